This design comes from an exercise in tuning for small area, a short achievable clock period and few clock cycles per item on the open sky130 flow, not from production work. RTL that was checked went through simulation tests only; none was proved equivalent to the original. Runs are listed by start time; runs that overlapped did not see each other's results, and the first one shown may already differ from the original design. The series may have gaps, and a smaller design here may also do less where the tests do not look. The RTL of runs 2 to 4 and 6 to 8 was laid out without a check of its function.

`flow/config.mk`:
```
export PLATFORM = sky130hd
export DESIGN_NAME = dit_fft_8
export DESIGN_NICKNAME = dit_fft_8
export VERILOG_FILES = /design/flow/design.v
export SDC_FILE = /design/flow/constraint.sdc
export NUM_CORES = 4
export LEC_CHECK = 0
export CAP_MARGIN = 20
export CORE_MARGIN = 2
export CORE_UTILIZATION = 40
export SLEW_MARGIN = 20
```
`flow/constraint.sdc`:
```
create_clock -name core_clock -period 11.0 [get_ports {clk}]
set_input_delay 2.2000 -clock core_clock [delete_from_list [all_inputs] [get_ports {clk}]]
set_output_delay 2.2000 -clock core_clock [all_outputs]
set_load 0.01 [all_outputs]
```
`flow/design.v`:
```
package dit_fft_8_pkg;
    localparam int W    = 16;    
    localparam int FRAC = 8;     
    localparam int TW   = 181;   
    localparam int IW   = 20;
    typedef logic signed [IW-1:0] work_t;
    typedef logic        [W-1:0]  sample_t;
    typedef enum logic [2:0] {IDLE, LOAD, S1, S2, S3, DONE} state_t;
    typedef enum logic [1:0] {TW_W0, TW_W1, TW_W2, TW_W3} tw_sel_t;
    function automatic logic [2:0] bit_rev(input logic [2:0] i);
        bit_rev = {i[0], i[1], i[2]};
    endfunction
    function automatic work_t sm_to_tc(input sample_t sm);
        work_t mag;
        mag = work_t'({{(IW-W+1){1'b0}}, sm[W-2:0]});
        sm_to_tc = sm[W-1] ? -mag : mag;
    endfunction
    function automatic sample_t tc_to_sm(input work_t v);
        logic [IW-1:0] mag;
        mag = v[IW-1] ? -v : v;
        if (|mag[IW-1:W-1])
            tc_to_sm = {v[IW-1], {(W-1){1'b1}}};
        else
            tc_to_sm = {v[IW-1], mag[W-2:0]};
    endfunction
endpackage
module fft_butterfly (
    input  dit_fft_8_pkg::work_t   a_r,
    input  dit_fft_8_pkg::work_t   a_i,
    input  dit_fft_8_pkg::work_t   b_r,
    input  dit_fft_8_pkg::work_t   b_i,
    input  dit_fft_8_pkg::tw_sel_t tw_sel,
    output dit_fft_8_pkg::work_t   ap_r,
    output dit_fft_8_pkg::work_t   ap_i,
    output dit_fft_8_pkg::work_t   bp_r,
    output dit_fft_8_pkg::work_t   bp_i
);
    localparam int              PW   = dit_fft_8_pkg::IW + 9;
    localparam logic signed [8:0] TW_S = 9'(dit_fft_8_pkg::TW);
    dit_fft_8_pkg::work_t p_r, p_i, wb_r, wb_i;
    assign p_r = dit_fft_8_pkg::work_t'((PW'(b_r) * PW'(TW_S)) >>> dit_fft_8_pkg::FRAC);
    assign p_i = dit_fft_8_pkg::work_t'((PW'(b_i) * PW'(TW_S)) >>> dit_fft_8_pkg::FRAC);
    always_comb begin
        wb_r = b_r;
        wb_i = b_i;
        case (tw_sel)
            dit_fft_8_pkg::TW_W1:   begin wb_r = p_r + p_i; wb_i = p_i - p_r;    end
            dit_fft_8_pkg::TW_W2:   begin wb_r = b_i;       wb_i = -b_r;         end
            dit_fft_8_pkg::TW_W3:   begin wb_r = p_i - p_r; wb_i = -(p_r + p_i); end
            default: ;
        endcase
    end
    assign ap_r = a_r + wb_r;
    assign ap_i = a_i + wb_i;
    assign bp_r = a_r - wb_r;
    assign bp_i = a_i - wb_i;
endmodule
module dit_fft_8 (
    input  logic         clk,
    input  logic         RST_N,
    input  logic         write,
    input  logic         start,
    input  logic [dit_fft_8_pkg::W-1:0] in0_r, in1_r, in2_r, in3_r, in4_r, in5_r, in6_r, in7_r,
    input  logic [dit_fft_8_pkg::W-1:0] in0_i, in1_i, in2_i, in3_i, in4_i, in5_i, in6_i, in7_i,
    output logic [dit_fft_8_pkg::W-1:0] out0_r, out1_r, out2_r, out3_r, out4_r, out5_r, out6_r, out7_r,
    output logic [dit_fft_8_pkg::W-1:0] out0_i, out1_i, out2_i, out3_i, out4_i, out5_i, out6_i, out7_i,
    output logic         ready
);
    dit_fft_8_pkg::state_t     state, state_nxt;
    logic       start_q, start_edge;
    logic       launch, take_write, run_stage, publish;
    logic [7:0][dit_fft_8_pkg::W-1:0]  in_r, in_i, smp_r, smp_i, res_r, res_i;
    logic [7:0][dit_fft_8_pkg::IW-1:0] work_r, work_i, stage_r, stage_i;
    logic [3:0][2:0]    idx_a, idx_b;
    logic [3:0][1:0]    tw;
    logic [3:0][dit_fft_8_pkg::IW-1:0] ap_r, ap_i, bp_r, bp_i;
    assign in_r = {in7_r, in6_r, in5_r, in4_r, in3_r, in2_r, in1_r, in0_r};
    assign in_i = {in7_i, in6_i, in5_i, in4_i, in3_i, in2_i, in1_i, in0_i};
    assign {out7_r, out6_r, out5_r, out4_r, out3_r, out2_r, out1_r, out0_r} = res_r;
    assign {out7_i, out6_i, out5_i, out4_i, out3_i, out2_i, out1_i, out0_i} = res_i;
    assign start_edge = start & ~start_q;
    always_ff @(posedge clk or posedge RST_N) begin
        if (RST_N) start_q <= 1'b0;
        else       start_q <= start;
    end
    always_ff @(posedge clk or posedge RST_N) begin
        if (RST_N) state <= dit_fft_8_pkg::IDLE;
        else       state <= state_nxt;
    end
    always_comb begin
        state_nxt = state;
        case (state)
            dit_fft_8_pkg::IDLE, dit_fft_8_pkg::DONE: if (start_edge) state_nxt = dit_fft_8_pkg::LOAD;
            dit_fft_8_pkg::LOAD:       state_nxt = dit_fft_8_pkg::S1;
            dit_fft_8_pkg::S1:         state_nxt = dit_fft_8_pkg::S2;
            dit_fft_8_pkg::S2:         state_nxt = dit_fft_8_pkg::S3;
            dit_fft_8_pkg::S3:         state_nxt = dit_fft_8_pkg::DONE;
            default:    state_nxt = dit_fft_8_pkg::IDLE;
        endcase
    end
    always_comb begin
        take_write = 1'b0;
        launch     = 1'b0;
        run_stage  = 1'b0;
        publish    = 1'b0;
        case (state)
            dit_fft_8_pkg::IDLE, dit_fft_8_pkg::DONE:   begin take_write = write; launch = start_edge; end
            dit_fft_8_pkg::LOAD, dit_fft_8_pkg::S1, dit_fft_8_pkg::S2: run_stage = 1'b1;
            dit_fft_8_pkg::S3:           publish   = 1'b1;
            default:      ;
        endcase
    end
    always_comb begin
        for (int k = 0; k < 4; k++) begin
            idx_a[k] = 3'(2 * k);
            idx_b[k] = 3'(2 * k + 1);
            tw[k]    = 2'(dit_fft_8_pkg::TW_W0);
        end
        case (state)
            dit_fft_8_pkg::S1: for (int k = 0; k < 4; k++) begin
                idx_a[k] = {k[1], 1'b0, k[0]};
                idx_b[k] = {k[1], 1'b1, k[0]};
                tw[k]    = k[0] ? 2'(dit_fft_8_pkg::TW_W2) : 2'(dit_fft_8_pkg::TW_W0);
            end
            dit_fft_8_pkg::S2: for (int k = 0; k < 4; k++) begin
                idx_a[k] = {1'b0, k[1:0]};
                idx_b[k] = {1'b1, k[1:0]};
                tw[k]    = 2'(k);
            end
            default: ;
        endcase
    end
    for (genvar k = 0; k < 4; k++) begin : g_bf
        fft_butterfly u_bf (
            .a_r    (work_r[idx_a[k]]),
            .a_i    (work_i[idx_a[k]]),
            .b_r    (work_r[idx_b[k]]),
            .b_i    (work_i[idx_b[k]]),
            .tw_sel (dit_fft_8_pkg::tw_sel_t'(tw[k])),
            .ap_r   (ap_r[k]),
            .ap_i   (ap_i[k]),
            .bp_r   (bp_r[k]),
            .bp_i   (bp_i[k])
        );
    end
    always_comb begin
        stage_r = work_r;
        stage_i = work_i;
        for (int k = 0; k < 4; k++) begin
            stage_r[idx_a[k]] = ap_r[k];
            stage_i[idx_a[k]] = ap_i[k];
            stage_r[idx_b[k]] = bp_r[k];
            stage_i[idx_b[k]] = bp_i[k];
        end
    end
    always_ff @(posedge clk or posedge RST_N) begin
        if (RST_N) begin
            smp_r <= '0;
            smp_i <= '0;
        end else if (take_write) begin
            smp_r <= in_r;
            smp_i <= in_i;
        end
    end
    always_ff @(posedge clk or posedge RST_N) begin
        if (RST_N) begin
            work_r <= '0;
            work_i <= '0;
        end else if (launch) begin
            for (int i = 0; i < 8; i++) begin
                work_r[i] <= dit_fft_8_pkg::sm_to_tc(take_write ? in_r[dit_fft_8_pkg::bit_rev(3'(i))] : smp_r[dit_fft_8_pkg::bit_rev(3'(i))]);
                work_i[i] <= dit_fft_8_pkg::sm_to_tc(take_write ? in_i[dit_fft_8_pkg::bit_rev(3'(i))] : smp_i[dit_fft_8_pkg::bit_rev(3'(i))]);
            end
        end else if (run_stage) begin
            work_r <= stage_r;
            work_i <= stage_i;
        end
    end
    always_ff @(posedge clk or posedge RST_N) begin
        if (RST_N) begin
            res_r <= '0;
            res_i <= '0;
        end else if (publish) begin
            for (int i = 0; i < 8; i++) begin
                res_r[i] <= dit_fft_8_pkg::tc_to_sm(work_r[i]);
                res_i[i] <= dit_fft_8_pkg::tc_to_sm(work_i[i]);
            end
        end
    end
    always_ff @(posedge clk or posedge RST_N) begin
        if (RST_N)                    ready <= 1'b0;
        else if (publish)             ready <= 1'b1;
        else if (launch || take_write) ready <= 1'b0;
    end
endmodule
```
`flow/run.sh`:
```
#!/bin/bash
# synth_recipe.tcl (not shown) runs the flow's synth.tcl, then flattens the netlist and writes it again
# the make line also repeats each setting of config.mk as NAME=value (left out here)
make -C /OpenROAD-flow-scripts/flow DESIGN_CONFIG=/design/flow/config.mk WORK_HOME=/design/flow/orfs CLKGATE_MAP_FILE= SYNTH_SCRIPT=/design/flow/synth_recipe.tcl finish
```
==> results of run 1 <==
==> what timing repair did <==
action                     CTS  global route
gates resized for setup      0             4
setup endpoints to repair    0            11
setup buffers                0             4
==> layer usage <==
metal | GRT usage [%] | vias up | routed length, um
met2 | 50.5 | 4222 | 156000
met4 | 14.3 | 40 | 18100
li1 | - | 36200 | -
met1 | 50.3 | 39700 | 167000
met3 | 8.96 | 782 | 41100
met5 | 0 | - | 261
==> registers in the layout, indices dropped and copies added, names as in the netlist <==
| signal | count |
|---|---|
| ready | 1 |
| smp_i | 128 |
| state | 3 |
| work_i | 160 |
| res_i | 128 |
| start_q | 1 |
| work_r | 160 |
| smp_r | 128 |
| res_r | 128 |
==> synthesized netlist by cell type, types with 17 or more instances <==
cell type	count
a21o_1	88
buf_1	72
a22oi_1	23
xnor2_1	614
o22ai_1	50
or2_2	21
and2_1	25
a31oi_1	133
o41ai_1	38
nand3_1	114
a221oi_1	36
nor3_1	223
nand4_1	23
a211oi_1	173
nor4_1	65
o221ai_1	24
nand3b_1	17
nor2_1	957
o211ai_1	132
fa_1	232
o21a_1	68
or4_1	43
nand2_1	1222
o22a_1	24
nand2b_1	41
and3_1	67
and4_1	17
o21ai_0	575
dfrtp_1	837
o21bai_1	99
inv_1	1092
mux2i_1	377
nor2b_1	72
ha_1	768
xor2_1	284
o31ai_1	72
a21oi_1	879
clkbuf_1	479
or3_1	117
buf_2	34
==> how the worst max path moves through the flow <==
stage / endpoint / slack [ns]
after floorplan: ready / -2.70
after global placement: work_i[119] / 0.49
after detailed placement: work_i[119] / 0.51
after CTS: work_i[119] / 0.44
after global routing: work_r[139] / 0.01
final: work_i[119] / 0.25
==> critical path, delay by kind of cell, from the launching register on <==
family          cells  cell delay (ns)
buf+inv             8             1.29
compound gates     15             3.47
mux                 1             0.61
xor+xnor            3             0.68
simple gates        5             1.40
fa+ha+maj           7             2.73
flops               1             0.38
==> logic make-up after synthesis <==
family	Yosys count	synth area share, %
AO/OA/AOI/OAI	2586	19.3
XOR/XNOR	900	9.54
adder cells (fa/ha/maj)	1000	17.2
buffers and inverters	1711	7.91
flip-flops	837	25.3
multiplexers	382	4.62
other	2	0.00907
AND/OR/NAND/NOR	3045	16.1
==> through the flow <==
stage / instances / instance area [um2] / TNS [ns] / utilization [%] / hold WS [ns]
6_report: 13600 / 95700 / 0 / 46.3 / 0.474
5_1_grt: 13600 / 95700 / 0 / 46.3 / 0.498
4_1_cts: 13600 / 95600 / 0 / 46.3 / 0.478
3_5_place_dp: 13400 / 91800 / 0 / 44.5 / 0.463
3_3_place_gp: 13400 / 91800 / 0 / 44.5 / 0.460
2_1_floorplan: 10500 / 82800 / -2258.45 / - / 0.455
==> cell type report <==
type / instances / area share (%)
inverters: 1105 / 4.34
well taps: 2704 / 3.54
multi-input cells: 7916 / 58.0
repair buffers: 857 / 8.28
clock buffers: 138 / 3.12
diodes: 7 / 0.0183
clock inverters: 56 / 0.795
flip-flops and latches: 837 / 21.9
==> summary.txt, run 1 <==
Yosys
  – Warnings from Yosys: 2
  – Post-synthesis sequential area ratio: 25.3%
  – Synth area leaders: dfrtp_1 (25%), ha_1 (12%), xnor2_1 (6.5%)
  – Synth Flop Type: dfrtp_1
  – Cells after Synth: 10500
  – Post-synth top area cell: dfrtp_1
  – Cell variety after synth: 91
  – Post-synth EDFFs: 0
  – Synthesized flop and latch total: 837
  – Avg Inst Size Synth: 7.92 um2
  – Post-synth top area share: 25.3%
  – Async SR Flop Fraction: 100%
  – Mapped Area: 82800 um2

Floorplan
  – Die area: 211000 um2
  – Core box area: 206000 um2
  – Rows: 167
  – Die Ht: 459 um
  – Initial core utilization: 40.1%
  – Die width: 459 um
  – I/O pin cnt: 517

Worst hold path
  – WHS Path Cells: 2
  – Beginning of the worst hold path: res_i[47]
  – Hold Crit Class: register to register
  – Hold path endpoint: res_i[47]

Timing
  – Unrepaired setup endpoints after global routing: false
  – Slew Viols, Final: 0
  – Minimum clock period: 10.75 ns
  – Max Clk Rate: 93.1 MHz
  – Final hold vios: 0
  – Worst clock skew: 0.0581 ns
  – Final Cycle Share: 97.7%
  – Slew margin rel.: 13.5%
  – Worst Slack Setup Final: 0.254 ns
  – Slew @ Worst Pin: 1.29 ns
  – Final setup violating endpoints: 0

Detailed routing
  – # DRC: 0
  – DRT antenna net count: 0
  – Total Routed Length: 382 mm
  – DR vias/cell: 5.94
  – Routed vias: 80900
  – Initial drt markers: 9557
  – Drt first pass iters: 6
  – WL/cell: 28.1 um

GRT
  – Total track usage: 35.3%
  – GR Overflow Total: 0
  – Largest net degree at the start of global routing: 183
  – First-pass GRT wire length: 547 mm
  – Vias in the first global route: 77000
  – Initial antenna violation count: 38

Clock tree
  – Clk pin slew, worst setup/hold paths: 0.06 ns
  – CTS tree: done
  – Clock root buffer: clkbuf_16
  – CTS Buf Count: 104
  – CTS H-tree lvls: 3
  – CTS max path bufs: 3
  – Clock Latency Late Sink: 0.80 ns
  – Post-CTS Hold Fix Bufs: 0
  – Sink Count: 837

Placement
  – GPL Wtd Cong: 1.05
  – Count of buffers from port buffering: 516
  – Pre-CTS setup slack: 0.511 ns
  – Dpl hpwl: 304 mm

Worst setup path
  – Reg2reg start: state[2]
  – Largest fanout on the critical path: 19
  – Setup crit end kind: register
  – Critical Path Start Type: register
  – RR Endpoint: work_i[119]
  – CP Data Required Time: 11.65 ns
  – Slowest CP cell: mux2i_1
  – Critical path class: register to register
  – Slack of the worst reg-to-reg path: 0.25 ns
  – Crit path launch: state[2]
  – Delay of the slowest critical-path stage: 0.61 ns
  – Worst R2R Path Depth: 39
  – CP arrival: 11.40 ns

Layout
  – Area taken by multi-input logic gates: 55500 um2
  – Most frequent cells in the layout: nand2_1 (1221), inv_1 (1091), nor2_1 (953)
  – Number of fill cells: 20500
  – Syn-to-layout area delta: 15.5%
  – Sequential Area: 20900 um2
  – Most common cell after layout, fill and taps aside: nand2_1
  – Nets@finish: 12100
  – Share of layout cells above drive strength 1: 5.59%

Run
  – Max-cap viol count: 0

Run status
  – Status: complete, no violations
Testbench counts, summed over its fixed seeds: cycles 4,800, items 960.
Power of run 1 is left out: the tool's default activity adds up to more than one toggle a clock period on the data nets, which glitch-free logic cannot reach.
==> run 2, diff against run 1 <==
==> flow/design.v (replaced) <==
package dit_fft_8_pkg;
    localparam int W    = 16;    
    localparam int FRAC = 8;     
    localparam int TW   = 181;   
    localparam int IW   = 20;
    typedef logic signed [IW-1:0] work_t;
    typedef logic        [W-1:0]  sample_t;
    typedef enum logic [2:0] {IDLE, LOAD, S1, S2, S3, DONE} state_t;
    typedef enum logic [1:0] {TW_W0, TW_W1, TW_W2, TW_W3} tw_sel_t;
    function automatic logic [2:0] bit_rev(input logic [2:0] i);
        bit_rev = {i[0], i[1], i[2]};
    endfunction
    function automatic work_t sm_to_tc(input sample_t sm);
        work_t mag;
        mag = work_t'({{(IW-W+1){1'b0}}, sm[W-2:0]});
        sm_to_tc = sm[W-1] ? -mag : mag;
    endfunction
    function automatic sample_t tc_to_sm(input work_t v);
        logic [IW-1:0] mag;
        mag = v[IW-1] ? -v : v;
        if (|mag[IW-1:W-1])
            tc_to_sm = {v[IW-1], {(W-1){1'b1}}};
        else
            tc_to_sm = {v[IW-1], mag[W-2:0]};
    endfunction
endpackage
module fft_tw_prod (
    input  logic signed [17:0] b,
    output logic        [19:0] uh,
    output logic        [19:0] vh,
    output logic               c
);
    logic [27:0] t7, t5, t4, t2, t0, s1, k1, s2, k2, u, v;
    logic [8:0]  lo;
    assign t0 = 28'($signed(b));
    assign t2 = t0 << 2;
    assign t4 = t0 << 4;
    assign t5 = t0 << 5;
    assign t7 = t0 << 7;
    assign s1 = t7 ^ t5 ^ t4;
    assign k1 = ((t7 & t5) | (t7 & t4) | (t5 & t4)) << 1;
    assign s2 = s1 ^ k1 ^ t2;
    assign k2 = ((s1 & k1) | (s1 & t2) | (k1 & t2)) << 1;
    assign u  = s2 ^ k2 ^ t0;
    assign v  = ((s2 & k2) | (s2 & t0) | (k2 & t0)) << 1;
    assign lo = {1'b0, u[7:0]} + {1'b0, v[7:0]};
    assign uh = u[27:8];
    assign vh = v[27:8];
    assign c  = lo[8];
endmodule
module fft_tw_sum (
    input  logic [19:0] x,
    input  logic [19:0] y,
    input  logic [19:0] z,
    input  logic [19:0] w,
    input  logic        ca,
    input  logic        cb,
    output logic [19:0] s,
    output logic [19:0] k
);
    logic [19:0] s1, k1;
    assign s1 = x ^ y ^ z;
    assign k1 = {((x[18:0] & y[18:0]) | (x[18:0] & z[18:0]) | (y[18:0] & z[18:0])), ca};
    assign s  = s1 ^ k1 ^ w;
    assign k  = {((s1[18:0] & k1[18:0]) | (s1[18:0] & w[18:0]) | (k1[18:0] & w[18:0])), cb};
endmodule
module dit_fft_8 (
    input  logic         clk,
    input  logic         RST_N,
    input  logic         write,
    input  logic         start,
    input  logic [dit_fft_8_pkg::W-1:0] in0_r, in1_r, in2_r, in3_r, in4_r, in5_r, in6_r, in7_r,
    input  logic [dit_fft_8_pkg::W-1:0] in0_i, in1_i, in2_i, in3_i, in4_i, in5_i, in6_i, in7_i,
    output logic [dit_fft_8_pkg::W-1:0] out0_r, out1_r, out2_r, out3_r, out4_r, out5_r, out6_r, out7_r,
    output logic [dit_fft_8_pkg::W-1:0] out0_i, out1_i, out2_i, out3_i, out4_i, out5_i, out6_i, out7_i,
    output logic         ready
);
    logic                    start_q, launch, busy;
    logic [7:0][15:0]        in_r, in_i, res_r, res_i;
    logic [7:0][15:0]        yp_r, yp_i;      
    logic [7:0]              sg_r, sg_i;      
    logic [7:0]              ng_r, ng_i;      
    logic [7:0][17:0]        b_r, b_i;        
    logic [7:0][17:0]        frm_r, frm_i;    
    logic [7:0][19:0]        x_r, x_i;        
    logic [7:0][19:0]        res_tr, res_ti;  
    assign in_r = {in7_r, in6_r, in5_r, in4_r, in3_r, in2_r, in1_r, in0_r};
    assign in_i = {in7_i, in6_i, in5_i, in4_i, in3_i, in2_i, in1_i, in0_i};
    assign {out7_r, out6_r, out5_r, out4_r, out3_r, out2_r, out1_r, out0_r} = res_r;
    assign {out7_i, out6_i, out5_i, out4_i, out3_i, out2_i, out1_i, out0_i} = res_i;
    assign launch = start & ~start_q;
    always_ff @(posedge clk or posedge RST_N) begin
        if (RST_N) start_q <= 1'b0;
        else       start_q <= start;
    end
    always_comb begin
        for (int n = 0; n < 8; n++) begin
            sg_r[n] = in_r[n][15];
            sg_i[n] = in_i[n][15];
            ng_r[n] = ~in_r[n][15];
            ng_i[n] = ~in_i[n][15];
            yp_r[n] = {in_r[n][15], in_r[n][14:0] ^ {15{in_r[n][15]}}};
            yp_i[n] = {in_i[n][15], in_i[n][14:0] ^ {15{in_i[n][15]}}};
        end
    end
    for (genvar g = 0; g < 2; g++) begin : g_s12
        localparam int NA = g, NB = g + 4, NC = g + 2, ND = g + 6;
        logic signed [17:0] pa_r, pb_r, pc_r, pd_r, pa_i, pb_i, pc_i, pd_i;
        logic signed [17:0] na_r, nb_r, nc_r, nd_r, na_i, nb_i, nc_i, nd_i;
        assign pa_r = $signed(yp_r[NA]);  assign na_r = ~pa_r;
        assign pb_r = $signed(yp_r[NB]);  assign nb_r = ~pb_r;
        assign pc_r = $signed(yp_r[NC]);  assign nc_r = ~pc_r;
        assign pd_r = $signed(yp_r[ND]);  assign nd_r = ~pd_r;
        assign pa_i = $signed(yp_i[NA]);  assign na_i = ~pa_i;
        assign pb_i = $signed(yp_i[NB]);  assign nb_i = ~pb_i;
        assign pc_i = $signed(yp_i[NC]);  assign nc_i = ~pc_i;
        assign pd_i = $signed(yp_i[ND]);  assign nd_i = ~pd_i;
        assign b_r[4*g+0] = pa_r + pb_r + pc_r + pd_r + 18'(sg_r[NA]) + 18'(sg_r[NB]) + 18'(sg_r[NC]) + 18'(sg_r[ND]);
        assign b_i[4*g+0] = pa_i + pb_i + pc_i + pd_i + 18'(sg_i[NA]) + 18'(sg_i[NB]) + 18'(sg_i[NC]) + 18'(sg_i[ND]);
        assign b_r[4*g+2] = pa_r + pb_r + nc_r + nd_r + 18'(sg_r[NA]) + 18'(sg_r[NB]) + 18'(ng_r[NC]) + 18'(ng_r[ND]);
        assign b_i[4*g+2] = pa_i + pb_i + nc_i + nd_i + 18'(sg_i[NA]) + 18'(sg_i[NB]) + 18'(ng_i[NC]) + 18'(ng_i[ND]);
        assign b_r[4*g+1] = pa_r + nb_r + pc_i + nd_i + 18'(sg_r[NA]) + 18'(ng_r[NB]) + 18'(sg_i[NC]) + 18'(ng_i[ND]);
        assign b_i[4*g+1] = pa_i + nb_i + nc_r + pd_r + 18'(sg_i[NA]) + 18'(ng_i[NB]) + 18'(ng_r[NC]) + 18'(sg_r[ND]);
        assign b_r[4*g+3] = pa_r + nb_r + nc_i + pd_i + 18'(sg_r[NA]) + 18'(ng_r[NB]) + 18'(ng_i[NC]) + 18'(sg_i[ND]);
        assign b_i[4*g+3] = pa_i + nb_i + pc_r + nd_r + 18'(sg_i[NA]) + 18'(ng_i[NB]) + 18'(sg_r[NC]) + 18'(ng_r[ND]);
    end
    always_ff @(posedge clk or posedge RST_N) begin
        if (RST_N) begin
            frm_r <= '0;
            frm_i <= '0;
        end else if (write) begin
            frm_r <= b_r;
            frm_i <= b_i;
        end
    end
    logic signed [17:0] f0r, f0i, f2r, f2i, f4r, f4i, f6r, f6i;
    assign f0r = $signed(frm_r[0]);  assign f0i = $signed(frm_i[0]);
    assign f2r = $signed(frm_r[2]);  assign f2i = $signed(frm_i[2]);
    assign f4r = $signed(frm_r[4]);  assign f4i = $signed(frm_i[4]);
    assign f6r = $signed(frm_r[6]);  assign f6i = $signed(frm_i[6]);
    assign x_r[0] = 20'(f0r + f4r);  assign x_i[0] = 20'(f0i + f4i);
    assign x_r[4] = 20'(f0r - f4r);  assign x_i[4] = 20'(f0i - f4i);
    assign x_r[2] = 20'(f2r + f6i);  assign x_i[2] = 20'(f2i - f6r);
    assign x_r[6] = 20'(f2r - f6i);  assign x_i[6] = 20'(f2i + f6r);
    logic [19:0] u5r, v5r, u5i, v5i, u7r, v7r, u7i, v7i;
    logic        c5r, c5i, c7r, c7i;
    fft_tw_prod u_p5r (.b(frm_r[5]), .uh(u5r), .vh(v5r), .c(c5r));
    fft_tw_prod u_p5i (.b(frm_i[5]), .uh(u5i), .vh(v5i), .c(c5i));
    fft_tw_prod u_p7r (.b(frm_r[7]), .uh(u7r), .vh(v7r), .c(c7r));
    fft_tw_prod u_p7i (.b(frm_i[7]), .uh(u7i), .vh(v7i), .c(c7i));
    logic [19:0] s5s, k5s, s5d, k5d, s7s, k7s, s7d, k7d;
    fft_tw_sum u_t5s (.x(u5r), .y(v5r), .z(u5i), .w(v5i), .ca(c5r), .cb(c5i), .s(s5s), .k(k5s));
    fft_tw_sum u_t5d (.x(~u5r), .y(~v5r), .z(u5i), .w(v5i), .ca(~c5r), .cb(c5i), .s(s5d), .k(k5d));
    fft_tw_sum u_t7s (.x(u7r), .y(v7r), .z(u7i), .w(v7i), .ca(c7r), .cb(c7i), .s(s7s), .k(k7s));
    fft_tw_sum u_t7d (.x(~u7r), .y(~v7r), .z(u7i), .w(v7i), .ca(~c7r), .cb(c7i), .s(s7d), .k(k7d));
    logic signed [19:0] f1r, f1i, f3r, f3i;
    assign f1r = 20'($signed(frm_r[1]));  assign f1i = 20'($signed(frm_i[1]));
    assign f3r = 20'($signed(frm_r[3]));  assign f3i = 20'($signed(frm_i[3]));
    assign x_r[1] = f1r + s5s + k5s;
    assign x_r[5] = f1r - s5s - k5s;
    assign x_i[1] = f1i + s5d + k5d + 20'd1;
    assign x_i[5] = f1i - s5d - k5d - 20'd1;
    assign x_r[3] = f3r + s7d + k7d + 20'd1;
    assign x_r[7] = f3r - s7d - k7d - 20'd1;
    assign x_i[3] = f3i - s7s - k7s;
    assign x_i[7] = f3i + s7s + k7s;
    always_ff @(posedge clk) begin
        res_tr <= x_r;
        res_ti <= x_i;
    end
    always_comb begin
        for (int i = 0; i < 8; i++) begin
            res_r[i] = dit_fft_8_pkg::tc_to_sm(res_tr[i]);
            res_i[i] = dit_fft_8_pkg::tc_to_sm(res_ti[i]);
        end
    end
    always_ff @(posedge clk or posedge RST_N) begin
        if (RST_N) begin
            busy  <= 1'b0;
            ready <= 1'b0;
        end else begin
            busy  <= launch;
            if (busy)                  ready <= 1'b1;
            else if (launch || write)  ready <= 1'b0;
        end
    end
endmodule
==> run 2 against run 1 <==
Against the previous run:
- design area decreased by 7.0%
- fmax increased by 27%
- clock-buffer cell count fell by 28
- clock skew fell by 0.012 ns
- flip-flop and latch count fell by 238
==> summary.txt, run 2 <==
Run status
  – Status: complete, no violations

Clock tree
  – Sink Count: 599
  – Clk pin slew, worst setup/hold paths: 0.06 ns
  – CTS max path bufs: 3
  – CTS H-tree lvls: 3
  – Number of post-CTS setup repair buffers: 0
  – CTS Buf Count: 76
  – Clock root buffer: clkbuf_16
  – Clock Latency Late Sink: 0.73 ns
  – CTS tree: done
  – Resize count post-CTS: 0
  – Post-CTS Hold Fix Bufs: 0

Timing
  – Fin Setup TNS: 0 ns
  – Final Cycle Share: 77.1%
  – Worst Slack Setup Final: 2.52 ns
  – Worst clock skew: 0.0466 ns
  – Final hold vios: 0
  – Max Clk Rate: 118 MHz
  – Final setup violating endpoints: 0
  – Slew margin rel.: 26.3%
  – Minimum clock period: 8.48 ns
  – Unrepaired setup endpoints after global routing: false
  – Slew Viols, Final: 0
  – Slew @ Worst Pin: 1.11 ns

Layout
  – Most frequent cells in the layout: inv_1 (1392), ha_1 (1034), fa_1 (756)
  – Syn-to-layout area delta: 13.5%
  – Registers with the most flip-flops: res_ti (154), res_tr (154)
  – Share of layout cells above drive strength 1: 3.30%
  – Nets@finish: 11200
  – Most common cell after layout, fill and taps aside: inv_1

GRT
  – Vias in the first global route: 62900
  – GR Overflow Total: 0
  – Initial antenna violation count: 17
  – First-pass GRT wire length: 394 mm
  – Largest net degree at the start of global routing: 141
  – Total track usage: 26.4%

Detailed routing
  – DRT antenna net count: 0
  – # DRC: 0
  – Initial drt markers: 3725
  – DR vias/cell: 5.22
  – Total Routed Length: 266 mm
  – Routed vias: 62000
  – WL/cell: 22.3 um
  – Drt first pass iters: 6

Yosys
  – Post-synth top area share: 19.3%
  – Post-synthesis sequential area ratio: 17.2%
  – Cells after Synth: 8774
  – Post-synth top area cell: fa_1
  – Synth Flop Type: dfxtp_1
  – Synth area leaders: fa_1 (19%), ha_1 (17%), dfrtp_1 (9.3%)
  – Post-synth EDFFs: 0
  – Async SR Flop Fraction: 48.6%
  – Avg Inst Size Synth: 8.93 um2
  – Most frequent cell after synthesis: inv_1
  – Synthesized flop and latch total: 599
  – Mapped Area: 78400 um2
  – Warnings from Yosys: 1
  – Cell variety after synth: 89
  – Synth top cells by count: inv_1 (1394), ha_1 (1034), fa_1 (756), nand2_1 (652), xor2_1 (634)

Floorplan
  – Initial core utilization: 40.2%
  – I/O pin cnt: 517
  – Core box area: 195000 um2
  – Die Ht: 447 um
  – Rows: 162
  – Die area: 200000 um2
  – Die width: 447 um

Worst setup path
  – Reg2reg start: frm_r[94]
  – Largest fanout on the critical path: 9
  – Critical path class: primary input to register
  – Slack of the worst reg-to-reg path: 3.75 ns
  – Setup crit end kind: register
  – Worst R2R Path Depth: 24
  – Critical Path Start Type: primary input
  – CP Data Required Time: 11.65 ns
  – CP arrival: 9.13 ns
  – RR Endpoint: res_tr[118]

Worst hold path
  – WHS Path Cells: 1
  – Hold Crit Class: register to register
  – Hold path endpoint: busy
  – Beginning of the worst hold path: start_q

Placement
  – Dpl hpwl: 231 mm
  – Pre-CTS setup slack: 1.87 ns
  – GPL Wtd Cong: 0.989
  – Count of buffers from port buffering: 516

Run
  – Max-cap viol count: 0
-- run 2: cell types whose count changed after synthesis, moves of 308 or more --
cell / before / now
a21oi_1: 879 / 454
nor2_1: 957 / 425
dfrtp_1: 837 / 291
clkbuf_1: 479 / 150
fa_1: 232 / 756
xor2_1: 284 / 634
mux2i_1: 377 / 27
dfxtp_1: 0 / 308
nand2_1: 1222 / 652
-- run 2: area by class of cell --
type                            count  area (um2)
Antenna cell                        6        15.0
Clock buffer                      110        2270
Clock inverter                     30         423
Fill cell                       19000      106000
Inverter                         1394        5240
Multi-Input combinational cell   6581       58900
Sequential cell                   599       13400
Tap cell                         2624        3280
Timing Repair Buffer              545        5400
-- run 2: cell families (layout without fill, tap and decap cells) --
family	Yosys count	in the layout	synth area share, %
mux	107	107	1.50
compound gates	1713	1713	13.9
buf+inv	1594	2079	7.74
simple gates	1807	1807	10.8
fa+ha+maj	1812	1812	36.1
other cells	0	6	0
xor+xnor	1142	1142	12.8
flops	599	599	17.2
-- run 2: worst max-delay path by stage --
stage                 to  depth (start not counted)  slack [ns]      start
4_1_cts        frm_r[71]                         23        2.68  in0_r[15]
3_5_place_dp   frm_r[71]                         23        1.87  in0_r[15]
2_1_floorplan       busy                          1        0.77      RST_N
6_report       frm_r[71]                         23        2.52  in0_r[15]
5_1_grt        frm_r[35]                         24        2.11  in0_r[15]
3_3_place_gp   frm_r[71]                         23        1.95  in0_r[15]
-- run 2: critical path, stage by stage --
cell and delay (ns):
clkdlybuf4s50_1 0.96, xor2_1 0.20, ha_1 0.27, fa_1 0.45, nor2b_1 0.16, o21bai_1 0.18
a21oi_1 0.10, o21ai_0 0.25, a21oi_1 0.11, o21bai_1 0.21, a221oi_1 0.13, o41ai_1 0.73
o311ai_0 0.41, fa_1 0.78, ha_1 0.29, ha_1 0.32, nor2b_1 0.15, a311o_1 0.33
a21boi_1 0.15, a21o_1 0.19, a21oi_1 0.15, xnor3_1 0.24, a21oi_1 0.15
-- run 2: layer usage --
layer,GRT usage (%),share of wire (%),up-vias
met4,11.1,4.6,8
met2,43.7,46,1467
met5,0,0.021,-
met3,2.48,4.2,317
li1,-,-,29700
met1,35.1,45,30600
-- run 2: metrics by stage --
stage | cells | instance area [um2] | hold slack, ns | utilization [%]
3_3_place_gp | 11700 | 86200 | 0.406 | 44.3
2_1_floorplan | 8774 | 78400 | 0.389 | -
5_1_grt | 11900 | 89000 | 0.435 | 45.7
3_5_place_dp | 11700 | 86200 | 0.420 | 44.3
6_report | 11900 | 89000 | 0.422 | 45.7
4_1_cts | 11900 | 88900 | 0.429 | 45.6
Power of run 2 is left out for the same reason.
==> run 3, diff against run 2 <==
--- a/flow/design.v
+++ b/flow/design.v
@@ -80,8 +80,8 @@
     logic [7:0][15:0]        yp_r, yp_i;      
     logic [7:0]              sg_r, sg_i;      
     logic [7:0]              ng_r, ng_i;      
-    logic [7:0][17:0]        b_r, b_i;        
-    logic [7:0][17:0]        frm_r, frm_i;    
+    logic [7:0][16:0]        a_r, a_i;        
+    logic [7:0][16:0]        frm_r, frm_i;    
     logic [7:0][19:0]        x_r, x_i;        
     logic [7:0][19:0]        res_tr, res_ti;  
     assign in_r = {in7_r, in6_r, in5_r, in4_r, in3_r, in2_r, in1_r, in0_r};
@@ -103,67 +103,73 @@
             yp_i[n] = {in_i[n][15], in_i[n][14:0] ^ {15{in_i[n][15]}}};
         end
     end
-    for (genvar g = 0; g < 2; g++) begin : g_s12
-        localparam int NA = g, NB = g + 4, NC = g + 2, ND = g + 6;
-        logic signed [17:0] pa_r, pb_r, pc_r, pd_r, pa_i, pb_i, pc_i, pd_i;
-        logic signed [17:0] na_r, nb_r, nc_r, nd_r, na_i, nb_i, nc_i, nd_i;
-        assign pa_r = $signed(yp_r[NA]);  assign na_r = ~pa_r;
-        assign pb_r = $signed(yp_r[NB]);  assign nb_r = ~pb_r;
-        assign pc_r = $signed(yp_r[NC]);  assign nc_r = ~pc_r;
-        assign pd_r = $signed(yp_r[ND]);  assign nd_r = ~pd_r;
-        assign pa_i = $signed(yp_i[NA]);  assign na_i = ~pa_i;
-        assign pb_i = $signed(yp_i[NB]);  assign nb_i = ~pb_i;
-        assign pc_i = $signed(yp_i[NC]);  assign nc_i = ~pc_i;
-        assign pd_i = $signed(yp_i[ND]);  assign nd_i = ~pd_i;
-        assign b_r[4*g+0] = pa_r + pb_r + pc_r + pd_r + 18'(sg_r[NA]) + 18'(sg_r[NB]) + 18'(sg_r[NC]) + 18'(sg_r[ND]);
-        assign b_i[4*g+0] = pa_i + pb_i + pc_i + pd_i + 18'(sg_i[NA]) + 18'(sg_i[NB]) + 18'(sg_i[NC]) + 18'(sg_i[ND]);
-        assign b_r[4*g+2] = pa_r + pb_r + nc_r + nd_r + 18'(sg_r[NA]) + 18'(sg_r[NB]) + 18'(ng_r[NC]) + 18'(ng_r[ND]);
-        assign b_i[4*g+2] = pa_i + pb_i + nc_i + nd_i + 18'(sg_i[NA]) + 18'(sg_i[NB]) + 18'(ng_i[NC]) + 18'(ng_i[ND]);
-        assign b_r[4*g+1] = pa_r + nb_r + pc_i + nd_i + 18'(sg_r[NA]) + 18'(ng_r[NB]) + 18'(sg_i[NC]) + 18'(ng_i[ND]);
-        assign b_i[4*g+1] = pa_i + nb_i + nc_r + pd_r + 18'(sg_i[NA]) + 18'(ng_i[NB]) + 18'(ng_r[NC]) + 18'(sg_r[ND]);
-        assign b_r[4*g+3] = pa_r + nb_r + nc_i + pd_i + 18'(sg_r[NA]) + 18'(ng_r[NB]) + 18'(ng_i[NC]) + 18'(sg_i[ND]);
-        assign b_i[4*g+3] = pa_i + nb_i + pc_r + nd_r + 18'(sg_i[NA]) + 18'(ng_i[NB]) + 18'(sg_r[NC]) + 18'(ng_r[ND]);
+    for (genvar k = 0; k < 4; k++) begin : g_s1
+        localparam int NA = (k == 0) ? 0 : (k == 1) ? 2 : (k == 2) ? 1 : 3;
+        localparam int NB = NA + 4;
+        logic signed [16:0] pa_r, pb_r, pa_i, pb_i;
+        logic        [1:0]  ss_r, ss_i, sd_r, sd_i;
+        assign pa_r = $signed(yp_r[NA]);
+        assign pb_r = $signed(yp_r[NB]);
+        assign pa_i = $signed(yp_i[NA]);
+        assign pb_i = $signed(yp_i[NB]);
+        assign ss_r = {1'b0, sg_r[NA]} + {1'b0, sg_r[NB]};
+        assign ss_i = {1'b0, sg_i[NA]} + {1'b0, sg_i[NB]};
+        assign sd_r = {1'b0, sg_r[NA]} + {1'b0, ng_r[NB]};
+        assign sd_i = {1'b0, sg_i[NA]} + {1'b0, ng_i[NB]};
+        assign a_r[2*k]   = pa_r + pb_r + 17'(ss_r);
+        assign a_i[2*k]   = pa_i + pb_i + 17'(ss_i);
+        assign a_r[2*k+1] = pa_r + ~pb_r + 17'(sd_r);
+        assign a_i[2*k+1] = pa_i + ~pb_i + 17'(sd_i);
     end
     always_ff @(posedge clk or posedge RST_N) begin
         if (RST_N) begin
             frm_r <= '0;
             frm_i <= '0;
         end else if (write) begin
-            frm_r <= b_r;
-            frm_i <= b_i;
+            frm_r <= a_r;
+            frm_i <= a_i;
         end
     end
-    logic signed [17:0] f0r, f0i, f2r, f2i, f4r, f4i, f6r, f6i;
-    assign f0r = $signed(frm_r[0]);  assign f0i = $signed(frm_i[0]);
-    assign f2r = $signed(frm_r[2]);  assign f2i = $signed(frm_i[2]);
-    assign f4r = $signed(frm_r[4]);  assign f4i = $signed(frm_i[4]);
-    assign f6r = $signed(frm_r[6]);  assign f6i = $signed(frm_i[6]);
-    assign x_r[0] = 20'(f0r + f4r);  assign x_i[0] = 20'(f0i + f4i);
-    assign x_r[4] = 20'(f0r - f4r);  assign x_i[4] = 20'(f0i - f4i);
-    assign x_r[2] = 20'(f2r + f6i);  assign x_i[2] = 20'(f2i - f6r);
-    assign x_r[6] = 20'(f2r - f6i);  assign x_i[6] = 20'(f2i + f6r);
+    logic signed [19:0] a0r, a0i, a2r, a2i, a4r, a4i, a6r, a6i;
+    assign a0r = 20'($signed(frm_r[0]));  assign a0i = 20'($signed(frm_i[0]));
+    assign a2r = 20'($signed(frm_r[2]));  assign a2i = 20'($signed(frm_i[2]));
+    assign a4r = 20'($signed(frm_r[4]));  assign a4i = 20'($signed(frm_i[4]));
+    assign a6r = 20'($signed(frm_r[6]));  assign a6i = 20'($signed(frm_i[6]));
+    assign x_r[0] = a0r + a2r + a4r + a6r;  assign x_i[0] = a0i + a2i + a4i + a6i;
+    assign x_r[4] = a0r + a2r - a4r - a6r;  assign x_i[4] = a0i + a2i - a4i - a6i;
+    assign x_r[2] = a0r - a2r + a4i - a6i;  assign x_i[2] = a0i - a2i - a4r + a6r;
+    assign x_r[6] = a0r - a2r - a4i + a6i;  assign x_i[6] = a0i - a2i + a4r - a6r;
+    logic signed [17:0] b1r, b1i, b3r, b3i, b5r, b5i, b7r, b7i;
+    assign b1r = $signed(frm_r[1]) + $signed(frm_i[3]);
+    assign b1i = $signed(frm_i[1]) - $signed(frm_r[3]);
+    assign b3r = $signed(frm_r[1]) - $signed(frm_i[3]);
+    assign b3i = $signed(frm_i[1]) + $signed(frm_r[3]);
+    assign b5r = $signed(frm_r[5]) + $signed(frm_i[7]);
+    assign b5i = $signed(frm_i[5]) - $signed(frm_r[7]);
+    assign b7r = $signed(frm_r[5]) - $signed(frm_i[7]);
+    assign b7i = $signed(frm_i[5]) + $signed(frm_r[7]);
     logic [19:0] u5r, v5r, u5i, v5i, u7r, v7r, u7i, v7i;
     logic        c5r, c5i, c7r, c7i;
-    fft_tw_prod u_p5r (.b(frm_r[5]), .uh(u5r), .vh(v5r), .c(c5r));
-    fft_tw_prod u_p5i (.b(frm_i[5]), .uh(u5i), .vh(v5i), .c(c5i));
-    fft_tw_prod u_p7r (.b(frm_r[7]), .uh(u7r), .vh(v7r), .c(c7r));
-    fft_tw_prod u_p7i (.b(frm_i[7]), .uh(u7i), .vh(v7i), .c(c7i));
+    fft_tw_prod u_p5r (.b(b5r), .uh(u5r), .vh(v5r), .c(c5r));
+    fft_tw_prod u_p5i (.b(b5i), .uh(u5i), .vh(v5i), .c(c5i));
+    fft_tw_prod u_p7r (.b(b7r), .uh(u7r), .vh(v7r), .c(c7r));
+    fft_tw_prod u_p7i (.b(b7i), .uh(u7i), .vh(v7i), .c(c7i));
     logic [19:0] s5s, k5s, s5d, k5d, s7s, k7s, s7d, k7d;
     fft_tw_sum u_t5s (.x(u5r), .y(v5r), .z(u5i), .w(v5i), .ca(c5r), .cb(c5i), .s(s5s), .k(k5s));
     fft_tw_sum u_t5d (.x(~u5r), .y(~v5r), .z(u5i), .w(v5i), .ca(~c5r), .cb(c5i), .s(s5d), .k(k5d));
     fft_tw_sum u_t7s (.x(u7r), .y(v7r), .z(u7i), .w(v7i), .ca(c7r), .cb(c7i), .s(s7s), .k(k7s));
     fft_tw_sum u_t7d (.x(~u7r), .y(~v7r), .z(u7i), .w(v7i), .ca(~c7r), .cb(c7i), .s(s7d), .k(k7d));
-    logic signed [19:0] f1r, f1i, f3r, f3i;
-    assign f1r = 20'($signed(frm_r[1]));  assign f1i = 20'($signed(frm_i[1]));
-    assign f3r = 20'($signed(frm_r[3]));  assign f3i = 20'($signed(frm_i[3]));
-    assign x_r[1] = f1r + s5s + k5s;
-    assign x_r[5] = f1r - s5s - k5s;
-    assign x_i[1] = f1i + s5d + k5d + 20'd1;
-    assign x_i[5] = f1i - s5d - k5d - 20'd1;
-    assign x_r[3] = f3r + s7d + k7d + 20'd1;
-    assign x_r[7] = f3r - s7d - k7d - 20'd1;
-    assign x_i[3] = f3i - s7s - k7s;
-    assign x_i[7] = f3i + s7s + k7s;
+    logic signed [19:0] e1r, e1i, e3r, e3i;
+    assign e1r = 20'(b1r);  assign e1i = 20'(b1i);
+    assign e3r = 20'(b3r);  assign e3i = 20'(b3i);
+    assign x_r[1] = e1r + s5s + k5s;
+    assign x_r[5] = e1r - s5s - k5s;
+    assign x_i[1] = e1i + s5d + k5d + 20'd1;
+    assign x_i[5] = e1i - s5d - k5d - 20'd1;
+    assign x_r[3] = e3r + s7d + k7d + 20'd1;
+    assign x_r[7] = e3r - s7d - k7d - 20'd1;
+    assign x_i[3] = e3i - s7s - k7s;
+    assign x_i[7] = e3i + s7s + k7s;
     always_ff @(posedge clk) begin
         res_tr <= x_r;
         res_ti <= x_i;
--- a/flow/config.mk
+++ b/flow/config.mk
@@ -7,5 +7,6 @@
 export LEC_CHECK = 0
 export CAP_MARGIN = 20
 export CORE_MARGIN = 2
-export CORE_UTILIZATION = 40
+export CORE_UTILIZATION = 65
+export PLACE_DENSITY = 0.72
 export SLEW_MARGIN = 20
==> run 3 against run 2 <==
Against the previous run:
- still clean on timing, DRC and antenna
- wire length decreased by 7.5%
- setup slack lost 0.46 ns
- global-route usage grew 12 points
- utilization increased by 27 points
- register-to-register slack got worse by 1.7 ns
- critical endpoint is now res_tr[78]
- largest cell class unchanged
- highest routed layer unchanged
==> summary.txt, run 3 <==
Layout
  – Syn-to-layout area delta: 11.6%
  – Share of layout cells above drive strength 1: 3.44%
  – Reg with most FFs: res_ti
  – Number of fill cells: 9302
  – Registers with the most flip-flops: res_ti (159), res_tr (158)
  – Most common cell after layout, fill and taps aside: inv_1
  – Nets@finish: 11600
  – Area taken by multi-input logic gates: 60200 um2
  – Most frequent cells in the layout: inv_1 (1426), ha_1 (1104), nand2_1 (720)
  – Largest register FFs: 159
  – Sequential Area: 13200 um2

Worst setup path
  – CP Data Required Time: 11.59 ns
  – Slowest CP cell: xor2_1
  – CP most frequent cell: fa_1
  – Critical path class: register to register
  – Largest fanout on the critical path: 9
  – Critical Path Start Type: register
  – CP Buf/Inv Count: 5
  – Setup crit end kind: register
  – Slack of the worst reg-to-reg path: 2.06 ns
  – Worst R2R Path Depth: 25
  – Delay of the slowest critical-path stage: 0.80 ns
  – CP arrival: 9.53 ns
  – CP top delay family: adder cells
  – Worst path depth: 25

Worst hold path
  – WHS Path Cells: 1
  – Hold Crit Class: register to register

Detailed routing
  – # DRC: 0
  – DR vias/cell: 5.92
  – Total Routed Length: 246 mm
  – WL/cell: 21.7 um
  – DRT antenna net count: 0
  – Drt first pass iters: 6
  – Initial drt markers: 5505
  – Routed vias: 66900

GRT
  – Total track usage: 38.6%
  – First-pass GRT wire length: 375 mm
  – Largest net degree at the start of global routing: 191
  – Vias in the first global route: 66200
  – Initial antenna violation count: 5
  – GR Overflow Total: 0

Timing
  – Worst Slack Setup Final: 2.06 ns
  – Final Cycle Share: 81.3%
  – Worst clock skew: 0.0288 ns
  – Slew Viols, Final: 0
  – Slew margin rel.: 17.6%
  – Max Clk Rate: 112 MHz
  – Final setup violating endpoints: 0
  – Fin Setup TNS: 0 ns
  – Minimum clock period: 8.94 ns
  – Final hold vios: 0
  – Unrepaired setup endpoints after global routing: false
  – Slew @ Worst Pin: 1.23 ns

Placement
  – GPL Wtd Cong: 1.03
  – Dpl hpwl: 209 mm
  – Count of buffers from port buffering: 516
  – Pre-CTS setup slack: 2.29 ns

Yosys
  – Most frequent cell after synthesis: inv_1
  – Synthesized flop and latch total: 592
  – Synth Flop Type: dfxtp_1
  – Cells after Synth: 9193
  – Post-synth top area share: 17.4%
  – Post-synth EDFFs: 0
  – Async SR Flop Fraction: 46.5%
  – Avg Inst Size Synth: 8.65 um2
  – Warnings from Yosys: 1
  – Mapped Area: 79600 um2
  – Synth area leaders: ha_1 (17%), fa_1 (16%), dfrtp_1 (8.6%)
  – Post-synth top area cell: ha_1
  – Cell variety after synth: 96
  – Post-synthesis sequential area ratio: 16.6%
  – Synth top cells by count: inv_1 (1428), ha_1 (1104), nand2_1 (720), fa_1 (632), xnor2_1 (563)

Clock tree
  – CTS Buf Count: 72
  – CTS max path bufs: 3
  – CTS tree: done
  – CTS H-tree lvls: 3
  – Sink Count: 592
  – Resize count post-CTS: 0
  – Clock Latency Late Sink: 0.70 ns
  – Clk pin slew, worst setup/hold paths: 0.07 ns
  – Number of post-CTS setup repair buffers: 0
  – Post-CTS Hold Fix Bufs: 0
  – Clock root buffer: clkbuf_16

Floorplan
  – Die area: 125000 um2
  – I/O pin cnt: 517
  – Initial core utilization: 65.5%
  – Die width: 354 um
  – Core box area: 122000 um2
  – Rows: 128
  – Die Ht: 354 um

Run status
  – Status: complete, no violations

Run
  – Max-cap viol count: 0
==> run 3: worst paths after layout <==
kind / end / startpoint
setup / recovery: res_tr[78] / frm_i[91]
hold / removal: busy / start_q
setup reg to reg: res_tr[78] / frm_i[91]
hold reg to reg: busy / start_q
max in group asynchronous: frm_r[89] / RST_N
min in group asynchronous: frm_i[45] / RST_N
==> run 3: kinds of logic (layout without fill, tap and decap cells) <==
logic type,Yosys count,after routing,synth area share (%)
AOI/OAI and AO/OA,1842,1842,15.2
xor gates and xnor gates,1128,1128,12.5
adders and majority gates,1755,1755,33.5
buffers and inverters,1624,2106,7.78
DFF,592,592,16.6
muxes,123,123,1.67
other,0,2,0
and+or+nand+nor,2129,2129,12.7
==> run 3: cell type report <==
class | instances | area share [%]
clock inverter | 37 | 0.597
inverter | 1433 | 6.07
antenna | 2 | 0.00564
timing repair buffer | 542 | 6.06
tap | 1625 | 2.29
sequential | 592 | 14.9
multi-input combinational | 6977 | 67.8
clock buffer | 94 | 2.27
==> run 3: worst register-to-register path, delay by kind of cell (launching register included) <==
| family | cells | cell delay [ns] |
|---|---|---|
| XOR/XNOR | 2 | 0.94 |
| buffers and inverters | 5 | 0.52 |
| AND/OR/NAND/NOR | 1 | 0.21 |
| AO/OA/AOI/OAI | 9 | 2.93 |
| flip-flops | 1 | 0.41 |
| adder cells (fa/ha/maj) | 8 | 3.83 |
==> run 3: routing by layer <==
| layer | vias to the layer above | part of all wire, % | wire length (um) | track usage [%] |
|---|---|---|---|---|
| met5 | - | 0.0090 | 22 | 0 |
| met4 | 4 | 7.1 | 17600 | 23.9 |
| met3 | 607 | 7.5 | 18500 | 6.66 |
| met2 | 2494 | 45 | 112000 | 62.2 |
| met1 | 32400 | 40 | 98000 | 48.2 |
| li1 | 31500 | - | - | - |
==> run 3: metrics by stage <==
step	instance area (um2)	util (%)	instances	hold slack, ns
after global placement	86200	70.9	11200	0.397
after floorplan	79600	-	9193	0.389
final	88800	73.0	11300	0.410
after global routing	88800	73.0	11300	0.425
after CTS	88700	73.0	11300	0.408
after detailed placement	86200	70.9	11200	0.401
Power of run 3 is left out for the same reason.
==> run 4, diff against run 3 <==
--- a/flow/config.mk
+++ b/flow/config.mk
@@ -5,6 +5,7 @@
 export SDC_FILE = /design/flow/constraint.sdc
 export NUM_CORES = 4
 export LEC_CHECK = 0
+export ABC_AREA = 1
 export CAP_MARGIN = 20
 export CORE_MARGIN = 2
 export CORE_UTILIZATION = 65
==> run 4 against run 3 <==
Against the previous run:
- still clean on timing, DRC and antenna
- via count is 12% higher
- design area grew 2.5%
- non-clock buffer count is 10 lower
- critical path depth increased by 4
- sequential share of layout area is 0.36 points lower
- clock skew up 0.0029 ns
- synthesized cell count rose by 17%
- wire length up 11%
- fmax grew 12%
==> summary.txt, run 4 <==
Floorplan
  – I/O pin cnt: 517
  – Core box area: 125000 um2
  – Die width: 359 um
  – Initial core utilization: 65.5%
  – Rows: 130
  – Die Ht: 359 um
  – Die area: 129000 um2

Worst setup path
  – Critical path class: register to register
  – Delay of the slowest critical-path stage: 0.68 ns
  – CP arrival: 8.52 ns
  – Largest fanout on the critical path: 8
  – CP Data Required Time: 11.56 ns
  – Critical Path Start Type: register
  – Slowest CP cell: xor2_1
  – Slack of the worst reg-to-reg path: 3.04 ns
  – Setup crit end kind: register
  – CP most frequent cell: fa_1

Yosys
  – Post-synth EDFFs: 0
  – Synthesized flop and latch total: 592
  – Post-synthesis sequential area ratio: 16.1%
  – Cells after Synth: 10700
  – Cell variety after synth: 71
  – Post-synth top area share: 16.8%
  – Largest family of logic cells by synthesized area: adder cells
  – Synth area leaders: ha_1 (17%), fa_1 (15%), nand2_1 (8.9%)
  – Post-synth top area cell: ha_1
  – XOR/XNOR Fraction of Synth Area: 12.1%
  – Compound-gate portion of the synthesized area: 13.3%
  – Synth top cells by count: nand2_1 (1942), inv_1 (1898), ha_1 (1104), xor2_1 (806), a21oi_1 (773)
  – Most frequent cell after synthesis: nand2_1
  – Simple-gate share of the synthesized area: 16.4%
  – Mapped Area: 82100 um2
  – Warnings from Yosys: 1
  – Avg Inst Size Synth: 7.66 um2
  – Share of synthesized cell area in full adder, half adder and majority cells: 32.2%
  – Synth Flop Type: dfxtp_1
  – Post-synthesis mux area share: 0%
  – Async SR Flop Fraction: 46.5%

Clock tree
  – CTS tree: done
  – CTS Buf Count: 69
  – Resize count post-CTS: 0
  – CTS H-tree lvls: 3
  – CTS max path bufs: 3
  – Post-CTS Hold Fix Bufs: 0
  – Number of post-CTS setup repair buffers: 0
  – Clk pin slew, worst setup/hold paths: 0.06 ns
  – Sink Count: 592
  – Clock root buffer: clkbuf_16
  – Clock Latency Late Sink: 0.70 ns

Timing
  – Final hold vios: 0
  – Fin Setup TNS: 0 ns
  – Slew margin rel.: 17.7%
  – Unrepaired setup endpoints after global routing: false
  – Slew Viols, Final: 0
  – Minimum clock period: 7.96 ns
  – Worst clock skew: 0.0317 ns
  – Final setup violating endpoints: 0
  – Final Cycle Share: 72.4%
  – Max Clk Rate: 126 MHz
  – Slew @ Worst Pin: 1.23 ns

Detailed routing
  – WL/cell: 21.2 um
  – # DRC: 0
  – Met1 wire length: 104 mm
  – Total Routed Length: 272 mm
  – Initial drt markers: 7046
  – DR vias/cell: 5.85
  – DRT antenna net count: 0
  – Met2 wire length: 125 mm
  – Top routing layer used: met5
  – WL met3: 22.3 mm
  – Routed vias: 75100
  – Drt first pass iters: 9

Run status
  – Status: complete, no violations

Layout
  – Most frequent cells in the layout: nand2_1 (1942), inv_1 (1897), ha_1 (1104)
  – Share of layout cells above drive strength 1: 2.40%
  – Final instance count without filler cells: 12800
  – Most common cell after layout, fill and taps aside: nand2_1
  – Nets@finish: 13100
  – Registers with the most flip-flops: res_ti (159), res_tr (158)
  – Largest register FFs: 159
  – Reg with most FFs: res_ti
  – Syn-to-layout area delta: 10.8%

Placement
  – Dpl hpwl: 232 mm
  – GPL Wtd Cong: 1.07
  – Count of buffers from port buffering: 516
  – Placed cell count: 12700

GRT
  – Vias in the first global route: 74300
  – Total track usage: 41.3%
  – Largest net degree at the start of global routing: 169
  – GR Overflow Total: 0
  – Initial antenna violation count: 15
  – First-pass GRT wire length: 418 mm

Run
  – Max-cap viol count: 0

Worst hold path
  – Hold Crit Class: register to register
-- run 4: area by class of cell --
| cell class | count | area (um2) |
|---|---|---|
| fill | 9806 | 34400 |
| tap | 1650 | 2060 |
| clock inverter | 36 | 475 |
| antenna | 6 | 15.0 |
| clock buffer | 90 | 1950 |
| inverter | 1920 | 7220 |
| sequential | 592 | 13200 |
| multi-input combinational | 8004 | 60700 |
| timing repair buffer | 532 | 5300 |
-- run 4: cells by family after synthesis --
family,Yosys count
simple gates,3241
buf+inv,2121
compound gates,1901
fa+ha+maj,1736
xor+xnor,1126
flops,592
-- run 4: path summary, 6_finish.rpt --
| check | startpoint | endpoint | depth (start not counted) |
|---|---|---|---|
| min | start_q | busy | 1 |
| max reg2reg | frm_r[121] | res_ti[37] | 29 |
| max | frm_r[121] | res_ti[37] | 29 |
| max in group asynchronous | RST_N | frm_i[33] | 3 |
| min in group asynchronous | RST_N | frm_r[68] | 2 |
| min reg2reg | start_q | busy | 1 |
-- run 4: routing by layer --
metal	track usage (%)	vias up
met3	7.23	825
li1	-	34900
met1	50.0	35800
met5	0	-
met2	68.3	3553
met4	26.0	10
-- run 4: worst max-delay path: cells and delay by family, from the launching register on --
family / cells / cell delay, ns
flip-flops: 1 / 0.39
buffers and inverters: 5 / 0.37
XOR/XNOR: 2 / 0.83
AO/OA/AOI/OAI: 8 / 1.56
adder cells (fa/ha/maj): 8 / 4.11
AND/OR/NAND/NOR: 6 / 0.60
-- run 4: per-stage QoR --
step	instance area, um2	utilization [%]	hold slack, ns	setup slack (ns)
detailed placement	88500	70.6	0.416	3.17
global route	91000	72.5	0.463	2.61
floorplan	82100	-	0.387	1.22
CTS	90900	72.5	0.424	3.18
global placement	88500	70.6	0.398	3.36
finish	91000	72.5	0.425	3.04
Power of run 4 is left out for the same reason.
==> run 5, diff against run 4 <==
--- a/flow/design.v
+++ b/flow/design.v
@@ -32,7 +32,7 @@
 );
     logic [27:0] t7, t5, t4, t2, t0, s1, k1, s2, k2, u, v;
     logic [8:0]  lo;
-    assign t0 = 28'($signed(b));
+    assign t0 = {{10{b[17]}}, b};
     assign t2 = t0 << 2;
     assign t4 = t0 << 4;
     assign t5 = t0 << 5;
@@ -80,8 +80,8 @@
     logic [7:0][15:0]        yp_r, yp_i;      
     logic [7:0]              sg_r, sg_i;      
     logic [7:0]              ng_r, ng_i;      
-    logic [7:0][16:0]        a_r, a_i;        
-    logic [7:0][16:0]        frm_r, frm_i;    
+    logic [7:0][17:0]        b_r, b_i;        
+    logic [7:0][17:0]        frm_r, frm_i;    
     logic [7:0][19:0]        x_r, x_i;        
     logic [7:0][19:0]        res_tr, res_ti;  
     assign in_r = {in7_r, in6_r, in5_r, in4_r, in3_r, in2_r, in1_r, in0_r};
@@ -103,73 +103,67 @@
             yp_i[n] = {in_i[n][15], in_i[n][14:0] ^ {15{in_i[n][15]}}};
         end
     end
-    for (genvar k = 0; k < 4; k++) begin : g_s1
-        localparam int NA = (k == 0) ? 0 : (k == 1) ? 2 : (k == 2) ? 1 : 3;
-        localparam int NB = NA + 4;
-        logic signed [16:0] pa_r, pb_r, pa_i, pb_i;
-        logic        [1:0]  ss_r, ss_i, sd_r, sd_i;
-        assign pa_r = $signed(yp_r[NA]);
-        assign pb_r = $signed(yp_r[NB]);
-        assign pa_i = $signed(yp_i[NA]);
-        assign pb_i = $signed(yp_i[NB]);
-        assign ss_r = {1'b0, sg_r[NA]} + {1'b0, sg_r[NB]};
-        assign ss_i = {1'b0, sg_i[NA]} + {1'b0, sg_i[NB]};
-        assign sd_r = {1'b0, sg_r[NA]} + {1'b0, ng_r[NB]};
-        assign sd_i = {1'b0, sg_i[NA]} + {1'b0, ng_i[NB]};
-        assign a_r[2*k]   = pa_r + pb_r + 17'(ss_r);
-        assign a_i[2*k]   = pa_i + pb_i + 17'(ss_i);
-        assign a_r[2*k+1] = pa_r + ~pb_r + 17'(sd_r);
-        assign a_i[2*k+1] = pa_i + ~pb_i + 17'(sd_i);
+    for (genvar g = 0; g < 2; g++) begin : g_s12
+        localparam int NA = g, NB = g + 4, NC = g + 2, ND = g + 6;
+        logic signed [17:0] pa_r, pb_r, pc_r, pd_r, pa_i, pb_i, pc_i, pd_i;
+        logic signed [17:0] na_r, nb_r, nc_r, nd_r, na_i, nb_i, nc_i, nd_i;
+        assign pa_r = {{2{yp_r[NA][15]}}, yp_r[NA]};  assign na_r = ~pa_r;
+        assign pb_r = {{2{yp_r[NB][15]}}, yp_r[NB]};  assign nb_r = ~pb_r;
+        assign pc_r = {{2{yp_r[NC][15]}}, yp_r[NC]};  assign nc_r = ~pc_r;
+        assign pd_r = {{2{yp_r[ND][15]}}, yp_r[ND]};  assign nd_r = ~pd_r;
+        assign pa_i = {{2{yp_i[NA][15]}}, yp_i[NA]};  assign na_i = ~pa_i;
+        assign pb_i = {{2{yp_i[NB][15]}}, yp_i[NB]};  assign nb_i = ~pb_i;
+        assign pc_i = {{2{yp_i[NC][15]}}, yp_i[NC]};  assign nc_i = ~pc_i;
+        assign pd_i = {{2{yp_i[ND][15]}}, yp_i[ND]};  assign nd_i = ~pd_i;
+        assign b_r[4*g+0] = pa_r + pb_r + pc_r + pd_r + 18'(sg_r[NA]) + 18'(sg_r[NB]) + 18'(sg_r[NC]) + 18'(sg_r[ND]);
+        assign b_i[4*g+0] = pa_i + pb_i + pc_i + pd_i + 18'(sg_i[NA]) + 18'(sg_i[NB]) + 18'(sg_i[NC]) + 18'(sg_i[ND]);
+        assign b_r[4*g+2] = pa_r + pb_r + nc_r + nd_r + 18'(sg_r[NA]) + 18'(sg_r[NB]) + 18'(ng_r[NC]) + 18'(ng_r[ND]);
+        assign b_i[4*g+2] = pa_i + pb_i + nc_i + nd_i + 18'(sg_i[NA]) + 18'(sg_i[NB]) + 18'(ng_i[NC]) + 18'(ng_i[ND]);
+        assign b_r[4*g+1] = pa_r + nb_r + pc_i + nd_i + 18'(sg_r[NA]) + 18'(ng_r[NB]) + 18'(sg_i[NC]) + 18'(ng_i[ND]);
+        assign b_i[4*g+1] = pa_i + nb_i + nc_r + pd_r + 18'(sg_i[NA]) + 18'(ng_i[NB]) + 18'(ng_r[NC]) + 18'(sg_r[ND]);
+        assign b_r[4*g+3] = pa_r + nb_r + nc_i + pd_i + 18'(sg_r[NA]) + 18'(ng_r[NB]) + 18'(ng_i[NC]) + 18'(sg_i[ND]);
+        assign b_i[4*g+3] = pa_i + nb_i + pc_r + nd_r + 18'(sg_i[NA]) + 18'(ng_i[NB]) + 18'(sg_r[NC]) + 18'(ng_r[ND]);
     end
     always_ff @(posedge clk or posedge RST_N) begin
         if (RST_N) begin
             frm_r <= '0;
             frm_i <= '0;
         end else if (write) begin
-            frm_r <= a_r;
-            frm_i <= a_i;
+            frm_r <= b_r;
+            frm_i <= b_i;
         end
     end
-    logic signed [19:0] a0r, a0i, a2r, a2i, a4r, a4i, a6r, a6i;
-    assign a0r = 20'($signed(frm_r[0]));  assign a0i = 20'($signed(frm_i[0]));
-    assign a2r = 20'($signed(frm_r[2]));  assign a2i = 20'($signed(frm_i[2]));
-    assign a4r = 20'($signed(frm_r[4]));  assign a4i = 20'($signed(frm_i[4]));
-    assign a6r = 20'($signed(frm_r[6]));  assign a6i = 20'($signed(frm_i[6]));
-    assign x_r[0] = a0r + a2r + a4r + a6r;  assign x_i[0] = a0i + a2i + a4i + a6i;
-    assign x_r[4] = a0r + a2r - a4r - a6r;  assign x_i[4] = a0i + a2i - a4i - a6i;
-    assign x_r[2] = a0r - a2r + a4i - a6i;  assign x_i[2] = a0i - a2i - a4r + a6r;
-    assign x_r[6] = a0r - a2r - a4i + a6i;  assign x_i[6] = a0i - a2i + a4r - a6r;
-    logic signed [17:0] b1r, b1i, b3r, b3i, b5r, b5i, b7r, b7i;
-    assign b1r = $signed(frm_r[1]) + $signed(frm_i[3]);
-    assign b1i = $signed(frm_i[1]) - $signed(frm_r[3]);
-    assign b3r = $signed(frm_r[1]) - $signed(frm_i[3]);
-    assign b3i = $signed(frm_i[1]) + $signed(frm_r[3]);
-    assign b5r = $signed(frm_r[5]) + $signed(frm_i[7]);
-    assign b5i = $signed(frm_i[5]) - $signed(frm_r[7]);
-    assign b7r = $signed(frm_r[5]) - $signed(frm_i[7]);
-    assign b7i = $signed(frm_i[5]) + $signed(frm_r[7]);
+    logic signed [17:0] f0r, f0i, f2r, f2i, f4r, f4i, f6r, f6i;
+    assign f0r = frm_r[0];  assign f0i = frm_i[0];
+    assign f2r = frm_r[2];  assign f2i = frm_i[2];
+    assign f4r = frm_r[4];  assign f4i = frm_i[4];
+    assign f6r = frm_r[6];  assign f6i = frm_i[6];
+    assign x_r[0] = 20'(f0r + f4r);  assign x_i[0] = 20'(f0i + f4i);
+    assign x_r[4] = 20'(f0r - f4r);  assign x_i[4] = 20'(f0i - f4i);
+    assign x_r[2] = 20'(f2r + f6i);  assign x_i[2] = 20'(f2i - f6r);
+    assign x_r[6] = 20'(f2r - f6i);  assign x_i[6] = 20'(f2i + f6r);
     logic [19:0] u5r, v5r, u5i, v5i, u7r, v7r, u7i, v7i;
     logic        c5r, c5i, c7r, c7i;
-    fft_tw_prod u_p5r (.b(b5r), .uh(u5r), .vh(v5r), .c(c5r));
-    fft_tw_prod u_p5i (.b(b5i), .uh(u5i), .vh(v5i), .c(c5i));
-    fft_tw_prod u_p7r (.b(b7r), .uh(u7r), .vh(v7r), .c(c7r));
-    fft_tw_prod u_p7i (.b(b7i), .uh(u7i), .vh(v7i), .c(c7i));
+    fft_tw_prod u_p5r (.b(frm_r[5]), .uh(u5r), .vh(v5r), .c(c5r));
+    fft_tw_prod u_p5i (.b(frm_i[5]), .uh(u5i), .vh(v5i), .c(c5i));
+    fft_tw_prod u_p7r (.b(frm_r[7]), .uh(u7r), .vh(v7r), .c(c7r));
+    fft_tw_prod u_p7i (.b(frm_i[7]), .uh(u7i), .vh(v7i), .c(c7i));
     logic [19:0] s5s, k5s, s5d, k5d, s7s, k7s, s7d, k7d;
     fft_tw_sum u_t5s (.x(u5r), .y(v5r), .z(u5i), .w(v5i), .ca(c5r), .cb(c5i), .s(s5s), .k(k5s));
     fft_tw_sum u_t5d (.x(~u5r), .y(~v5r), .z(u5i), .w(v5i), .ca(~c5r), .cb(c5i), .s(s5d), .k(k5d));
     fft_tw_sum u_t7s (.x(u7r), .y(v7r), .z(u7i), .w(v7i), .ca(c7r), .cb(c7i), .s(s7s), .k(k7s));
     fft_tw_sum u_t7d (.x(~u7r), .y(~v7r), .z(u7i), .w(v7i), .ca(~c7r), .cb(c7i), .s(s7d), .k(k7d));
-    logic signed [19:0] e1r, e1i, e3r, e3i;
-    assign e1r = 20'(b1r);  assign e1i = 20'(b1i);
-    assign e3r = 20'(b3r);  assign e3i = 20'(b3i);
-    assign x_r[1] = e1r + s5s + k5s;
-    assign x_r[5] = e1r - s5s - k5s;
-    assign x_i[1] = e1i + s5d + k5d + 20'd1;
-    assign x_i[5] = e1i - s5d - k5d - 20'd1;
-    assign x_r[3] = e3r + s7d + k7d + 20'd1;
-    assign x_r[7] = e3r - s7d - k7d - 20'd1;
-    assign x_i[3] = e3i - s7s - k7s;
-    assign x_i[7] = e3i + s7s + k7s;
+    logic signed [19:0] f1r, f1i, f3r, f3i;
+    assign f1r = {{2{frm_r[1][17]}}, frm_r[1]};  assign f1i = {{2{frm_i[1][17]}}, frm_i[1]};
+    assign f3r = {{2{frm_r[3][17]}}, frm_r[3]};  assign f3i = {{2{frm_i[3][17]}}, frm_i[3]};
+    assign x_r[1] = f1r + s5s + k5s;
+    assign x_r[5] = f1r - s5s - k5s;
+    assign x_i[1] = f1i + s5d + k5d + 20'd1;
+    assign x_i[5] = f1i - s5d - k5d - 20'd1;
+    assign x_r[3] = f3r + s7d + k7d + 20'd1;
+    assign x_r[7] = f3r - s7d - k7d - 20'd1;
+    assign x_i[3] = f3i - s7s - k7s;
+    assign x_i[7] = f3i + s7s + k7s;
     always_ff @(posedge clk) begin
         res_tr <= x_r;
         res_ti <= x_i;
==> flow/config.mk (replaced) <==
export PLATFORM = sky130hd
export DESIGN_NAME = dit_fft_8
export DESIGN_NICKNAME = dit_fft_8
export VERILOG_FILES = /design/flow/design.v
export SDC_FILE = /design/flow/constraint.sdc
export NUM_CORES = 4
export LEC_CHECK = 0
export CAP_MARGIN = 20
export CORE_MARGIN = 2
export CORE_UTILIZATION = 40
export SLEW_MARGIN = 20
==> run 5 against run 4 <==
Against the previous run:
- still clean
- clock-buffer cell count increased by 20
- sequential share of layout area increased by 0.57 points
- die area increased by 54%
- design area decreased by 2.2%
==> summary.txt, run 5 <==
GRT
  – GR Overflow Total: 0
  – Total track usage: 26.4%
  – Initial antenna violation count: 17
  – Vias in the first global route: 62900
  – Largest net degree at the start of global routing: 141
  – First-pass GRT wire length: 394 mm

Layout
  – Syn-to-layout area delta: 13.5%
  – Most common cell after layout, fill and taps aside: inv_1
  – Nets@finish: 11200
  – Share of layout cells above drive strength 1: 3.30%
  – Registers with the most flip-flops: res_ti (154), res_tr (154)
  – Final instance count without filler cells: 11900
  – Most frequent cells in the layout: inv_1 (1392), ha_1 (1034), fa_1 (756)

Yosys
  – Async SR Flop Fraction: 48.6%
  – Post-synthesis sequential area ratio: 17.2%
  – Synth top cells by count: inv_1 (1394), ha_1 (1034), fa_1 (756), nand2_1 (652), xor2_1 (634)
  – Synthesized flop and latch total: 599
  – Post-synth top area cell: fa_1
  – Cell variety after synth: 89
  – Cells after Synth: 8774
  – Mapped Area: 78400 um2
  – Synth area leaders: fa_1 (19%), ha_1 (17%), dfrtp_1 (9.3%)
  – Post-synth EDFFs: 0
  – Post-synth top area share: 19.3%
  – Avg Inst Size Synth: 8.93 um2
  – Synth Flop Type: dfxtp_1
  – Most frequent cell after synthesis: inv_1
  – Warnings from Yosys: 1

Floorplan
  – Core box area: 195000 um2
  – I/O pin cnt: 517
  – Die Ht: 447 um
  – Initial core utilization: 40.2%
  – Rows: 162
  – Die width: 447 um
  – Die area: 200000 um2

Worst setup path
  – CP Data Required Time: 11.65 ns
  – Reg2reg start: frm_r[94]
  – Slowest CP cell: clkdlybuf4s50_1
  – Crit path launch: in0_r[15]
  – Setup crit end kind: register
  – Largest fanout on the critical path: 9
  – Cell breakdown of the critical path: clkdlybuf4s50_1, xor2_1, ha_1, fa_1, nor2b_1, o21bai_1, a21oi_1, o21ai_0, a21oi_1, o21bai_1, a221oi_1, o41ai_1, o311ai_0, fa_1, ha_1, ha_1, nor2b_1, a311o_1, a21boi_1, a21o_1, a21oi_1, xnor3_1, a21oi_1
  – CP top delay family: compound AO/OA/AOI/OAI gates
  – CP Buf/Inv Count: 1
  – CP most frequent cell: a21oi_1
  – Delay of the slowest critical-path stage: 0.96 ns
  – CP arrival: 9.13 ns
  – Critical Path Start Type: primary input
  – Critical path class: primary input to register

Timing
  – Fin Setup TNS: 0 ns
  – Final Cycle Share: 77.1%
  – Minimum clock period: 8.48 ns
  – Final setup violating endpoints: 0
  – Unrepaired setup endpoints after global routing: false
  – Final hold vios: 0
  – Slew @ Worst Pin: 1.11 ns
  – Max Clk Rate: 118 MHz
  – Slew Viols, Final: 0
  – Slew margin rel.: 26.3%
  – Worst clock skew: 0.0466 ns

Clock tree
  – Sink Count: 599
  – Resize count post-CTS: 0
  – CTS tree: done
  – Number of post-CTS setup repair buffers: 0
  – Clock root buffer: clkbuf_16
  – Clock Latency Late Sink: 0.73 ns
  – CTS H-tree lvls: 3
  – CTS max path bufs: 3
  – Post-CTS Hold Fix Bufs: 0
  – CTS Buf Count: 76
  – Clk pin slew, worst setup/hold paths: 0.06 ns

Detailed routing
  – Initial drt markers: 3725
  – WL/cell: 22.3 um
  – Drt first pass iters: 6
  – DR vias/cell: 5.22
  – DRT antenna net count: 0
  – # DRC: 0
  – Total Routed Length: 266 mm
  – Routed vias: 62000

Run
  – Max-cap viol count: 0

Placement
  – Count of buffers from port buffering: 516
  – GPL Wtd Cong: 0.989
  – Dpl hpwl: 231 mm
  – Placed cell count: 11700

Worst hold path
  – Beginning of the worst hold path: start_q
  – Hold Crit Class: register to register

Run status
  – Status: complete, no violations
[run 5: changes by cell type after synthesis, moves of 176 or more]
cell	change
a21oi_1	-319
inv_1	-504
nand2_1	-1290
nand3_1	-243
o21ai_0	-176
xnor2_1	+189
[run 5: cell type report]
cell class                      instances  area, um2
Timing Repair Buffer                  545       5400
Tap cell                             2624       3280
Clock inverter                         30        423
Sequential cell                       599      13400
Antenna cell                            6       15.0
Inverter                             1394       5240
Fill cell                           19000     106000
Multi-Input combinational cell       6581      58900
Clock buffer                          110       2270
[run 5: per-stage QoR]
stage	hold WS (ns)	utilization, %	area (um2)	worst slack [ns]
floorplan	0.389	-	78400	0.766
global placement	0.406	44.3	86200	1.95
detailed placement	0.420	44.3	86200	1.87
CTS	0.429	45.6	88900	2.68
global route	0.435	45.7	89000	2.11
finish	0.422	45.7	89000	2.52
[run 5: worst paths after layout]
path | to | slack [ns] | depth (start not counted)
max reg2reg | res_tr[118] | 3.75 | 24
min in group asynchronous | frm_i[37] | 2.00 | 2
max | frm_r[71] | 2.52 | 23
max in group asynchronous | frm_i[143] | 7.59 | 3
min | busy | 0.42 | 1
min reg2reg | busy | 0.42 | 1
[run 5: worst reg2reg max path, stage by stage, from the launching register on]
cell and delay, ns:
dfrtp_1 0.61, fa_1 0.51, fa_1 0.49, inv_1 0.05, fa_1 0.52, xnor2_1 0.25, xor2_1 0.24, inv_1 0.08
fa_1 0.81, inv_1 0.14, fa_1 0.55, inv_1 0.06, ha_1 0.18, or2_2 0.31, fa_1 0.47, a21o_1 0.20
a21oi_1 0.21, o21bai_1 0.10, a21oi_1 0.26, o21bai_1 0.15, nand4_1 0.14, nand4_1 0.13, a31oi_1 0.32, o21ai_0 0.19
xor2_1 0.16
[run 5: routing by layer]
layer / vias up / wire [um] / GRT usage [%]
met5: - / 55 / 0
met4: 8 / 12400 / 11.1
met3: 317 / 11100 / 2.48
met2: 1467 / 123000 / 43.7
met1: 30600 / 119000 / 35.1
li1: 29700 / - / -
[run 5: logic make-up after synthesis]
family / Yosys count / synth area share (%)
xor+xnor: 1142 / 12.8
buf+inv: 1594 / 7.74
compound gates: 1713 / 13.9
simple gates: 1807 / 10.8
mux: 107 / 1.50
flops: 599 / 17.2
fa+ha+maj: 1812 / 36.1
Testbench counts for the RTL of run 5, summed over its fixed seeds: cycles 1,920, items 960.
Power of run 5 is left out for the same reason.
==> run 6, diff against run 5 <==
--- a/flow/design.v
+++ b/flow/design.v
@@ -103,26 +103,43 @@
             yp_i[n] = {in_i[n][15], in_i[n][14:0] ^ {15{in_i[n][15]}}};
         end
     end
+    function automatic logic [17:0] add4(input logic [17:0] w1, input logic [17:0] w2,
+                                         input logic [17:0] w3, input logic [17:0] w4,
+                                         input logic e1, input logic e2, input logic e3);
+        logic [17:0] s1, k1, s2, k2;
+        logic [18:0] t;
+        s1 = w1 ^ w2 ^ w3;
+        k1 = {((w1[16:0] & w2[16:0]) | (w1[16:0] & w3[16:0]) | (w2[16:0] & w3[16:0])), e1};
+        s2 = s1 ^ k1 ^ w4;
+        k2 = {((s1[16:0] & k1[16:0]) | (s1[16:0] & w4[16:0]) | (k1[16:0] & w4[16:0])), e2};
+        t  = {s2, 1'b1} + {k2, e3};
+        add4 = t[18:1];
+    endfunction
     for (genvar g = 0; g < 2; g++) begin : g_s12
         localparam int NA = g, NB = g + 4, NC = g + 2, ND = g + 6;
-        logic signed [17:0] pa_r, pb_r, pc_r, pd_r, pa_i, pb_i, pc_i, pd_i;
-        logic signed [17:0] na_r, nb_r, nc_r, nd_r, na_i, nb_i, nc_i, nd_i;
-        assign pa_r = {{2{yp_r[NA][15]}}, yp_r[NA]};  assign na_r = ~pa_r;
+        logic [17:0] pa_r, pb_r, pc_r, pa_i, pb_i, pc_i;
+        logic [17:0] nb_r, nc_r, nb_i, nc_i;
+        logic [17:0] md_r, md_i, gd_r, gd_i, xd_r, xd_i, nd_r, nd_i;
+        assign pa_r = {{2{yp_r[NA][15]}}, yp_r[NA]};
         assign pb_r = {{2{yp_r[NB][15]}}, yp_r[NB]};  assign nb_r = ~pb_r;
         assign pc_r = {{2{yp_r[NC][15]}}, yp_r[NC]};  assign nc_r = ~pc_r;
-        assign pd_r = {{2{yp_r[ND][15]}}, yp_r[ND]};  assign nd_r = ~pd_r;
-        assign pa_i = {{2{yp_i[NA][15]}}, yp_i[NA]};  assign na_i = ~pa_i;
+        assign pa_i = {{2{yp_i[NA][15]}}, yp_i[NA]};
         assign pb_i = {{2{yp_i[NB][15]}}, yp_i[NB]};  assign nb_i = ~pb_i;
         assign pc_i = {{2{yp_i[NC][15]}}, yp_i[NC]};  assign nc_i = ~pc_i;
-        assign pd_i = {{2{yp_i[ND][15]}}, yp_i[ND]};  assign nd_i = ~pd_i;
-        assign b_r[4*g+0] = pa_r + pb_r + pc_r + pd_r + 18'(sg_r[NA]) + 18'(sg_r[NB]) + 18'(sg_r[NC]) + 18'(sg_r[ND]);
-        assign b_i[4*g+0] = pa_i + pb_i + pc_i + pd_i + 18'(sg_i[NA]) + 18'(sg_i[NB]) + 18'(sg_i[NC]) + 18'(sg_i[ND]);
-        assign b_r[4*g+2] = pa_r + pb_r + nc_r + nd_r + 18'(sg_r[NA]) + 18'(sg_r[NB]) + 18'(ng_r[NC]) + 18'(ng_r[ND]);
-        assign b_i[4*g+2] = pa_i + pb_i + nc_i + nd_i + 18'(sg_i[NA]) + 18'(sg_i[NB]) + 18'(ng_i[NC]) + 18'(ng_i[ND]);
-        assign b_r[4*g+1] = pa_r + nb_r + pc_i + nd_i + 18'(sg_r[NA]) + 18'(ng_r[NB]) + 18'(sg_i[NC]) + 18'(ng_i[ND]);
-        assign b_i[4*g+1] = pa_i + nb_i + nc_r + pd_r + 18'(sg_i[NA]) + 18'(ng_i[NB]) + 18'(ng_r[NC]) + 18'(sg_r[ND]);
-        assign b_r[4*g+3] = pa_r + nb_r + nc_i + pd_i + 18'(sg_r[NA]) + 18'(ng_r[NB]) + 18'(ng_i[NC]) + 18'(sg_i[ND]);
-        assign b_i[4*g+3] = pa_i + nb_i + pc_r + nd_r + 18'(sg_i[NA]) + 18'(ng_i[NB]) + 18'(sg_r[NC]) + 18'(ng_r[ND]);
+        assign md_r = {3'b000, in_r[ND][14:0]};
+        assign md_i = {3'b000, in_i[ND][14:0]};
+        assign gd_r = ~md_r + 18'd1;
+        assign gd_i = ~md_i + 18'd1;
+        assign xd_r = sg_r[ND] ? gd_r : md_r;  assign nd_r = sg_r[ND] ? md_r : gd_r;
+        assign xd_i = sg_i[ND] ? gd_i : md_i;  assign nd_i = sg_i[ND] ? md_i : gd_i;
+        assign b_r[4*g+0] = add4(pa_r, pb_r, pc_r, xd_r, sg_r[NA], sg_r[NB], sg_r[NC]);
+        assign b_i[4*g+0] = add4(pa_i, pb_i, pc_i, xd_i, sg_i[NA], sg_i[NB], sg_i[NC]);
+        assign b_r[4*g+2] = add4(pa_r, pb_r, nc_r, nd_r, sg_r[NA], sg_r[NB], ng_r[NC]);
+        assign b_i[4*g+2] = add4(pa_i, pb_i, nc_i, nd_i, sg_i[NA], sg_i[NB], ng_i[NC]);
+        assign b_r[4*g+1] = add4(pa_r, nb_r, pc_i, nd_i, sg_r[NA], ng_r[NB], sg_i[NC]);
+        assign b_i[4*g+1] = add4(pa_i, nb_i, nc_r, xd_r, sg_i[NA], ng_i[NB], ng_r[NC]);
+        assign b_r[4*g+3] = add4(pa_r, nb_r, nc_i, xd_i, sg_r[NA], ng_r[NB], ng_i[NC]);
+        assign b_i[4*g+3] = add4(pa_i, nb_i, pc_r, nd_r, sg_i[NA], ng_i[NB], sg_r[NC]);
     end
     always_ff @(posedge clk or posedge RST_N) begin
         if (RST_N) begin
==> run 6 against run 5 <==
Against the previous run:
- sequential share of layout area down 0.25 points
- clock skew up 0.015 ns
- clock-buffer cell count up 3
- register-to-register slack better by 0.09 ns
- final cell count up 2.2%
- synthesized cell count up 2.7%
- utilization up 0.066 points
==> summary.txt, run 6 <==
Run status
  – Status: complete, no violations

GRT
  – Vias in the first global route: 65200
  – Total track usage: 27.5%
  – Largest net degree at the start of global routing: 150
  – M3 GR Usage: 3.28%
  – First-pass GRT wire length: 418 mm
  – Routing usage on met2: 45.4%
  – Initial antenna violation count: 13
  – GR Util met1: 37.0%
  – Top Usage Layer GRT: met2
  – GR Overflow Total: 0

Worst setup path
  – CP Data Required Time: 11.61 ns
  – Critical Path Start Type: primary input
  – Slack of the worst reg-to-reg path: 3.84 ns
  – CP arrival: 8.14 ns
  – RR Endpoint: res_tr[114]
  – Reg2reg start: frm_r[94]
  – Worst R2R Path Depth: 24
  – Critical path class: primary input to register
  – Largest fanout on the critical path: 15
  – Setup crit end kind: register

Clock tree
  – Post-CTS Hold Fix Bufs: 0
  – CTS max path bufs: 3
  – Resize count post-CTS: 0
  – Sink Count: 599
  – CTS Buf Count: 76
  – CTS tree: done
  – Number of post-CTS setup repair buffers: 0
  – Clock root buffer: clkbuf_16
  – Clk pin slew, worst setup/hold paths: 0.06 ns
  – Clock Latency Late Sink: 0.75 ns
  – CTS H-tree lvls: 3

Floorplan
  – Core box area: 198000 um2
  – I/O pin cnt: 517
  – Die Ht: 451 um
  – Initial core utilization: 40.3%
  – Die width: 451 um
  – Rows: 163
  – Die area: 203000 um2

Timing
  – Unrepaired setup endpoints after global routing: false
  – Fin Setup TNS: 0 ns
  – Slew Viols, Final: 0
  – Final Cycle Share: 68.4%
  – Minimum clock period: 7.53 ns
  – Final setup violating endpoints: 0
  – Max Clk Rate: 133 MHz
  – Worst Slack Setup Final: 3.47 ns
  – Slew margin rel.: 8.94%
  – Slew @ Worst Pin: 1.35 ns
  – Final hold vios: 0
  – Worst clock skew: 0.0611 ns

Yosys
  – Mapped Area: 79800 um2
  – Async SR Flop Fraction: 48.6%
  – Synth area leaders: fa_1 (24%), ha_1 (11%), dfrtp_1 (9.1%)
  – Synthesized flop and latch total: 599
  – Avg Inst Size Synth: 8.85 um2
  – Post-synth EDFFs: 0
  – Post-synth top area cell: fa_1
  – Post-synthesis mux area share: 1.90%
  – Compound-gate portion of the synthesized area: 13.3%
  – Warnings from Yosys: 1
  – Largest family of logic cells by synthesized area: adder cells
  – Share of synthesized cell area in full adder, half adder and majority cells: 35.5%
  – Synth top cells by count: inv_1 (1668), fa_1 (974), ha_1 (682), nand2_1 (645), xnor2_1 (555)
  – Cell variety after synth: 87
  – Post-synthesis sequential area ratio: 16.9%
  – Post-synth top area share: 24.4%
  – Most frequent cell after synthesis: inv_1
  – Cells after Synth: 9011
  – Synth Flop Type: dfxtp_1
  – Simple-gate share of the synthesized area: 11.7%
  – XOR/XNOR Fraction of Synth Area: 11.8%

Layout
  – Final instance count without filler cells: 12200
  – Syn-to-layout area delta: 13.5%
  – Nets@finish: 11400
  – Area taken by multi-input logic gates: 59200 um2
  – Registers with the most flip-flops: res_ti (154), res_tr (154)
  – Share of layout cells above drive strength 1: 3.51%
  – Most common cell after layout, fill and taps aside: inv_1
  – Number of fill cells: 19300
  – Sequential Area: 13400 um2
  – Most frequent cells in the layout: inv_1 (1667), fa_1 (974), ha_1 (682)

Placement
  – Pre-CTS setup slack: 2.82 ns
  – GPL Wtd Cong: 1.03
  – Dpl hpwl: 246 mm
  – Count of buffers from port buffering: 516
  – Placed cell count: 12000

Detailed routing
  – Initial drt markers: 4560
  – # DRC: 0
  – Drt first pass iters: 6
  – Routed vias: 63800
  – WL/cell: 23.2 um
  – Total Routed Length: 282 mm
  – DR vias/cell: 5.25
  – DRT antenna net count: 0

Worst hold path
  – Beginning of the worst hold path: start_q
  – Hold path endpoint: busy
  – Hold Crit Class: register to register
  – WHS Path Cells: 1

Run
  – Max-cap viol count: 0
-- run 6: area by class of cell --
cell class,count,area share (%)
timing repair buffer,564,6.10
inverter,1669,6.93
clock inverter,25,0.482
multi-input combinational,6539,65.4
sequential,599,14.9
clock buffer,113,2.53
tap,2640,3.65
antenna,5,0.0138
-- run 6: cell families (layout without fill, tap and decap cells) --
family,count (synthesis),in the layout
fa+ha+maj,1683,1683
flops,599,599
other cells,0,5
buf+inv,1873,2371
simple gates,1973,1973
xor+xnor,1076,1076
mux,141,141
compound gates,1666,1666
-- run 6: routing by layer --
layer / part of all wire [%] / vias to the layer above
li1: - / 29900
met1: 44 / 31600
met2: 46 / 1902
met3: 5.3 / 411
met4: 4.3 / 6
met5: 0.015 / -
-- run 6: how the worst max path moves through the flow --
stage                    from         to  slack, ns  cells past startpoint
floorplan               RST_N       busy       0.77                      1
global placement    in4_r[15]  frm_r[17]       2.86                     18
detailed placement  in4_r[15]  frm_r[17]       2.82                     18
CTS                 in4_r[15]  frm_r[17]       3.57                     18
global route        in4_r[15]  frm_r[17]       3.18                     18
finish              in4_r[15]  frm_r[17]       3.47                     18
-- run 6: through the flow --
step                      cell area (um2)  hold slack [ns]  utilization, %
after global placement              87800            0.399            44.4
after floorplan                     79800            0.389               -
after global routing                90500            0.434            45.7
after CTS                           90500            0.414            45.7
after detailed placement            87800            0.404            44.4
final                               90500            0.411            45.7
-- run 6: worst max-delay path: stages --
cell,delay [ns]
clkdlybuf4s50_1,0.74
buf_4,0.40
xor2_1,0.46
inv_1,0.18
fa_1,0.63
inv_1,0.07
fa_1,0.51
inv_1,0.05
ha_1,0.37
a2111oi_2,0.48
o21a_1,0.20
o21ai_0,0.15
a2111oi_2,0.46
o31ai_1,0.20
or4_1,0.43
a31oi_1,0.21
xnor2_1,0.10
mux2_2,0.27
Power of run 6 is left out for the same reason.
==> run 7, diff against run 6 <==
--- a/flow/config.mk
+++ b/flow/config.mk
@@ -5,6 +5,7 @@
 export SDC_FILE = /design/flow/constraint.sdc
 export NUM_CORES = 4
 export LEC_CHECK = 0
+export ABC_AREA = 1
 export CAP_MARGIN = 20
 export CORE_MARGIN = 2
 export CORE_UTILIZATION = 40
==> run 7 against run 6 <==
Against the previous run:
- still clean
- wire length up 18%
- utilization down 0.94 points
- sequential share of layout area down 1.8 points
- first-iteration DRC count up 43%
- final cell count up 37%
- fmax up 22%
- area after synthesis up 16%
- synthesized cell count up 46%
- flip-flop and latch count unchanged
- via count up 32%
- setup slack better by 1.4 ns
- critical path type unchanged
==> summary.txt, run 7 <==
Run status
  – Status: complete, no violations

Floorplan
  – Die area: 236000 um2
  – Die Ht: 486 um
  – I/O pin cnt: 517
  – Initial core utilization: 40.3%
  – Core box area: 230000 um2
  – Die width: 486 um
  – Rows: 176

Clock tree
  – Sink Count: 599
  – Post-CTS Hold Fix Bufs: 0
  – Resize count post-CTS: 0
  – Number of post-CTS setup repair buffers: 0
  – CTS tree: done
  – Clock root buffer: clkbuf_16
  – CTS max path bufs: 3
  – CTS H-tree lvls: 3
  – Clk pin slew, worst setup/hold paths: 0.06 ns
  – CTS Buf Count: 78
  – Clock Latency Late Sink: 0.76 ns

Yosys
  – Post-synth top area cell: fa_1
  – Post-synthesis sequential area ratio: 14.5%
  – Post-synth EDFFs: 0
  – Synthesized flop and latch total: 599
  – Synth top cells by count: nand2_1 (3177), inv_1 (2621), nor2_1 (1018), fa_1 (974), nand3_1 (871)
  – Synth Flop Type: dfxtp_1
  – Cells after Synth: 13100
  – Avg Inst Size Synth: 7.06 um2
  – Async SR Flop Fraction: 48.6%
  – Post-synth top area share: 21.0%
  – Cell variety after synth: 61
  – Most frequent cell after synthesis: nand2_1
  – Synth area leaders: fa_1 (21%), nand2_1 (13%), inv_1 (11%)
  – Mapped Area: 92800 um2
  – Warnings from Yosys: 1

Layout
  – Number of fill cells: 24000
  – Most common cell after layout, fill and taps aside: nand2_1
  – Nets@finish: 15400
  – Syn-to-layout area delta: 11.2%
  – Sequential Area: 13400 um2
  – Area taken by multi-input logic gates: 68000 um2
  – Registers with the most flip-flops: res_ti (154), res_tr (154)
  – Most frequent cells in the layout: nand2_1 (3177), inv_1 (2620), nor2_1 (1018)
  – Share of layout cells above drive strength 1: 3.48%

Detailed routing
  – DRT antenna net count: 0
  – DR vias/cell: 5.08
  – Total Routed Length: 333 mm
  – WL/cell: 20.1 um
  – # DRC: 0
  – Initial drt markers: 6502
  – Drt first pass iters: 8
  – Routed vias: 84400

Timing
  – Worst clock skew: 0.0666 ns
  – Final setup violating endpoints: 0
  – Minimum clock period: 6.17 ns
  – Slew Viols, Final: 0
  – Unrepaired setup endpoints after global routing: false
  – Final Cycle Share: 56.1%
  – Final hold vios: 0
  – Slew @ Worst Pin: 1.16 ns
  – Max Clk Rate: 162 MHz
  – Slew margin rel.: 22.0%
  – Fin Setup TNS: 0 ns

GRT
  – Total track usage: 28.0%
  – GR Overflow Total: 0
  – First-pass GRT wire length: 504 mm
  – Vias in the first global route: 82000
  – Initial antenna violation count: 26
  – Largest net degree at the start of global routing: 180

Placement
  – Dpl hpwl: 290 mm
  – Count of buffers from port buffering: 516
  – GPL Wtd Cong: 1.07

Worst setup path
  – Delay of the slowest critical-path stage: 0.88 ns
  – Setup crit end kind: register
  – Critical Path Start Type: primary input
  – Critical path class: primary input to register
  – CP Data Required Time: 11.57 ns
  – CP most frequent cell: inv_1
  – CP arrival: 6.74 ns
  – Cell breakdown of the critical path: clkdlybuf4s50_1, buf_4, inv_1, o21ai_0, fa_1, inv_1, ha_1, a21oi_1, inv_1, a21oi_1, nand2_1, nor2_1, o22ai_1
  – Largest fanout on the critical path: 35
  – Slowest CP cell: o21ai_0

Run
  – Max-cap viol count: 0

Worst hold path
  – Hold Crit Class: register to register
-- run 7: critical path, delay by kind of cell --
family,cells,cell delay (ns)
buffers and inverters,5,1.49
adder cells (fa/ha/maj),2,0.81
AND/OR/NAND/NOR,2,0.71
AO/OA/AOI/OAI,4,1.51
-- run 7: layout make-up --
| cell class | instances | share of cell area (%) |
|---|---|---|
| multi-input combinational | 9647 | 65.8 |
| inverter | 2649 | 9.65 |
| tap | 3026 | 3.67 |
| clock inverter | 43 | 0.480 |
| timing repair buffer | 547 | 5.23 |
| clock buffer | 100 | 2.07 |
| sequential | 599 | 13.0 |
| antenna | 9 | 0.0218 |
-- run 7: kinds of logic after synthesis --
family,Yosys count,synth area share (%)
fa+ha+maj,1659,30.2
flops,599,14.5
compound gates,1370,8.21
xor+xnor,756,7.14
buf+inv,2900,12.3
mux,2,0.0243
simple gates,5860,27.6
-- run 7: path summary, 6_finish.rpt --
| check | from | endpoint | slack [ns] | depth (start not counted) |
|---|---|---|---|---|
| max | in7_r[15] | frm_i[96] | 4.83 | 13 |
| min | start_q | busy | 0.41 | 1 |
| max reg2reg | frm_i[107] | res_tr[118] | 5.00 | 17 |
| min reg2reg | start_q | busy | 0.41 | 1 |
| max in group asynchronous | RST_N | start_q | 7.49 | 3 |
| min in group asynchronous | RST_N | frm_r[104] | 2.11 | 2 |
-- run 7: per-layer routing --
layer  GRT usage, %  vias up  share of wire (%)  wire [um]
met2           43.8     2731                 44     145000
met3           4.69      460                7.1      23800
li1               -    41300                  -          -
met1           39.0    39900                 45     151000
met4           9.65        6                3.9      13100
met5              0        -              0.014         46
-- run 7: metrics by stage --
| stage | worst slack, ns | cells | cell area, um2 | hold slack [ns] | util [%] |
|---|---|---|---|---|---|
| 2_1_floorplan | 0.766 | 13100 | 92800 | 0.387 | - |
| 3_3_place_gp | 4.32 | 16500 | 101000 | 0.401 | 43.7 |
| 3_5_place_dp | 4.29 | 16500 | 101000 | 0.410 | 43.7 |
| 4_1_cts | 5.06 | 16600 | 103000 | 0.418 | 44.8 |
| 5_1_grt | 4.62 | 16600 | 103000 | 0.455 | 44.8 |
| 6_report | 4.83 | 16600 | 103000 | 0.414 | 44.8 |
Power of run 7 is left out for the same reason.
==> run 8, diff against run 7 <==
--- a/flow/config.mk
+++ b/flow/config.mk
@@ -5,8 +5,8 @@
 export SDC_FILE = /design/flow/constraint.sdc
 export NUM_CORES = 4
 export LEC_CHECK = 0
-export ABC_AREA = 1
 export CAP_MARGIN = 20
 export CORE_MARGIN = 2
 export CORE_UTILIZATION = 40
+export SETUP_SLACK_MARGIN = 4.5
 export SLEW_MARGIN = 20
==> run 8 against run 7 <==
Against the previous run:
- final cell count fell by 26%
- synthesized cell count fell by 31%
- global-route usage fell by 1.0 points
- clock skew fell by 0.023 ns
- area after synthesis fell by 14%
- clock-buffer cell count rose by 2
- largest cell class unchanged
- critical path depth rose by 4
==> summary.txt, run 8 <==
Timing
  – Slew Viols, Final: 0
  – Max Clk Rate: 156 MHz
  – Unrepaired setup endpoints after global routing: true
  – Slew margin rel.: 24.3%
  – Final setup violating endpoints: 0
  – Slew @ Worst Pin: 1.13 ns
  – Final hold vios: 0
  – Minimum clock period: 6.40 ns
  – Worst clock skew: 0.0435 ns
  – Final Cycle Share: 58.2%
  – Worst Slack Setup Final: 4.60 ns
  – Fin Setup TNS: 0 ns

Worst setup path
  – Reg2reg start: frm_i[129]
  – CP Capture Point: frm_i[87]
  – Critical path class: primary input to register
  – Worst path depth: 17
  – Slowest CP cell: fa_1
  – Cell breakdown of the critical path: clkdlybuf4s50_1, buf_12, xnor2_4, fa_1, inv_1, fa_1, inv_1, ha_1, a2111oi_4, o21a_1, o21ai_0, a21oi_2, a21oi_2, a211o_1, a21oi_1, xor2_2, mux2i_1
  – Delay of the slowest critical-path stage: 0.58 ns
  – Setup crit end kind: register
  – CP top delay family: compound AO/OA/AOI/OAI gates
  – Worst R2R Path Depth: 19
  – RR Endpoint: res_ti[156]
  – CP Data Required Time: 11.54 ns
  – Crit path launch: in1_i[15]
  – Largest fanout on the critical path: 16
  – CP Buf/Inv Count: 4
  – Slack of the worst reg-to-reg path: 4.73 ns
  – Critical Path Start Type: primary input
  – CP arrival: 6.95 ns

Layout
  – Final core occ: 46.8%
  – Most frequent cells in the layout: inv_1 (1660), fa_1 (962), ha_1 (679)
  – Share of layout cells above drive strength 1: 6.52%
  – Most common cell after layout, fill and taps aside: inv_1
  – Nets@finish: 11400
  – Syn-to-layout area delta: 16.1%
  – Registers with the most flip-flops: res_ti (154), res_tr (154)
  – Number of fill cells: 19100

Yosys
  – Post-synth top area share: 24.4%
  – Most frequent cell after synthesis: inv_1
  – Synth Flop Type: dfxtp_1
  – Post-synth top area cell: fa_1
  – Cell variety after synth: 87
  – Cells after Synth: 9011
  – Synthesized flop and latch total: 599
  – Warnings from Yosys: 1
  – Synth top cells by count: inv_1 (1668), fa_1 (974), ha_1 (682), nand2_1 (645), xnor2_1 (555)
  – Synth area leaders: fa_1 (24%), ha_1 (11%), dfrtp_1 (9.1%)
  – Mapped Area: 79800 um2
  – Post-synth EDFFs: 0
  – Async SR Flop Fraction: 48.6%
  – Avg Inst Size Synth: 8.85 um2
  – Post-synthesis sequential area ratio: 16.9%

Clock tree
  – CTS max path bufs: 3
  – CTS Buf Count: 76
  – Clk pin slew, worst setup/hold paths: 0.06 ns
  – CTS H-tree lvls: 3
  – Clock Latency Late Sink: 0.71 ns
  – CTS tree: done
  – Sink Count: 599
  – Clock root buffer: clkbuf_16

Run status
  – Status: complete, no violations

Floorplan
  – Die area: 203000 um2
  – Die Ht: 451 um
  – Die width: 451 um
  – Core box area: 198000 um2
  – Initial core utilization: 40.3%
  – Rows: 163
  – I/O pin cnt: 517

Detailed routing
  – # DRC: 0
  – Initial drt markers: 4521
  – DRT antenna net count: 0
  – WL/cell: 22.8 um
  – Routed vias: 63700
  – Drt first pass iters: 7
  – DR vias/cell: 5.22
  – Total Routed Length: 278 mm

GRT
  – Total track usage: 27.0%
  – First-pass GRT wire length: 410 mm
  – GR Overflow Total: 0
  – Vias in the first global route: 64700
  – Largest net degree at the start of global routing: 176
  – Initial antenna violation count: 18

Run
  – Max-cap viol count: 0

Placement
  – Dpl hpwl: 241 mm
  – Count of buffers from port buffering: 516
  – GPL Wtd Cong: 1.03
  – Pre-CTS setup slack: 2.44 ns

Worst hold path
  – Beginning of the worst hold path: start_q
  – WHS Path Cells: 1
  – Hold Crit Class: register to register
run 8: what timing repair did:
action	CTS	global route
resized for setup	132	179
pin swaps	8	50
hold buffers	0	0
gates cloned	1	0
setup buffers	7	52
endpoints found under the setup margin	237	220
run 8: cell type report:
class / count / area (um2) / area share [%]
Tap cell: 2640 / 3300 / 3.57
Sequential cell: 599 / 13500 / 14.5
Inverter: 1669 / 6280 / 6.79
Timing Repair Buffer: 624 / 6190 / 6.68
Antenna cell: 5 / 12.5 / 0.0135
Clock buffer: 102 / 2150 / 2.32
Clock inverter: 38 / 463 / 0.500
Multi-Input combinational cell: 6539 / 60700 / 65.6
run 8: routing by layer:
layer / wire length, um / track usage [%] / vias to the layer above
met5: 40 / 0 / -
met4: 10900 / 9.34 / 6
met3: 14300 / 3.25 / 341
met2: 131000 / 45.3 / 1708
met1: 121000 / 35.9 / 31700
li1: - / - / 29900
run 8: worst min path at each step:
stage          endpoint
2_1_floorplan      busy
3_3_place_gp       busy
3_5_place_dp       busy
4_1_cts            busy
5_1_grt            busy
6_report           busy
run 8: stage by stage:
step	cells	hold slack (ns)	cell area [um2]
after CTS	12200	0.412	91200
after global placement	12000	0.401	87900
final	12200	0.408	92600
after detailed placement	12000	0.405	87900
after global routing	12200	0.434	92600
after floorplan	9011	0.389	80000
run 8: worst register-to-register path: cells and delay by family, from the launching register on:
kind,cells,cell delay [ns]
flip-flops,1,0.46
buffers and inverters,2,0.26
AO/OA/AOI/OAI,8,1.77
XOR/XNOR,3,0.69
adder cells (fa/ha/maj),6,3.00
run 8: logic make-up (layout without fill, tap and decap cells):
| kind of cell | count (synthesis) | after routing | share of synthesized area, % |
|---|---|---|---|
| AO/OA/AOI/OAI | 1666 | 1666 | 13.3 |
| XOR/XNOR | 1076 | 1076 | 11.8 |
| adder cells (fa/ha/maj) | 1683 | 1683 | 35.5 |
| buffers and inverters | 1873 | 2433 | 8.93 |
| flip-flops | 599 | 599 | 16.9 |
| multiplexers | 141 | 141 | 1.90 |
| other | 0 | 5 | 0 |
| AND/OR/NAND/NOR | 1973 | 1973 | 11.7 |
Power of run 8 is left out for the same reason.
==> run 9, diff against run 8 <==
--- a/flow/design.v
+++ b/flow/design.v
@@ -185,10 +185,19 @@
         res_tr <= x_r;
         res_ti <= x_i;
     end
+    function automatic logic [15:0] sm_out(input logic [19:0] v);
+        logic        s, sat;
+        logic [14:0] orp;
+        s      = v[19];
+        orp[0] = 1'b0;
+        for (int i = 1; i < 15; i++) orp[i] = orp[i-1] | v[i-1];
+        sat    = (v[19:15] != {5{s}}) | (s & ~(orp[14] | v[14]));
+        sm_out = {s, (v[14:0] ^ ({15{s}} & orp)) | {15{sat}}};
+    endfunction
     always_comb begin
         for (int i = 0; i < 8; i++) begin
-            res_r[i] = dit_fft_8_pkg::tc_to_sm(res_tr[i]);
-            res_i[i] = dit_fft_8_pkg::tc_to_sm(res_ti[i]);
+            res_r[i] = sm_out(res_tr[i]);
+            res_i[i] = sm_out(res_ti[i]);
         end
     end
     always_ff @(posedge clk or posedge RST_N) begin
--- a/flow/config.mk
+++ b/flow/config.mk
@@ -7,6 +7,7 @@
 export LEC_CHECK = 0
 export CAP_MARGIN = 20
 export CORE_MARGIN = 2
-export CORE_UTILIZATION = 40
-export SETUP_SLACK_MARGIN = 4.5
+export CORE_UTILIZATION = 60
+export PLACE_DENSITY = 0.7
+export SETUP_SLACK_MARGIN = 5
 export SLEW_MARGIN = 20
==> run 9 against run 8 <==
Against the previous run:
- synthesized cell count fell by 2.6%
- clock skew fell by 0.0051 ns
- sequential share of layout area fell by 0.35 points
- highest routed layer unchanged
- final cell count fell by 6.6%
- die area fell by 34%
- area after synthesis fell by 1.8%
- fmax rose by 1.2%
- global-route usage rose by 13 points
==> summary.txt, run 9 <==
Yosys
  – Warnings from Yosys: 1
  – Most frequent cell after synthesis: inv_1
  – Async SR Flop Fraction: 48.6%
  – Post-synth top area cell: fa_1
  – Post-synth EDFFs: 0
  – Cells after Synth: 8775
  – Synth top cells by count: inv_1 (1595), fa_1 (974), ha_1 (666), nand2_1 (652), xnor2_1 (558)
  – Synthesized flop and latch total: 599
  – Post-synth top area share: 24.9%
  – Synth area leaders: fa_1 (25%), ha_1 (11%), dfrtp_1 (9.3%)
  – Mapped Area: 78300 um2
  – Avg Inst Size Synth: 8.92 um2
  – Post-synthesis sequential area ratio: 17.2%
  – Cell variety after synth: 73
  – Synth Flop Type: dfxtp_1

Detailed routing
  – # DRC: 0
  – DRT antenna net count: 0
  – WL/cell: 24.3 um
  – Drt first pass iters: 9
  – Initial drt markers: 5654
  – DR vias/cell: 5.82
  – Routed vias: 66400
  – Total Routed Length: 278 mm

Clock tree
  – Clock Latency Late Sink: 0.70 ns
  – CTS Buf Count: 71
  – CTS tree: done
  – Sink Count: 599
  – CTS H-tree lvls: 3
  – Clock root buffer: clkbuf_16
  – CTS max path bufs: 3
  – Clk pin slew, worst setup/hold paths: 0.06 ns

Layout
  – Final instance count without filler cells: 11400
  – Nets@finish: 11500
  – Share of layout cells above drive strength 1: 16.5%
  – Number of fill cells: 9405
  – Syn-to-layout area delta: 21.9%
  – Area taken by multi-input logic gates: 62700 um2
  – Sequential Area: 13500 um2
  – Registers with the most flip-flops: res_ti (154), res_tr (154)
  – Most frequent cells in the layout: inv_1 (1575), fa_1 (928), ha_1 (628)
  – Most common cell after layout, fill and taps aside: inv_1

Timing
  – Worst clock skew: 0.0384 ns
  – Slew margin rel.: 27.0%
  – Final setup violating endpoints: 0
  – Max Clk Rate: 158 MHz
  – Slew Viols, Final: 0
  – Slew @ Worst Pin: 1.09 ns
  – Minimum clock period: 6.33 ns
  – Fin Setup TNS: 0 ns
  – Unrepaired setup endpoints after global routing: true
  – Final hold vios: 0
  – Worst Slack Setup Final: 4.67 ns
  – Final Cycle Share: 57.5%

Run status
  – Status: complete, no violations

GRT
  – First-pass GRT wire length: 396 mm
  – GR Overflow Total: 0
  – Initial antenna violation count: 14
  – Largest net degree at the start of global routing: 164
  – Vias in the first global route: 65800
  – Total track usage: 40.1%

Worst setup path
  – Cell breakdown of the critical path: or4_4, or3_4, or4_4, or3_4, or3_4, o31ai_4, buf_6, nand2_8, buf_6, nand2b_1, buf_2
  – CP Buf/Inv Count: 3
  – Reg2reg start: frm_r[94]
  – Slowest CP cell: or4_4
  – CP most frequent cell: or3_4
  – CP Data Required Time: 8.80 ns
  – Critical path class: register to output port
  – CP top delay family: simple AND/OR/NAND/NOR gates
  – Delay of the slowest critical-path stage: 0.53 ns
  – Setup crit end kind: output port
  – Largest fanout on the critical path: 5
  – Crit path launch: res_tr[81]
  – CP arrival: 4.13 ns
  – Critical Path Start Type: register

Worst hold path
  – Hold Crit Class: register to register
  – Beginning of the worst hold path: start_q

Floorplan
  – Rows: 132
  – Die area: 133000 um2
  – I/O pin cnt: 517
  – Die Ht: 365 um
  – Initial core utilization: 60.5%
  – Core box area: 129000 um2
  – Die width: 365 um

Placement
  – Placed cell count: 10900
  – Dpl hpwl: 220 mm
  – Pre-CTS setup slack: 3.70 ns
  – Count of buffers from port buffering: 516
  – GPL Wtd Cong: 1.05

Run
  – Max-cap viol count: 0
## run 9: changes by cell type in the layout (fill, tap and decap cells not counted), sizes merged, moves of 39 or more
| cell | delta |
|---|---|
| dlygate4sd2 | +61 |
| inv | -74 |
| a21o | -55 |
| clkbuf | +66 |
| buf | +409 |
| clkdlybuf4s50 | -277 |
| nand2b | +39 |
| o21ai | +62 |
## run 9: final timing paths
kind                               endpoint  slack (ns)  cells past startpoint
worst max-delay path              out4_r[0]        4.67                     11
worst min-delay path                   busy        0.42                      1
worst max register to register  res_tr[118]        4.71                     24
worst min register to register         busy        0.42                      1
max in group asynchronous        frm_r[124]        6.99                      4
min in group asynchronous          frm_r[5]        1.81                      2
## run 9: cells by family after synthesis
| group | count (synthesis) | synth area share, % |
|---|---|---|
| flip-flops | 599 | 17.2 |
| AND/OR/NAND/NOR | 1967 | 12.1 |
| XOR/XNOR | 1075 | 12.0 |
| adder cells (fa/ha/maj) | 1660 | 35.8 |
| multiplexers | 130 | 1.80 |
| AO/OA/AOI/OAI | 1554 | 12.3 |
| buffers and inverters | 1790 | 8.77 |
## run 9: through the flow
step / cell area [um2] / hold slack, ns / utilization [%]
after floorplan: 79200 / 0.389 / -
after global placement: 85800 / 0.401 / 66.2
after detailed placement: 85800 / 0.413 / 66.2
after CTS: 91500 / 0.420 / 70.6
after global routing: 95400 / 0.442 / 73.7
final: 95400 / 0.419 / 73.7
## run 9: repair_timing
action / 4_1_cts / 5_1_grt
endpoints found under the setup margin: 405 / 358
setup buffers: 178 / 194
hold buffers: 0 / 0
pin swaps: 117 / 247
cloned: 14 / 6
resized for setup: 1010 / 839
## run 9: metal layers
metal	track usage, %	wire length (um)	up-vias
li1	-	-	29600
met1	50.6	108000	32900
met2	63.0	125000	3009
met3	10.0	25100	775
met4	22.3	19900	6
met5	0	34	-
## run 9: layout make-up
class / count / share of cell area [%]
clock buffers: 97 / 2.18
clock inverters: 34 / 0.393
repair buffers: 925 / 8.93
well taps: 1742 / 2.28
inverters: 1596 / 6.31
flip-flops and latches: 599 / 14.2
diodes: 11 / 0.0288
multi-input cells: 6402 / 65.7
## run 9: worst reg2reg max path, cell delays in order (launching register included)
cell and delay, ns:
dfrtp_2 0.45, fa_1 0.51, fa_1 0.51, inv_1 0.05, fa_2 0.54, nor2b_4 0.28
nor2_2 0.08, xor2_1 0.19, inv_1 0.09, fa_2 0.56, inv_2 0.05, fa_2 0.57
inv_2 0.06, ha_4 0.16, or2_4 0.25, fa_2 0.38, a21o_1 0.22, a21oi_2 0.22
nand2b_4 0.20, a211oi_4 0.10, o21ai_2 0.21, a31oi_2 0.13, a21o_1 0.19, a21oi_2 0.12
xnor2_1 0.12
Testbench counts for the RTL of run 9, summed over its fixed seeds: cycles 1,920, items 960.
Power of run 9 is left out for the same reason.
==> run 10, diff against run 9 <==
--- a/flow/config.mk
+++ b/flow/config.mk
@@ -7,7 +7,6 @@
 export LEC_CHECK = 0
 export CAP_MARGIN = 20
 export CORE_MARGIN = 2
-export CORE_UTILIZATION = 60
-export PLACE_DENSITY = 0.7
+export CORE_UTILIZATION = 40
 export SETUP_SLACK_MARGIN = 5
 export SLEW_MARGIN = 20
==> run 10 against run 9 <==
Against the previous run:
- still clean on timing, DRC and antenna
- flip-flop and latch count did not move
- design area rose by 1.9%
- hold slack got worse by 0.0045 ns
- critical endpoint is now out2_r[8]
==> summary.txt, run 10 <==
Yosys
  – Warnings from Yosys: 1
  – Most frequent cell after synthesis: inv_1
  – Avg Inst Size Synth: 8.92 um2
  – Post-synth EDFFs: 0
  – Async SR Flop Fraction: 48.6%
  – Mapped Area: 78300 um2
  – Synth area leaders: fa_1 (25%), ha_1 (11%), dfrtp_1 (9.3%)
  – Post-synth top area share: 24.9%
  – Synth top cells by count: inv_1 (1595), fa_1 (974), ha_1 (666), nand2_1 (652), xnor2_1 (558)
  – Synth Flop Type: dfxtp_1
  – Post-synth top area cell: fa_1
  – Post-synthesis sequential area ratio: 17.2%
  – Cells after Synth: 8775
  – Synthesized flop and latch total: 599
  – Cell variety after synth: 73

Worst setup path
  – RR Endpoint: res_tr[158]
  – Setup crit end kind: output port
  – Slack of the worst reg-to-reg path: 4.93 ns
  – Crit path launch: res_tr[43]
  – Critical Path Start Type: register
  – CP arrival: 4.05 ns
  – Critical path class: register to output port
  – Reg2reg start: frm_r[129]
  – CP Capture Point: out2_r[8]
  – Largest fanout on the critical path: 5
  – CP Data Required Time: 8.80 ns
  – Worst R2R Path Depth: 23

GRT
  – Total track usage: 28.5%
  – Initial antenna violation count: 16
  – First-pass GRT wire length: 417 mm
  – Largest net degree at the start of global routing: 170
  – Vias in the first global route: 63900
  – GR Overflow Total: 0

Layout
  – Share of layout cells above drive strength 1: 16.6%
  – Design area: 97200 um2
  – Area taken by multi-input logic gates: 63100 um2
  – Final instance count without filler cells: 12300
  – Nets@finish: 11500
  – Number of fill cells: 18200
  – Syn-to-layout area delta: 24.2%
  – Registers with the most flip-flops: res_ti (154), res_tr (154)
  – Most frequent cells in the layout: inv_1 (1567), fa_1 (929), ha_1 (635)
  – Most common cell after layout, fill and taps aside: inv_1
  – Sequential Area: 13500 um2

Timing
  – Final setup violating endpoints: 0
  – Final hold vios: 0
  – Worst clock skew: 0.0634 ns
  – Max Clk Rate: 160 MHz
  – Minimum clock period: 6.25 ns
  – Slew margin rel.: 28.2%
  – Slew Viols, Final: 0
  – Final Cycle Share: 56.8%
  – Fin Setup TNS: 0 ns
  – Unrepaired setup endpoints after global routing: true
  – Slew @ Worst Pin: 1.07 ns

Floorplan
  – Die width: 446 um
  – Die Ht: 446 um
  – Core box area: 195000 um2
  – Initial core utilization: 40.2%
  – Rows: 162
  – Die area: 199000 um2
  – I/O pin cnt: 517

Placement
  – Placed cell count: 11800
  – Dpl hpwl: 242 mm
  – Count of buffers from port buffering: 516
  – GPL Wtd Cong: 0.992
  – Area after DPL: 87000 um2

Detailed routing
  – Total Routed Length: 288 mm
  – Routed vias: 63400
  – DR vias/cell: 5.16
  – Drt first pass iters: 6
  – WL/cell: 23.4 um
  – DRT antenna net count: 0
  – # DRC: 0
  – Initial drt markers: 4289

Clock tree
  – CTS max path bufs: 3
  – Sink Count: 599
  – CTS tree: done
  – Clock Latency Late Sink: 0.74 ns
  – CTS Buf Count: 79
  – CTS H-tree lvls: 3
  – Clk pin slew, worst setup/hold paths: 0.06 ns
  – Post-CTS Hold Fix Bufs: 0
  – Clock root buffer: clkbuf_16

Worst hold path
  – Hold Crit Class: register to register

Run
  – Max-cap viol count: 0

Run status
  – Status: complete, no violations
[run 10: changes by cell type in the layout (fill, tap and decap cells not counted), sizes merged]
cell	change
clkdlybuf4s15	+19
clkdlybuf4s50	+7
buf	+4
diode	+1
clkbuf	-33
dlymetal6s2s	-15
inv	+5
bufbuf	+1
clkinv	+3
nand2	-1
clkinvlp	+3
dlygate4sd2	-5
[run 10: area by class of cell]
| class | count | area share, % |
|---|---|---|
| Antenna cell | 12 | 0.0309 |
| Clock buffer | 99 | 2.27 |
| Clock inverter | 45 | 0.529 |
| Inverter | 1596 | 6.19 |
| Multi-Input combinational cell | 6401 | 64.9 |
| Sequential cell | 599 | 13.9 |
| Tap cell | 2624 | 3.38 |
| Timing Repair Buffer | 901 | 8.78 |
[run 10: worst max-delay path: stages (launching register included)]
cell,delay (ns)
dfxtp_2,0.33
or4_4,0.54
or3_4,0.36
or4_4,0.44
or3_4,0.35
or3_4,0.35
o31ai_4,0.26
buf_12,0.17
nand2_8,0.12
buf_8,0.20
nand2_8,0.09
buf_6,0.11
[run 10: cells by family (layout without fill, tap and decap cells)]
| kind of cell | count (synthesis) | after routing | share of synthesized area [%] |
|---|---|---|---|
| and+or+nand+nor | 1967 | 1974 | 12.1 |
| AOI/OAI and AO/OA | 1554 | 1562 | 12.3 |
| buffers and inverters | 1790 | 2641 | 8.77 |
| other | 0 | 12 | 0 |
| DFF | 599 | 599 | 17.2 |
| adders and majority gates | 1660 | 1660 | 35.8 |
| muxes | 130 | 130 | 1.80 |
| xor gates and xnor gates | 1075 | 1075 | 12.0 |
[run 10: how the worst min path moves through the flow]
stage	startpoint	end	slack, ns	cells past startpoint
floorplan	start_q	busy	0.39	1
global placement	start_q	busy	0.40	1
detailed placement	start_q	busy	0.41	1
CTS	start_q	busy	0.42	1
global route	start_q	busy	0.45	1
finish	start_q	busy	0.41	1
[run 10: repair_timing]
action	4_1_cts	5_1_grt
resized for setup	1251	690
endpoints found under the hold margin	0	0
setup buffers	180	158
setup endpoints to repair	407	356
gates cloned	16	1
pin swaps	194	246
[run 10: per-stage QoR]
stage / hold WS (ns) / setup WS, ns / util [%]
final: 0.415 / 4.75 / 49.9
after global routing: 0.449 / 4.68 / 49.9
after CTS: 0.416 / 4.49 / 48.0
after detailed placement: 0.407 / 3.63 / 44.7
after global placement: 0.401 / 3.59 / 44.7
after floorplan: 0.389 / 4.94 / -
[run 10: layer usage]
layer  global-route usage, %  wire [um]  up-vias
met2                    46.4     133000     1771
met3                    3.21      13700      413
li1                        -          -    29600
met1                    37.6     124000    31600
met5                       0         57        -
met4                    14.1      16800        8
Power of run 10 is left out for the same reason.
==> run 11, diff against run 10 <==
--- a/flow/design.v
+++ b/flow/design.v
@@ -189,8 +189,10 @@
         logic        s, sat;
         logic [14:0] orp;
         s      = v[19];
-        orp[0] = 1'b0;
-        for (int i = 1; i < 15; i++) orp[i] = orp[i-1] | v[i-1];
+        orp    = {v[13:0], 1'b0};
+        for (int l = 1; l < 16; l = l * 2)
+            for (int i = 14; i >= 0; i--)
+                if ((i & l) != 0) orp[i] = orp[i] | orp[(i & ~(2 * l - 1)) + l - 1];
         sat    = (v[19:15] != {5{s}}) | (s & ~(orp[14] | v[14]));
         sm_out = {s, (v[14:0] ^ ({15{s}} & orp)) | {15{sat}}};
     endfunction
--- a/flow/config.mk
+++ b/flow/config.mk
@@ -5,6 +5,7 @@
 export SDC_FILE = /design/flow/constraint.sdc
 export NUM_CORES = 4
 export LEC_CHECK = 0
+export ABC_AREA = 1
 export CAP_MARGIN = 20
 export CORE_MARGIN = 2
 export CORE_UTILIZATION = 40
==> run 11 against run 10 <==
Against the previous run:
- synthesized cell count grew 43%
- clock-buffer cell count grew 5
- wire length grew 12%
- largest cell class unchanged
==> summary.txt, run 11 <==
Clock tree
  – Clock Latency Late Sink: 0.73 ns
  – CTS H-tree lvls: 3
  – Clock root buffer: clkbuf_16
  – CTS tree: done
  – CTS Buf Count: 75
  – Clk pin slew, worst setup/hold paths: 0.06 ns
  – Sink Count: 599
  – CTS max path bufs: 3

Floorplan
  – Die Ht: 475 um
  – Core box area: 220000 um2
  – Die area: 226000 um2
  – I/O pin cnt: 517
  – Die width: 475 um
  – Rows: 172
  – Initial core utilization: 40.3%

Yosys
  – Async SR Flop Fraction: 48.6%
  – Synth area leaders: fa_1 (22%), nand2_1 (13%), inv_1 (11%)
  – Post-synthesis sequential area ratio: 15.2%
  – Post-synth EDFFs: 0
  – Most frequent cell after synthesis: nand2_1
  – Post-synth top area share: 21.8%
  – Synthesized flop and latch total: 599
  – Warnings from Yosys: 1
  – Mapped Area: 88700 um2
  – Post-synth top area cell: fa_1
  – Avg Inst Size Synth: 7.08 um2
  – Synth Flop Type: dfxtp_1
  – Synth top cells by count: nand2_1 (3110), inv_1 (2531), nand3_1 (1062), fa_1 (968), nor2_1 (804)
  – Cell variety after synth: 56
  – Cells after Synth: 12500

Worst setup path
  – CP top delay family: adder cells
  – Delay of the slowest critical-path stage: 0.79 ns
  – Critical Path Start Type: primary input
  – Cell breakdown of the critical path: buf_2, buf_4, xnor2_1, inv_1, fa_1, inv_1, fa_1, inv_1, ha_1, a21oi_1, nor2_1, nor2_1, nand2_1, o21ai_0, o21ai_0
  – Largest fanout on the critical path: 24
  – Critical path class: primary input to register
  – Setup crit end kind: register
  – CP arrival: 6.51 ns
  – Worst R2R Path Depth: 26
  – CP Buf/Inv Count: 5
  – CP Data Required Time: 11.56 ns
  – Worst path depth: 15
  – CP most frequent cell: inv_1
  – Slowest CP cell: xnor2_1

Placement
  – Pre-CTS setup slack: 4.13 ns
  – Count of buffers from port buffering: 516
  – Area after DPL: 96700 um2
  – Dpl hpwl: 278 mm
  – GPL Wtd Cong: 1.04

Detailed routing
  – DRT antenna net count: 0
  – Initial drt markers: 6748
  – Drt first pass iters: 9
  – WL/cell: 20.1 um
  – Total Routed Length: 321 mm
  – Routed vias: 80900
  – DR vias/cell: 5.06
  – # DRC: 0

Timing
  – Worst Slack Setup Final: 5.05 ns
  – Unrepaired setup endpoints after global routing: true
  – Max Clk Rate: 168 MHz
  – Minimum clock period: 5.95 ns
  – Fin Setup TNS: 0 ns
  – Final hold vios: 0
  – Slew margin rel.: 32.4%
  – Slew Viols, Final: 0
  – Slew @ Worst Pin: 1.01 ns
  – Final setup violating endpoints: 0
  – Worst clock skew: 0.0313 ns
  – Final Cycle Share: 54.1%

Layout
  – Registers with the most flip-flops: res_ti (154), res_tr (154)
  – Most frequent cells in the layout: nand2_1 (3110), inv_1 (2524), nand3_1 (1062)
  – Design area: 99700 um2
  – Syn-to-layout area delta: 12.4%
  – Nets@finish: 14900
  – Share of layout cells above drive strength 1: 3.42%
  – Number of fill cells: 22900
  – Most common cell after layout, fill and taps aside: nand2_1

GRT
  – Total track usage: 28.2%
  – Vias in the first global route: 77700
  – Top Usage Layer GRT: met2
  – First-pass GRT wire length: 481 mm
  – Largest net degree at the start of global routing: 149
  – GR Util met1: 39.1%
  – M3 GR Usage: 4.51%
  – Initial antenna violation count: 19
  – GR Overflow Total: 0
  – Routing usage on met2: 44.4%

Worst hold path
  – WHS Path Cells: 1
  – Hold Crit Class: register to register

Run status
  – Status: complete, no violations

Run
  – Max-cap viol count: 0
## run 11: kinds of logic (layout without fill, tap and decap cells)
kind of cell / after synthesis / count (layout) / share of synthesized area, %
adder cells (fa/ha/maj): 1642 / 1642 / 31.3
flip-flops: 599 / 599 / 15.2
XOR/XNOR: 635 / 635 / 6.28
AO/OA/AOI/OAI: 1319 / 1319 / 8.18
other: 0 / 3 / 0
buffers and inverters: 2783 / 3266 / 12.2
AND/OR/NAND/NOR: 5565 / 5565 / 26.9
## run 11: metrics by stage
stage	std cells	hold WS (ns)	utilization, %
global placement	15800	0.404	43.9
CTS	16000	0.415	45.1
finish	16000	0.412	45.3
global route	16000	0.433	45.3
detailed placement	15800	0.412	43.9
floorplan	12500	0.387	-
## run 11: worst paths after layout
| path | start | endpoint | slack [ns] |
|---|---|---|---|
| max in group asynchronous | RST_N | frm_r[94] | 6.74 |
| min in group asynchronous | RST_N | frm_r[78] | 2.01 |
| hold reg to reg | start_q | busy | 0.41 |
| hold / removal | start_q | busy | 0.41 |
| setup / recovery | in3_r[15] | frm_i[132] | 5.05 |
| setup reg to reg | frm_r[127] | res_ti[74] | 5.29 |
## run 11: metal layers
metal	wire length, um	vias to the layer above
met5	218	-
met4	13100	18
met3	23200	424
met2	141000	2698
met1	143000	38200
li1	-	39500
## run 11: cell type report
| cell class | count | area (um2) | area share, % |
|---|---|---|---|
| Multi-Input combinational cell | 9161 | 64700 | 64.9 |
| Sequential cell | 599 | 13500 | 13.5 |
| Inverter | 2546 | 9590 | 9.61 |
| Timing Repair Buffer | 580 | 5620 | 5.64 |
| Tap cell | 2958 | 3700 | 3.71 |
| Clock buffer | 104 | 2210 | 2.22 |
| Clock inverter | 35 | 450 | 0.452 |
| Timing Repair inverter | 1 | 7.51 | 0.00753 |
| Antenna cell | 3 | 7.51 | 0.00753 |
## run 11: repair_timing
action                     in CTS  in global routing
pin swaps                       0                  2
setup buffers                   0                 23
hold buffers                    0                  0
cloned                          0                  1
gates resized for setup         1                 58
setup endpoints to repair      11                119
Testbench counts for the RTL of run 11, summed over its fixed seeds: cycles 1,920, items 960.
Power of run 11 is left out for the same reason.
==> run 12, diff against run 11 <==
--- a/flow/design.v
+++ b/flow/design.v
@@ -189,10 +189,8 @@
         logic        s, sat;
         logic [14:0] orp;
         s      = v[19];
-        orp    = {v[13:0], 1'b0};
-        for (int l = 1; l < 16; l = l * 2)
-            for (int i = 14; i >= 0; i--)
-                if ((i & l) != 0) orp[i] = orp[i] | orp[(i & ~(2 * l - 1)) + l - 1];
+        orp[0] = 1'b0;
+        for (int i = 1; i < 15; i++) orp[i] = orp[i-1] | v[i-1];
         sat    = (v[19:15] != {5{s}}) | (s & ~(orp[14] | v[14]));
         sm_out = {s, (v[14:0] ^ ({15{s}} & orp)) | {15{sat}}};
     endfunction
==> flow/flow/run.sh (new file) <==
#!/bin/bash
# The standard layout, except that the port buffers are buf_2 cells rather than the cell
# buffer_ports picks by default (a clkdlybuf4s50_1 delay cell), and timing repair aims at a
# setup slack of 6.5 ns. The make run's full output goes to flow_make.log here; ORFS keeps each
# step's own log under orfs/logs/.
set -euo pipefail
export BUFFER_PORTS_ARGS="-buffer_cell sky130_fd_sc_hd__buf_2"
export SETUP_SLACK_MARGIN=6.5
bash standard.sh > flow_make.log 2>&1
==> flow/standard.sh (new file) <==
#!/bin/bash
# synth_recipe.tcl (not shown) runs the flow's synth.tcl, then flattens the netlist and writes it again
# the make line also repeats each setting of config.mk as NAME=value (left out here)
make -C /OpenROAD-flow-scripts/flow DESIGN_CONFIG=/design/flow/config.mk WORK_HOME=/design/flow/orfs CLKGATE_MAP_FILE= SYNTH_SCRIPT=/design/flow/synth_recipe.tcl "${@:-finish}"
--- a/flow/config.mk
+++ b/flow/config.mk
@@ -5,9 +5,7 @@
 export SDC_FILE = /design/flow/constraint.sdc
 export NUM_CORES = 4
 export LEC_CHECK = 0
-export ABC_AREA = 1
 export CAP_MARGIN = 20
 export CORE_MARGIN = 2
 export CORE_UTILIZATION = 40
-export SETUP_SLACK_MARGIN = 5
 export SLEW_MARGIN = 20
removed: flow/run.sh
==> run 12 against run 11 <==
Against the previous run:
- final cell count shrank 20%
- sequential share of layout area shrank 1.4 points
- first-iteration DRC count shrank 37%
- wire length shrank 7.0%
- global-route usage grew 1.0 points
- critical endpoint is now res_tr[20]
==> summary.txt, run 12 <==
Yosys
  – Synth top cells by count: inv_1 (1595), fa_1 (974), ha_1 (666), nand2_1 (652), xnor2_1 (558)
  – Warnings from Yosys: 1
  – Async SR Flop Fraction: 48.6%
  – Mapped Area: 78300 um2
  – Synth area leaders: fa_1 (25%), ha_1 (11%), dfrtp_1 (9.3%)
  – Avg Inst Size Synth: 8.92 um2
  – Post-synthesis sequential area ratio: 17.2%
  – Cells after Synth: 8775
  – Post-synth top area cell: fa_1
  – Most frequent cell after synthesis: inv_1
  – Synthesized flop and latch total: 599
  – Post-synth top area share: 24.9%
  – Cell variety after synth: 73
  – Synth Flop Type: dfxtp_1
  – Post-synth EDFFs: 0

Layout
  – Most frequent cells in the layout: inv_1 (1397), fa_1 (842), buf_4 (581)
  – Design area: 112000 um2
  – Number of fill cells: 16600
  – Share of layout cells above drive strength 1: 37.8%
  – Syn-to-layout area delta: 43.2%
  – Final core occ: 57.5%
  – Nets@finish: 12100
  – Most common cell after layout, fill and taps aside: inv_1
  – Registers with the most flip-flops: res_ti (154), res_tr (154)

Placement
  – Area after DPL: 89300 um2
  – Pre-CTS setup slack: 4.09 ns
  – Count of buffers from port buffering: 516
  – Dpl hpwl: 236 mm
  – GPL Wtd Cong: 1.01

Clock tree
  – Post-CTS Hold Fix Bufs: 0
  – Clk pin slew, worst setup/hold paths: 0.06 ns
  – Clock root buffer: clkbuf_16
  – Clock Latency Late Sink: 0.71 ns
  – CTS Buf Count: 75
  – CTS H-tree lvls: 3
  – CTS max path bufs: 3
  – Sink Count: 599
  – CTS tree: done

Timing
  – Worst clock skew: 0.0309 ns
  – Slew Viols, Final: 0
  – Unrepaired setup endpoints after global routing: true
  – Slew margin rel.: 25.8%
  – Final Cycle Share: 57.2%
  – Slew @ Worst Pin: 1.11 ns
  – Minimum clock period: 6.29 ns
  – Max Clk Rate: 159 MHz
  – Worst Slack Setup Final: 4.71 ns
  – Final hold vios: 0
  – Fin Setup TNS: 0 ns
  – Final setup violating endpoints: 0

Floorplan
  – Core box area: 195000 um2
  – I/O pin cnt: 517
  – Die area: 199000 um2
  – Die width: 446 um
  – Die Ht: 446 um
  – Rows: 162
  – Initial core utilization: 40.2%

GRT
  – Largest net degree at the start of global routing: 183
  – Initial antenna violation count: 23
  – First-pass GRT wire length: 433 mm
  – GR Overflow Total: 0
  – Vias in the first global route: 68300
  – Total track usage: 29.3%

Detailed routing
  – # DRC: 0
  – Routed vias: 66300
  – DR vias/cell: 5.16
  – Total Routed Length: 298 mm
  – WL/cell: 23.2 um
  – DRT antenna net count: 0
  – Initial drt markers: 4276
  – Drt first pass iters: 6

Worst hold path
  – Hold path endpoint: busy
  – Hold Crit Class: register to register
  – Beginning of the worst hold path: start_q
  – WHS Path Cells: 1

Worst setup path
  – CP Data Required Time: 11.61 ns
  – Setup crit end kind: register
  – Delay of the slowest critical-path stage: 0.58 ns
  – Slack of the worst reg-to-reg path: 4.71 ns
  – CP most frequent cell: buf_4
  – Worst R2R Path Depth: 31
  – Critical path class: register to register
  – Largest fanout on the critical path: 2
  – Slowest CP cell: fa_2
  – CP arrival: 6.90 ns
  – RR Endpoint: res_tr[20]
  – Reg2reg start: frm_r[94]
  – Critical Path Start Type: register

Run status
  – Status: complete, no violations

Run
  – Max-cap viol count: 0
## run 12: cell types whose count changed in the layout (fill, tap and decap cells not counted), sizes merged, moves of 157 or more
cell           before   now
buf                73  1478
clkdlybuf4s50     505     0
inv              2545  1596
nand2            3118   676
nand2b              1   158
nand3            1062   110
nor2              822   466
xnor2             330   558
xor2              305   517
## run 12: final cells by class
cell class / count / area (um2) / share of cell area, %
multi-input cells: 6394 / 73200 / 65.3
flip-flops and latches: 599 / 13600 / 12.1
repair buffers: 1486 / 13500 / 12.1
inverters: 1596 / 6040 / 5.39
well taps: 2624 / 3280 / 2.93
clock buffers: 103 / 2170 / 1.93
clock inverters: 34 / 320 / 0.286
diodes: 13 / 32.5 / 0.0290
## run 12: logic make-up (layout without fill, tap and decap cells)
| family | count (synthesis) | after routing | synth area share [%] |
|---|---|---|---|
| fa+ha+maj | 1660 | 1660 | 35.8 |
| other cells | 0 | 13 | 0 |
| xor+xnor | 1075 | 1075 | 12.0 |
| compound gates | 1554 | 1554 | 12.3 |
| simple gates | 1967 | 1975 | 12.1 |
| mux | 130 | 130 | 1.80 |
| flops | 599 | 599 | 17.2 |
| buf+inv | 1790 | 3219 | 8.77 |
## run 12: critical path, delay by kind of cell, from the launching register on
family / cells / cell delay [ns]
AND/OR/NAND/NOR: 2 / 0.24
XOR/XNOR: 1 / 0.20
adder cells (fa/ha/maj): 5 / 2.68
flip-flops: 1 / 0.42
buffers and inverters: 23 / 2.62
## run 12: worst max path at each step
| stage | slack [ns] | start | endpoint |
|---|---|---|---|
| finish | 4.71 | frm_r[94] | res_tr[20] |
| global placement | 4.06 | in5_r[15] | frm_r[99] |
| detailed placement | 4.09 | in5_r[15] | frm_r[100] |
| global route | 4.62 | frm_r[94] | res_tr[20] |
| floorplan | 4.94 | RST_N | busy |
| CTS | 4.72 | res_tr[40] | out6_r[6] |
## run 12: metrics by stage
step           hold slack [ns]  std cells
2_1_floorplan            0.389       8775
3_3_place_gp             0.399      11800
3_5_place_dp             0.410      11800
4_1_cts                  0.420      12600
5_1_grt                  0.442      12800
6_report                 0.413      12800
## run 12: layer usage
layer | wire (um) | global-route usage [%] | share of wire (%)
met2 | 142000 | 48.9 | 47
met3 | 13600 | 3.30 | 4.6
met1 | 125000 | 37.8 | 42
met5 | 33 | 0 | 0.011
met4 | 17500 | 14.1 | 5.9
## run 12: what timing repair did
| item | CTS | global route |
|---|---|---|
| resized for setup | 1732 | 784 |
| setup buffers | 654 | 271 |
| pin swaps | 798 | 741 |
| cloned | 23 | 0 |
| setup endpoints to repair | 671 | 646 |
Testbench counts for the RTL of run 12, summed over its fixed seeds: cycles 1,920, items 960.
Power of run 12 is left out for the same reason.
==> run 13, diff against run 12 <==
==> flow/flow/run.sh (replaced) <==
#!/bin/bash
# The standard layout, except that the port buffers are buf_2 cells rather than the cell
# buffer_ports picks by default (a clkdlybuf4s50_1 delay cell). The make run's full output goes
# to flow_make.log here; ORFS keeps each step's own log under orfs/logs/.
set -euo pipefail
export BUFFER_PORTS_ARGS="-buffer_cell sky130_fd_sc_hd__buf_2"
bash standard.sh > flow_make.log 2>&1
--- a/flow/config.mk
+++ b/flow/config.mk
@@ -8,4 +8,5 @@
 export CAP_MARGIN = 20
 export CORE_MARGIN = 2
 export CORE_UTILIZATION = 40
+export SETUP_SLACK_MARGIN = 5
 export SLEW_MARGIN = 20
==> run 13 against run 12 <==
Against the previous run:
- critical path type is now register to output port
- utilization fell by 10 points
- first-iteration DRC count rose by 4.5%
- non-clock buffer count down 773
- area after synthesis stayed put
==> summary.txt, run 13 <==
Layout
  – Syn-to-layout area delta: 17.3%
  – Registers with the most flip-flops: res_ti (154), res_tr (154)
  – Most common cell after layout, fill and taps aside: inv_1
  – Most frequent cells in the layout: inv_1 (1576), fa_1 (947), ha_1 (652)
  – Number of fill cells: 18600
  – Share of layout cells above drive strength 1: 16.1%
  – Nets@finish: 11300

Worst setup path
  – CP most frequent cell: or3_4
  – CP Data Required Time: 8.80 ns
  – Slack of the worst reg-to-reg path: 4.80 ns
  – Delay of the slowest critical-path stage: 0.55 ns
  – Worst R2R Path Depth: 24
  – RR Endpoint: res_ti[79]
  – Largest fanout on the critical path: 7
  – Slowest CP cell: or4_4
  – Cell breakdown of the critical path: or4_4, or3_4, or4_4, or3_4, or3_4, o31ai_4, buf_12, nand2_8, nand2b_4, buf_6
  – CP arrival: 4.03 ns
  – Critical path class: register to output port
  – Setup crit end kind: output port
  – Critical Path Start Type: register
  – Reg2reg start: frm_r[130]

Yosys
  – Post-synth top area cell: fa_1
  – Cells after Synth: 8775
  – Warnings from Yosys: 1
  – Cell variety after synth: 73
  – Async SR Flop Fraction: 48.6%
  – Post-synth EDFFs: 0
  – Mapped Area: 78300 um2
  – Synthesized flop and latch total: 599
  – Post-synthesis sequential area ratio: 17.2%
  – Synth area leaders: fa_1 (25%), ha_1 (11%), dfrtp_1 (9.3%)
  – Most frequent cell after synthesis: inv_1
  – Synth top cells by count: inv_1 (1595), fa_1 (974), ha_1 (666), nand2_1 (652), xnor2_1 (558)
  – Post-synth top area share: 24.9%
  – Avg Inst Size Synth: 8.92 um2
  – Synth Flop Type: dfxtp_1

Floorplan
  – Initial core utilization: 40.2%
  – Die area: 199000 um2
  – Die width: 446 um
  – Rows: 162
  – Die Ht: 446 um
  – Core box area: 195000 um2
  – I/O pin cnt: 517

Run status
  – Status: complete, no violations

Timing
  – Unrepaired setup endpoints after global routing: true
  – Final Cycle Share: 56.7%
  – Worst clock skew: 0.0422 ns
  – Max Clk Rate: 160 MHz
  – Final setup violating endpoints: 0
  – Fin Setup TNS: 0 ns
  – Slew @ Worst Pin: 1.17 ns
  – Slew margin rel.: 21.7%
  – Final hold vios: 0
  – Slew Viols, Final: 0
  – Minimum clock period: 6.23 ns

Clock tree
  – Sink Count: 599
  – Clock root buffer: clkbuf_16
  – Clk pin slew, worst setup/hold paths: 0.06 ns
  – CTS Buf Count: 76
  – CTS tree: done
  – Clock Latency Late Sink: 0.74 ns
  – Post-CTS Hold Fix Bufs: 0
  – CTS max path bufs: 3
  – CTS H-tree lvls: 3

Detailed routing
  – Initial drt markers: 4468
  – DRT antenna net count: 0
  – DR vias/cell: 5.17
  – # DRC: 0
  – Total Routed Length: 278 mm
  – Drt first pass iters: 7
  – WL/cell: 23.0 um
  – Routed vias: 62400

Worst hold path
  – WHS Path Cells: 1
  – Beginning of the worst hold path: start_q
  – Hold path endpoint: busy
  – Hold Crit Class: register to register

GRT
  – Largest net degree at the start of global routing: 163
  – Initial antenna violation count: 21
  – GR Overflow Total: 0
  – First-pass GRT wire length: 405 mm
  – Total track usage: 27.6%
  – Vias in the first global route: 62900

Placement
  – Count of buffers from port buffering: 516
  – GPL Wtd Cong: 1.05
  – Dpl hpwl: 237 mm

Run
  – Max-cap viol count: 0
[run 13: area by class of cell]
type                    instances  area (um2)  area share (%)
repair buffers                713        4820            5.25
clock buffers                  97        2150            2.35
multi-input cells            6394       61400            66.9
clock inverters                45         584           0.636
flip-flops and latches        599       13500            14.7
well taps                    2624        3280            3.58
diodes                         11        27.5          0.0300
inverters                    1596        6020            6.56
[run 13: worst max-delay path by stage]
stage | from | to | slack, ns | cells after the start
detailed placement | in4_i[15] | frm_i[17] | 3.65 | 17
global placement | in4_i[15] | frm_i[17] | 3.67 | 17
finish | res_tr[121] | out6_r[0] | 4.77 | 10
CTS | res_tr[40] | out6_r[0] | 4.72 | 10
floorplan | RST_N | busy | 4.94 | 1
global route | frm_r[130] | res_ti[79] | 4.68 | 24
[run 13: worst max-delay path: cells and delay by family, from the launching register on]
| family | cells | cell delay, ns |
|---|---|---|
| flip-flops | 1 | 0.34 |
| AND/OR/NAND/NOR | 7 | 2.44 |
| AO/OA/AOI/OAI | 1 | 0.22 |
| buffers and inverters | 2 | 0.30 |
[run 13: routing by layer]
layer / global-route usage [%] / vias to the layer above / wire (um)
met2: 43.9 / 1729 / 126000
li1: - / 29200 / -
met5: 0 / - / 87
met1: 36.9 / 31100 / 122000
met3: 2.91 / 398 / 13100
met4: 14.5 / 8 / 16800
[run 13: timing repair]
action	4_1_cts	5_1_grt
gates cloned	7	1
resized for setup	351	380
pin swaps	81	157
setup endpoints to repair	352	310
setup buffers	106	52
[run 13: stage by stage]
| stage | hold slack (ns) | util (%) | area, um2 | setup slack (ns) | instances |
|---|---|---|---|---|---|
| detailed placement | 0.415 | 43.3 | 84400 | 3.65 | 11800 |
| CTS | 0.423 | 46.0 | 89600 | 4.72 | 12000 |
| floorplan | 0.389 | - | 79200 | 4.94 | 8775 |
| global route | 0.443 | 47.1 | 91800 | 4.68 | 12100 |
| global placement | 0.400 | 43.3 | 84400 | 3.67 | 11800 |
| finish | 0.420 | 47.1 | 91800 | 4.77 | 12100 |
[run 13: cell families (layout without fill, tap and decap cells)]
| family | count (synthesis) | after routing | share of synthesized area (%) |
|---|---|---|---|
| muxes | 130 | 130 | 1.80 |
| adders and majority gates | 1660 | 1660 | 35.8 |
| DFF | 599 | 599 | 17.2 |
| AOI/OAI and AO/OA | 1554 | 1554 | 12.3 |
| other | 0 | 11 | 0 |
| xor gates and xnor gates | 1075 | 1075 | 12.0 |
| buffers and inverters | 1790 | 2451 | 8.77 |
| and+or+nand+nor | 1967 | 1975 | 12.1 |
Power of run 13 is left out for the same reason.
==> run 14, diff against run 13 <==
--- a/flow/design.v
+++ b/flow/design.v
@@ -189,8 +189,10 @@
         logic        s, sat;
         logic [14:0] orp;
         s      = v[19];
-        orp[0] = 1'b0;
-        for (int i = 1; i < 15; i++) orp[i] = orp[i-1] | v[i-1];
+        orp    = {v[13:0], 1'b0};
+        for (int l = 1; l < 16; l = l * 2)
+            for (int i = 14; i >= 0; i--)
+                if ((i & l) != 0) orp[i] = orp[i] | orp[(i & ~(2 * l - 1)) + l - 1];
         sat    = (v[19:15] != {5{s}}) | (s & ~(orp[14] | v[14]));
         sm_out = {s, (v[14:0] ^ ({15{s}} & orp)) | {15{sat}}};
     endfunction
--- a/flow/config.mk
+++ b/flow/config.mk
@@ -10,3 +10,4 @@
 export CORE_UTILIZATION = 40
 export SETUP_SLACK_MARGIN = 5
 export SLEW_MARGIN = 20
+export TNS_END_PERCENT = 30
==> run 14 against run 13 <==
Against the previous run:
- critical path depth increased by 15
- critical endpoint is now res_ti[72]
- design area decreased by 0.34%
- area after synthesis increased by 0.67%
- setup slack improved by 0.050 ns
==> summary.txt, run 14 <==
Detailed routing
  – # DRC: 0
  – DR vias/cell: 5.20
  – Drt first pass iters: 6
  – Total Routed Length: 267 mm
  – Initial drt markers: 4214
  – WL/cell: 22.0 um
  – Routed vias: 63000
  – DRT antenna net count: 0

Yosys
  – Avg Inst Size Synth: 8.93 um2
  – Post-synth top area share: 24.6%
  – Synth area leaders: fa_1 (25%), ha_1 (11%), dfrtp_1 (9.2%)
  – Synth top cells by count: inv_1 (1642), fa_1 (968), ha_1 (672), nand2_1 (596), xnor2_1 (549)
  – Mapped Area: 78800 um2
  – Post-synth EDFFs: 0
  – Warnings from Yosys: 1
  – Cell variety after synth: 81
  – Cells after Synth: 8831
  – Synthesized flop and latch total: 599
  – Post-synth top area cell: fa_1
  – Most frequent cell after synthesis: inv_1
  – Async SR Flop Fraction: 48.6%
  – Synth Flop Type: dfxtp_1
  – Post-synthesis sequential area ratio: 17.1%

GRT
  – GR Overflow Total: 0
  – Vias in the first global route: 63100
  – Total track usage: 26.2%
  – Initial antenna violation count: 35
  – First-pass GRT wire length: 393 mm
  – Largest net degree at the start of global routing: 133

Clock tree
  – CTS H-tree lvls: 3
  – CTS Buf Count: 79
  – Clock root buffer: clkbuf_16
  – Clock Latency Late Sink: 0.73 ns
  – CTS max path bufs: 3
  – Sink Count: 599
  – CTS tree: done
  – Clk pin slew, worst setup/hold paths: 0.06 ns

Timing
  – Max Clk Rate: 162 MHz
  – Slew @ Worst Pin: 1.16 ns
  – Final Cycle Share: 56.2%
  – Unrepaired setup endpoints after global routing: true
  – Slew margin rel.: 21.9%
  – Minimum clock period: 6.18 ns
  – Fin Setup TNS: 0 ns
  – Worst Slack Setup Final: 4.82 ns
  – Worst clock skew: 0.0313 ns
  – Final setup violating endpoints: 0
  – Slew Viols, Final: 0
  – Final hold vios: 0

Floorplan
  – Die area: 201000 um2
  – Initial core utilization: 40.3%
  – Die width: 448 um
  – I/O pin cnt: 517
  – Core box area: 195000 um2
  – Rows: 162
  – Die Ht: 448 um

Worst setup path
  – CP Data Required Time: 11.60 ns
  – Critical Path Start Type: register
  – Delay of the slowest critical-path stage: 0.59 ns
  – Largest fanout on the critical path: 3
  – Critical path class: register to register
  – CP arrival: 6.78 ns
  – Slowest CP cell: fa_2
  – Setup crit end kind: register

Layout
  – Nets@finish: 11300
  – Registers with the most flip-flops: res_ti (154), res_tr (154)
  – Number of fill cells: 18800
  – Syn-to-layout area delta: 16.1%
  – Most common cell after layout, fill and taps aside: inv_1
  – Most frequent cells in the layout: inv_1 (1607), fa_1 (931), ha_1 (655)
  – Share of layout cells above drive strength 1: 15.5%

Run status
  – Status: complete, no violations

Worst hold path
  – Hold Crit Class: register to register

Placement
  – Count of buffers from port buffering: 516
  – Pre-CTS setup slack: 3.42 ns
  – Dpl hpwl: 225 mm
  – GPL Wtd Cong: 1.02

Run
  – Max-cap viol count: 0
-- run 14: repair_timing --
action | CTS | global route
setup endpoints to repair | 360 | 352
pin swaps | 44 | 126
gates resized for setup | 197 | 359
setup buffers | 64 | 96
cloned | 4 | 5
hold buffers | 0 | 0
-- run 14: per-stage QoR --
step	util [%]	std cells	hold WS, ns	area, um2
floorplan	-	8831	0.389	79600
global placement	43.4	11800	0.401	84700
detailed placement	43.4	11800	0.406	84700
CTS	45.5	12000	0.415	88900
global route	46.8	12100	0.453	91500
finish	46.8	12100	0.413	91500
-- run 14: final timing paths --
kind / start / depth (start not counted) / end / slack (ns)
max: frm_i[130] / 25 / res_ti[72] / 4.82
min: start_q / 1 / busy / 0.41
max reg2reg: frm_i[130] / 25 / res_ti[72] / 4.82
min reg2reg: start_q / 1 / busy / 0.41
max in group asynchronous: RST_N / 4 / frm_i[102] / 7.50
min in group asynchronous: RST_N / 2 / frm_i[1] / 1.40
-- run 14: cell families after synthesis --
logic type | count (synthesis) | share of synthesized area, %
buf+inv | 1856 | 9.03
simple gates | 1891 | 11.6
mux | 133 | 1.82
fa+ha+maj | 1677 | 35.7
flops | 599 | 17.1
xor+xnor | 1063 | 11.8
compound gates | 1612 | 13.0
-- run 14: per-layer routing --
metal | vias up | track usage (%) | part of all wire, %
li1 | 29500 | - | -
met1 | 31200 | 36.0 | 44
met2 | 1870 | 42.0 | 45
met3 | 387 | 3.24 | 5.6
met4 | 12 | 10.6 | 4.8
met5 | - | 0 | 0.031
-- run 14: area by class of cell --
| type | count | area, um2 | share of cell area, % |
|---|---|---|---|
| repair buffers | 729 | 4600 | 5.03 |
| flip-flops and latches | 599 | 13500 | 14.8 |
| inverters | 1642 | 6200 | 6.77 |
| well taps | 2624 | 3280 | 3.59 |
| clock buffers | 102 | 2230 | 2.44 |
| multi-input cells | 6379 | 61200 | 66.9 |
| diodes | 13 | 32.5 | 0.0356 |
| clock inverters | 46 | 450 | 0.492 |
-- run 14: worst max-delay path: cells and delay by family (launching register included) --
family          cells  cell delay [ns]
fa+ha+maj           7             3.17
buf+inv             6             0.53
compound gates      5             0.89
simple gates        4             0.57
flops               1             0.41
xor+xnor            3             0.47
Testbench counts for the RTL of run 14, summed over its fixed seeds: cycles 1,920, items 960.
Power of run 14 is left out for the same reason.
==> run 15, diff against run 14 <==
--- a/flow/design.v
+++ b/flow/design.v
@@ -166,21 +166,33 @@
     fft_tw_prod u_p7r (.b(frm_r[7]), .uh(u7r), .vh(v7r), .c(c7r));
     fft_tw_prod u_p7i (.b(frm_i[7]), .uh(u7i), .vh(v7i), .c(c7i));
     logic [19:0] s5s, k5s, s5d, k5d, s7s, k7s, s7d, k7d;
-    fft_tw_sum u_t5s (.x(u5r), .y(v5r), .z(u5i), .w(v5i), .ca(c5r), .cb(c5i), .s(s5s), .k(k5s));
-    fft_tw_sum u_t5d (.x(~u5r), .y(~v5r), .z(u5i), .w(v5i), .ca(~c5r), .cb(c5i), .s(s5d), .k(k5d));
-    fft_tw_sum u_t7s (.x(u7r), .y(v7r), .z(u7i), .w(v7i), .ca(c7r), .cb(c7i), .s(s7s), .k(k7s));
-    fft_tw_sum u_t7d (.x(~u7r), .y(~v7r), .z(u7i), .w(v7i), .ca(~c7r), .cb(c7i), .s(s7d), .k(k7d));
+    fft_tw_sum u_t5s (.x(u5r), .y(v5r), .z(u5i), .w(v5i), .ca(1'b0), .cb(1'b0), .s(s5s), .k(k5s));
+    fft_tw_sum u_t5d (.x(~u5r), .y(~v5r), .z(u5i), .w(v5i), .ca(1'b1), .cb(1'b0), .s(s5d), .k(k5d));
+    fft_tw_sum u_t7s (.x(u7r), .y(v7r), .z(u7i), .w(v7i), .ca(1'b0), .cb(1'b0), .s(s7s), .k(k7s));
+    fft_tw_sum u_t7d (.x(~u7r), .y(~v7r), .z(u7i), .w(v7i), .ca(1'b1), .cb(1'b0), .s(s7d), .k(k7d));
+    function automatic logic [19:0] fin(input logic [19:0] a, input logic [19:0] s,
+                                        input logic [19:0] k, input logic sub,
+                                        input logic e1, input logic e2);
+        logic [19:0] ws, wk, fs, fk;
+        logic [20:0] t;
+        ws = sub ? ~s : s;
+        wk = sub ? ~k : k;
+        fs = a ^ ws ^ wk;
+        fk = {((a[18:0] & ws[18:0]) | (a[18:0] & wk[18:0]) | (ws[18:0] & wk[18:0])), sub ? ~e1 : e1};
+        t  = {fs, 1'b1} + {fk, sub ? ~e2 : e2};
+        fin = t[20:1];
+    endfunction
     logic signed [19:0] f1r, f1i, f3r, f3i;
     assign f1r = {{2{frm_r[1][17]}}, frm_r[1]};  assign f1i = {{2{frm_i[1][17]}}, frm_i[1]};
     assign f3r = {{2{frm_r[3][17]}}, frm_r[3]};  assign f3i = {{2{frm_i[3][17]}}, frm_i[3]};
-    assign x_r[1] = f1r + s5s + k5s;
-    assign x_r[5] = f1r - s5s - k5s;
-    assign x_i[1] = f1i + s5d + k5d + 20'd1;
-    assign x_i[5] = f1i - s5d - k5d - 20'd1;
-    assign x_r[3] = f3r + s7d + k7d + 20'd1;
-    assign x_r[7] = f3r - s7d - k7d - 20'd1;
-    assign x_i[3] = f3i - s7s - k7s;
-    assign x_i[7] = f3i + s7s + k7s;
+    assign x_r[1] = fin(f1r, s5s, k5s, 1'b0, c5r, c5i);
+    assign x_r[5] = fin(f1r, s5s, k5s, 1'b1, c5r, c5i);
+    assign x_i[1] = fin(f1i, s5d, k5d, 1'b0, c5i, ~c5r);
+    assign x_i[5] = fin(f1i, s5d, k5d, 1'b1, c5i, ~c5r);
+    assign x_r[3] = fin(f3r, s7d, k7d, 1'b0, c7i, ~c7r);
+    assign x_r[7] = fin(f3r, s7d, k7d, 1'b1, c7i, ~c7r);
+    assign x_i[3] = fin(f3i, s7s, k7s, 1'b1, c7r, c7i);
+    assign x_i[7] = fin(f3i, s7s, k7s, 1'b0, c7r, c7i);
     always_ff @(posedge clk) begin
         res_tr <= x_r;
         res_ti <= x_i;
==> flow/flow/run.sh (replaced) <==
#!/bin/bash
# The standard layout, except that the port buffers are buf_2 cells rather than the cell
# buffer_ports picks by default (a clkdlybuf4s50_1 delay cell), and timing repair aims at a
# setup slack of 6.0 ns. The make run's full output goes to flow_make.log here; ORFS keeps each
# step's own log under orfs/logs/.
set -euo pipefail
export BUFFER_PORTS_ARGS="-buffer_cell sky130_fd_sc_hd__buf_2"
export SETUP_SLACK_MARGIN=6.0
bash standard.sh > flow_make.log 2>&1
--- a/flow/config.mk
+++ b/flow/config.mk
@@ -5,9 +5,8 @@
 export SDC_FILE = /design/flow/constraint.sdc
 export NUM_CORES = 4
 export LEC_CHECK = 0
+export ABC_AREA = 1
 export CAP_MARGIN = 20
 export CORE_MARGIN = 2
 export CORE_UTILIZATION = 40
-export SETUP_SLACK_MARGIN = 5
 export SLEW_MARGIN = 20
-export TNS_END_PERCENT = 30
==> run 15 against run 14 <==
Against the previous run:
- critical path depth down 4
- still clean on timing, DRC and antenna
- critical path type unchanged
- critical endpoint is now res_ti[112]
- fmax up 18%
- sequential share of layout area down 2.7 points
- via count up 35%
- register-to-register slack better by 0.96 ns
- setup slack better by 0.96 ns
==> summary.txt, run 15 <==
Timing
  – Minimum clock period: 5.22 ns
  – Final hold vios: 0
  – Final Cycle Share: 47.5%
  – Slew margin rel.: 34.2%
  – Max Clk Rate: 191 MHz
  – Worst clock skew: 0.0579 ns
  – Fin Setup TNS: 0 ns
  – Final setup violating endpoints: 0
  – Slew Viols, Final: 0
  – Slew @ Worst Pin: 0.987 ns
  – Unrepaired setup endpoints after global routing: true

Worst setup path
  – CP arrival: 5.80 ns
  – Largest fanout on the critical path: 4
  – Reg2reg start: frm_r[92]
  – Setup crit end kind: register
  – Critical Path Start Type: register
  – Crit path launch: frm_r[92]
  – CP Data Required Time: 11.57 ns
  – Critical path class: register to register
  – RR Endpoint: res_ti[112]
  – Worst R2R Path Depth: 21
  – Slack of the worst reg-to-reg path: 5.78 ns

Layout
  – Syn-to-layout area delta: 26.8%
  – Number of fill cells: 21400
  – Reg with most FFs: res_ti
  – Share of layout cells above drive strength 1: 23.3%
  – Largest register FFs: 153
  – Nets@finish: 15100
  – Area taken by multi-input logic gates: 77300 um2
  – Most frequent cells in the layout: nand2_1 (2835), inv_1 (2014), nand3_1 (903)
  – Most common cell after layout, fill and taps aside: nand2_1
  – Registers with the most flip-flops: res_ti (153), res_tr (152)
  – Sequential Area: 13500 um2

GRT
  – Largest net degree at the start of global routing: 126
  – GR Overflow Total: 0
  – Initial antenna violation count: 19
  – Total track usage: 30.3%
  – Vias in the first global route: 80600
  – First-pass GRT wire length: 510 mm

Worst hold path
  – Hold Crit Class: register to register
  – Beginning of the worst hold path: start_q
  – WHS Path Cells: 1
  – Hold path endpoint: busy

Floorplan
  – Initial core utilization: 40.2%
  – I/O pin cnt: 517
  – Die area: 225000 um2
  – Die width: 474 um
  – Rows: 172
  – Core box area: 220000 um2
  – Die Ht: 474 um

Detailed routing
  – Routed vias: 85000
  – DRT antenna net count: 0
  – Total Routed Length: 354 mm
  – # DRC: 0
  – Initial drt markers: 7451
  – WL/cell: 21.7 um
  – Drt first pass iters: 6
  – DR vias/cell: 5.22

Clock tree
  – CTS max path bufs: 3
  – Clock Latency Late Sink: 0.74 ns
  – Clk pin slew, worst setup/hold paths: 0.06 ns
  – Post-CTS Hold Fix Bufs: 0
  – Clock root buffer: clkbuf_16
  – CTS Buf Count: 77
  – Sink Count: 596
  – CTS H-tree lvls: 3
  – CTS tree: done

Yosys
  – Synth top cells by count: nand2_1 (3051), inv_1 (2196), nand3_1 (976), nor2_1 (944), fa_1 (888)
  – Cells after Synth: 12500
  – Synthesized flop and latch total: 596
  – Post-synth top area cell: fa_1
  – Most frequent cell after synthesis: nand2_1
  – Post-synth top area share: 20.1%
  – Synth Flop Type: dfxtp_1
  – Mapped Area: 88400 um2
  – Post-synthesis sequential area ratio: 15.1%
  – Avg Inst Size Synth: 7.08 um2
  – Cell variety after synth: 57
  – Synth area leaders: fa_1 (20%), nand2_1 (13%), ha_1 (10%)
  – Post-synth EDFFs: 0
  – Async SR Flop Fraction: 48.8%
  – Warnings from Yosys: 1

Run
  – Max-cap viol count: 0

Placement
  – Dpl hpwl: 296 mm
  – GPL Wtd Cong: 1.03
  – Count of buffers from port buffering: 516

Run status
  – Status: complete, no violations
run 15: cell types whose count changed in the layout (fill, tap and decap cells not counted), moves of 145 or more:
cell,before,now
nand2_1,591,2835
nand3_1,114,903
inv_1,1607,2014
xnor2_1,502,133
nor2_1,459,789
ha_1,655,375
ha_4,14,286
nand2_2,5,181
buf_4,178,349
inv_2,25,196
fa_1,931,766
o21ai_1,18,173
xnor2_4,11,156
xor2_1,439,294
run 15: through the flow:
step	area (um2)	utilization [%]	setup slack, ns	std cells	hold slack, ns
final	112000	51.0	5.78	16300	0.406
after global routing	112000	51.0	5.63	16300	0.439
after CTS	104000	47.4	5.84	16000	0.410
after detailed placement	98800	45.0	4.75	15800	0.402
after global placement	98800	45.0	4.75	15800	0.400
after floorplan	93800	-	4.94	12500	0.387
run 15: worst max-delay path by stage:
stage                   to  slack, ns  cells past startpoint
2_1_floorplan         busy       4.94                      1
3_3_place_gp    frm_r[101]       4.75                     18
3_5_place_dp     frm_r[89]       4.75                     13
4_1_cts         res_ti[34]       5.84                     21
5_1_grt        res_ti[112]       5.63                     19
6_report       res_ti[112]       5.78                     21
run 15: routing by layer:
layer,GRT usage (%),wire length (um),vias to the layer above
li1,-,-,40600
met1,41.6,155000,40900
met2,48.1,159000,2935
met3,4.42,24300,525
met4,11.4,16100,10
met5,0,57,-
run 15: final cells by class:
| type | count | share of cell area [%] |
|---|---|---|
| flip-flops and latches | 596 | 12.0 |
| clock buffers | 108 | 2.08 |
| multi-input cells | 9429 | 69.0 |
| repair buffers | 922 | 5.65 |
| repair inverters | 4 | 0.0268 |
| clock inverters | 35 | 0.292 |
| diodes | 15 | 0.0335 |
| inverters | 2240 | 7.60 |
| well taps | 2958 | 3.30 |
run 15: what timing repair did:
action / CTS / global route
endpoints found under the setup margin: 377 / 359
setup buffers: 118 / 246
pin swaps: 76 / 456
resized for setup: 459 / 1301
gates cloned: 5 / 8
run 15: kinds of logic (layout without fill, tap and decap cells):
group | after synthesis | after routing | synth area share, %
AO/OA/AOI/OAI | 1542 | 1542 | 9.75
XOR/XNOR | 703 | 703 | 6.96
adder cells (fa/ha/maj) | 1602 | 1602 | 30.2
buffers and inverters | 2464 | 3309 | 10.8
flip-flops | 596 | 596 | 15.1
multiplexers | 4 | 4 | 0.0509
other | 0 | 15 | 0
AND/OR/NAND/NOR | 5578 | 5578 | 27.1
run 15: worst max-delay path, stage by stage, from the launching register on:
cell and delay [ns]:
dfrtp_2 0.45, fa_1 0.50, fa_1 0.49, inv_1 0.05
fa_1 0.48, nand2_2 0.10, inv_2 0.04, nor2_1 0.11
xnor2_1 0.13, inv_1 0.08, fa_2 0.68, fa_2 0.51
buf_4 0.16, buf_6 0.11, ha_4 0.26, buf_4 0.14
a21oi_4 0.19, o21a_1 0.19, nand2_2 0.11, nand2_1 0.07
nand2_1 0.08, xor2_2 0.17
Testbench counts for the RTL of run 15, summed over its fixed seeds: cycles 1,920, items 960.
Power of run 15 is left out for the same reason.
==> run 16, diff against run 15 <==
==> flow/design.v: back to that of run 11 <==
==> flow/flow/run.sh (replaced) <==
#!/bin/bash
# The standard layout, except that the port buffers are buf_2 cells rather than the cell
# buffer_ports picks by default (a clkdlybuf4s50_1 delay cell), and timing repair aims at a
# setup slack of 5.5 ns. The make run's full output goes to flow_make.log here; ORFS keeps each
# step's own log under orfs/logs/.
set -euo pipefail
export BUFFER_PORTS_ARGS="-buffer_cell sky130_fd_sc_hd__buf_2"
export SETUP_SLACK_MARGIN=5.5
bash standard.sh > flow_make.log 2>&1
==> run 16 against run 15 <==
Against the previous run:
- wire length down 9.2%
- hold slack better by 0.0034 ns
- setup slack worse by 0.18 ns
- global-route usage down 2.0 points
- non-clock buffer count down 301
- flip-flop and latch count up 3
- clock skew down 0.023 ns
- fmax down 3.3%
- first-iteration DRC count down 7.0%
- final cell count down 1.7%
==> summary.txt, run 16 <==
Worst hold path
  – Hold Crit Class: register to register

Detailed routing
  – # DRC: 0
  – Initial drt markers: 6930
  – DRT antenna net count: 0
  – Drt first pass iters: 6
  – Total Routed Length: 322 mm
  – WL/cell: 20.1 um
  – DR vias/cell: 5.04
  – Routed vias: 80900

Yosys
  – Simple-gate share of the synthesized area: 26.9%
  – Avg Inst Size Synth: 7.08 um2
  – Synth Flop Type: dfxtp_1
  – Largest family of logic cells by synthesized area: adder cells
  – Warnings from Yosys: 1
  – Most frequent cell after synthesis: nand2_1
  – Synthesized flop and latch total: 599
  – XOR/XNOR Fraction of Synth Area: 6.28%
  – Post-synth top area share: 21.8%
  – Post-synth top area cell: fa_1
  – Post-synthesis mux area share: 0%
  – Cell variety after synth: 56
  – Synth top cells by count: nand2_1 (3110), inv_1 (2531), nand3_1 (1062), fa_1 (968), nor2_1 (804)
  – Mapped Area: 88700 um2
  – Share of synthesized cell area in full adder, half adder and majority cells: 31.3%
  – Synth area leaders: fa_1 (22%), nand2_1 (13%), inv_1 (11%)
  – Post-synth EDFFs: 0
  – Async SR Flop Fraction: 48.6%
  – Post-synthesis sequential area ratio: 15.2%
  – Compound-gate portion of the synthesized area: 8.18%
  – Cells after Synth: 12500

Floorplan
  – Die area: 226000 um2
  – Die Ht: 475 um
  – I/O pin cnt: 517
  – Core box area: 220000 um2
  – Initial core utilization: 40.3%
  – Die width: 475 um
  – Rows: 172

Layout
  – Nets@finish: 14900
  – Most frequent cells in the layout: nand2_1 (3097), inv_1 (2513), nand3_1 (1057)
  – Syn-to-layout area delta: 11.5%
  – Share of layout cells above drive strength 1: 9.20%
  – Registers with the most flip-flops: res_ti (154), res_tr (154)
  – Most common cell after layout, fill and taps aside: nand2_1

Worst setup path
  – Setup crit end kind: register
  – Largest fanout on the critical path: 16
  – Cell breakdown of the critical path: clkbuf_4, xnor2_1, fa_1, fa_1, inv_1, ha_1, nand2_1, inv_1, nand2_1, nand2_1, a21oi_1, nand3_1, nand3_1, o21ai_0
  – CP Data Required Time: 11.55 ns
  – CP arrival: 5.95 ns
  – CP most frequent cell: nand2_1
  – Critical Path Start Type: primary input
  – Delay of the slowest critical-path stage: 0.90 ns
  – Critical path class: primary input to register
  – Slowest CP cell: xnor2_1

Clock tree
  – Clk pin slew, worst setup/hold paths: 0.06 ns
  – CTS tree: done
  – Post-CTS Hold Fix Bufs: 0
  – Sink Count: 599
  – CTS H-tree lvls: 3
  – Clock root buffer: clkbuf_16
  – Clock Latency Late Sink: 0.74 ns
  – CTS Buf Count: 76
  – CTS max path bufs: 3

GRT
  – Largest net degree at the start of global routing: 145
  – Initial antenna violation count: 32
  – GR Overflow Total: 0
  – Vias in the first global route: 77700
  – First-pass GRT wire length: 480 mm
  – Total track usage: 28.3%

Timing
  – Worst clock skew: 0.0352 ns
  – Max Clk Rate: 185 MHz
  – Minimum clock period: 5.40 ns
  – Unrepaired setup endpoints after global routing: true
  – Fin Setup TNS: 0 ns
  – Slew Viols, Final: 0
  – Slew @ Worst Pin: 0.965 ns
  – Final setup violating endpoints: 0
  – Final hold vios: 0
  – Worst Slack Setup Final: 5.60 ns
  – Final Cycle Share: 49.1%
  – Slew margin rel.: 35.0%

Placement
  – GPL Wtd Cong: 1.06
  – Count of buffers from port buffering: 516
  – Dpl hpwl: 278 mm
  – Pre-CTS setup slack: 4.52 ns

Run status
  – Status: complete, no violations

Run
  – Max-cap viol count: 0
run 16: cell count changes in the layout (fill, tap and decap cells not counted), sizes merged, moves of 52 or more:
cell,before,now
o21ai,569,517
fa,888,968
nand2,3061,3118
buf,909,618
inv,2225,2546
xor2,371,305
nor2,963,822
a21oi,609,537
o21a,78,18
run 16: what timing repair did:
action                     in CTS  in global routing
setup buffers                  11                 59
gates resized for setup        48                281
setup endpoints to repair      84                237
gates cloned                    0                  4
pin swaps                       2                 21
run 16: worst paths after layout:
path / depth (start not counted) / slack, ns / start / endpoint
min reg2reg: 1 / 0.41 / start_q / busy
min in group asynchronous: 3 / 1.72 / RST_N / frm_r[87]
max in group asynchronous: 5 / 7.13 / RST_N / frm_r[95]
max reg2reg: 27 / 5.66 / frm_r[129] / res_ti[74]
min: 1 / 0.41 / start_q / busy
max: 14 / 5.60 / in1_i[15] / frm_i[120]
run 16: worst max-delay path, delay by kind of cell:
family                     cells  cell delay (ns)
xor gates and xnor gates       1             0.90
AOI/OAI and AO/OA              2             0.36
adders and majority gates      3             1.48
buffers and inverters          3             0.46
and+or+nand+nor                5             0.53
run 16: metal layers:
metal	up-vias	share of wire, %	track usage (%)	wire [um]
met5	-	0.034	0	108
met4	16	3.9	9.61	12500
met3	383	6.5	3.38	20900
met2	2493	44	45.1	143000
met1	38400	45	39.5	145000
li1	39600	-	-	-
run 16: kinds of logic (layout without fill, tap and decap cells):
family          after synthesis  count (layout)
xor+xnor                    635             635
simple gates               5565            5565
buf+inv                    2783            3310
compound gates             1319            1319
fa+ha+maj                  1642            1642
other cells                   0               7
flops                       599             599
run 16: layout make-up:
cell class,count,area (um2)
fill,22900,121000
multi-input combinational,9161,66000
sequential,599,13500
inverter,2546,9620
tap,2958,3700
timing repair buffer,621,3490
clock buffer,93,2010
clock inverter,46,596
timing repair inverter,4,30.0
antenna,7,17.5
run 16: through the flow:
| stage | util, % | std cells | instance area, um2 | hold slack (ns) |
|---|---|---|---|---|
| final | 45.0 | 16000 | 99000 | 0.409 |
| after global routing | 44.9 | 16000 | 99000 | 0.433 |
| after detailed placement | 42.8 | 15800 | 94200 | 0.408 |
| after global placement | 42.8 | 15800 | 94200 | 0.406 |
| after CTS | 44.1 | 16000 | 97000 | 0.416 |
| after floorplan | - | 12500 | 88800 | 0.387 |
Testbench counts for the RTL of run 16, summed over its fixed seeds: cycles 1,920, items 960.
Power of run 16 is left out for the same reason.
==> run 17, diff against run 16 <==
--- a/flow/design.v
+++ b/flow/design.v
@@ -117,29 +117,29 @@
     endfunction
     for (genvar g = 0; g < 2; g++) begin : g_s12
         localparam int NA = g, NB = g + 4, NC = g + 2, ND = g + 6;
-        logic [17:0] pa_r, pb_r, pc_r, pa_i, pb_i, pc_i;
-        logic [17:0] nb_r, nc_r, nb_i, nc_i;
-        logic [17:0] md_r, md_i, gd_r, gd_i, xd_r, xd_i, nd_r, nd_i;
-        assign pa_r = {{2{yp_r[NA][15]}}, yp_r[NA]};
+        logic [17:0] pb_r, pc_r, pd_r, pb_i, pc_i, pd_i;
+        logic [17:0] nb_r, nc_r, nd_r, nb_i, nc_i, nd_i;
+        logic [17:0] ma_r, ma_i, ga_r, ga_i, xa_r, xa_i;
         assign pb_r = {{2{yp_r[NB][15]}}, yp_r[NB]};  assign nb_r = ~pb_r;
         assign pc_r = {{2{yp_r[NC][15]}}, yp_r[NC]};  assign nc_r = ~pc_r;
-        assign pa_i = {{2{yp_i[NA][15]}}, yp_i[NA]};
+        assign pd_r = {{2{yp_r[ND][15]}}, yp_r[ND]};  assign nd_r = ~pd_r;
         assign pb_i = {{2{yp_i[NB][15]}}, yp_i[NB]};  assign nb_i = ~pb_i;
         assign pc_i = {{2{yp_i[NC][15]}}, yp_i[NC]};  assign nc_i = ~pc_i;
-        assign md_r = {3'b000, in_r[ND][14:0]};
-        assign md_i = {3'b000, in_i[ND][14:0]};
-        assign gd_r = ~md_r + 18'd1;
-        assign gd_i = ~md_i + 18'd1;
-        assign xd_r = sg_r[ND] ? gd_r : md_r;  assign nd_r = sg_r[ND] ? md_r : gd_r;
-        assign xd_i = sg_i[ND] ? gd_i : md_i;  assign nd_i = sg_i[ND] ? md_i : gd_i;
-        assign b_r[4*g+0] = add4(pa_r, pb_r, pc_r, xd_r, sg_r[NA], sg_r[NB], sg_r[NC]);
-        assign b_i[4*g+0] = add4(pa_i, pb_i, pc_i, xd_i, sg_i[NA], sg_i[NB], sg_i[NC]);
-        assign b_r[4*g+2] = add4(pa_r, pb_r, nc_r, nd_r, sg_r[NA], sg_r[NB], ng_r[NC]);
-        assign b_i[4*g+2] = add4(pa_i, pb_i, nc_i, nd_i, sg_i[NA], sg_i[NB], ng_i[NC]);
-        assign b_r[4*g+1] = add4(pa_r, nb_r, pc_i, nd_i, sg_r[NA], ng_r[NB], sg_i[NC]);
-        assign b_i[4*g+1] = add4(pa_i, nb_i, nc_r, xd_r, sg_i[NA], ng_i[NB], ng_r[NC]);
-        assign b_r[4*g+3] = add4(pa_r, nb_r, nc_i, xd_i, sg_r[NA], ng_r[NB], ng_i[NC]);
-        assign b_i[4*g+3] = add4(pa_i, nb_i, pc_r, nd_r, sg_i[NA], ng_i[NB], sg_r[NC]);
+        assign pd_i = {{2{yp_i[ND][15]}}, yp_i[ND]};  assign nd_i = ~pd_i;
+        assign ma_r = {3'b000, in_r[NA][14:0]};
+        assign ma_i = {3'b000, in_i[NA][14:0]};
+        assign ga_r = ~ma_r + 18'd1;
+        assign ga_i = ~ma_i + 18'd1;
+        assign xa_r = sg_r[NA] ? ga_r : ma_r;
+        assign xa_i = sg_i[NA] ? ga_i : ma_i;
+        assign b_r[4*g+0] = add4(pb_r, pc_r, pd_r, xa_r, sg_r[NB], sg_r[NC], sg_r[ND]);
+        assign b_i[4*g+0] = add4(pb_i, pc_i, pd_i, xa_i, sg_i[NB], sg_i[NC], sg_i[ND]);
+        assign b_r[4*g+2] = add4(pb_r, nc_r, nd_r, xa_r, sg_r[NB], ng_r[NC], ng_r[ND]);
+        assign b_i[4*g+2] = add4(pb_i, nc_i, nd_i, xa_i, sg_i[NB], ng_i[NC], ng_i[ND]);
+        assign b_r[4*g+1] = add4(nb_r, pc_i, nd_i, xa_r, ng_r[NB], sg_i[NC], ng_i[ND]);
+        assign b_i[4*g+1] = add4(nb_i, nc_r, pd_r, xa_i, ng_i[NB], ng_r[NC], sg_r[ND]);
+        assign b_r[4*g+3] = add4(nb_r, nc_i, pd_i, xa_r, ng_r[NB], ng_i[NC], sg_i[ND]);
+        assign b_i[4*g+3] = add4(nb_i, pc_r, nd_r, xa_i, ng_i[NB], sg_r[NC], ng_r[ND]);
     end
     always_ff @(posedge clk or posedge RST_N) begin
         if (RST_N) begin
@@ -166,21 +166,33 @@
     fft_tw_prod u_p7r (.b(frm_r[7]), .uh(u7r), .vh(v7r), .c(c7r));
     fft_tw_prod u_p7i (.b(frm_i[7]), .uh(u7i), .vh(v7i), .c(c7i));
     logic [19:0] s5s, k5s, s5d, k5d, s7s, k7s, s7d, k7d;
-    fft_tw_sum u_t5s (.x(u5r), .y(v5r), .z(u5i), .w(v5i), .ca(c5r), .cb(c5i), .s(s5s), .k(k5s));
-    fft_tw_sum u_t5d (.x(~u5r), .y(~v5r), .z(u5i), .w(v5i), .ca(~c5r), .cb(c5i), .s(s5d), .k(k5d));
-    fft_tw_sum u_t7s (.x(u7r), .y(v7r), .z(u7i), .w(v7i), .ca(c7r), .cb(c7i), .s(s7s), .k(k7s));
-    fft_tw_sum u_t7d (.x(~u7r), .y(~v7r), .z(u7i), .w(v7i), .ca(~c7r), .cb(c7i), .s(s7d), .k(k7d));
+    fft_tw_sum u_t5s (.x(u5r), .y(v5r), .z(u5i), .w(v5i), .ca(1'b0), .cb(1'b0), .s(s5s), .k(k5s));
+    fft_tw_sum u_t5d (.x(~u5r), .y(~v5r), .z(u5i), .w(v5i), .ca(1'b1), .cb(1'b0), .s(s5d), .k(k5d));
+    fft_tw_sum u_t7s (.x(u7r), .y(v7r), .z(u7i), .w(v7i), .ca(1'b0), .cb(1'b0), .s(s7s), .k(k7s));
+    fft_tw_sum u_t7d (.x(~u7r), .y(~v7r), .z(u7i), .w(v7i), .ca(1'b1), .cb(1'b0), .s(s7d), .k(k7d));
+    function automatic logic [19:0] fin(input logic [19:0] a, input logic [19:0] s,
+                                        input logic [19:0] k, input logic sub,
+                                        input logic e1, input logic e2);
+        logic [19:0] ws, wk, fs, fk;
+        logic [20:0] t;
+        ws = sub ? ~s : s;
+        wk = sub ? ~k : k;
+        fs = a ^ ws ^ wk;
+        fk = {((a[18:0] & ws[18:0]) | (a[18:0] & wk[18:0]) | (ws[18:0] & wk[18:0])), sub ? ~e1 : e1};
+        t  = {fs, 1'b1} + {fk, sub ? ~e2 : e2};
+        fin = t[20:1];
+    endfunction
     logic signed [19:0] f1r, f1i, f3r, f3i;
     assign f1r = {{2{frm_r[1][17]}}, frm_r[1]};  assign f1i = {{2{frm_i[1][17]}}, frm_i[1]};
     assign f3r = {{2{frm_r[3][17]}}, frm_r[3]};  assign f3i = {{2{frm_i[3][17]}}, frm_i[3]};
-    assign x_r[1] = f1r + s5s + k5s;
-    assign x_r[5] = f1r - s5s - k5s;
-    assign x_i[1] = f1i + s5d + k5d + 20'd1;
-    assign x_i[5] = f1i - s5d - k5d - 20'd1;
-    assign x_r[3] = f3r + s7d + k7d + 20'd1;
-    assign x_r[7] = f3r - s7d - k7d - 20'd1;
-    assign x_i[3] = f3i - s7s - k7s;
-    assign x_i[7] = f3i + s7s + k7s;
+    assign x_r[1] = fin(f1r, s5s, k5s, 1'b0, c5r, c5i);
+    assign x_r[5] = fin(f1r, s5s, k5s, 1'b1, c5r, c5i);
+    assign x_i[1] = fin(f1i, s5d, k5d, 1'b0, c5i, ~c5r);
+    assign x_i[5] = fin(f1i, s5d, k5d, 1'b1, c5i, ~c5r);
+    assign x_r[3] = fin(f3r, s7d, k7d, 1'b0, c7i, ~c7r);
+    assign x_r[7] = fin(f3r, s7d, k7d, 1'b1, c7i, ~c7r);
+    assign x_i[3] = fin(f3i, s7s, k7s, 1'b1, c7r, c7i);
+    assign x_i[7] = fin(f3i, s7s, k7s, 1'b0, c7r, c7i);
     always_ff @(posedge clk) begin
         res_tr <= x_r;
         res_ti <= x_i;
==> run 17 against run 16 <==
Against the previous run:
- non-clock buffer count fell by 9
- critical path depth rose by 2
- clock-buffer cell count rose by 8
- hold slack improved by 0.0021 ns
- first-iteration DRC count rose by 7.5%
- clock skew rose by 0.027 ns
- setup slack got worse by 0.098 ns
- register-to-register slack got worse by 0.14 ns
- critical endpoint is now frm_i[49]
- sequential share of layout area rose by 0.081 points
- flip-flop and latch count fell by 4
- wire length rose by 0.40%
==> summary.txt, run 17 <==
Run status
  – Status: complete, no violations

GRT
  – GR Overflow Total: 0
  – GR Util met1: 40.7%
  – Initial antenna violation count: 14
  – Largest net degree at the start of global routing: 158
  – Top Usage Layer GRT: met2
  – First-pass GRT wire length: 483 mm
  – Routing usage on met2: 43.8%
  – Vias in the first global route: 77600
  – M3 GR Usage: 5.69%
  – Total track usage: 28.6%

Detailed routing
  – DRT antenna net count: 0
  – Routed vias: 81200
  – Initial drt markers: 7450
  – WL/cell: 20.7 um
  – DR vias/cell: 5.20
  – Total Routed Length: 323 mm
  – Drt first pass iters: 6
  – # DRC: 0

Yosys
  – Post-synthesis sequential area ratio: 15.3%
  – Synth Flop Type: dfxtp_1
  – Most frequent cell after synthesis: nand2_1
  – Mapped Area: 87300 um2
  – Synth area leaders: fa_1 (20%), nand2_1 (13%), ha_1 (10%)
  – Synth top cells by count: nand2_1 (2963), inv_1 (2164), nand3_1 (945), nor2_1 (927), fa_1 (891)
  – Synthesized flop and latch total: 595
  – Cell variety after synth: 57
  – Post-synth EDFFs: 0
  – Async SR Flop Fraction: 48.9%
  – Cells after Synth: 12200
  – Avg Inst Size Synth: 7.15 um2
  – Post-synth top area share: 20.4%
  – Post-synth top area cell: fa_1
  – Warnings from Yosys: 1

Worst hold path
  – WHS Path Cells: 1
  – Hold Crit Class: register to register
  – Hold path endpoint: busy
  – Beginning of the worst hold path: start_q

Floorplan
  – Initial core utilization: 40.2%
  – I/O pin cnt: 517
  – Core box area: 217000 um2
  – Die Ht: 471 um
  – Die area: 222000 um2
  – Rows: 171
  – Die width: 471 um

Worst setup path
  – Critical Path Start Type: primary input
  – Critical path class: primary input to register
  – Largest fanout on the critical path: 22
  – Reg2reg start: frm_r[131]
  – CP Data Required Time: 11.65 ns
  – Slack of the worst reg-to-reg path: 5.52 ns
  – Worst R2R Path Depth: 22
  – Setup crit end kind: register
  – CP arrival: 6.15 ns
  – RR Endpoint: res_tr[78]

Placement
  – Area after DPL: 92800 um2
  – Dpl hpwl: 278 mm
  – GPL Wtd Cong: 1.04
  – Count of buffers from port buffering: 516

Timing
  – Fin Setup TNS: 0 ns
  – Final hold vios: 0
  – Slew margin rel.: 33.3%
  – Final Cycle Share: 50.0%
  – Hold WS: 0.411 ns
  – Minimum clock period: 5.50 ns
  – Worst clock skew: 0.0621 ns
  – Slew @ Worst Pin: 0.998 ns
  – Final setup violating endpoints: 0
  – Max Clk Rate: 182 MHz
  – Unrepaired setup endpoints after global routing: true
  – Slew Viols, Final: 0

Layout
  – Syn-to-layout area delta: 12.2%
  – Registers with the most flip-flops: res_ti (152), res_tr (152)
  – Share of layout cells above drive strength 1: 10.6%
  – Nets@finish: 14600
  – Most common cell after layout, fill and taps aside: nand2_1
  – Design area: 98000 um2
  – Most frequent cells in the layout: nand2_1 (2938), inv_1 (2147), nand3_1 (943)

Clock tree
  – Clock Latency Late Sink: 0.75 ns
  – Clk pin slew, worst setup/hold paths: 0.06 ns
  – CTS H-tree lvls: 3
  – Clock root buffer: clkbuf_16
  – CTS Buf Count: 76
  – CTS tree: done
  – Post-CTS Hold Fix Bufs: 0
  – Sink Count: 595
  – CTS max path bufs: 3

Run
  – Max-cap viol count: 0
[run 17: kinds of logic after synthesis]
kind of cell               after synthesis  share of synthesized area (%)
AOI/OAI and AO/OA                     1462                           9.32
xor gates and xnor gates               709                           7.11
adders and majority gates             1605                           30.6
buffers and inverters                 2406                           10.6
DFF                                    595                           15.3
muxes                                    4                         0.0516
and+or+nand+nor                       5434                           26.9
[run 17: critical path: stages]
cell      delay, ns
buf_2          0.10
clkbuf_8       0.31
xnor2_2        0.46
inv_1          0.16
fa_1           0.61
fa_1           0.56
inv_1          0.05
ha_1           0.47
nand2_1        0.15
nor2_1         0.19
nand3_1        0.11
nand3_1        0.16
nand2_1        0.09
nand3b_1       0.09
nand3_1        0.19
nand2_1        0.13
[run 17: how the worst max path moves through the flow]
stage,cells past startpoint,startpoint,to
finish,16,in2_i[15],frm_i[49]
global route,23,frm_r[131],res_tr[74]
CTS,20,frm_i[131],res_tr[151]
detailed placement,20,in0_r[0],frm_r[35]
global placement,19,in1_i[0],frm_i[143]
floorplan,1,RST_N,busy
[run 17: layout make-up]
class	count	area, um2
Fill cell	22400	119000
Multi-Input combinational cell	9214	66700
Sequential cell	595	13400
Inverter	2204	8320
Tap cell	2854	3570
Timing Repair Buffer	612	3400
Clock buffer	101	2150
Clock inverter	38	438
Antenna cell	7	17.5
[run 17: through the flow]
stage,utilization [%],cells,setup WS [ns]
2_1_floorplan,-,12200,4.94
6_report,45.1,15600,5.50
3_3_place_gp,42.7,15400,4.54
5_1_grt,45.1,15600,5.29
4_1_cts,44.0,15600,5.50
3_5_place_dp,42.7,15400,4.62
[run 17: layer usage]
| layer | vias to the layer above | share of wire [%] |
|---|---|---|
| li1 | 39100 | - |
| met4 | 6 | 2.9 |
| met2 | 2971 | 43 |
| met5 | - | 0.046 |
| met1 | 38700 | 45 |
| met3 | 389 | 8.6 |
[run 17: repair_timing]
item / in CTS / in global routing
setup buffers: 3 / 57
gates resized for setup: 45 / 372
pin swaps: 4 / 42
setup endpoints to repair: 94 / 256
Testbench counts for the RTL of run 17, summed over its fixed seeds: cycles 1,920, items 960.
Power of run 17 is left out for the same reason.
==> run 18, diff against run 17 <==
==> flow/design.v: back to that of run 15 <==
==> flow/flow/run.sh (replaced) <==
#!/bin/bash
# The standard layout, except that the port buffers are buf_2 cells rather than the cell
# buffer_ports picks by default (a clkdlybuf4s50_1 delay cell), and timing repair aims at a
# setup slack of 5.75 ns. The make run's full output goes to flow_make.log here; ORFS keeps each
# step's own log under orfs/logs/.
set -euo pipefail
export BUFFER_PORTS_ARGS="-buffer_cell sky130_fd_sc_hd__buf_2"
export SETUP_SLACK_MARGIN=5.75
bash standard.sh > flow_make.log 2>&1
==> run 18 against run 17 <==
Against the previous run:
- wire length is 3.7% higher
- area after synthesis is 1.3% higher
- register-to-register slack better by 0.32 ns
- critical path depth is 1 higher
- non-clock buffer count is 93 higher
==> summary.txt, run 18 <==
Run
  – Max-cap viol count: 0

Layout
  – Share of layout cells above drive strength 1: 13.7%
  – Largest register FFs: 153
  – Final core occ: 46.7%
  – Syn-to-layout area delta: 16.1%
  – Most frequent cells in the layout: nand2_1 (3022), inv_1 (2146), nand3_1 (960)
  – Number of fill cells: 22500
  – Nets@finish: 14900
  – Most common cell after layout, fill and taps aside: nand2_1
  – Reg with most FFs: res_ti
  – Registers with the most flip-flops: res_ti (153), res_tr (152)
  – Design area: 103000 um2

Detailed routing
  – Total Routed Length: 335 mm
  – DR vias/cell: 5.16
  – Initial drt markers: 6874
  – # DRC: 0
  – Routed vias: 83000
  – DRT antenna net count: 0
  – Drt first pass iters: 8
  – WL/cell: 20.9 um

Worst setup path
  – CP most frequent cell: nand2_1
  – Critical path class: primary input to register
  – CP arrival: 5.84 ns
  – CP Data Required Time: 11.59 ns
  – Delay of the slowest critical-path stage: 0.51 ns
  – Setup crit end kind: register
  – Cell breakdown of the critical path: buf_2, buf_12, buf_12, xnor2_4, inv_1, fa_1, fa_1, inv_1, ha_1, nand2_1, nand2_1, nand2_1, and2_1, nand3_1, or2_2, nand3_1, nand2_1
  – Largest fanout on the critical path: 11
  – Critical Path Start Type: primary input
  – Slack of the worst reg-to-reg path: 5.84 ns
  – Slowest CP cell: fa_1

Yosys
  – Synth top cells by count: nand2_1 (3051), inv_1 (2196), nand3_1 (976), nor2_1 (944), fa_1 (888)
  – Post-synth top area cell: fa_1
  – Post-synth EDFFs: 0
  – Synth area leaders: fa_1 (20%), nand2_1 (13%), ha_1 (10%)
  – Warnings from Yosys: 1
  – Async SR Flop Fraction: 48.8%
  – Post-synth top area share: 20.1%
  – Most frequent cell after synthesis: nand2_1
  – Cell variety after synth: 57
  – Synthesized flop and latch total: 596
  – Cells after Synth: 12500
  – Synth Flop Type: dfxtp_1
  – Post-synthesis sequential area ratio: 15.1%
  – Mapped Area: 88400 um2
  – Avg Inst Size Synth: 7.08 um2

Clock tree
  – Clock Latency Late Sink: 0.74 ns
  – Sink Count: 596
  – CTS tree: done
  – Clk pin slew, worst setup/hold paths: 0.06 ns
  – CTS Buf Count: 74
  – CTS max path bufs: 3
  – CTS H-tree lvls: 3
  – Post-CTS Hold Fix Bufs: 0
  – Clock root buffer: clkbuf_16

Timing
  – Slew Viols, Final: 0
  – Minimum clock period: 5.25 ns
  – Unrepaired setup endpoints after global routing: true
  – Fin Setup TNS: 0 ns
  – Slew margin rel.: 33.6%
  – Slew @ Worst Pin: 0.996 ns
  – Final setup violating endpoints: 0
  – Worst clock skew: 0.0346 ns
  – Max Clk Rate: 190 MHz
  – Final Cycle Share: 47.7%
  – Final hold vios: 0

Placement
  – Count of buffers from port buffering: 516
  – Area after DPL: 95300 um2
  – Dpl hpwl: 286 mm
  – GPL Wtd Cong: 1.07

GRT
  – Total track usage: 29.0%
  – GR Util met1: 39.8%
  – Initial antenna violation count: 23
  – Routing usage on met2: 45.6%
  – Top Usage Layer GRT: met2
  – First-pass GRT wire length: 491 mm
  – Vias in the first global route: 78800
  – Largest net degree at the start of global routing: 157
  – GR Overflow Total: 0
  – M3 GR Usage: 4.29%

Floorplan
  – Initial core utilization: 40.2%
  – Die Ht: 474 um
  – Die width: 474 um
  – I/O pin cnt: 517
  – Core box area: 220000 um2
  – Die area: 225000 um2
  – Rows: 172

Run status
  – Status: complete, no violations

Worst hold path
  – Hold Crit Class: register to register
## run 18: metrics by stage
stage	hold WS [ns]	instances	setup slack, ns
after detailed placement	0.435	15800	4.47
after global placement	0.420	15800	4.43
after floorplan	0.387	12500	4.94
final	0.417	16100	5.75
after CTS	0.413	15900	5.75
after global routing	0.447	16100	5.63
## run 18: layout make-up
type                            count  area (um2)  area share [%]
Antenna cell                        2        5.00         0.00487
Timing Repair inverter              2        15.0          0.0146
Inverter                         2240        8480            8.26
Multi-Input combinational cell   9429       69900            68.1
Clock inverter                     35         400           0.390
Timing Repair Buffer              705        4540            4.42
Clock buffer                      103        2180            2.12
Sequential cell                   596       13500            13.1
Tap cell                         2958        3700            3.60
## run 18: kinds of logic after synthesis
kind of cell / share of synthesized area [%]
buffers and inverters: 10.8
flip-flops: 15.1
XOR/XNOR: 6.96
AO/OA/AOI/OAI: 9.75
AND/OR/NAND/NOR: 27.1
adder cells (fa/ha/maj): 30.2
multiplexers: 0.0509
## run 18: routing by layer
layer  vias up  routed length [um]
met4        32               16000
met5         -                 236
li1      40200                   -
met3       516               24700
met2      2803              147000
met1     39400              147000
## run 18: repair_timing
action / 4_1_cts / 5_1_grt
cloned: 1 / 14
endpoints found under the setup margin: 296 / 312
pin swaps: 4 / 72
setup buffers: 17 / 112
resized for setup: 164 / 629
## run 18: worst paths after layout
check | cells after the start | to | start
worst max-delay path | 17 | frm_i[27] | in4_i[15]
worst min-delay path | 1 | busy | start_q
worst max register to register | 18 | res_tr[159] | frm_r[139]
worst min register to register | 1 | busy | start_q
max in group asynchronous | 4 | frm_i[134] | RST_N
min in group asynchronous | 2 | frm_r[40] | RST_N
## run 18: worst max-delay path, delay by kind of cell
kind | cells | cell delay [ns]
XOR/XNOR | 1 | 0.26
adder cells (fa/ha/maj) | 3 | 1.38
AND/OR/NAND/NOR | 8 | 1.23
buffers and inverters | 5 | 0.73
Testbench counts for the RTL of run 18, summed over its fixed seeds: cycles 1,920, items 960.
Power of run 18 is left out for the same reason.

what the ideal ports hide:
How much do the figures lean on ideal ports? The routed layouts below were timed once more, with nothing changed but the port constraints. Step 1, drivers: a clkbuf_16 drives clk and a buf_2 each remaining input, both assumed. Step 2 moves the port delays by t, midway between the first and last clock arrival at a register: inputs arrive t later, outputs are due t later. That takes back most of the time a late clock gives input paths. Three values: ideal, step 1, step 2; two values: the first two.
run | shift t [ns] | setup WS [ns] | slew at the worst register clock pin (ns)
run 1 | 0.869 | 0.254 / 0.254 / 0.254 | 0.07 / 0.07
run 2 | 0.788 | 2.520 / 2.572 / 1.784 | 0.06 / 0.06
run 3 | 0.769 | 2.059 / 2.059 / 2.059 | 0.07 / 0.07
run 4 | 0.773 | 3.038 / 3.038 / 3.038 | 0.09 / 0.09
run 5 | 0.788 | 2.520 / 2.572 / 1.784 | 0.06 / 0.06
run 6 | 0.810 | 3.473 / 3.476 / 2.665 | 0.07 / 0.07
run 7 | 0.827 | 4.829 / 4.907 / 4.080 | 0.07 / 0.07
run 8 | 0.782 | 4.599 / 4.560 / 3.884 | 0.07 / 0.07
run 9 | 0.770 | 4.672 / 4.589 / 4.321 | 0.07 / 0.07
run 10 | 0.798 | 4.748 / 4.655 / 4.295 | 0.08 / 0.08
run 11 | 0.811 | 5.049 / 5.129 / 4.318 | 0.07 / 0.07
run 12 | 0.787 | 4.707 / 4.672 / 4.546 | 0.07 / 0.07
run 13 | 0.812 | 4.768 / 4.670 / 4.231 | 0.08 / 0.08
run 14 | 0.809 | 4.818 / 4.810 / 4.152 | 0.07 / 0.07
run 15 | 0.808 | 5.775 / 5.775 / 5.239 | 0.07 / 0.07
run 16 | 0.810 | 5.597 / 5.656 / 4.846 | 0.07 / 0.07
run 17 | 0.801 | 5.499 / 5.506 / 4.704 | 0.07 / 0.07
run 18 | 0.816 | 5.749 / 5.824 / 5.008 | 0.07 / 0.07
After both steps every run listed still meets setup and hold. For run 6, which loses most, drivers alone change the setup slack by +0.003 ns; drivers and shift together by -0.808 ns.
